Context: an optimization exercise on an open-source flow, tuned for small area, a short achievable clock period and few clock cycles. The choices shown serve that exercise and are no tape-out recipe. Where RTL was checked, it was by simulation tests only, not by an equivalence proof against the original. Order is by start time. A run may have started before the one above it ended, and the first run may already hold edits. Some runs may be left out. An edit can pass the tests and still lose a function that they never use. Only the layout flow was run in runs 14 to 17, 20 and 21; the RTL was not checked for function there.

===== design/flow/design.v =====
package data_ram_pkg;
  typedef enum logic {
    ST_IDLE  = 1'b0,
    ST_SWEEP = 1'b1
  } state_e;
  function automatic integer lanes_of(input integer d_w, input integer lane_w);
    lanes_of = d_w / lane_w;
  endfunction
endpackage
module data_ram_array #(
  parameter int A_W    = 8,
  parameter int D_W    = 8,
  parameter int LANE_W = 8
) (
  input  logic                    clk,
  input  logic                    we_i,
  input  logic [D_W/LANE_W-1:0]   lane_mask_i,
  input  logic [A_W-1:0]          addr_i,
  input  logic [D_W-1:0]          wdata_i,
  output logic [D_W-1:0]          rdata_o
);
  localparam int LANES = D_W / LANE_W;
  logic [D_W-1:0] mem_q [2**A_W];
  always_ff @(posedge clk) begin
    rdata_o <= mem_q[addr_i];
    for (int k = 0; k < LANES; k++) begin
      if (we_i && lane_mask_i[k]) begin
        mem_q[addr_i][k*LANE_W +: LANE_W] <= wdata_i[k*LANE_W +: LANE_W];
      end
    end
  end
endmodule
module data_ram_sweep #(
  parameter int             A_W       = 7,
  parameter int             D_W       = 16,
  parameter int             LANE_W    = 8,
  parameter logic [D_W-1:0] FILL      = 16'hA5A5,
  parameter bit             SWEEP_RST = 1'b1
) (
  input  logic                              clk,
  input  logic                              clear,
  input  logic                              enable,
  input  logic                              read_en,
  input  logic                              write_en,
  input  logic [A_W-1:0]                    addr,
  input  logic [D_W-1:0]                    datain,
  input  logic [D_W / LANE_W-1:0]  lane_en,
  input  logic                              scrub_req,
  output logic [D_W-1:0]                    dataout,
  output logic                              rd_valid,
  output logic                              busy,
  output logic                              acc_err
);
  localparam int     LANES     = D_W / LANE_W;
  localparam logic RST_STATE = SWEEP_RST ? data_ram_pkg::ST_SWEEP : data_ram_pkg::ST_IDLE;
  logic             state_q, state_d;
  logic [A_W-1:0]   ptr_q, ptr_d;
  logic [D_W-1:0]   hold_q;
  logic             rd_valid_q, rd_valid_d;
  logic             acc_err_q, acc_err_d;
  logic             sweeping, access;
  logic             arr_we;
  logic [LANES-1:0] arr_mask;
  logic [A_W-1:0]   arr_addr;
  logic [D_W-1:0]   arr_wdata, arr_rdata;
  always_ff @(posedge clk or negedge clear) begin
    if (!clear) state_q <= RST_STATE;
    else        state_q <= state_d;
  end
  always_comb begin
    state_d = state_q;
    unique case (state_q)
      data_ram_pkg::ST_IDLE:  if (scrub_req) state_d = data_ram_pkg::ST_SWEEP;
      data_ram_pkg::ST_SWEEP: if (&ptr_q)    state_d = data_ram_pkg::ST_IDLE;
      default:  state_d = data_ram_pkg::ST_IDLE;
    endcase
  end
  always_comb begin
    sweeping   = (state_q == data_ram_pkg::ST_SWEEP);
    busy       = sweeping;
    access     = enable && (read_en || write_en);
    arr_we     = sweeping || (enable && write_en);
    arr_mask   = sweeping ? {LANES{1'b1}} : lane_en;
    arr_addr   = sweeping ? ptr_q : addr;
    arr_wdata  = sweeping ? FILL : datain;
    rd_valid_d = !sweeping && enable && read_en;
    acc_err_d  = sweeping && access;
    ptr_d      = sweeping ? ptr_q + A_W'(1) : '0;
  end
  always_ff @(posedge clk or negedge clear) begin
    if (!clear) begin
      ptr_q      <= '0;
      rd_valid_q <= 1'b0;
      acc_err_q  <= 1'b0;
      hold_q     <= '0;
    end else begin
      ptr_q      <= ptr_d;
      rd_valid_q <= rd_valid_d;
      acc_err_q  <= acc_err_d;
      if (rd_valid_q) hold_q <= arr_rdata;
    end
  end
  data_ram_array #(
    .A_W    (A_W),
    .D_W    (D_W),
    .LANE_W (LANE_W)
  ) u_array (
    .clk         (clk),
    .we_i        (arr_we),
    .lane_mask_i (arr_mask),
    .addr_i      (arr_addr),
    .wdata_i     (arr_wdata),
    .rdata_o     (arr_rdata)
  );
  assign dataout  = rd_valid_q ? arr_rdata : hold_q;
  assign rd_valid = rd_valid_q;
  assign acc_err  = acc_err_q;
endmodule

===== design/flow/constraint.sdc =====
create_clock -name core_clock -period 4.0 [get_ports {clk}]
set_input_delay 0.8000 -clock core_clock [delete_from_list [all_inputs] [get_ports {clk}]]
set_output_delay 0.8000 -clock core_clock [all_outputs]
set_load 0.01 [all_outputs]

===== design/flow/run.sh =====
#!/bin/bash
# synth_recipe.tcl (not shown) runs the flow's synth.tcl, then flattens the netlist and writes it again
# the make line also repeats each setting of config.mk as NAME=value (left out here)
make -C /OpenROAD-flow-scripts/flow DESIGN_CONFIG=/design/flow/config.mk WORK_HOME=/design/flow/orfs CLKGATE_MAP_FILE= SYNTH_SCRIPT=/design/flow/synth_recipe.tcl finish

===== design/flow/config.mk =====
export PLATFORM = sky130hd
export DESIGN_NAME = data_ram_sweep
export DESIGN_NICKNAME = data_ram_sweep
export VERILOG_FILES = /design/flow/design.v
export SDC_FILE = /design/flow/constraint.sdc
export NUM_CORES = 4
export LEC_CHECK = 0
export CAP_MARGIN = 20
export CORE_MARGIN = 2
export CORE_UTILIZATION = 40
export SLEW_MARGIN = 20

==> metrics.md, run 1 <==
| Metric | Value |
|---|---|
| Vias | `44232` |
| Placed cell count | `7626` |
| DRC | `0` |
| Worst Path Required | `4.70 ns` |
| #FFs+latches synth | `2090` |
| Max Buffers Root-to-Sink | `3` |
| Largest net degree at the start of global routing | `129` |
| Critical Path AT | `4.36 ns` |
| Port Buf Inserts | `49` |
| GR Overflow Total | `0` |
| Worst Skew | `0.0269 ns` |
| Mapped Area | `81200 um^2` |
| Outcome | `complete, no violations` |
| Synth warn | `2` |
| Vert. Die Dim | `454 um` |
| Setup crit end kind | `register` |
| Ys async rst share | `1.24%` |
| Crit Path Class | `reg -> reg` |
| Share of layout cells above drive strength 1 | `16.6%` |
| Starting Density | `40.2%` |
| Post-synth EDFFs | `2048` |
| Final setup violating endpoints | `0` |
| Worst-path clk slew | `0.06 ns` |
| Slew @ Worst Pin | `1.03 ns` |
| Rel. slew slack | `30.9%` |
| 1st-iter DRT viols | `4742` |
| Core Region | `202000 um^2` |
| R2R depth | `10` |
| MaxCap Viol Count | `0` |
| Initial DRT Pass Iterations | `5` |
| Worst reg2reg startpoint | `state_q` |
| IO Pins | `50` |
| GRT Overall Usage | `19.6%` |
| HPWL Detailed | `127000 um` |
| Worst min-delay path class | `in -> async` |
| CTS Buf Count | `197` |
| Fin cells | `7995` |
| Max-slew violations | `0` |
| Die X-Extent | `454 um` |
| Post CTS Setup Buffer Count | `0` |
| Root Buffer | `clkbuf_16` |
| Area delta synth->final | `17.8%` |
| Vias in the first global route | `43635` |
| Nets@finish | `5185` |
| Resize count post-CTS | `0` |
| Avg Inst Size Synth | `17.4 um^2` |
| Worst skew pair latency | `0.85 ns` |
| Row cnt | `165` |
| Final Critical Period | `3.66 ns` |
| R2R Path End | `u_array.rdata_o[3]` |
| Dpl ws | `-0.127 ns` |
| Syn Nets | `4685` |
| Period utilization | `91.5%` |
| Vias/cell | `5.53` |
| R2R setup slack | `0.34 ns` |
| Ys flop type | `edfxtp_1` |
| Post-synthesis cell count | `4653` |
| Final Worst Setup Slack | `0.342 ns` |
| Initial antenna violation count | `6` |
| Fillers | `17076` |
| Fmax | `273 MHz` |
| Htree depth | `4` |
| Final Hold Fails | `0` |
| Die ar. | `207000 um^2` |
| Clk sinks | `2090` |
| RD Place Congestion | `0.819` |
| Total Routed Length | `206000 um` |
| CTS tree | `done` |
| Routed Antenna Nets | `0` |
| First-pass GRT wire length | `299000 um` |
| Post-synthesis sequential area ratio | `77.0%` |
| RSZ-0062 raised after global routing | `false` |
| Yosys cell types | `40` |
| Worst Path Max Fanout | `33` |
| Wire length per cell | `25.7 um` |
| Cts hold-fix bufs | `0` |
| Crit start category | `register` |
layout by cell type, fill, tap and decap left out, types with 47 or more instances in the layout:
| master | instances |
|---|---|
| a41oi_1 | 64 |
| buf_12 | 97 |
| buf_4 | 458 |
| clkbuf_16 | 198 |
| clkdlybuf4s50_1 | 48 |
| clkinv_1 | 47 |
| edfxtp_1 | 2048 |
| mux2i_1 | 1025 |
| nor2_1 | 264 |
| o21ai_0 | 225 |
| o22ai_1 | 514 |
how the worst max path moves through the flow:
| stage | startpoint | cells past startpoint | slack [ns] | to |
|---|---|---|---|---|
| after floorplan | state_q | 4 | -0.84 | u_array.mem_q[0][11] |
| after global placement | addr[0] | 10 | -0.11 | u_array.rdata_o[6] |
| after detailed placement | addr[0] | 11 | -0.13 | u_array.rdata_o[6] |
| after CTS | state_q | 9 | 0.38 | u_array.rdata_o[13] |
| after global routing | state_q | 9 | 0.28 | u_array.rdata_o[13] |
| final | state_q | 10 | 0.34 | u_array.rdata_o[3] |
logic make-up (layout without fill, tap and decap cells):
logic type / Yosys count / count (layout) / synth area share, %
buf+inv: 306 / 974 / 1.80
fa+ha+maj: 1 / 1 / 0.0154
xor+xnor: 5 / 5 / 0.0540
simple gates: 353 / 353 / 1.82
mux: 1042 / 1042 / 12.9
flops: 2090 / 2090 / 77.0
other cells: 0 / 2 / 0
compound gates: 856 / 856 / 6.48
Yosys cell counts, types with 4 or more instances:
library cell     n  share of area [%]
o21ai_0        225                1.4
nand2_1         36               0.17
o32ai_1          6              0.065
buf_1            4              0.018
and2_1           6              0.046
o21ai_1         31               0.19
buf_6            8               0.11
dfrtp_1         25               0.77
mux2i_1       1025                 13
or2_2            8              0.062
nor2b_1         13               0.10
nor2_1         264                1.2
buf_4            5              0.046
dfxtp_1         16               0.39
nand2b_1         5              0.039
o22ai_1        514                4.0
or4_1           16               0.15
a41oi_1         64               0.69
mux2_2          16               0.22
edfxtp_1      2048                 76
clkbuf_1       100               0.46
buf_2          186                1.1
final cells by class:
type / count / area, um^2 / area share (%)
tap: 2672 / 3340 / 3.50
inverter: 3 / 11.3 / 0.0118
sequential: 2090 / 62500 / 65.3
timing repair buffer: 604 / 5870 / 6.13
clock buffer: 240 / 5180 / 5.42
multi-input combinational: 2257 / 17400 / 18.2
antenna: 2 / 5.00 / 0.00523
clock inverter: 127 / 1320 / 1.38
critical path: stages, from the launching register on:
cell	delay, ns
dfstp_2	0.55
buf_4	0.36
nor2_1	0.13
a22oi_2	0.27
buf_12	0.30
buf_12	0.24
buf_4	0.20
o22ai_1	0.10
o21ai_0	0.44
a41oi_1	0.35
or4_1	0.52
stage by stage:
step	hold WS [ns]	setup TNS, ns	utilization (%)	instance area (um^2)
finish	0.0354	0	47.4	95600
global route	0.0795	0	47.4	95600
CTS	0.0473	0	47.4	95600
detailed placement	0.489	-0.812	44.1	89100
global placement	0.485	-0.606	44.1	89100
floorplan	0.487	-751.74	-	81200
layer usage:
layer | track usage [%] | routed length (um) | vias up
met2 | 31.9 | 98800 | 1437
met5 | 0 | 0 | -
met4 | 5.50 | 5070 | 0
met3 | 2.54 | 11700 | 286
met1 | 27.6 | 90000 | 22844
li1 | - | - | 19665
sequential cells by signal, indices dropped and copies added (netlist names):
name / cells
rd_valid_q: 1
u_array.rdata_o: 16
u_array.mem_q: 2048
ptr_q: 7
state_q: 1
acc_err_q: 1
hold_q: 16
Testbench counts, summed over its fixed seeds: cycles 29,349.
Power of run 1 is not shown: the default activity estimate is doubtful for this run.
==> run 2: changes to the inputs <==
==> design/flow/design.v (replaced) <==
package data_ram_pkg;
  typedef enum logic {
    ST_IDLE  = 1'b0,
    ST_SWEEP = 1'b1
  } state_e;
  function automatic integer lanes_of(input integer d_w, input integer lane_w);
    lanes_of = d_w / lane_w;
  endfunction
endpackage
module data_ram_array #(
  parameter int             A_W    = 7,
  parameter int             D_W    = 16,
  parameter int             LANE_W = 8,
  parameter logic [D_W-1:0] FILL   = 16'hA5A5
) (
  input  logic                    clk,
  input  logic                    fill_i,        
  input  logic                    we_i,
  input  logic [D_W/LANE_W-1:0]   lane_mask_i,
  input  logic [A_W-1:0]          addr_i,
  input  logic [D_W-1:0]          wdata_i,
  output logic [D_W-1:0]          rdata_o
);
  localparam int LANES = D_W / LANE_W;
  localparam int WORDS = 2**A_W;
  logic [D_W-1:0] mem_q [WORDS];
  logic [D_W-1:0] wdata;
  assign wdata = fill_i ? FILL : wdata_i;
  always_ff @(posedge clk) begin
    for (int i = 0; i < WORDS; i++) begin
      for (int k = 0; k < LANES; k++) begin
        if (fill_i || (we_i && lane_mask_i[k] && addr_i == A_W'(i))) begin
          mem_q[i][k*LANE_W +: LANE_W] <= wdata[k*LANE_W +: LANE_W];
        end
      end
    end
  end
  assign rdata_o = mem_q[addr_i];
endmodule
module data_ram_sweep #(
  parameter int             A_W       = 7,
  parameter int             D_W       = 16,
  parameter int             LANE_W    = 8,
  parameter logic [D_W-1:0] FILL      = 16'hA5A5
) (
  input  logic                              clk,
  input  logic                              clear,
  input  logic                              enable,
  input  logic                              read_en,
  input  logic                              write_en,
  input  logic [A_W-1:0]                    addr,
  input  logic [D_W-1:0]                    datain,
  input  logic [D_W / LANE_W-1:0]           lane_en,
  input  logic                              scrub_req,
  output logic [D_W-1:0]                    dataout,
  output logic                              rd_valid,
  output logic                              busy,
  output logic                              acc_err
);
  logic             init_q;       
  logic [D_W-1:0]   dout_q;
  logic             rd_valid_q, acc_err_q;
  logic             rd_ok, wr_ok, fill;
  logic [D_W-1:0]   arr_rdata;
  assign busy  = init_q;
  assign rd_ok = !init_q && enable && read_en;
  assign wr_ok = !init_q && enable && write_en;
  assign fill  = init_q || scrub_req;
  always_ff @(posedge clk or negedge clear) begin
    if (!clear) begin
      init_q     <= 1'b1;
      rd_valid_q <= 1'b0;
      acc_err_q  <= 1'b0;
      dout_q     <= '0;
    end else begin
      init_q     <= 1'b0;
      rd_valid_q <= rd_ok;
      acc_err_q  <= init_q && enable && (read_en || write_en);
      if (rd_ok) dout_q <= arr_rdata;
    end
  end
  data_ram_array #(
    .A_W    (A_W),
    .D_W    (D_W),
    .LANE_W (LANE_W),
    .FILL   (FILL)
  ) u_array (
    .clk         (clk),
    .fill_i      (fill),
    .we_i        (wr_ok),
    .lane_mask_i (lane_en),
    .addr_i      (addr),
    .wdata_i     (datain),
    .rdata_o     (arr_rdata)
  );
  assign dataout  = dout_q;
  assign rd_valid = rd_valid_q;
  assign acc_err  = acc_err_q;
endmodule
==> run 2 against run 1 <==
  * Now fails the layout checks on setup timing
  * First-iteration DRC count rose to 3.3 times the previous value
  * Critical path depth is the same
  * Fmax fell by 8.9%
  * Count of clock-buffer cells in the layout up 39
  * Clock skew rose by 0.0098 ns
  * Critical endpoint is now dout_q[12]
  * Worst setup slack worse by 0.36 ns
==> metrics.md, run 2 <==
| Metric | Value |
|---|---|
| IO Pins | `50 (unchanged)` |
| Starting Density | `40.3% (was 40.2%)` |
| Critical Path AT | `4.74 ns (was 4.36 ns)` |
| CTS tree | `done (unchanged)` |
| Post-synthesis cell count | `4666 (was 4653)` |
| Crit Path Class | `in -> reg (was reg -> reg)` |
| Worst reg2reg startpoint | `u_array.mem_q[7][13] (was state_q)` |
| Nets@finish | `5706 (was 5185)` |
| Number of flip-flops in the largest register | `2048 (unchanged)` |
| GRT Overall Usage | `50.3% (was 19.6%)` |
| Port Buf Inserts | `49 (unchanged)` |
| Initial antenna violation count | `88 (was 6)` |
| Fillers | `16312 (was 17076)` |
| Row cnt | `162 (was 165)` |
| First element of the critical path | `addr[2] (was state_q)` |
| Vert. Die Dim | `447 um (was 454 um)` |
| Fmax | `249 MHz (was 273 MHz)` |
| #FFs+latches synth | `2067 (was 2090)` |
| Worst-path clk slew | `0.06 ns (about the same)` |
| Met1 GRT Util | `66.2% (was 27.6%)` |
| GR Overflow Total | `0 (unchanged)` |
| Dpl cell area | `91800 um^2 (was 89100 um^2)` |
| Htree depth | `4 (unchanged)` |
| DRC | `0 (unchanged)` |
| Mapped Area | `78600 um^2 (was 81200 um^2)` |
| Routed Antenna Nets | `0 (unchanged)` |
| Synth warn | `3 (was 2)` |
| RD Place Congestion | `1.09 (was 0.819)` |
| R2R Path End | `dout_q[13] (was u_array.rdata_o[3])` |
| Grt peak-use layer | `met1 (was met2)` |
| Fin util | `50.8% (was 47.4%)` |
| Post CTS Setup Buffer Count | `0 (unchanged)` |
| Top flop regs | `u_array.mem_q (2048), dout_q (16) (was u_array.mem_q (2048), hold_q (16), u_array.rdata_o (16))` |
| Root Buffer | `clkbuf_16 (unchanged)` |
| Area leader, netlist | `edfxtp_1 (unchanged)` |
| Commonest cells in the netlist | `edfxtp_1 (2048), a22oi_1 (591), o21ai_0 (285) (was edfxtp_1 (2048), mux2i_1 (1025), o22ai_1 (514))` |
| RSZ-0062 raised after global routing | `false (unchanged)` |
| Register area | `62000 um^2 (was 62500 um^2)` |
| Worst skew pair latency | `0.90 ns (was 0.85 ns)` |
| Syn Nets | `4697 (was 4685)` |
| Area delta synth->final | `26.2% (was 17.8%)` |
| Avg Inst Size Synth | `16.8 um^2 (was 17.4 um^2)` |
| Worst Path Required | `4.73 ns (was 4.70 ns)` |
| Commonest non-fill, non-tap cell in the layout | `edfxtp_1 (unchanged)` |
| GR Util met2 | `65.1% (was 31.9%)` |
| Die ar. | `200000 um^2 (was 207000 um^2)` |
| Final Cell Area | `99200 um^2 (was 95600 um^2)` |
| Die X-Extent | `447 um (was 454 um)` |
| Post-synth EDFFs | `2048 (unchanged)` |
| Worst min-delay path class | `in -> async (unchanged)` |
| Final Hold Fails | `0 (unchanged)` |
| Final setup violating endpoints | `1 (was 0)` |
| Initial DRT Pass Iterations | `8 (was 5)` |
| Dominant cells by area after synthesis | `edfxtp_1 (78%), a22oi_1 (5.6%), o21ai_0 (1.8%) (was edfxtp_1 (76%), mux2i_1 (13%), o22ai_1 (4.0%))` |
| Wire length per cell | `59.8 um (was 25.7 um)` |
| Period utilization | `100% (was 91.5%)` |
| MaxCap Viol Count | `0 (unchanged)` |
| Clk sinks | `2067 (was 2090)` |
| Share of layout cells above drive strength 1 | `25.6% (was 16.6%)` |
| Setup crit end kind | `register (unchanged)` |
| Vias in the first global route | `54148 (was 43635)` |
| R2R setup slack | `0.67 ns (was 0.34 ns)` |
| Slew @ Worst Pin | `1.36 ns (was 1.03 ns)` |
| Yosys cell types | `86 (was 40)` |
| Vias/cell | `7.43 (was 5.53)` |
| Layout Check Fails | `setup timing` |
| Commonest cells after routing, fill and taps aside | `edfxtp_1 (2048), buf_4 (844), a22oi_1 (591) (was edfxtp_1 (2048), mux2i_1 (1025), o22ai_1 (514))` |
| Ys async rst share | `0.919% (was 1.24%)` |
| Final Critical Period | `4.02 ns (was 3.66 ns)` |
| Resize count post-CTS | `0 (unchanged)` |
| Vias | `63587 (was 44232)` |
| Max-slew violations | `0 (unchanged)` |
| Cts hold-fix bufs | `0 (unchanged)` |
| Area of the multi-input gates | `15400 um^2 (was 17400 um^2)` |
| Largest net degree at the start of global routing | `129 (unchanged)` |
| HPWL Detailed | `364000 um (was 127000 um)` |
| CP endpoint | `dout_q[12] (was u_array.rdata_o[3])` |
| Post-synthesis sequential area ratio | `78.8% (was 77.0%)` |
| Register bank with the most flops | `u_array.mem_q (unchanged)` |
| R2R depth | `7 (was 10)` |
| 1st-iter DRT viols | `15570 (was 4742)` |
| Worst Skew | `0.0367 ns (was 0.0269 ns)` |
| CTS Buf Count | `222 (was 197)` |
| Worst Path Max Fanout | `20 (was 33)` |
| Top-count cell post-synth | `edfxtp_1 (unchanged)` |
| Max Buffers Root-to-Sink | `3 (unchanged)` |
| Met3 global-route usage | `30.5% (was 2.54%)` |
| Core Region | `195000 um^2 (was 202000 um^2)` |
| Final Worst Setup Slack | `-0.0152 ns (was 0.342 ns)` |
| Post-synth top area share | `78.2% (was 75.8%)` |
| Rel. slew slack | `8.67% (was 30.9%)` |
| Total Routed Length | `511000 um (was 206000 um)` |
| Ys flop type | `edfxtp_1 (unchanged)` |
| First-pass GRT wire length | `628000 um (was 299000 um)` |
| Crit start category | `input pin (was register)` |
| Outcome | `finished with violations (was complete, no violations)` |
-- run 2: logic make-up after synthesis --
family / Yosys count / synth area share, %
other: 1 / 0.00477
buffers and inverters: 328 / 1.95
AO/OA/AOI/OAI: 1457 / 13.2
multiplexers: 65 / 0.871
flip-flops: 2067 / 78.8
AND/OR/NAND/NOR: 748 / 5.12
-- run 2: layout make-up --
class	instances	share of cell area, %
Antenna cell	68	0.172
Clock buffer	279	5.87
Clock inverter	133	1.38
Inverter	4	0.0151
Multi-Input combinational cell	2271	15.6
Sequential cell	2067	62.5
Tap cell	2624	3.31
Timing Repair Buffer	1109	11.2
-- run 2: worst max-delay path: stages --
cell and delay (ns):
buf_2 0.18, buf_4 0.25, buf_4 0.22, and4_4 0.27, buf_4 0.30, a22oi_1 0.81, nor2_1 0.19, or4_1 0.65
nor4_2 0.83, a21oi_1 0.16
-- run 2: worst min path at each step --
stage / slack (ns) / startpoint / to
finish: 0.37 / clear / acc_err_q
global route: 0.35 / clear / acc_err_q
CTS: 0.34 / clear / acc_err_q
global placement: 0.50 / u_array.mem_q[0][2] / dout_q[2]
detailed placement: 0.52 / u_array.mem_q[0][11] / dout_q[11]
floorplan: 0.49 / u_array.mem_q[0][0] / dout_q[0]
-- run 2: stage by stage --
step	instances	hold WS, ns	setup TNS (ns)	worst slack (ns)
after floorplan	4666	0.490	0	0.322
after global placement	8072	0.503	-6.67	-0.986
after detailed placement	8074	0.518	-3.72	-0.542
after CTS	8486	0.337	0	0.345
after global routing	8492	0.350	0	0.219
final	8555	0.370	-0.0152	-0.0152
-- run 2: metal layers --
| layer | share of wire (%) | vias to the layer above |
|---|---|---|
| li1 | - | 21640 |
| met1 | 36 | 33182 |
| met2 | 39 | 7426 |
| met3 | 19 | 1293 |
| met4 | 5.4 | 46 |
| met5 | 0.14 | - |
Testbench counts for the RTL of run 2, summed over its fixed seeds: cycles 21,171.
Power of run 2 is not shown: the default activity estimate is doubtful for this run.
==> run 3: changes to the inputs <==
--- a/design/flow/config.mk
+++ b/design/flow/config.mk
@@ -9,3 +9,4 @@
 export CORE_MARGIN = 2
 export CORE_UTILIZATION = 40
+export SETUP_SLACK_MARGIN = 1.2
 export SLEW_MARGIN = 20
==> run 3 against run 2 <==
  * Now clean on timing, DRC and antenna
  * Area after synthesis stayed put
  * Non-clock buffer count is 96 lower
  * Global-route usage is 4.7 points lower
==> metrics.md, run 3 <==
| Metric | Value |
|---|---|
| Initial DRT Pass Iterations | `9 (was 8)` |
| Root Buffer | `clkbuf_16 (unchanged)` |
| Critical Path Most Common Cell | `a21oi_1 (was buf_4)` |
| Area leader, netlist | `edfxtp_1 (unchanged)` |
| Register bank with the most flops | `u_array.mem_q (unchanged)` |
| CTS tree | `done (unchanged)` |
| Area delta synth->final | `26.3% (was 26.2%)` |
| Worst Skew | `0.0271 ns (was 0.0367 ns)` |
| Top flop regs | `u_array.mem_q (2048), dout_q (16) (unchanged)` |
| Row cnt | `162 (unchanged)` |
| R2R Path End | `dout_q[10] (was dout_q[13])` |
| Crit start category | `input pin (unchanged)` |
| Final Worst Setup Slack | `1.04 ns (was -0.0152 ns)` |
| Total Routed Length | `467000 um (was 511000 um)` |
| Post-synthesis cell count | `4666 (unchanged)` |
| GR Overflow Total | `0 (unchanged)` |
| MaxCap Viol Count | `0 (unchanged)` |
| Commonest cells after routing, fill and taps aside | `edfxtp_1 (2048), buf_4 (752), a22oi_1 (572) (was edfxtp_1 (2048), buf_4 (844), a22oi_1 (591))` |
| Commonest non-fill, non-tap cell in the layout | `edfxtp_1 (unchanged)` |
| Initial antenna violation count | `64 (was 88)` |
| Core Region | `195000 um^2 (unchanged)` |
| Clk sinks | `2067 (unchanged)` |
| HPWL Detailed | `328000 um (was 364000 um)` |
| Ys flop type | `edfxtp_1 (unchanged)` |
| RSZ-0062 raised after global routing | `true (was false)` |
| GRT Overall Usage | `45.7% (was 50.3%)` |
| Port Buf Inserts | `49 (unchanged)` |
| Crit Path Class | `in -> reg (unchanged)` |
| Share of layout cells above drive strength 1 | `29.2% (was 25.6%)` |
| Critical Path AT | `3.77 ns (was 4.74 ns)` |
| Syn Nets | `4697 (unchanged)` |
| Dpl ws | `-0.573 ns (was -0.542 ns)` |
| Die X-Extent | `447 um (unchanged)` |
| TNS Setup | `0 ns (was -0.0152 ns)` |
| Vias/cell | `7.46 (was 7.43)` |
| Vias | `62763 (was 63587)` |
| Worst Path Max Fanout | `14 (was 20)` |
| Dominant cells by area after synthesis | `edfxtp_1 (78%), a22oi_1 (5.6%), o21ai_0 (1.8%) (unchanged)` |
| Setup crit end kind | `register (unchanged)` |
| Final Hold Fails | `0 (unchanged)` |
| Worst skew pair latency | `0.88 ns (was 0.90 ns)` |
| CP max stage delay | `0.93 ns (was 0.83 ns)` |
| Wire length per cell | `55.6 um (was 59.8 um)` |
| Worst reg2reg startpoint | `init_q (was u_array.mem_q[7][13])` |
| Slew @ Worst Pin | `1.33 ns (was 1.36 ns)` |
| Final Critical Period | `2.96 ns (was 4.02 ns)` |
| Yosys cell types | `86 (unchanged)` |
| Commonest cells in the netlist | `edfxtp_1 (2048), a22oi_1 (591), o21ai_0 (285) (unchanged)` |
| Vias in the first global route | `53841 (was 54148)` |
| Post-synth top area share | `78.2% (unchanged)` |
| Die ar. | `200000 um^2 (unchanged)` |
| Nets@finish | `5598 (was 5706)` |
| DRC | `0 (unchanged)` |
| Worst Path Required | `4.80 ns (was 4.73 ns)` |
| Mapped Area | `78600 um^2 (unchanged)` |
| IO Pins | `50 (unchanged)` |
| First-pass GRT wire length | `578000 um (was 628000 um)` |
| R2R setup slack | `1.12 ns (was 0.67 ns)` |
| CTS Buf Count | `206 (was 222)` |
| RD Place Congestion | `1.14 (was 1.09)` |
| Largest net degree at the start of global routing | `129 (unchanged)` |
| Worst min-delay path class | `in -> async (unchanged)` |
| Outcome | `complete, no violations (was finished with violations)` |
| Synth warn | `3 (unchanged)` |
| Fmax | `337 MHz (was 249 MHz)` |
| 1st-iter DRT viols | `15950 (was 15570)` |
| Max-slew violations | `0 (unchanged)` |
| Final Hold Slack | `0.475 ns (was 0.370 ns)` |
| Slowest CP cell | `and4b_2 (was nor4_2)` |
| Worst-path clk slew | `0.07 ns (was 0.06 ns)` |
| Post-synthesis sequential area ratio | `78.8% (unchanged)` |
| #FFs+latches synth | `2067 (unchanged)` |
| Top-count cell post-synth | `edfxtp_1 (unchanged)` |
| Crit-path cells | `buf_8 > buf_4 > and4b_2 > a22oi_1 > a21oi_1 > nor3_1 > and4_1 > a21oi_1 (was buf_2 > buf_4 > buf_4 > and4_4 > buf_4 > a22oi_1 > nor2_1 > or4_1 > nor4_2 > a21oi_1)` |
| Number of flip-flops in the largest register | `2048 (unchanged)` |
| Routed Antenna Nets | `0 (unchanged)` |
| Period utilization | `74.1% (was 100%)` |
| R2R depth | `10 (was 7)` |
| Final setup violating endpoints | `0 (was 1)` |
| Post-synth EDFFs | `2048 (unchanged)` |
| Starting Density | `40.3% (unchanged)` |
| Fillers | `16002 (was 16312)` |
| Max Buffers Root-to-Sink | `3 (unchanged)` |
| Rel. slew slack | `11.3% (was 8.67%)` |
| Vert. Die Dim | `447 um (unchanged)` |
| Avg Inst Size Synth | `16.8 um^2 (unchanged)` |
| Htree depth | `4 (unchanged)` |
| Ys async rst share | `0.919% (unchanged)` |
## run 3: layout make-up
type / instances / area, um^2 / share of cell area [%]
well taps: 2624 / 3280 / 3.31
clock buffers: 256 / 5490 / 5.53
repair buffers: 1013 / 10200 / 10.2
clock inverters: 117 / 927 / 0.934
diodes: 53 / 133 / 0.134
multi-input cells: 2275 / 17300 / 17.4
inverters: 4 / 15.0 / 0.0151
flip-flops and latches: 2067 / 62000 / 62.4
## run 3: metrics by stage
| step | util, % | instances | cell area, um^2 |
|---|---|---|---|
| after floorplan | - | 4666 | 79900 |
| after global placement | 46.9 | 7949 | 91600 |
| after detailed placement | 47.0 | 7953 | 91700 |
| after CTS | 50.5 | 8338 | 98500 |
| after global routing | 50.8 | 8367 | 99200 |
| final | 50.9 | 8409 | 99300 |
## run 3: how the worst max path moves through the flow
stage	start	to	slack (ns)	cells past startpoint
5_1_grt	addr[2]	dout_q[9]	1.18	9
4_1_cts	addr[0]	dout_q[9]	1.11	11
2_1_floorplan	addr[6]	u_array.mem_q[35][0]	0.59	9
3_3_place_gp	addr[2]	dout_q[15]	-0.70	11
3_5_place_dp	addr[6]	dout_q[9]	-0.57	10
6_report	addr[3]	dout_q[9]	1.04	8
## run 3: cells by family after synthesis
group,Yosys count,synth area share [%]
DFF,2067,78.8
other,1,0.00477
and+or+nand+nor,748,5.12
AOI/OAI and AO/OA,1457,13.2
muxes,65,0.871
buffers and inverters,328,1.95
## run 3: layer usage
layer | track usage, % | share of wire, % | wire [um] | up-vias
li1 | - | - | - | 21389
met1 | 56.0 | 33 | 155000 | 31764
met2 | 58.9 | 38 | 178000 | 7852
met3 | 30.2 | 21 | 97700 | 1687
met4 | 26.7 | 7.6 | 35400 | 71
met5 | 1.42 | 0.32 | 1500 | -
## run 3: worst max-delay path, delay by kind of cell
kind                   cells  cell delay (ns)
AOI/OAI and AO/OA          3             1.01
buffers and inverters      2             0.48
and+or+nand+nor            3             1.44
## run 3: repair_timing
item                                    in CTS  in global routing
endpoints found under the setup margin      32                 24
hold buffers                                 1                  0
setup buffers                                8                 17
gates cloned                                 3                  1
hold endpoints to repair                     8                  0
gates resized for setup                     67                100
pin swaps                                   11                 41
Power of run 3 is not shown: the default activity estimate is doubtful for this run.
==> run 4: changes to the inputs <==
--- a/design/flow/design.v
+++ b/design/flow/design.v
@@ -8,4 +8,34 @@
   endfunction
 endpackage
+module dr_and2 #(parameter int W = 1) (
+  input  logic [W-1:0] a,
+  input  logic [W-1:0] b,
+  output logic [W-1:0] y
+);
+  assign y = a & b;
+endmodule
+module dr_sel8 (
+  input  logic [7:0] d,
+  input  logic [7:0] s,
+  output logic       y
+);
+  logic [3:0] n;
+  for (genvar p = 0; p < 4; p++) begin : g_p
+    assign n[p] = ~((d[2*p] & s[2*p]) | (d[2*p+1] & s[2*p+1]));
+  end
+  assign y = ~(&n);
+endmodule
+module dr_nand4 #(parameter int W = 1) (
+  input  logic [W-1:0] a, b, c, d,
+  output logic [W-1:0] y
+);
+  assign y = ~(a & b & c & d);
+endmodule
+module dr_nor4 #(parameter int W = 1) (
+  input  logic [W-1:0] a, b, c, d,
+  output logic [W-1:0] y
+);
+  assign y = ~(a | b | c | d);
+endmodule
 module data_ram_array #(
   parameter int             A_W    = 7,
@@ -24,11 +54,31 @@
   localparam int LANES = D_W / LANE_W;
   localparam int WORDS = 2**A_W;
-  logic [D_W-1:0] mem_q [WORDS];
-  logic [D_W-1:0] wdata;
+  localparam int LO_W  = 3;
+  localparam int HI_W  = A_W - LO_W;
+  localparam int NLO   = 2**LO_W;
+  localparam int NHI   = 2**HI_W;
+  logic [D_W-1:0]       mem_q [WORDS];
+  logic [D_W-1:0]       wdata;
+  logic [NLO-1:0]       lo;           
+  logic [NHI-1:0]       hi;           
+  logic [LANES*NHI-1:0] hi_we;        
+  logic [NLO-1:0]       lo_we;        
+  logic [WORDS-1:0]     sel;          
   assign wdata = fill_i ? FILL : wdata_i;
+  always_comb begin
+    for (int m = 0; m < NLO; m++) begin
+      lo[m]    = (addr_i[LO_W-1:0] == LO_W'(m));
+      lo_we[m] = fill_i || lo[m];
+    end
+    for (int j = 0; j < NHI; j++) begin
+      hi[j] = (addr_i[A_W-1:LO_W] == HI_W'(j));
+      for (int k = 0; k < LANES; k++)
+        hi_we[k*NHI+j] = fill_i || (we_i && lane_mask_i[k] && hi[j]);
+    end
+  end
   always_ff @(posedge clk) begin
     for (int i = 0; i < WORDS; i++) begin
       for (int k = 0; k < LANES; k++) begin
-        if (fill_i || (we_i && lane_mask_i[k] && addr_i == A_W'(i))) begin
+        if (hi_we[k*NHI+i/NLO] && lo_we[i%NLO]) begin
           mem_q[i][k*LANE_W +: LANE_W] <= wdata[k*LANE_W +: LANE_W];
         end
@@ -36,5 +86,25 @@
     end
   end
-  assign rdata_o = mem_q[addr_i];
+  logic [D_W-1:0] l2 [WORDS/8];
+  logic [D_W-1:0] l3 [WORDS/32];
+  for (genvar i = 0; i < WORDS; i++) begin : g_sel
+    dr_and2 #(.W(1)) u_sel (.a(hi[i/NLO]), .b(lo[i%NLO]), .y(sel[i]));
+  end
+  for (genvar q = 0; q < WORDS/8; q++) begin : g_l2
+    for (genvar b = 0; b < D_W; b++) begin : g_bit
+      dr_sel8 u_l2 (
+        .d({mem_q[8*q+7][b], mem_q[8*q+6][b], mem_q[8*q+5][b], mem_q[8*q+4][b],
+            mem_q[8*q+3][b], mem_q[8*q+2][b], mem_q[8*q+1][b], mem_q[8*q][b]}),
+        .s(sel[8*q +: 8]),
+        .y(l2[q][b])
+      );
+    end
+  end
+  for (genvar r = 0; r < WORDS/32; r++) begin : g_l3
+    dr_nor4 #(.W(D_W)) u_l3 (
+      .a(l2[4*r]), .b(l2[4*r+1]), .c(l2[4*r+2]), .d(l2[4*r+3]), .y(l3[r])
+    );
+  end
+  dr_nand4 #(.W(D_W)) u_l4 (.a(l3[0]), .b(l3[1]), .c(l3[2]), .d(l3[3]), .y(rdata_o));
 endmodule
 module data_ram_sweep #(
--- a/design/flow/config.mk
+++ b/design/flow/config.mk
@@ -9,4 +9,6 @@
 export CORE_MARGIN = 2
 export CORE_UTILIZATION = 40
-export SETUP_SLACK_MARGIN = 1.2
+export SETUP_SLACK_MARGIN = 1.6
 export SLEW_MARGIN = 20
+export SYNTH_HIERARCHICAL = 1
+export SYNTH_MINIMUM_KEEP_SIZE = 0
==> run 4 against run 3 <==
  * Cell count decreased by 11%
  * Highest routed layer is now met4
  * Die area decreased by 2.4%
  * Hold slack got worse by 0.15 ns
  * Count of clock-buffer cells in the layout decreased by 4
  * Register-to-register slack improved by 0.50 ns
  * First-iteration DRC count decreased by 60%
  * Worst setup slack improved by 0.34 ns
==> metrics.md, run 4 <==
| Metric | Value |
|---|---|
| Ys async rst share | `0.919% (unchanged)` |
| Fin util | `49.4% (was 50.9%)` |
| Wire length per cell | `30.6 um (was 55.6 um)` |
| Post-synthesis sequential area ratio | `80.8% (was 78.8%)` |
| Port Buf Inserts | `49 (unchanged)` |
| Total Routed Length | `230000 um (was 467000 um)` |
| RD Place Congestion | `0.867 (was 1.14)` |
| Register bank with the most flops | `u_array.mem_q (unchanged)` |
| Crit Path Class | `in -> reg (unchanged)` |
| Initial antenna violation count | `5 (was 64)` |
| Final Cell Area | `94100 um^2 (was 99300 um^2)` |
| IO Pins | `50 (unchanged)` |
| Slew @ Worst Pin | `1.03 ns (was 1.33 ns)` |
| #FFs+latches synth | `2067 (unchanged)` |
| Yosys cell types | `33 (was 86)` |
| Vias | `45544 (was 62763)` |
| HPWL Detailed | `143000 um (was 328000 um)` |
| Avg Inst Size Synth | `19.1 um^2 (was 16.8 um^2)` |
| Vias in the first global route | `43758 (was 53841)` |
| Starting Density | `40.3% (about the same)` |
| DRC | `0 (unchanged)` |
| Post-synth top area share | `80.2% (was 78.2%)` |
| Critical Path AT | `3.35 ns (was 3.77 ns)` |
| Area delta synth->final | `22.7% (was 26.3%)` |
| First element of the critical path | `addr[4] (was addr[3])` |
| Die ar. | `195000 um^2 (was 200000 um^2)` |
| Dominant cells by area after synthesis | `edfxtp_1 (80%), a22oi_1 (10%), nand4_1 (2.2%) (was edfxtp_1 (78%), a22oi_1 (5.6%), o21ai_0 (1.8%))` |
| CP Buf/Inv Count | `6 (was 2)` |
| TNS Setup | `0 ns (unchanged)` |
| Clk sinks | `2067 (unchanged)` |
| Worst Path Required | `4.73 ns (was 4.80 ns)` |
| Nets@finish | `4852 (was 5598)` |
| Top-count cell post-synth | `edfxtp_1 (unchanged)` |
| Initial DRT Pass Iterations | `6 (was 9)` |
| Worst skew pair latency | `0.85 ns (was 0.88 ns)` |
| MaxCap Viol Count | `0 (unchanged)` |
| Post-synth EDFFs | `2048 (unchanged)` |
| First-pass GRT wire length | `324000 um (was 578000 um)` |
| Largest net degree at the start of global routing | `129 (unchanged)` |
| Area leader, netlist | `edfxtp_1 (unchanged)` |
| Final Critical Period | `2.63 ns (was 2.96 ns)` |
| Fmax | `381 MHz (was 337 MHz)` |
| Rel. slew slack | `31.6% (was 11.3%)` |
| 1st-iter DRT viols | `6351 (was 15950)` |
| Outcome | `complete, no violations (unchanged)` |
| Share of layout cells above drive strength 1 | `30.6% (was 29.2%)` |
| Commonest cells in the netlist | `edfxtp_1 (2048), a22oi_1 (1024), nand4_1 (274) (was edfxtp_1 (2048), a22oi_1 (591), o21ai_0 (285))` |
| Number of flip-flops in the largest register | `2048 (unchanged)` |
| Vert. Die Dim | `442 um (was 447 um)` |
| Worst min-delay path class | `in -> async (unchanged)` |
| Routed Antenna Nets | `0 (unchanged)` |
| Mapped Area | `76700 um^2 (was 78600 um^2)` |
| Top flop regs | `u_array.mem_q (2048), dout_q (16) (unchanged)` |
| Row cnt | `160 (was 162)` |
| Vias/cell | `6.07 (was 7.46)` |
| Crit-path cells | `buf_8 > buf_6 > nand2b_4 > buf_12 > nor2_4 > buf_8 > and2_4 > buf_4 > a22oi_2 > nand4_1 > nor4_4 > buf_4 > nand4_1 > mux2_4 (was buf_8 > buf_4 > and4b_2 > a22oi_1 > a21oi_1 > nor3_1 > and4_1 > a21oi_1)` |
| CTS tree | `done (unchanged)` |
| Commonest non-fill, non-tap cell in the layout | `edfxtp_1 (unchanged)` |
| Max Buffers Root-to-Sink | `3 (unchanged)` |
| Final setup violating endpoints | `0 (unchanged)` |
| Worst reg2reg startpoint | `init_q (unchanged)` |
| CP max stage delay | `0.42 ns (was 0.93 ns)` |
| Ys flop type | `edfxtp_1 (unchanged)` |
| Post-synthesis cell count | `4017 (was 4666)` |
| Worst-path clk slew | `0.06 ns (was 0.07 ns)` |
| Htree depth | `4 (unchanged)` |
| Final Hold Slack | `0.326 ns (was 0.475 ns)` |
| Final Hold Fails | `0 (unchanged)` |
| Dpl cell area | `85100 um^2 (was 91700 um^2)` |
| Max-slew violations | `0 (unchanged)` |
| Worst Path Max Fanout | `7 (was 14)` |
| Core Region | `190000 um^2 (was 195000 um^2)` |
| RSZ-0062 raised after global routing | `true (unchanged)` |
| Syn Nets | `4048 (was 4697)` |
| GR Overflow Total | `0 (unchanged)` |
| Period utilization | `65.7% (was 74.1%)` |
| Synth warn | `12 (was 3)` |
| Die X-Extent | `442 um (was 447 um)` |
| Crit start category | `input pin (unchanged)` |
| Worst Skew | `0.0635 ns (was 0.0271 ns)` |
| GRT Overall Usage | `22.8% (was 45.7%)` |
| Commonest cells after routing, fill and taps aside | `edfxtp_1 (2048), a22oi_1 (872), buf_4 (539) (was edfxtp_1 (2048), buf_4 (752), a22oi_1 (572))` |
| Root Buffer | `clkbuf_16 (unchanged)` |
| Slowest CP cell | `nor4_4 (was and4b_2)` |
| Setup crit end kind | `register (unchanged)` |
| CTS Buf Count | `201 (was 206)` |
| Delay-heaviest family, CP | `simple AND/OR/NAND/NOR gates (unchanged)` |
==> run 4: changes by cell type in the layout (fill, tap and decap cells not counted), sizes merged, moves of 129 or more <==
cell / previous run / this run
nand4: 74 / 274
nor2: 159 / 12
nand2: 189 / 2
a22oi: 591 / 1024
o31ai: 1 / 256
o21ai: 286 / 0
and2: 12 / 141
buf: 970 / 679
==> run 4: path summary, 6_finish.rpt <==
check	end	slack [ns]	depth (start not counted)
max reg2reg	u_array.mem_q[11][14]	1.62	5
max in group asynchronous	dout_q[12]	3.32	2
min reg2reg	dout_q[1]	0.62	1
min in group core_clock	acc_err_q	0.61	2
min	rd_valid_q	0.33	2
max	dout_q[7]	1.37	14
==> run 4: logic make-up (layout without fill, tap and decap cells) <==
| logic type | count (synthesis) | in the layout | synth area share [%] |
|---|---|---|---|
| AND/OR/NAND/NOR | 522 | 536 | 4.79 |
| AO/OA/AOI/OAI | 1281 | 1281 | 13.3 |
| flip-flops | 2067 | 2067 | 80.8 |
| multiplexers | 16 | 16 | 0.279 |
| other | 1 | 3 | 0.00489 |
| buffers and inverters | 130 | 1090 | 0.864 |
==> run 4: metrics by stage <==
| stage | instances | setup slack (ns) |
|---|---|---|
| 6_report | 7504 | 1.37 |
| 2_1_floorplan | 4017 | 1.21 |
| 3_3_place_gp | 7015 | -0.417 |
| 4_1_cts | 7476 | 1.47 |
| 5_1_grt | 7502 | 1.39 |
| 3_5_place_dp | 7015 | -0.400 |
==> run 4: what timing repair did <==
item,4_1_cts,5_1_grt
gates resized for setup,404,81
cloned,14,3
pin swaps,139,86
setup buffers,74,23
setup endpoints to repair,695,174
hold buffers,0,0
==> run 4: layout make-up <==
type / instances / area, um^2
Multi-Input combinational cell: 1834 / 15800
Fill cell: 15317 / 96300
Timing Repair Buffer: 707 / 6590
Antenna cell: 2 / 5.00
Sequential cell: 2067 / 62000
Clock inverter: 121 / 1280
Inverter: 10 / 52.6
Clock buffer: 252 / 5280
Tap cell: 2511 / 3140
==> run 4: metal layers <==
layer / wire length (um) / part of all wire, % / global-route usage [%]
met4: 8090 / 3.5 / 7.94
met5: 0 / 0 / 0
met2: 108000 / 47 / 36.0
met1: 94500 / 41 / 32.0
met3: 19100 / 8.3 / 4.06
==> run 4: modules after synthesis (local to each module, per instance), a selection <==
module          cells inside  copies in the design  cell area, um^2
data_ram_sweep            42                     1              754
dr_sel8                    5                   256             36.3
Testbench counts for the RTL of run 4, summed over its fixed seeds: cycles 21,171.
Power of run 4 is not shown: the default activity estimate is doubtful for this run.
==> run 5: changes to the inputs <==
--- a/design/flow/config.mk
+++ b/design/flow/config.mk
@@ -9,4 +9,6 @@
 export CORE_MARGIN = 2
 export CORE_UTILIZATION = 40
+export CTS_CLUSTER_DIAMETER = 80
+export CTS_CLUSTER_SIZE = 20
 export SETUP_SLACK_MARGIN = 1.6
 export SLEW_MARGIN = 20
==> run 5 against run 4 <==
  * Largest cell class unchanged
  * Critical endpoint is now dout_q[14]
  * Utilization down 1.7 points
  * Count of clock-buffer cells in the layout down 71
  * Hold slack better by 0.045 ns
  * Still clean
==> metrics.md, run 5 <==
| Metric | Value |
|---|---|
| Final setup violating endpoints | `0 (unchanged)` |
| Simple-gate share of the synthesized area | `4.79% (unchanged)` |
| Final Cell Area | `90800 um^2 (was 94100 um^2)` |
| Crit Path Class | `in -> reg (unchanged)` |
| Rel. slew slack | `31.9% (was 31.6%)` |
| Area leader, netlist | `edfxtp_1 (unchanged)` |
| Starting Density | `40.3% (unchanged)` |
| RSZ-0062 raised after global routing | `true (unchanged)` |
| Yosys cell types | `33 (unchanged)` |
| Crit start category | `input pin (unchanged)` |
| Number of flip-flops in the largest register | `2048 (unchanged)` |
| Fin cells | `7310 (was 7504)` |
| Final Hold Slack | `0.372 ns (was 0.326 ns)` |
| Dominant cells by area after synthesis | `edfxtp_1 (80%), a22oi_1 (10%), nand4_1 (2.2%) (unchanged)` |
| Final Hold Fails | `0 (unchanged)` |
| Share of layout cells above drive strength 1 | `27.6% (was 30.6%)` |
| Multiplexer share of the synthesized area | `0.279% (unchanged)` |
| Area delta synth->final | `18.4% (was 22.7%)` |
| Final Worst Setup Slack | `1.29 ns (was 1.37 ns)` |
| Crit-path cells | `buf_8 > or3b_4 > clkinvlp_4 > buf_8 > and2_4 > buf_12 > buf_6 > a22oi_2 > nand4_1 > nor4_4 > buf_4 > nand4_1 > mux2_4 (was buf_8 > buf_6 > nand2b_4 > buf_12 > nor2_4 > buf_8 > and2_4 > buf_4 > a22oi_2 > nand4_1 > nor4_4 > buf_4 > nand4_1 > mux2_4)` |
| CTS tree | `done (unchanged)` |
| Dpl cell area | `85100 um^2 (unchanged)` |
| Worst Path Required | `4.70 ns (was 4.73 ns)` |
| Post-synth top area share | `80.2% (unchanged)` |
| Avg Inst Size Synth | `19.1 um^2 (unchanged)` |
| Max-slew violations | `0 (unchanged)` |
| Register bank with the most flops | `u_array.mem_q (unchanged)` |
| Worst skew pair latency | `0.82 ns (was 0.85 ns)` |
| Outcome | `complete, no violations (unchanged)` |
| Worst min-delay path class | `in -> async (unchanged)` |
| Post-synthesis sequential area ratio | `80.8% (unchanged)` |
| First-pass GRT wire length | `320000 um (was 324000 um)` |
| Initial antenna violation count | `7 (was 5)` |
| Routed Antenna Nets | `0 (unchanged)` |
| Final Critical Period | `2.71 ns (was 2.63 ns)` |
| MaxCap Viol Count | `0 (unchanged)` |
| IO Pins | `50 (unchanged)` |
| Synth warn | `12 (unchanged)` |
| Top-count cell post-synth | `edfxtp_1 (unchanged)` |
| Commonest cells in the netlist | `edfxtp_1 (2048), a22oi_1 (1024), nand4_1 (274) (unchanged)` |
| Die ar. | `195000 um^2 (unchanged)` |
| Placed cell count | `7015 (unchanged)` |
| Setup crit end kind | `register (unchanged)` |
| Slowest CP cell | `nand4_1 (was nor4_4)` |
| 1st-iter DRT viols | `6434 (was 6351)` |
| Wire length per cell | `31.2 um (was 30.6 um)` |
| Mapped Area | `76700 um^2 (unchanged)` |
| Critical Path AT | `3.41 ns (was 3.35 ns)` |
| Row cnt | `160 (unchanged)` |
| Max Buffers Root-to-Sink | `3 (unchanged)` |
| Initial DRT Pass Iterations | `5 (was 6)` |
| Worst-path clk slew | `0.09 ns (was 0.06 ns)` |
| RD Place Congestion | `0.867 (unchanged)` |
| Main combinational cell family by area after synthesis | `compound AO/OA/AOI/OAI gates (unchanged)` |
| Vias | `45016 (was 45544)` |
| Ys async rst share | `0.919% (unchanged)` |
| Clk sinks | `2067 (unchanged)` |
| Commonest non-fill, non-tap cell in the layout | `edfxtp_1 (unchanged)` |
| Worst Skew | `0.0964 ns (was 0.0635 ns)` |
| Fillers | `15636 (was 15317)` |
| CP max stage delay | `0.43 ns (was 0.42 ns)` |
| Die X-Extent | `442 um (unchanged)` |
| Htree depth | `3 (was 4)` |
| Vias/cell | `6.16 (was 6.07)` |
| Fmax | `369 MHz (was 381 MHz)` |
| Vert. Die Dim | `442 um (unchanged)` |
| GR Overflow Total | `0 (unchanged)` |
| Adder-Cell Fraction of Synth Area | `0% (unchanged)` |
| Port Buf Inserts | `49 (unchanged)` |
| CTS Buf Count | `116 (was 201)` |
| #FFs+latches synth | `2067 (unchanged)` |
| Vias in the first global route | `43048 (was 43758)` |
| Post-synthesis cell count | `4017 (unchanged)` |
| Post-synth EDFFs | `2048 (unchanged)` |
| Ys flop type | `edfxtp_1 (unchanged)` |
| HPWL Detailed | `143000 um (unchanged)` |
| Syn Nets | `4048 (unchanged)` |
| Cts hold-fix bufs | `0 (unchanged)` |
| Total Routed Length | `228000 um (was 230000 um)` |
| Period utilization | `67.7% (was 65.7%)` |
| Slew @ Worst Pin | `1.02 ns (was 1.03 ns)` |
| Worst Path Max Fanout | `7 (unchanged)` |
| XOR/XNOR Fraction of Synth Area | `0% (unchanged)` |
| Commonest cells after routing, fill and taps aside | `edfxtp_1 (2048), a22oi_1 (895), buf_4 (521) (was edfxtp_1 (2048), a22oi_1 (872), buf_4 (539))` |
| Core Region | `190000 um^2 (unchanged)` |
| Dpl ws | `-0.400 ns (unchanged)` |
| DRC | `0 (unchanged)` |
| Root Buffer | `clkbuf_16 (unchanged)` |
| Complex-gate fraction of the synthesized area | `13.3% (unchanged)` |
| Largest net degree at the start of global routing | `129 (unchanged)` |
| Nets@finish | `4751 (was 4852)` |
| GRT Overall Usage | `22.5% (was 22.8%)` |
| Top flop regs | `u_array.mem_q (2048), dout_q (16) (unchanged)` |
[run 5: changes by cell type in the layout (fill, tap and decap cells not counted), moves of 6 or more]
cell and change:
buf_2 -11, clkdlybuf4s15_2 +6, clkinv_2 -46, clkbuf_16 -82, bufinv_16 -18, a22oi_1 +23, a22oi_2 -23, buf_4 -18
clkbuf_1 +17, and2_2 +11, clkinv_1 -30
[run 5: layout make-up]
type	instances	area, um^2	area share [%]
clock buffers	181	3190	3.51
flip-flops and latches	2067	62000	68.3
repair buffers	686	6500	7.16
well taps	2511	3140	3.46
clock inverters	15	241	0.266
diodes	1	2.50	0.00276
inverters	10	52.6	0.0579
multi-input cells	1839	15700	17.3
[run 5: metal layers]
metal	part of all wire [%]	global-route usage (%)	up-vias
met5	0	0	-
met2	47	35.8	2294
li1	-	-	18870
met3	8.6	3.05	294
met1	41	32.0	23558
met4	3.2	7.25	0
[run 5: kinds of logic after synthesis]
kind of cell / after synthesis
other cells: 1
compound gates: 1281
mux: 16
buf+inv: 130
simple gates: 522
flops: 2067
[run 5: metrics by stage]
| stage | util [%] | setup TNS (ns) |
|---|---|---|
| after detailed placement | 44.7 | -4.96 |
| after global routing | 47.7 | 0 |
| after global placement | 44.7 | -4.84 |
| after floorplan | - | 0 |
| final | 47.7 | 0 |
| after CTS | 47.2 | 0 |
[run 5: modules after synthesis (local to each module, per instance), excerpt]
module,flops+latches,copies in the design
data_ram_sweep,19,1
dr_sel8,0,256
[run 5: what timing repair did]
item | CTS | global route
gates resized for setup | 343 | 109
endpoints found under the setup margin | 819 | 526
setup buffers | 48 | 28
gates cloned | 16 | 6
endpoints found under the hold margin | 0 | 0
pin swaps | 109 | 85
[run 5: worst max-delay path, delay by kind of cell]
family          cells  cell delay (ns)
simple gates        5             1.29
buf+inv             6             0.88
mux                 1             0.28
compound gates      1             0.15
[run 5: path summary, 6_finish.rpt]
kind                       startpoint                     to  slack (ns)  depth (start not counted)
setup / recovery              addr[0]             dout_q[14]        1.29                         13
hold / removal                  clear              dout_q[6]        0.37                          2
min in group core_clock     dout_q[1]              dout_q[1]        0.62                          1
max in group asynchronous       clear             dout_q[13]        3.29                          2
hold reg to reg             dout_q[1]              dout_q[1]        0.62                          1
setup reg to reg               init_q  u_array.mem_q[14][14]        1.63                          5
Power of run 5 is not shown: the default activity estimate is doubtful for this run.
==> run 6: changes to the inputs <==
--- a/design/flow/design.v
+++ b/design/flow/design.v
@@ -38,4 +38,11 @@
   assign y = ~(a | b | c | d);
 endmodule
+module dr_aoi41 #(parameter int W = 1) (
+  input  logic [W-1:0] a, b, c, d,
+  input  logic         k,
+  output logic [W-1:0] y
+);
+  assign y = ~((a & b & c & d) | {W{k}});
+endmodule
 module data_ram_array #(
   parameter int             A_W    = 7,
@@ -47,4 +54,6 @@
   input  logic                    fill_i,        
   input  logic                    we_i,
+  input  logic                    re_i,          
+  input  logic                    kill_i,        
   input  logic [D_W/LANE_W-1:0]   lane_mask_i,
   input  logic [A_W-1:0]          addr_i,
@@ -61,4 +70,5 @@
   logic [D_W-1:0]       wdata;
   logic [NLO-1:0]       lo;           
+  logic [NLO-1:0]       lo_re;        
   logic [NHI-1:0]       hi;           
   logic [LANES*NHI-1:0] hi_we;        
@@ -70,4 +80,5 @@
       lo[m]    = (addr_i[LO_W-1:0] == LO_W'(m));
       lo_we[m] = fill_i || lo[m];
+      lo_re[m] = re_i && lo[m];
     end
     for (int j = 0; j < NHI; j++) begin
@@ -89,5 +100,5 @@
   logic [D_W-1:0] l3 [WORDS/32];
   for (genvar i = 0; i < WORDS; i++) begin : g_sel
-    dr_and2 #(.W(1)) u_sel (.a(hi[i/NLO]), .b(lo[i%NLO]), .y(sel[i]));
+    dr_and2 #(.W(1)) u_sel (.a(hi[i/NLO]), .b(lo_re[i%NLO]), .y(sel[i]));
   end
   for (genvar q = 0; q < WORDS/8; q++) begin : g_l2
@@ -106,5 +117,7 @@
     );
   end
-  dr_nand4 #(.W(D_W)) u_l4 (.a(l3[0]), .b(l3[1]), .c(l3[2]), .d(l3[3]), .y(rdata_o));
+  dr_aoi41 #(.W(D_W)) u_l4 (
+    .a(l3[0]), .b(l3[1]), .c(l3[2]), .d(l3[3]), .k(kill_i), .y(rdata_o)
+  );
 endmodule
 module data_ram_sweep #(
@@ -129,5 +142,6 @@
 );
   logic             init_q;       
-  logic [D_W-1:0]   dout_q;
+  logic [D_W-1:0]   dout_q;       
+  logic [D_W-1:0]   hold_q;       
   logic             rd_valid_q, acc_err_q;
   logic             rd_ok, wr_ok, fill;
@@ -143,9 +157,11 @@
       acc_err_q  <= 1'b0;
       dout_q     <= '0;
+      hold_q     <= '0;
     end else begin
       init_q     <= 1'b0;
       rd_valid_q <= rd_ok;
       acc_err_q  <= init_q && enable && (read_en || write_en);
-      if (rd_ok) dout_q <= arr_rdata;
+      dout_q     <= arr_rdata;
+      hold_q     <= rd_ok ? '0 : (rd_valid_q ? dout_q : hold_q);
     end
   end
@@ -159,4 +175,6 @@
     .fill_i      (fill),
     .we_i        (wr_ok),
+    .re_i        (enable && read_en),
+    .kill_i      (init_q),
     .lane_mask_i (lane_en),
     .addr_i      (addr),
@@ -164,5 +182,5 @@
     .rdata_o     (arr_rdata)
   );
-  assign dataout  = dout_q;
+  assign dataout  = dout_q | hold_q;
   assign rd_valid = rd_valid_q;
   assign acc_err  = acc_err_q;
==> run 6 against run 5 <==
  * Global-route usage up 0.39 points
  * Highest routed layer unchanged
  * Synthesized cell count up 1.4%
  * Hold slack worse by 0.016 ns
  * Critical path depth unchanged
  * Area after synthesis up 0.94%
  * Fmax down 2.7%
  * First-iteration DRC count down 7.7%
  * Worst setup slack worse by 0.074 ns
  * Via count up 1.2%
==> metrics.md, run 6 <==
| Metric | Value |
|---|---|
| Crit start category | `input pin (unchanged)` |
| Commonest non-fill, non-tap cell in the layout | `edfxtp_1 (unchanged)` |
| Critical Path Most Common Cell | `buf_6` |
| Top-count cell post-synth | `edfxtp_1 (unchanged)` |
| Area of the multi-input gates | `16500 um^2 (was 15700 um^2)` |
| Simple-gate share of the synthesized area | `4.92% (was 4.79%)` |
| Nets@finish | `4916 (was 4751)` |
| Worst-path clk slew | `0.08 ns (was 0.09 ns)` |
| Core Region | `192000 um^2 (was 190000 um^2)` |
| GR Overflow Total | `0 (unchanged)` |
| Ys async rst share | `1.68% (was 0.919%)` |
| 1st-iter DRT viols | `5940 (was 6434)` |
| DRC | `0 (unchanged)` |
| Post-synth EDFFs | `2048 (unchanged)` |
| Syn Nets | `4106 (was 4048)` |
| Worst Path Required | `4.65 ns (was 4.70 ns)` |
| Complex-gate fraction of the synthesized area | `13.4% (was 13.3%)` |
| Period utilization | `69.6% (was 67.7%)` |
| Mapped Area | `77400 um^2 (was 76700 um^2)` |
| Yosys cell types | `38 (was 33)` |
| Post-synthesis cell count | `4075 (was 4017)` |
| Root Buffer | `clkbuf_16 (unchanged)` |
| Post-synthesis sequential area ratio | `80.5% (was 80.8%)` |
| Post-synth top area share | `79.4% (was 80.2%)` |
| Worst reg2reg startpoint | `init_q (unchanged)` |
| CTS tree | `done (unchanged)` |
| Worst Path Max Fanout | `8 (was 7)` |
| R2R setup slack | `1.67 ns (was 1.63 ns)` |
| Htree depth | `3 (unchanged)` |
| Vert. Die Dim | `444 um (was 442 um)` |
| Fillers | `15792 (was 15636)` |
| Multiplexer share of the synthesized area | `0.207% (was 0.279%)` |
| Die ar. | `197000 um^2 (was 195000 um^2)` |
| Outcome | `complete, no violations (unchanged)` |
| Main combinational cell family by area after synthesis | `compound AO/OA/AOI/OAI gates (unchanged)` |
| Adder-Cell Fraction of Synth Area | `0% (unchanged)` |
| Ys flop type | `edfxtp_1 (unchanged)` |
| Avg Inst Size Synth | `19.0 um^2 (was 19.1 um^2)` |
| Max-slew violations | `0 (unchanged)` |
| Area leader, netlist | `edfxtp_1 (unchanged)` |
| Vias/cell | `6.09 (was 6.16)` |
| First element of the critical path | `read_en (was addr[0])` |
| CP max stage delay | `0.72 ns (was 0.43 ns)` |
| TNS Setup | `0 ns (unchanged)` |
| Clk sinks | `2083 (was 2067)` |
| Register area | `62400 um^2 (was 62000 um^2)` |
| First-pass GRT wire length | `327000 um (was 320000 um)` |
| # diodes | `0 (was 1)` |
| Final Critical Period | `2.78 ns (was 2.71 ns)` |
| Initial DRT Pass Iterations | `6 (was 5)` |
| XOR/XNOR Fraction of Synth Area | `0% (unchanged)` |
| Wire length per cell | `30.8 um (was 31.2 um)` |
| RD Place Congestion | `0.892 (was 0.867)` |
| Routed Antenna Nets | `0 (unchanged)` |
| Dpl cell area | `86400 um^2 (was 85100 um^2)` |
| #FFs+latches synth | `2083 (was 2067)` |
| Die X-Extent | `444 um (was 442 um)` |
| Initial antenna violation count | `5 (was 7)` |
| Setup crit end kind | `register (unchanged)` |
| RSZ-0062 raised after global routing | `true (unchanged)` |
| Critical Path AT | `3.43 ns (was 3.41 ns)` |
| Worst skew pair latency | `0.80 ns (was 0.82 ns)` |
| CP Depth | `13 (unchanged)` |
| Starting Density | `40.3% (about the same)` |
| Rel. slew slack | `22.6% (was 31.9%)` |
| Delay-heaviest family, CP | `simple AND/OR/NAND/NOR gates (unchanged)` |
| HPWL Detailed | `147000 um (was 143000 um)` |
| Row cnt | `161 (was 160)` |
| Port Buf Inserts | `49 (unchanged)` |
| Share of layout cells above drive strength 1 | `30.5% (was 27.6%)` |
| Final setup violating endpoints | `0 (unchanged)` |
| R2R Path End | `u_array.mem_q[9][0] (was u_array.mem_q[14][14])` |
| Max Buffers Root-to-Sink | `3 (unchanged)` |
| Worst min-delay path class | `in -> reg (was in -> async)` |
| Slowest CP cell | `nor4_4 (was nand4_1)` |
| Number of flip-flops in the largest register | `2048 (unchanged)` |
| Fmax | `359 MHz (was 369 MHz)` |
| CTS Buf Count | `118 (was 116)` |
| Final Hold Fails | `0 (unchanged)` |
| Largest net degree at the start of global routing | `129 (unchanged)` |
| Fin cells | `7478 (was 7310)` |
| Crit-path cells | `buf_6 > and2_4 > nand2b_4 > buf_8 > nor3_4 > buf_6 > buf_8 > and2_4 > buf_6 > a22oi_2 > nand4_1 > nor4_4 > a41oi_2 (was buf_8 > or3b_4 > clkinvlp_4 > buf_8 > and2_4 > buf_12 > buf_6 > a22oi_2 > nand4_1 > nor4_4 > buf_4 > nand4_1 > mux2_4)` |
| Worst Skew | `0.0506 ns (was 0.0964 ns)` |
| R2R depth | `6 (was 5)` |
| Vias | `45540 (was 45016)` |
| Area delta synth->final | `20.2% (was 18.4%)` |
| Slew @ Worst Pin | `1.16 ns (was 1.02 ns)` |
| Vias in the first global route | `44011 (was 43048)` |
| CP Buf/Inv Count | `5 (was 6)` |
| Commonest cells in the netlist | `edfxtp_1 (2048), a22oi_1 (1024), nand4_1 (258) (was edfxtp_1 (2048), a22oi_1 (1024), nand4_1 (274))` |
| CP endpoint | `dout_q[15] (was dout_q[14])` |
| IO Pins | `50 (unchanged)` |
| Total Routed Length | `231000 um (was 228000 um)` |
| Synth warn | `12 (unchanged)` |
| Commonest cells after routing, fill and taps aside | `edfxtp_1 (2048), a22oi_1 (884), buf_4 (599) (was edfxtp_1 (2048), a22oi_1 (895), buf_4 (521))` |
| Register bank with the most flops | `u_array.mem_q (unchanged)` |
| GRT Overall Usage | `22.9% (was 22.5%)` |
| Placed cell count | `7171 (was 7015)` |
| Final Cell Area | `93100 um^2 (was 90800 um^2)` |
| MaxCap Viol Count | `0 (unchanged)` |
| Crit Path Class | `in -> reg (unchanged)` |
| Top flop regs | `u_array.mem_q (2048), dout_q (16), hold_q (16) (was u_array.mem_q (2048), dout_q (16))` |
| Dominant cells by area after synthesis | `edfxtp_1 (79%), a22oi_1 (9.9%), nand4_1 (2.1%) (was edfxtp_1 (80%), a22oi_1 (10%), nand4_1 (2.2%))` |
-- run 6: cell types whose count changed after synthesis, sizes merged, moves of 11 or more --
cell,previous run,this run
or2,10,26
nor2,12,34
clkbuf,35,46
dfrtp,18,34
a41oi,0,16
mux2i,0,16
mux2,16,0
nand4,274,258
-- run 6: tightest hold or removal path, cell delays in order --
cell and delay, ns:
buf_6 0.07, buf_4 0.10, o211a_1 0.14
-- run 6: per-module statistics from Yosys, one instance, submodules excluded, excerpt --
module / flops+latches / times used / area, um^2
dr_sel8: 0 / 256 / 36.3
data_ram_sweep: 35 / 1 / 1320
-- run 6: per-stage QoR --
stage / hold slack, ns / setup WS [ns] / util [%]
2_1_floorplan: 0.478 / 1.23 / -
3_3_place_gp: 0.492 / -0.545 / 44.9
3_5_place_dp: 0.504 / -0.580 / 44.9
4_1_cts: 0.226 / 1.39 / 48.1
5_1_grt: 0.323 / 1.31 / 48.4
6_report: 0.356 / 1.22 / 48.4
-- run 6: how the worst min path moves through the flow --
stage	startpoint	endpoint	slack (ns)	cells after the start
final	enable	acc_err_q	0.36	3
after global routing	read_en	acc_err_q	0.32	3
after CTS	read_en	acc_err_q	0.23	2
after detailed placement	hold_q[8]	hold_q[8]	0.50	2
after global placement	hold_q[5]	hold_q[5]	0.49	2
after floorplan	hold_q[0]	hold_q[0]	0.48	2
-- run 6: repair_timing --
action,4_1_cts,5_1_grt
hold buffers,1,0
hold endpoints to repair,14,0
resized for setup,547,77
pin swaps,172,84
gates cloned,8,2
setup buffers,79,30
setup endpoints to repair,2714,547
-- run 6: final cells by class --
class / instances / share of cell area [%]
Sequential cell: 2083 / 67.0
Tap cell: 2526 / 3.40
Clock buffer: 170 / 3.45
Clock inverter: 17 / 0.235
Multi-Input combinational cell: 1871 / 17.7
Timing Repair Buffer: 810 / 8.17
Inverter: 1 / 0.0121
-- run 6: layer usage --
layer	wire [um]	GRT usage, %	vias to the layer above
li1	-	-	19281
met1	93700	31.8	23863
met2	109000	36.8	2063
met3	18100	3.47	333
met4	9360	8.09	0
met5	0	0	-
-- run 6: cells by family after synthesis --
| group | after synthesis |
|---|---|
| buf+inv | 126 |
| mux | 16 |
| other cells | 1 |
| compound gates | 1297 |
| simple gates | 552 |
| flops | 2083 |
Testbench counts for the RTL of run 6, summed over its fixed seeds: cycles 21,171.
Power of run 6 is not shown: the default activity estimate is doubtful for this run.
==> run 7: changes to the inputs <==
--- a/design/flow/config.mk
+++ b/design/flow/config.mk
@@ -11,5 +11,5 @@
 export CTS_CLUSTER_DIAMETER = 80
 export CTS_CLUSTER_SIZE = 20
-export SETUP_SLACK_MARGIN = 1.6
+export SETUP_SLACK_MARGIN = 1.2
 export SLEW_MARGIN = 20
 export SYNTH_HIERARCHICAL = 1
==> run 7 against run 6 <==
  * Via count is 2.3% lower
  * Non-clock buffer count is 151 lower
  * Still clean on timing, DRC and antenna
  * Flip-flop and latch count stayed put
  * Global-route usage is 0.44 points lower
  * Cell count is 2.2% lower
  * Synthesized cell count stayed put
  * Clock skew is 0.015 ns lower
  * Die area stayed put
  * Area after synthesis stayed put
  * Largest cell class unchanged
  * Wire length is 2.2% lower
==> metrics.md, run 7 <==
| Metric | Value |
|---|---|
| Clk sinks | `2083 (unchanged)` |
| HPWL Detailed | `147000 um (about the same)` |
| Cts hold-fix bufs | `0 (was 1)` |
| GRT Overall Usage | `22.4% (was 22.9%)` |
| CTS Buf Count | `117 (was 118)` |
| RD Place Congestion | `0.882 (was 0.892)` |
| Worst skew pair latency | `0.80 ns (about the same)` |
| Fmax | `350 MHz (was 359 MHz)` |
| Outcome | `complete, no violations (unchanged)` |
| Ys flop type | `edfxtp_1 (unchanged)` |
| Wire length per cell | `30.8 um (about the same)` |
| Share of layout cells above drive strength 1 | `23.0% (was 30.5%)` |
| Register bank with the most flops | `u_array.mem_q (unchanged)` |
| Port Buf Inserts | `49 (unchanged)` |
| Root Buffer | `clkbuf_16 (unchanged)` |
| Mapped Area | `77400 um^2 (unchanged)` |
| Dominant cells by area after synthesis | `edfxtp_1 (79%), a22oi_1 (9.9%), nand4_1 (2.1%) (unchanged)` |
| Setup crit end kind | `register (unchanged)` |
| Post-synth top area share | `79.4% (unchanged)` |
| Avg Inst Size Synth | `19.0 um^2 (unchanged)` |
| Htree depth | `3 (unchanged)` |
| GR Overflow Total | `0 (unchanged)` |
| IO Pins | `50 (unchanged)` |
| Area leader, netlist | `edfxtp_1 (unchanged)` |
| Vert. Die Dim | `444 um (unchanged)` |
| Commonest cells after routing, fill and taps aside | `edfxtp_1 (2048), a22oi_1 (994), buf_4 (488) (was edfxtp_1 (2048), a22oi_1 (884), buf_4 (599))` |
| Number of flip-flops in the largest register | `2048 (unchanged)` |
| Rel. slew slack | `28.6% (was 22.6%)` |
| Nets@finish | `4759 (was 4916)` |
| Post-synthesis cell count | `4075 (unchanged)` |
| MaxCap Viol Count | `0 (unchanged)` |
| Final Hold Fails | `0 (unchanged)` |
| Commonest cells in the netlist | `edfxtp_1 (2048), a22oi_1 (1024), nand4_1 (258) (unchanged)` |
| Core Region | `192000 um^2 (unchanged)` |
| Die X-Extent | `444 um (unchanged)` |
| Vias | `44508 (was 45540)` |
| Total Routed Length | `226000 um (was 231000 um)` |
| Yosys cell types | `38 (unchanged)` |
| Slew @ Worst Pin | `1.06 ns (was 1.16 ns)` |
| Initial antenna violation count | `10 (was 5)` |
| Register area | `62400 um^2 (about the same)` |
| Routed Antenna Nets | `0 (unchanged)` |
| Commonest non-fill, non-tap cell in the layout | `edfxtp_1 (unchanged)` |
| Max Buffers Root-to-Sink | `3 (unchanged)` |
| RSZ-0062 raised after global routing | `true (unchanged)` |
| First-pass GRT wire length | `320000 um (was 327000 um)` |
| Fin cells | `7314 (was 7478)` |
| Placed cell count | `7116 (was 7171)` |
| Crit start category | `input pin (unchanged)` |
| Vias/cell | `6.09 (about the same)` |
| Final Cell Area | `90500 um^2 (was 93100 um^2)` |
| Worst min-delay path class | `in -> async (was in -> reg)` |
| Post-synthesis sequential area ratio | `80.5% (unchanged)` |
| CTS tree | `done (unchanged)` |
| Area of the multi-input gates | `15100 um^2 (was 16500 um^2)` |
| Critical Path AT | `3.49 ns (was 3.43 ns)` |
| Final Hold Slack | `0.181 ns (was 0.356 ns)` |
| Worst-path clk slew | `0.09 ns (was 0.08 ns)` |
| Final setup violating endpoints | `0 (unchanged)` |
| Vias in the first global route | `42995 (was 44011)` |
| Fin util | `47.0% (was 48.4%)` |
| Fillers | `15936 (was 15792)` |
| Max-slew violations | `0 (unchanged)` |
| #FFs+latches synth | `2083 (unchanged)` |
| Starting Density | `40.3% (unchanged)` |
| Period utilization | `71.4% (was 69.6%)` |
| Post-synth EDFFs | `2048 (unchanged)` |
| Crit Path Class | `in -> reg (unchanged)` |
| 1st-iter DRT viols | `5505 (was 5940)` |
| Synth warn | `12 (unchanged)` |
| Ys async rst share | `1.68% (unchanged)` |
| DRC | `0 (unchanged)` |
| Worst Path Max Fanout | `5 (was 8)` |
| Final Critical Period | `2.86 ns (was 2.78 ns)` |
| Top flop regs | `u_array.mem_q (2048), dout_q (16), hold_q (16) (unchanged)` |
| Initial DRT Pass Iterations | `8 (was 6)` |
| Dpl cell area | `86400 um^2 (about the same)` |
| Worst Path Required | `4.63 ns (was 4.65 ns)` |
| Worst Skew | `0.0361 ns (was 0.0506 ns)` |
| Row cnt | `161 (unchanged)` |
| Syn Nets | `4106 (unchanged)` |
| Die ar. | `197000 um^2 (unchanged)` |
| Top-count cell post-synth | `edfxtp_1 (unchanged)` |
| Area delta synth->final | `16.8% (was 20.2%)` |
| Largest net degree at the start of global routing | `129 (unchanged)` |
==> run 7: cell counts after synthesis <==
No cell type changed its count.
==> run 7: cell type report <==
| cell class | instances | share of cell area (%) |
|---|---|---|
| flip-flops and latches | 2083 | 69.0 |
| multi-input cells | 1866 | 16.6 |
| repair buffers | 659 | 7.17 |
| well taps | 2526 | 3.49 |
| clock buffers | 157 | 3.48 |
| clock inverters | 15 | 0.220 |
| diodes | 7 | 0.0194 |
| inverters | 1 | 0.0124 |
==> run 7: cell families after synthesis <==
logic type	Yosys count	share of synthesized area (%)
flip-flops	2083	80.5
AO/OA/AOI/OAI	1297	13.4
AND/OR/NAND/NOR	552	4.92
buffers and inverters	126	0.898
multiplexers	16	0.207
other	1	0.00484
==> run 7: per-module statistics from Yosys (local to each module, per instance), a selection <==
module	times used	cells inside
data_ram_sweep	1	93
dr_sel8	256	5
==> run 7: metal layers <==
metal | share of wire [%] | routed length, um | up-vias | GRT usage (%)
met3 | 8.5 | 19200 | 310 | 4.14
met4 | 3.7 | 8450 | 2 | 7.71
met5 | 0.0058 | 13 | - | 0
met2 | 46 | 105000 | 2053 | 35.1
li1 | - | - | 18926 | -
met1 | 41 | 93200 | 23217 | 31.7
==> run 7: final timing paths <==
kind / from / to / slack, ns / cells after the start
max: enable / dout_q[15] / 1.14 / 15
max in group asynchronous: clear / dout_q[4] / 3.06 / 1
min in group core_clock: enable / acc_err_q / 0.24 / 2
min reg2reg: hold_q[5] / hold_q[5] / 0.52 / 2
min: clear / hold_q[4] / 0.18 / 1
max reg2reg: init_q / u_array.mem_q[105][9] / 1.30 / 5
==> run 7: what timing repair did <==
action / 4_1_cts / 5_1_grt
pin swaps: 34 / 21
hold endpoints to repair: 0 / 0
resized for setup: 182 / 23
endpoints found under the setup margin: 559 / 24
cloned: 1 / 1
setup buffers: 15 / 2
==> run 7: worst max-delay path: stages <==
cell and delay [ns]:
buf_6 0.10, and2_4 0.19, nand2b_4 0.08, buf_12 0.11
nor2_4 0.04, buf_12 0.12, buf_4 0.15, buf_6 0.16
and2_4 0.19, buf_12 0.14, buf_4 0.15, a22oi_1 0.18
nand4_1 0.33, nor4_4 0.52, a41oi_1 0.21
==> run 7: through the flow <==
stage / setup slack (ns) / setup TNS (ns)
after floorplan: 0.506 / 0
after global placement: -0.531 / -5.01
after detailed placement: -0.545 / -4.66
after CTS: 1.16 / 0
after global routing: 1.13 / 0
final: 1.14 / 0
Power of run 7 is not shown: the default activity estimate is doubtful for this run.
==> run 8: changes to the inputs <==
==> design/flow/design.v: back to that of run 4 <==
--- a/design/flow/config.mk
+++ b/design/flow/config.mk
@@ -11,5 +11,5 @@
 export CTS_CLUSTER_DIAMETER = 80
 export CTS_CLUSTER_SIZE = 20
-export SETUP_SLACK_MARGIN = 1.2
+export SETUP_SLACK_MARGIN = 1.4
 export SLEW_MARGIN = 20
 export SYNTH_HIERARCHICAL = 1
==> run 8 against run 7 <==
  * Critical path depth decreased by 1
  * Utilization increased by 0.58 points
  * Wire length rose by 0.36%
  * Cell area grew 0.18%
  * Flip-flop and latch count is 16 lower
  * Global-route usage shrank 0.092 points
  * Cell count is 0.21% higher
  * Register-to-register slack better by 0.25 ns
  * Highest routed layer is now met4
  * Die area down 0.92%
  * Via count rose by 0.93%
  * Clock skew rose by 0.060 ns
  * Fmax increased by 5.9%
==> metrics.md, run 8 <==
| Metric | Value |
|---|---|
| Crit start category | `input pin (unchanged)` |
| Die ar. | `195000 um^2 (was 197000 um^2)` |
| #FFs+latches synth | `2067 (was 2083)` |
| IO Pins | `50 (unchanged)` |
| Ys flop type | `edfxtp_1 (unchanged)` |
| Slew @ Worst Pin | `1.01 ns (was 1.06 ns)` |
| First-pass GRT wire length | `318000 um (was 320000 um)` |
| Worst skew pair latency | `0.82 ns (was 0.80 ns)` |
| CP max stage delay | `0.42 ns (was 0.52 ns)` |
| Nets@finish | `4769 (was 4759)` |
| Area of the multi-input gates | `15400 um^2 (was 15100 um^2)` |
| Worst min-delay path class | `in -> async (unchanged)` |
| Initial antenna violation count | `6 (was 10)` |
| Register area | `62000 um^2 (was 62400 um^2)` |
| Crit Path Class | `in -> reg (unchanged)` |
| DRC | `0 (unchanged)` |
| GR Overflow Total | `0 (unchanged)` |
| CTS tree | `done (unchanged)` |
| Vert. Die Dim | `442 um (was 444 um)` |
| Register bank with the most flops | `u_array.mem_q (unchanged)` |
| Critical Path Most Common Cell | `buf_8 (was buf_12)` |
| Root Buffer | `clkbuf_16 (unchanged)` |
| First element of the critical path | `addr[0] (was enable)` |
| Dominant cells by area after synthesis | `edfxtp_1 (80%), a22oi_1 (10%), nand4_1 (2.2%) (was edfxtp_1 (79%), a22oi_1 (9.9%), nand4_1 (2.1%))` |
| Top-count cell post-synth | `edfxtp_1 (unchanged)` |
| Max Buffers Root-to-Sink | `3 (unchanged)` |
| Syn Nets | `4048 (was 4106)` |
| Max layer used | `met4 (was met5)` |
| Delay-heaviest family, CP | `simple AND/OR/NAND/NOR gates (unchanged)` |
| Routed Antenna Nets | `0 (unchanged)` |
| Core Region | `190000 um^2 (was 192000 um^2)` |
| Worst Path Max Fanout | `7 (was 5)` |
| Avg Inst Size Synth | `19.1 um^2 (was 19.0 um^2)` |
| Row cnt | `160 (was 161)` |
| Share of layout cells above drive strength 1 | `26.7% (was 23.0%)` |
| Number of flip-flops in the largest register | `2048 (unchanged)` |
| Critical Path AT | `3.40 ns (was 3.49 ns)` |
| Final Critical Period | `2.70 ns (was 2.86 ns)` |
| Post-synthesis cell count | `4017 (was 4075)` |
| CP Buf/Inv Count | `7 (unchanged)` |
| Post-synth EDFFs | `2048 (unchanged)` |
| Top flop regs | `u_array.mem_q (2048), dout_q (16) (was u_array.mem_q (2048), dout_q (16), hold_q (16))` |
| TNS Setup | `0 ns (unchanged)` |
| Crit-path cells | `buf_8 > or3b_4 > clkinvlp_4 > buf_6 > buf_8 > and2_4 > buf_8 > buf_4 > a22oi_2 > nand4_1 > nor4_2 > buf_4 > nand4_1 > mux2_4 (was buf_6 > and2_4 > nand2b_4 > buf_12 > nor2_4 > buf_12 > buf_4 > buf_6 > and2_4 > buf_12 > buf_4 > a22oi_1 > nand4_1 > nor4_4 > a41oi_1)` |
| Fillers | `15659 (was 15936)` |
| CTS Buf Count | `116 (was 117)` |
| Post-synth top area share | `80.2% (was 79.4%)` |
| RSZ-0062 raised after global routing | `true (unchanged)` |
| HPWL Detailed | `143000 um (was 147000 um)` |
| Period utilization | `67.4% (was 71.4%)` |
| Port Buf Inserts | `49 (unchanged)` |
| Final setup violating endpoints | `0 (unchanged)` |
| Worst reg2reg startpoint | `init_q (unchanged)` |
| Met1 WL | `93400 um (was 93200 um)` |
| Clk sinks | `2067 (was 2083)` |
| Area leader, netlist | `edfxtp_1 (unchanged)` |
| Commonest cells after routing, fill and taps aside | `edfxtp_1 (2048), a22oi_1 (927), buf_4 (548) (was edfxtp_1 (2048), a22oi_1 (994), buf_4 (488))` |
| Initial DRT Pass Iterations | `5 (was 8)` |
| Mapped Area | `76700 um^2 (was 77400 um^2)` |
| Yosys cell types | `33 (was 38)` |
| Vias in the first global route | `42770 (was 42995)` |
| Total Routed Length | `226000 um (about the same)` |
| Commonest non-fill, non-tap cell in the layout | `edfxtp_1 (unchanged)` |
| Vias/cell | `6.13 (was 6.09)` |
| 1st-iter DRT viols | `6279 (was 5505)` |
| Die X-Extent | `442 um (was 444 um)` |
| Worst Path Required | `4.71 ns (was 4.63 ns)` |
| MaxCap Viol Count | `0 (unchanged)` |
| RD Place Congestion | `0.867 (was 0.882)` |
| Slowest CP cell | `nor4_2 (was nor4_4)` |
| Ys async rst share | `0.919% (was 1.68%)` |
| Fmax | `371 MHz (was 350 MHz)` |
| Outcome | `complete, no violations (unchanged)` |
| Max-slew violations | `0 (unchanged)` |
| Post-synthesis sequential area ratio | `80.8% (was 80.5%)` |
| Htree depth | `3 (unchanged)` |
| Area delta synth->final | `18.1% (was 16.8%)` |
| Commonest cells in the netlist | `edfxtp_1 (2048), a22oi_1 (1024), nand4_1 (274) (was edfxtp_1 (2048), a22oi_1 (1024), nand4_1 (258))` |
| Worst Skew | `0.0957 ns (was 0.0361 ns)` |
| Setup crit end kind | `register (unchanged)` |
| Synth warn | `12 (unchanged)` |
| WL met2 | `106000 um (was 105000 um)` |
| Routed wl met3 | `18800 um (was 19200 um)` |
| Final Hold Fails | `0 (unchanged)` |
| Worst-path clk slew | `0.09 ns (about the same)` |
| GRT Overall Usage | `22.3% (was 22.4%)` |
| Vias | `44922 (was 44508)` |
| Starting Density | `40.3% (about the same)` |
| Wire length per cell | `30.9 um (was 30.8 um)` |
| Largest net degree at the start of global routing | `129 (unchanged)` |
| Rel. slew slack | `32.6% (was 28.6%)` |
[run 8: cell count changes after synthesis, sizes merged, moves of 2 or more]
cell,before,now
a41oi,16,0
mux2,0,16
inv,1,10
or2,26,10
nand2b,7,4
buf,79,85
nand2,4,2
dfrtp,34,18
nor2,34,12
nand4,258,274
mux2i,16,0
clkbuf,46,35
nor3,6,4
[run 8: stage by stage]
stage,hold slack (ns),setup slack [ns],utilization [%],cells,area (um^2)
finish,0.385,1.30,47.6,7329,90600
global route,0.381,1.27,47.6,7328,90600
CTS,0.337,1.38,47.1,7272,89700
detailed placement,0.532,-0.400,44.7,7015,85100
global placement,0.528,-0.417,44.7,7015,85100
floorplan,0.504,1.21,-,4017,77000
[run 8: worst paths after layout]
path | end | slack (ns) | cells after the start
setup / recovery | dout_q[2] | 1.30 | 14
hold reg to reg | acc_err_q | 0.53 | 1
setup reg to reg | u_array.mem_q[5][5] | 1.55 | 3
min in group core_clock | acc_err_q | 0.53 | 1
max in group asynchronous | dout_q[13] | 3.27 | 2
hold / removal | dout_q[6] | 0.38 | 2
[run 8: kinds of logic (layout without fill, tap and decap cells)]
| group | Yosys count | in the layout | synth area share, % |
|---|---|---|---|
| AOI/OAI and AO/OA | 1281 | 1281 | 13.3 |
| DFF | 2067 | 2067 | 80.8 |
| other | 1 | 3 | 0.00489 |
| muxes | 16 | 16 | 0.279 |
| buffers and inverters | 130 | 917 | 0.864 |
| and+or+nand+nor | 522 | 534 | 4.79 |
[run 8: what timing repair did]
item | in CTS | in global routing
cloned | 7 | 7
setup endpoints to repair | 90 | 16
hold buffers | 0 | 0
setup buffers | 54 | 48
gates resized for setup | 245 | 95
pin swaps | 88 | 79
[run 8: Yosys stat by module, one instance, submodules excluded, a selection]
module,copies in the design,cell area (um^2),cells
dr_sel8,256,36.3,5
data_ram_sweep,1,754,42
[run 8: layer usage]
metal / vias to the layer above / global-route usage [%]
met2: 2239 / 35.3
li1: 18899 / -
met3: 308 / 3.10
met1: 23476 / 31.8
met5: - / 0
met4: 0 / 7.85
[run 8: cell type report]
| type | count | share of cell area (%) |
|---|---|---|
| sequential | 2067 | 68.4 |
| multi-input combinational | 1832 | 16.9 |
| timing repair buffer | 711 | 7.36 |
| clock buffer | 181 | 3.52 |
| tap | 2511 | 3.47 |
| clock inverter | 15 | 0.266 |
| inverter | 10 | 0.0580 |
| antenna | 2 | 0.00552 |
[run 8: worst register-to-register path, delay by kind of cell (launching register included)]
kind | cells | cell delay [ns]
buf+inv | 1 | 0.52
flops | 1 | 0.56
simple gates | 2 | 1.10
Testbench counts for the RTL of run 8, summed over its fixed seeds: cycles 21,171.
Power of run 8 is not shown: the default activity estimate is doubtful for this run.
==> run 9: changes to the inputs <==
--- a/design/flow/config.mk
+++ b/design/flow/config.mk
@@ -11,5 +11,5 @@
 export CTS_CLUSTER_DIAMETER = 80
 export CTS_CLUSTER_SIZE = 20
-export SETUP_SLACK_MARGIN = 1.4
+export SETUP_SLACK_MARGIN = 2.2
 export SLEW_MARGIN = 20
 export SYNTH_HIERARCHICAL = 1
==> run 9 against run 8 <==
  * Register-to-register slack hardly changed
  * Critical path type unchanged
  * Cell area is 18% higher
  * Critical path depth is 2 lower
  * Highest routed layer is now met5
==> metrics.md, run 9 <==
| Metric | Value |
|---|---|
| Vias/cell | `6.70 (was 6.13)` |
| Slew @ Worst Pin | `1.18 ns (was 1.01 ns)` |
| Routed Antenna Nets | `0 (unchanged)` |
| Final setup violating endpoints | `0 (unchanged)` |
| Worst Path Max Fanout | `13 (was 7)` |
| Ys flop type | `edfxtp_1 (unchanged)` |
| Final Hold Fails | `0 (unchanged)` |
| RD Place Congestion | `0.867 (unchanged)` |
| Initial antenna violation count | `21 (was 6)` |
| DRC | `0 (unchanged)` |
| Dominant cells by area after synthesis | `edfxtp_1 (80%), a22oi_1 (10%), nand4_1 (2.2%) (unchanged)` |
| Starting Density | `40.3% (unchanged)` |
| Commonest cells after routing, fill and taps aside | `edfxtp_1 (2048), a22oi_1 (893), buf_6 (404) (was edfxtp_1 (2048), a22oi_1 (927), buf_4 (548))` |
| Worst skew pair latency | `0.84 ns (was 0.82 ns)` |
| Fmax | `326 MHz (was 371 MHz)` |
| Yosys cell types | `33 (unchanged)` |
| Wire length per cell | `39.2 um (was 30.9 um)` |
| CTS Buf Count | `116 (unchanged)` |
| Ys async rst share | `0.919% (unchanged)` |
| CTS tree | `done (unchanged)` |
| Dpl cell area | `85100 um^2 (unchanged)` |
| Cts hold-fix bufs | `0 (unchanged)` |
| Top flop regs | `u_array.mem_q (2048), dout_q (16) (unchanged)` |
| Nets@finish | `5351 (was 4769)` |
| Initial DRT Pass Iterations | `6 (was 5)` |
| Post-synthesis sequential area ratio | `80.8% (unchanged)` |
| Critical Path AT | `3.80 ns (was 3.40 ns)` |
| Clk sinks | `2067 (unchanged)` |
| Period utilization | `76.8% (was 67.4%)` |
| Post-synthesis cell count | `4017 (unchanged)` |
| Final Cell Area | `107000 um^2 (was 90600 um^2)` |
| Mapped Area | `76700 um^2 (unchanged)` |
| Htree depth | `3 (unchanged)` |
| HPWL Detailed | `143000 um (unchanged)` |
| MaxCap Viol Count | `0 (unchanged)` |
| Die ar. | `195000 um^2 (unchanged)` |
| IO Pins | `50 (unchanged)` |
| Worst Path Required | `4.73 ns (was 4.71 ns)` |
| First-pass GRT wire length | `379000 um (was 318000 um)` |
| Crit Path Class | `in -> reg (unchanged)` |
| Fillers | `13438 (was 15659)` |
| Setup crit end kind | `register (unchanged)` |
| Row cnt | `160 (unchanged)` |
| Syn Nets | `4048 (unchanged)` |
| Share of layout cells above drive strength 1 | `38.2% (was 26.7%)` |
| #FFs+latches synth | `2067 (unchanged)` |
| Number of flip-flops in the largest register | `2048 (unchanged)` |
| Area leader, netlist | `edfxtp_1 (unchanged)` |
| Commonest cells in the netlist | `edfxtp_1 (2048), a22oi_1 (1024), nand4_1 (274) (unchanged)` |
| Root Buffer | `clkbuf_16 (unchanged)` |
| Commonest non-fill, non-tap cell in the layout | `edfxtp_1 (unchanged)` |
| Total Routed Length | `310000 um (was 226000 um)` |
| Area delta synth->final | `39.4% (was 18.1%)` |
| Core Region | `190000 um^2 (unchanged)` |
| Worst-path clk slew | `0.10 ns (was 0.09 ns)` |
| GRT Overall Usage | `27.4% (was 22.3%)` |
| Final Critical Period | `3.07 ns (was 2.70 ns)` |
| Die X-Extent | `442 um (unchanged)` |
| GR Overflow Total | `0 (unchanged)` |
| Post-synth EDFFs | `2048 (unchanged)` |
| Synth warn | `12 (unchanged)` |
| Outcome | `complete, no violations (unchanged)` |
| Max-slew violations | `0 (unchanged)` |
| Port Buf Inserts | `49 (unchanged)` |
| Post-synth top area share | `80.2% (unchanged)` |
| Top-count cell post-synth | `edfxtp_1 (unchanged)` |
| Register bank with the most flops | `u_array.mem_q (unchanged)` |
| Worst min-delay path class | `in -> reg (was in -> async)` |
| Vias in the first global route | `47313 (was 42770)` |
| RSZ-0062 raised after global routing | `true (unchanged)` |
| Vias | `53059 (was 44922)` |
| Crit start category | `input pin (unchanged)` |
| Rel. slew slack | `21.6% (was 32.6%)` |
| Avg Inst Size Synth | `19.1 um^2 (unchanged)` |
| Max Buffers Root-to-Sink | `3 (unchanged)` |
| 1st-iter DRT viols | `10761 (was 6279)` |
| Worst Skew | `0.102 ns (was 0.0957 ns)` |
| Largest net degree at the start of global routing | `83 (was 129)` |
| Vert. Die Dim | `442 um (unchanged)` |
==> run 9: area by class of cell <==
type | instances | area [um^2] | area share (%)
sequential | 2067 | 62000 | 58.0
timing repair buffer | 1252 | 19500 | 18.2
multi-input combinational | 1871 | 18800 | 17.6
clock buffer | 181 | 3190 | 2.98
tap | 2511 | 3140 | 2.94
clock inverter | 15 | 241 | 0.226
inverter | 10 | 63.8 | 0.0597
antenna | 11 | 27.5 | 0.0257
timing repair inverter | 2 | 20.0 | 0.0187
==> run 9: worst paths after layout <==
check / depth (start not counted) / slack, ns / from / end
max: 12 / 0.93 / addr[0] / dout_q[6]
min: 2 / 0.38 / write_en / acc_err_q
min in group asynchronous: 2 / 0.39 / clear / dout_q[14]
min reg2reg: 1 / 0.66 / dout_q[11] / dout_q[11]
max in group asynchronous: 2 / 3.25 / clear / dout_q[11]
max reg2reg: 5 / 1.55 / u_array.mem_q[22][6] / dout_q[6]
==> run 9: logic make-up (layout without fill, tap and decap cells) <==
logic type	count (synthesis)	after routing	synth area share, %
buffers and inverters	130	1460	0.864
AND/OR/NAND/NOR	522	573	4.79
flip-flops	2067	2067	80.8
multiplexers	16	16	0.279
AO/OA/AOI/OAI	1281	1281	13.3
other	1	12	0.00489
==> run 9: worst max-delay path, stage by stage <==
cell	delay [ns]
buf_8	0.10
buf_6	0.12
nand3b_1	0.12
inv_1	0.10
buf_12	0.20
and2_4	0.21
buf_4	0.18
a22oi_1	0.25
nand4_1	0.23
nor4_4	0.84
nand4_1	0.27
mux2_4	0.35
==> run 9: stage by stage <==
| step | utilization [%] | setup WS (ns) | cells | setup TNS [ns] | hold slack [ns] |
|---|---|---|---|---|---|
| floorplan | - | 1.21 | 4017 | 0 | 0.504 |
| global placement | 44.7 | -0.417 | 7015 | -4.84 | 0.528 |
| detailed placement | 44.7 | -0.400 | 7015 | -4.96 | 0.532 |
| CTS | 52.6 | 1.47 | 7649 | 0 | 0.337 |
| global route | 56.2 | 1.01 | 7911 | 0 | 0.392 |
| finish | 56.2 | 0.930 | 7920 | 0 | 0.378 |
==> run 9: repair_timing <==
item / CTS / global route
endpoints found under the setup margin: 3674 / 4095
gates resized for setup: 1209 / 513
gates cloned: 192 / 145
setup buffers: 246 / 115
pin swaps: 145 / 59
==> run 9: per-layer routing <==
metal  vias up  global-route usage, %  part of all wire, %
met2      4865                   41.8                   43
met1     26881                   37.2                   34
met5         -                      0               0.0055
li1      20351                      -                    -
met3       960                   5.23                   14
met4         2                   15.0                  8.5
==> run 9: Yosys stat by module (local to each module, per instance), a selection <==
module | cells inside | area, um^2 | flip-flops and latches
dr_sel8 | 5 | 36.3 | 0
data_ram_sweep | 42 | 754 | 19
Power of run 9 is not shown: the default activity estimate is doubtful for this run.
==> run 10: changes to the inputs <==
--- a/design/flow/config.mk
+++ b/design/flow/config.mk
@@ -8,8 +8,8 @@
 export CAP_MARGIN = 20
 export CORE_MARGIN = 2
-export CORE_UTILIZATION = 40
+export CORE_UTILIZATION = 50
 export CTS_CLUSTER_DIAMETER = 80
 export CTS_CLUSTER_SIZE = 20
-export SETUP_SLACK_MARGIN = 2.2
+export SETUP_SLACK_MARGIN = 1.8
 export SLEW_MARGIN = 20
 export SYNTH_HIERARCHICAL = 1
==> run 10 against run 9 <==
  * The layout now fails its checks (capacitance limit, slew limit)
  * Area after synthesis stayed put
  * Wire length is 12% lower
  * First-iteration DRC count is 29% lower
  * Cell count is 10% lower
  * Utilization is 8.8 points higher
  * Via count is 7.7% lower
  * Fmax is 7.9% lower
  * Cell area is 7.7% lower
  * Die area is 20% lower
  * Sequential share of layout area is 4.8 points higher
  * Count of clock-buffer cells in the layout is 17 lower
  * Worst setup slack worse by 0.26 ns
  * Highest routed layer unchanged
==> metrics.md, run 10 <==
| Metric | Value |
|---|---|
| Outcome | `finished with violations (was complete, no violations)` |
| Layout Check Fails | `capacitance limit, slew limit` |
| Area delta synth->final | `28.7% (was 39.4%)` |
| Max layer used | `met5 (unchanged)` |
| Final Worst Setup Slack | `0.667 ns (was 0.930 ns)` |
| Clk sinks | `2067 (unchanged)` |
| GRT Overall Usage | `28.7% (was 27.4%)` |
| Crit-path cells | `buf_12 > buf_8 > nand3b_1 > clkinvlp_4 > buf_12 > and2_4 > buf_4 > a22oi_2 > nand4_1 > nor4_4 > nand4_1 > mux2_4 (was buf_8 > buf_6 > nand3b_1 > inv_1 > buf_12 > and2_4 > buf_4 > a22oi_1 > nand4_1 > nor4_4 > nand4_1 > mux2_4)` |
| DRC | `0 (unchanged)` |
| Max Buffers Root-to-Sink | `3 (unchanged)` |
| GR Overflow Total | `0 (unchanged)` |
| Htree depth | `3 (unchanged)` |
| Yosys cell types | `33 (unchanged)` |
| Worst-path clk slew | `0.08 ns (was 0.10 ns)` |
| R2R depth | `9 (was 5)` |
| First element of the critical path | `addr[0] (unchanged)` |
| Syn Nets | `4048 (unchanged)` |
| Routed Antenna Nets | `0 (unchanged)` |
| Area leader, netlist | `edfxtp_1 (unchanged)` |
| Largest net degree at the start of global routing | `129 (was 83)` |
| Avg Inst Size Synth | `19.1 um^2 (unchanged)` |
| HPWL Detailed | `142000 um (was 143000 um)` |
| 1st-iter DRT viols | `7619 (was 10761)` |
| Worst skew pair latency | `0.79 ns (was 0.84 ns)` |
| #FFs+latches synth | `2067 (unchanged)` |
| Setup crit end kind | `register (unchanged)` |
| Row cnt | `143 (was 160)` |
| Nets@finish | `5051 (was 5351)` |
| CP Depth | `12 (unchanged)` |
| Synth warn | `12 (unchanged)` |
| Mapped Area | `76700 um^2 (unchanged)` |
| R2R setup slack | `1.28 ns (was 1.55 ns)` |
| Slowest CP cell | `nor4_4 (unchanged)` |
| Final Hold Fails | `0 (unchanged)` |
| Vias in the first global route | `42723 (was 47313)` |
| CP max stage delay | `0.87 ns (was 0.84 ns)` |
| Initial antenna violation count | `19 (was 21)` |
| Initial DRT Pass Iterations | `6 (unchanged)` |
| MaxCap Viol Count | `2 (was 0)` |
| CTS tree | `done (unchanged)` |
| WL met2 | `121000 um (was 134000 um)` |
| Register bank with the most flops | `u_array.mem_q (unchanged)` |
| Worst Path Required | `4.66 ns (was 4.73 ns)` |
| CTS Buf Count | `117 (was 116)` |
| Worst Skew | `0.0310 ns (was 0.102 ns)` |
| Wire length per cell | `38.1 um (was 39.2 um)` |
| R2R Path End | `u_array.mem_q[118][10] (was dout_q[6])` |
| Commonest cells after routing, fill and taps aside | `edfxtp_1 (2048), a22oi_1 (975), buf_6 (354) (was edfxtp_1 (2048), a22oi_1 (893), buf_6 (404))` |
| Port Buf Inserts | `49 (unchanged)` |
| Total Routed Length | `271000 um (was 310000 um)` |
| Worst Path Max Fanout | `6 (was 13)` |
| Slew @ Worst Pin | `1.59 ns (was 1.18 ns)` |
| Rel. slew slack | `-5.92% (was 21.6%)` |
| Number of flip-flops in the largest register | `2048 (unchanged)` |
| CP Buf/Inv Count | `5 (unchanged)` |
| Top-count cell post-synth | `edfxtp_1 (unchanged)` |
| CP endpoint | `dout_q[13] (was dout_q[6])` |
| Top flop regs | `u_array.mem_q (2048), dout_q (16) (unchanged)` |
| Routed wl met3 | `38300 um (was 44100 um)` |
| Delay-heaviest family, CP | `simple AND/OR/NAND/NOR gates (unchanged)` |
| Root Buffer | `clkbuf_16 (unchanged)` |
| Post-synth EDFFs | `2048 (unchanged)` |
| Commonest cells in the netlist | `edfxtp_1 (2048), a22oi_1 (1024), nand4_1 (274) (unchanged)` |
| Critical Path AT | `3.99 ns (was 3.80 ns)` |
| Met1 WL | `99900 um (was 106000 um)` |
| Vias | `48997 (was 53059)` |
| Fin cells | `7124 (was 7920)` |
| Placed cell count | `6535 (was 7015)` |
| IO Pins | `50 (unchanged)` |
| Ys async rst share | `0.919% (unchanged)` |
| First-pass GRT wire length | `320000 um (was 379000 um)` |
| Worst min-delay path class | `in -> async (was in -> reg)` |
| Starting Density | `50.5% (was 40.3%)` |
| RSZ-0062 raised after global routing | `true (unchanged)` |
| Core Region | `152000 um^2 (was 190000 um^2)` |
| RD Place Congestion | `0.910 (was 0.867)` |
| Ys flop type | `edfxtp_1 (unchanged)` |
| Worst reg2reg startpoint | `init_q (was u_array.mem_q[22][6])` |
| Dpl ws | `-1.23 ns (was -0.400 ns)` |
| Commonest non-fill, non-tap cell in the layout | `edfxtp_1 (unchanged)` |
| Die X-Extent | `396 um (was 442 um)` |
| Crit Path Class | `in -> reg (unchanged)` |
| Die ar. | `157000 um^2 (was 195000 um^2)` |
| Final setup violating endpoints | `0 (unchanged)` |
| Final Hold Slack | `0.412 ns (was 0.378 ns)` |
| Max-slew violations | `66 (was 0)` |
| Post-synth top area share | `80.2% (unchanged)` |
| Vias/cell | `6.88 (was 6.70)` |
| Post-synthesis cell count | `4017 (unchanged)` |
| Crit start category | `input pin (unchanged)` |
| Dominant cells by area after synthesis | `edfxtp_1 (80%), a22oi_1 (10%), nand4_1 (2.2%) (unchanged)` |
| Final Critical Period | `3.33 ns (was 3.07 ns)` |
| Period utilization | `83.3% (was 76.8%)` |
| Fmax | `300 MHz (was 326 MHz)` |
| Vert. Die Dim | `396 um (was 442 um)` |
| Share of layout cells above drive strength 1 | `32.8% (was 38.2%)` |
| Post-synthesis sequential area ratio | `80.8% (unchanged)` |
-- run 10: worst min path at each step --
stage                from          to  slack [ns]  cells after the start
2_1_floorplan       clear   acc_err_q        0.50                      0
3_3_place_gp   dout_q[11]  dout_q[11]        0.57                      1
3_5_place_dp    dout_q[9]   dout_q[9]        0.57                      1
4_1_cts             clear  rd_valid_q        0.39                      2
5_1_grt             clear  rd_valid_q        0.41                      2
6_report            clear  rd_valid_q        0.41                      2
-- run 10: per-layer routing --
| layer | vias up | global-route usage, % |
|---|---|---|
| met5 | - | 0 |
| met4 | 10 | 8.07 |
| met3 | 566 | 5.77 |
| met2 | 3687 | 44.0 |
| met1 | 25161 | 42.0 |
| li1 | 19573 | - |
-- run 10: cell type report --
class | instances | area (um^2)
Inverter | 10 | 71.3
Clock buffer | 164 | 3170
Antenna cell | 6 | 15.0
Sequential cell | 2067 | 62000
Timing Repair inverter | 2 | 22.5
Tap cell | 2030 | 2540
Clock inverter | 23 | 265
Fill cell | 10137 | 53300
Multi-Input combinational cell | 1836 | 18100
Timing Repair Buffer | 986 | 12600
-- run 10: cells by family after synthesis --
| group | Yosys count | synth area share, % |
|---|---|---|
| other cells | 1 | 0.00489 |
| mux | 16 | 0.279 |
| simple gates | 522 | 4.79 |
| compound gates | 1281 | 13.3 |
| buf+inv | 130 | 0.864 |
| flops | 2067 | 80.8 |
-- run 10: Yosys stat by module (local to each module, per instance), a selection --
module	area (um^2)	flops+latches	cells	copies in the design
data_ram_sweep	754	19	42	1
dr_sel8	36.3	0	5	256
-- run 10: timing repair --
action,CTS,global route
setup buffers,107,144
hold buffers,0,0
gates cloned,9,136
resized for setup,280,970
setup endpoints to repair,3160,3678
endpoints found under the hold margin,0,0
pin swaps,125,51
-- run 10: worst register-to-register path, cell delays in order (launching register included) --
cell and delay (ns):
dfstp_4 0.49, buf_12 0.13, and3b_2 0.37, buf_6 0.16, nand4_1 0.28, buf_12 0.27
buf_12 0.14, buf_4 0.14, o31ai_4 0.27, buf_6 0.19
-- run 10: metrics by stage --
stage / TNS, ns / util, % / cell area, um^2
floorplan: 0 / - / 77000
global placement: -16.59 / 55.5 / 84300
detailed placement: -14.34 / 55.5 / 84400
CTS: 0 / 59.2 / 90000
global route: 0 / 64.9 / 98700
finish: 0 / 64.9 / 98700
Power of run 10 is not shown: the default activity estimate is doubtful for this run.
==> run 11: changes to the inputs <==
--- a/design/flow/config.mk
+++ b/design/flow/config.mk
@@ -8,5 +8,5 @@
 export CAP_MARGIN = 20
 export CORE_MARGIN = 2
-export CORE_UTILIZATION = 50
+export CORE_UTILIZATION = 40
 export CTS_CLUSTER_DIAMETER = 80
 export CTS_CLUSTER_SIZE = 20
==> run 11 against run 10 <==
  * The run now finishes clean
  * Critical path depth is 2 higher
  * Cell count is 2.8% higher
  * Flip-flop and latch count stayed put
  * Synthesized cell count stayed put
  * Cell area is 7.3% lower
  * First-iteration DRC count is 17% lower
  * Non-clock buffer count is 292 lower
==> metrics.md, run 11 <==
| Metric | Value |
|---|---|
| Crit start category | `input pin (unchanged)` |
| Hold_sp | `write_en` |
| Delay-heaviest family, CP | `buffers and inverters (was simple AND/OR/NAND/NOR gates)` |
| Outcome | `complete, no violations (was finished with violations)` |
| CP max stage delay | `0.29 ns (was 0.87 ns)` |
| Crit Path Class | `in -> reg (unchanged)` |
| Top-count cell post-synth | `edfxtp_1 (unchanged)` |
| Vias | `45260 (was 48997)` |
| Synth warn | `12 (unchanged)` |
| GR Overflow Total | `0 (unchanged)` |
| Fillers | `15566 (was 10137)` |
| Setup crit end kind | `register (unchanged)` |
| R2R setup slack | `1.75 ns (was 1.28 ns)` |
| Post-synthesis cell count | `4017 (unchanged)` |
| Register bank with the most flops | `u_array.mem_q (unchanged)` |
| Worst skew pair latency | `0.81 ns (was 0.79 ns)` |
| Final setup violating endpoints | `0 (unchanged)` |
| Initial DRT Pass Iterations | `6 (unchanged)` |
| Ys async rst share | `0.919% (unchanged)` |
| Die ar. | `195000 um^2 (was 157000 um^2)` |
| MaxCap Viol Count | `0 (was 2)` |
| Syn Nets | `4048 (unchanged)` |
| #FFs+latches synth | `2067 (unchanged)` |
| Rel. slew slack | `26.7% (was -5.92%)` |
| Final Worst Setup Slack | `1.35 ns (was 0.667 ns)` |
| R2R Path End | `u_array.mem_q[124][15] (was u_array.mem_q[118][10])` |
| First element of the critical path | `addr[0] (unchanged)` |
| Row cnt | `160 (was 143)` |
| Critical Path AT | `3.34 ns (was 3.99 ns)` |
| Clk sinks | `2067 (unchanged)` |
| Vias/cell | `6.18 (was 6.88)` |
| Number of flip-flops in the largest register | `2048 (unchanged)` |
| 1st-iter DRT viols | `6310 (was 7619)` |
| Worst reg2reg startpoint | `init_q (unchanged)` |
| Share of layout cells above drive strength 1 | `28.4% (was 32.8%)` |
| Dominant cells by area after synthesis | `edfxtp_1 (80%), a22oi_1 (10%), nand4_1 (2.2%) (unchanged)` |
| Die X-Extent | `442 um (was 396 um)` |
| Commonest cells after routing, fill and taps aside | `edfxtp_1 (2048), a22oi_1 (896), buf_4 (499) (was edfxtp_1 (2048), a22oi_1 (975), buf_6 (354))` |
| CP Depth | `14 (was 12)` |
| Starting Density | `40.3% (was 50.5%)` |
| Total Routed Length | `230000 um (was 271000 um)` |
| Area delta synth->final | `19.3% (was 28.7%)` |
| Slowest CP cell | `nand4_1 (was nor4_4)` |
| Avg Inst Size Synth | `19.1 um^2 (unchanged)` |
| Final Critical Period | `2.65 ns (was 3.33 ns)` |
| Crit-path cells | `buf_8 > or3b_4 > clkinvlp_4 > buf_6 > buf_6 > and2_4 > buf_12 > buf_12 > a22oi_1 > nand4_1 > nor4_2 > buf_4 > nand4_1 > mux2_4 (was buf_12 > buf_8 > nand3b_1 > clkinvlp_4 > buf_12 > and2_4 > buf_4 > a22oi_2 > nand4_1 > nor4_4 > nand4_1 > mux2_4)` |
| Htree depth | `3 (unchanged)` |
| DRC | `0 (unchanged)` |
| Max-slew violations | `0 (was 66)` |
| Post-synth EDFFs | `2048 (unchanged)` |
| Worst min-delay path class | `in -> reg (was in -> async)` |
| Core Region | `190000 um^2 (was 152000 um^2)` |
| Worst Path Required | `4.69 ns (was 4.66 ns)` |
| CTS Buf Count | `116 (was 117)` |
| Slew @ Worst Pin | `1.10 ns (was 1.59 ns)` |
| Fmax | `378 MHz (was 300 MHz)` |
| R2R depth | `7 (was 9)` |
| Area leader, netlist | `edfxtp_1 (unchanged)` |
| Dpl ws | `-0.400 ns (was -1.23 ns)` |
| Top flop regs | `u_array.mem_q (2048), dout_q (16) (unchanged)` |
| Vias in the first global route | `43286 (was 42723)` |
| Nets@finish | `4760 (was 5051)` |
| RSZ-0062 raised after global routing | `true (unchanged)` |
| IO Pins | `50 (unchanged)` |
| Max Buffers Root-to-Sink | `3 (unchanged)` |
| CP endpoint | `dout_q[14] (was dout_q[13])` |
| Routed Antenna Nets | `0 (unchanged)` |
| GRT Overall Usage | `22.7% (was 28.7%)` |
| Cts hold-fix bufs | `0 (unchanged)` |
| Yosys cell types | `33 (unchanged)` |
| Post-synthesis sequential area ratio | `80.8% (unchanged)` |
| RD Place Congestion | `0.867 (was 0.910)` |
| Post-synth top area share | `80.2% (unchanged)` |
| Vert. Die Dim | `442 um (was 396 um)` |
| Root Buffer | `clkbuf_16 (unchanged)` |
| Ys flop type | `edfxtp_1 (unchanged)` |
| CP Buf/Inv Count | `7 (was 5)` |
| CTS tree | `done (unchanged)` |
| Worst Skew | `0.0871 ns (was 0.0310 ns)` |
| First-pass GRT wire length | `323000 um (was 320000 um)` |
| Commonest non-fill, non-tap cell in the layout | `edfxtp_1 (unchanged)` |
| Worst-path clk slew | `0.08 ns (about the same)` |
| Largest net degree at the start of global routing | `129 (unchanged)` |
| Worst Path Max Fanout | `14 (was 6)` |
| Wire length per cell | `31.4 um (was 38.1 um)` |
| Port Buf Inserts | `49 (unchanged)` |
| HPWL Detailed | `143000 um (was 142000 um)` |
| Final Hold Fails | `0 (unchanged)` |
| Commonest cells in the netlist | `edfxtp_1 (2048), a22oi_1 (1024), nand4_1 (274) (unchanged)` |
| Mapped Area | `76700 um^2 (unchanged)` |
| Initial antenna violation count | `4 (was 19)` |
| Final Hold Slack | `0.290 ns (was 0.412 ns)` |
| Period utilization | `66.2% (was 83.3%)` |
## run 11: cell count changes in the layout (fill, tap and decap cells not counted), moves of 105 or more
cell / delta
o31ai_1: +108
buf_6: -285
o31ai_4: -213
o31ai_2: +105
buf_4: +167
## run 11: modules after synthesis (local to each module, per instance), a selection
module / cell area [um^2] / copies in the design
data_ram_sweep: 754 / 1
dr_sel8: 36.3 / 256
## run 11: cell type report
class,instances,area [um^2],share of cell area (%)
Sequential cell,2067,62000,67.7
Tap cell,2511,3140,3.43
Clock inverter,15,241,0.264
Timing Repair Buffer,694,6790,7.42
Clock buffer,181,3190,3.48
Antenna cell,3,7.51,0.00820
Multi-Input combinational cell,1840,16100,17.6
Inverter,10,60.1,0.0656
## run 11: per-layer routing
metal	track usage [%]	wire length [um]	vias up
met5	0	0	-
met4	7.67	8400	0
met3	3.33	19800	330
met2	36.0	108000	2300
met1	32.2	94000	23720
li1	-	-	18910
## run 11: logic make-up (layout without fill, tap and decap cells)
logic type / count (synthesis) / in the layout / share of synthesized area [%]
mux: 16 / 16 / 0.279
compound gates: 1281 / 1281 / 13.3
buf+inv: 130 / 900 / 0.864
flops: 2067 / 2067 / 80.8
other cells: 1 / 4 / 0.00489
simple gates: 522 / 542 / 4.79
## run 11: per-stage QoR
step,utilization [%],area (um^2),cells,TNS (ns)
global route,48.1,91500,7318,0
finish,48.1,91600,7321,0
detailed placement,44.7,85100,7015,-4.96
global placement,44.7,85100,7015,-4.84
floorplan,-,77000,4017,0
CTS,47.5,90400,7295,0
## run 11: worst min path at each step
stage / to / slack [ns] / cells after the start
detailed placement: acc_err_q / 0.53 / 1
floorplan: acc_err_q / 0.50 / 0
finish: acc_err_q / 0.29 / 2
global placement: acc_err_q / 0.53 / 1
global route: acc_err_q / 0.28 / 2
CTS: dout_q[6] / 0.34 / 2
## run 11: what timing repair did
action	4_1_cts	5_1_grt
setup buffers	62	15
endpoints found under the setup margin	1617	542
gates resized for setup	436	151
pin swaps	127	62
gates cloned	22	8
Power of run 11 is not shown: the default activity estimate is doubtful for this run.
==> run 12: changes to the inputs <==
--- a/design/flow/config.mk
+++ b/design/flow/config.mk
@@ -11,4 +11,5 @@
 export CTS_CLUSTER_DIAMETER = 80
 export CTS_CLUSTER_SIZE = 20
+export GPL_ROUTABILITY_DRIVEN = 0
 export SETUP_SLACK_MARGIN = 1.8
 export SLEW_MARGIN = 20
==> run 12 against run 11 <==
  * Sequential share of layout area unchanged
  * Via count did not move
  * Synthesized cell count unchanged
  * Cell area is the same
  * Worst setup slack stayed put
  * Critical endpoint unchanged
  * Largest cell class unchanged
==> metrics.md, run 12 <==
| Metric | Value |
|---|---|
| Syn Nets | `4048 (unchanged)` |
| Starting Density | `40.3% (unchanged)` |
| Initial antenna violation count | `4 (unchanged)` |
| Crit Path Class | `in -> reg (unchanged)` |
| CP max stage delay | `0.29 ns (about the same)` |
| Ys async rst share | `0.919% (unchanged)` |
| Hold_sp | `write_en (unchanged)` |
| Setup crit end kind | `register (unchanged)` |
| CP Buf/Inv Count | `7 (unchanged)` |
| DRC | `0 (unchanged)` |
| Dominant cells by area after synthesis | `edfxtp_1 (80%), a22oi_1 (10%), nand4_1 (2.2%) (unchanged)` |
| Post-synth EDFFs | `2048 (unchanged)` |
| Clk sinks | `2067 (unchanged)` |
| GR Overflow Total | `0 (unchanged)` |
| Top flop regs | `u_array.mem_q (2048), dout_q (16) (unchanged)` |
| Crit-path cells | `buf_8 > or3b_4 > clkinvlp_4 > buf_6 > buf_6 > and2_4 > buf_12 > buf_12 > a22oi_1 > nand4_1 > nor4_2 > buf_4 > nand4_1 > mux2_4 (unchanged)` |
| Vias in the first global route | `43286 (unchanged)` |
| Worst skew pair latency | `0.81 ns (about the same)` |
| Nets@finish | `4760 (unchanged)` |
| CTS tree | `done (unchanged)` |
| Die ar. | `195000 um^2 (unchanged)` |
| Commonest cells after routing, fill and taps aside | `edfxtp_1 (2048), a22oi_1 (896), buf_4 (499) (unchanged)` |
| Hold EP | `acc_err_q (unchanged)` |
| Area leader, netlist | `edfxtp_1 (unchanged)` |
| Number of flip-flops in the largest register | `2048 (unchanged)` |
| Die X-Extent | `442 um (unchanged)` |
| Routed Antenna Nets | `0 (unchanged)` |
| Critical Path AT | `3.34 ns (about the same)` |
| Synth warn | `12 (unchanged)` |
| Post-synthesis sequential area ratio | `80.8% (unchanged)` |
| Fin util | `48.1% (unchanged)` |
| R2R depth | `7 (unchanged)` |
| Vias/cell | `6.18 (unchanged)` |
| Commonest non-fill, non-tap cell in the layout | `edfxtp_1 (unchanged)` |
| Met1 GRT Util | `32.2% (unchanged)` |
| Top-count cell post-synth | `edfxtp_1 (unchanged)` |
| CTS Buf Count | `116 (unchanged)` |
| Delay-heaviest family, CP | `buffers and inverters (unchanged)` |
| Crit start category | `input pin (unchanged)` |
| Worst reg2reg startpoint | `init_q (unchanged)` |
| First-pass GRT wire length | `323000 um (unchanged)` |
| Slew @ Worst Pin | `1.10 ns (unchanged)` |
| Vert. Die Dim | `442 um (unchanged)` |
| Total Routed Length | `230000 um (unchanged)` |
| Worst Skew | `0.0871 ns (unchanged)` |
| Worst min-delay path class | `in -> reg (unchanged)` |
| 1st-iter DRT viols | `6310 (unchanged)` |
| Wire length per cell | `31.4 um (unchanged)` |
| Commonest cells in the netlist | `edfxtp_1 (2048), a22oi_1 (1024), nand4_1 (274) (unchanged)` |
| Vias | `45260 (unchanged)` |
| TNS Setup | `0 ns (unchanged)` |
| Grt peak-use layer | `met2 (unchanged)` |
| MaxCap Viol Count | `0 (unchanged)` |
| Period utilization | `66.2% (unchanged)` |
| Mapped Area | `76700 um^2 (unchanged)` |
| IO Pins | `50 (unchanged)` |
| Ys flop type | `edfxtp_1 (unchanged)` |
| Htree depth | `3 (unchanged)` |
| Row cnt | `160 (unchanged)` |
| Avg Inst Size Synth | `19.1 um^2 (unchanged)` |
| Fmax | `378 MHz (unchanged)` |
| Slowest CP cell | `nand4_1 (unchanged)` |
| Max-slew violations | `0 (unchanged)` |
| Port Buf Inserts | `49 (unchanged)` |
| Max Buffers Root-to-Sink | `3 (unchanged)` |
| Worst Path Max Fanout | `14 (unchanged)` |
| Register bank with the most flops | `u_array.mem_q (unchanged)` |
| Met3 global-route usage | `3.33% (unchanged)` |
| Cts hold-fix bufs | `0 (unchanged)` |
| Final Critical Period | `2.65 ns (unchanged)` |
| Hold Path Stages | `2 (unchanged)` |
| Initial DRT Pass Iterations | `6 (unchanged)` |
| #FFs+latches synth | `2067 (unchanged)` |
| Root Buffer | `clkbuf_16 (unchanged)` |
| Share of layout cells above drive strength 1 | `28.4% (unchanged)` |
| Post-synth top area share | `80.2% (unchanged)` |
| CP Depth | `14 (unchanged)` |
| Area delta synth->final | `19.3% (unchanged)` |
| HPWL Detailed | `143000 um (unchanged)` |
| Core Region | `190000 um^2 (unchanged)` |
| R2R Path End | `u_array.mem_q[124][15] (unchanged)` |
| Rel. slew slack | `26.7% (unchanged)` |
| RSZ-0062 raised after global routing | `true (unchanged)` |
| Yosys cell types | `33 (unchanged)` |
| Worst Path Required | `4.69 ns (about the same)` |
| Final Hold Fails | `0 (unchanged)` |
| Worst-path clk slew | `0.08 ns (about the same)` |
| R2R setup slack | `1.75 ns (about the same)` |
| GR Util met2 | `36.0% (unchanged)` |
| Largest net degree at the start of global routing | `129 (unchanged)` |
| Final setup violating endpoints | `0 (unchanged)` |
| Outcome | `complete, no violations (unchanged)` |
| GRT Overall Usage | `22.7% (unchanged)` |
| Post-synthesis cell count | `4017 (unchanged)` |
run 12: cell counts after synthesis:
No cell type changed its count.
run 12: metal layers:
metal	part of all wire [%]	vias up
met5	0	-
met4	3.7	0
met3	8.6	330
met2	47	2300
met1	41	23720
li1	-	18910
run 12: through the flow:
step                      instance area [um^2]  setup WS [ns]  cells  hold WS [ns]
final                                    91600           1.35   7321         0.290
after global routing                     91500           1.34   7318         0.278
after CTS                                90400           1.47   7295         0.337
after detailed placement                 85100         -0.400   7015         0.532
after global placement                   85100         -0.417   7015         0.528
after floorplan                          77000           1.21   4017         0.504
run 12: what timing repair did:
| action | 4_1_cts | 5_1_grt |
|---|---|---|
| pin swaps | 127 | 62 |
| setup buffers | 62 | 15 |
| resized for setup | 436 | 151 |
| endpoints found under the setup margin | 1617 | 542 |
| cloned | 22 | 8 |
run 12: cell families (layout without fill, tap and decap cells):
logic type	Yosys count	count (layout)	share of synthesized area (%)
buffers and inverters	130	900	0.864
multiplexers	16	16	0.279
other	1	4	0.00489
AND/OR/NAND/NOR	522	542	4.79
AO/OA/AOI/OAI	1281	1281	13.3
flip-flops	2067	2067	80.8
run 12: how the worst max path moves through the flow:
stage / slack, ns / startpoint / endpoint
final: 1.35 / addr[0] / dout_q[14]
after global routing: 1.34 / addr[0] / dout_q[3]
after CTS: 1.47 / addr[0] / dout_q[3]
after detailed placement: -0.40 / addr[4] / dout_q[14]
after global placement: -0.42 / addr[4] / dout_q[5]
after floorplan: 1.21 / addr[1] / dout_q[0]
run 12: layout make-up:
class	instances	area [um^2]
flip-flops and latches	2067	62000
clock inverters	15	241
repair buffers	694	6790
inverters	10	60.1
fillers	15566	98800
clock buffers	181	3190
well taps	2511	3140
diodes	3	7.51
multi-input cells	1840	16100
run 12: modules after synthesis, one instance, submodules excluded, excerpt:
module / area, um^2 / cells
data_ram_sweep: 754 / 42
dr_sel8: 36.3 / 5
Power of run 12 is not shown: the default activity estimate is doubtful for this run.
==> run 13: changes to the inputs <==
==> design/flow/design.v: back to that of run 6 <==
--- a/design/flow/config.mk
+++ b/design/flow/config.mk
@@ -11,5 +11,4 @@
 export CTS_CLUSTER_DIAMETER = 80
 export CTS_CLUSTER_SIZE = 20
-export GPL_ROUTABILITY_DRIVEN = 0
 export SETUP_SLACK_MARGIN = 1.8
 export SLEW_MARGIN = 20
==> run 13 against run 12 <==
  * Clock skew is 0.033 ns lower
  * Fmax is 2.4% lower
  * Cell area increased by 8.0%
  * Synthesized cell count rose by 1.4%
  * Critical endpoint is now dout_q[15]
  * Count of clock-buffer cells in the layout is 11 lower
  * Utilization grew 3.3 points
  * Non-clock buffer count is 248 higher
==> metrics.md, run 13 <==
| Metric | Value |
|---|---|
| Setup crit end kind | `register (unchanged)` |
| Area delta synth->final | `27.7% (was 19.3%)` |
| Fillers | `15063 (was 15566)` |
| Final Critical Period | `2.71 ns (was 2.65 ns)` |
| Hold_sp | `read_en (was write_en)` |
| Syn Nets | `4106 (was 4048)` |
| Ys flop type | `edfxtp_1 (unchanged)` |
| GR Overflow Total | `0 (unchanged)` |
| Final setup violating endpoints | `0 (unchanged)` |
| Die ar. | `197000 um^2 (was 195000 um^2)` |
| Worst Skew | `0.0544 ns (was 0.0871 ns)` |
| R2R depth | `11 (was 7)` |
| GRT Overall Usage | `23.5% (was 22.7%)` |
| Max Buffers Root-to-Sink | `3 (unchanged)` |
| Hold EP | `acc_err_q (unchanged)` |
| MaxCap Viol Count | `0 (unchanged)` |
| First element of the critical path | `read_en (was addr[0])` |
| Worst reg2reg startpoint | `init_q (unchanged)` |
| Share of layout cells above drive strength 1 | `34.9% (was 28.4%)` |
| Synth warn | `12 (unchanged)` |
| DRC | `0 (unchanged)` |
| Post-synthesis cell count | `4075 (was 4017)` |
| Total Routed Length | `245000 um (was 230000 um)` |
| Crit start category | `input pin (unchanged)` |
| Avg Inst Size Synth | `19.0 um^2 (was 19.1 um^2)` |
| Initial DRT Pass Iterations | `6 (unchanged)` |
| Max-slew violations | `0 (unchanged)` |
| 1st-iter DRT viols | `6174 (was 6310)` |
| Commonest non-fill, non-tap cell in the layout | `edfxtp_1 (unchanged)` |
| Period utilization | `67.8% (was 66.2%)` |
| Routed Antenna Nets | `0 (unchanged)` |
| R2R setup slack | `1.55 ns (was 1.75 ns)` |
| RSZ-0062 raised after global routing | `true (unchanged)` |
| IO Pins | `50 (unchanged)` |
| Worst-path clk slew | `0.08 ns (about the same)` |
| Vias/cell | `6.23 (was 6.18)` |
| Number of flip-flops in the largest register | `2048 (unchanged)` |
| Area leader, netlist | `edfxtp_1 (unchanged)` |
| Mapped Area | `77400 um^2 (was 76700 um^2)` |
| Register bank with the most flops | `u_array.mem_q (unchanged)` |
| Post-synth top area share | `79.4% (was 80.2%)` |
| Outcome | `complete, no violations (unchanged)` |
| RD Place Congestion | `0.892` |
| Vias | `47446 (was 45260)` |
| Top flop regs | `u_array.mem_q (2048), dout_q (16), hold_q (16) (was u_array.mem_q (2048), dout_q (16))` |
| Critical Path AT | `3.36 ns (was 3.34 ns)` |
| Commonest cells after routing, fill and taps aside | `edfxtp_1 (2048), a22oi_1 (878), buf_4 (396) (was edfxtp_1 (2048), a22oi_1 (896), buf_4 (499))` |
| CTS tree | `done (unchanged)` |
| Crit Path Class | `in -> reg (unchanged)` |
| Die X-Extent | `444 um (was 442 um)` |
| Slew @ Worst Pin | `1.12 ns (was 1.10 ns)` |
| Ys async rst share | `1.68% (was 0.919%)` |
| #FFs+latches synth | `2083 (was 2067)` |
| Fin util | `51.4% (was 48.1%)` |
| Root Buffer | `clkbuf_16 (unchanged)` |
| Initial antenna violation count | `8 (was 4)` |
| Vias in the first global route | `44662 (was 43286)` |
| Htree depth | `3 (unchanged)` |
| Post-synthesis sequential area ratio | `80.5% (was 80.8%)` |
| Top-count cell post-synth | `edfxtp_1 (unchanged)` |
| Dominant cells by area after synthesis | `edfxtp_1 (79%), a22oi_1 (9.9%), nand4_1 (2.1%) (was edfxtp_1 (80%), a22oi_1 (10%), nand4_1 (2.2%))` |
| Clk sinks | `2083 (was 2067)` |
| Yosys cell types | `38 (was 33)` |
| Wire length per cell | `32.1 um (was 31.4 um)` |
| Final Hold Fails | `0 (unchanged)` |
| Worst skew pair latency | `0.80 ns (was 0.81 ns)` |
| Post-synth EDFFs | `2048 (unchanged)` |
| Port Buf Inserts | `49 (unchanged)` |
| Starting Density | `40.3% (about the same)` |
| Vert. Die Dim | `444 um (was 442 um)` |
| HPWL Detailed | `147000 um (was 143000 um)` |
| Commonest cells in the netlist | `edfxtp_1 (2048), a22oi_1 (1024), nand4_1 (258) (was edfxtp_1 (2048), a22oi_1 (1024), nand4_1 (274))` |
| Core Region | `192000 um^2 (was 190000 um^2)` |
| First-pass GRT wire length | `335000 um (was 323000 um)` |
| Row cnt | `161 (was 160)` |
| Rel. slew slack | `25.5% (was 26.7%)` |
| Nets@finish | `5055 (was 4760)` |
| Worst min-delay path class | `in -> reg (unchanged)` |
| Worst Path Max Fanout | `7 (was 14)` |
| Hold Path Stages | `2 (unchanged)` |
| CTS Buf Count | `118 (was 116)` |
| Worst Path Required | `4.65 ns (was 4.69 ns)` |
| Fmax | `369 MHz (was 378 MHz)` |
| Largest net degree at the start of global routing | `129 (unchanged)` |
| R2R Path End | `u_array.mem_q[126][3] (was u_array.mem_q[124][15])` |
[run 13: kinds of logic (layout without fill, tap and decap cells)]
group | after synthesis | after routing | share of synthesized area, %
flip-flops | 2083 | 2083 | 80.5
AO/OA/AOI/OAI | 1297 | 1297 | 13.4
AND/OR/NAND/NOR | 552 | 563 | 4.92
buffers and inverters | 126 | 1131 | 0.898
multiplexers | 16 | 16 | 0.207
other | 1 | 3 | 0.00484
[run 13: how the worst max path moves through the flow]
stage,endpoint,slack (ns),depth (start not counted)
finish,dout_q[15],1.29,13
floorplan,u_array.mem_q[0][11],1.23,3
global placement,dout_q[15],-0.54,10
CTS,dataout[12],1.39,2
detailed placement,dout_q[15],-0.58,11
global route,dout_q[2],1.31,13
[run 13: worst max-delay path, stage by stage]
cell and delay [ns]:
buf_6 0.10, and2_4 0.19, nand2b_4 0.08, buf_8 0.13
nor3_4 0.06, buf_6 0.15, buf_8 0.14, and2_4 0.18
buf_6 0.13, a22oi_2 0.18, nand4_1 0.34, nor4_4 0.68
a41oi_2 0.19
[run 13: Yosys stat by module, one instance, submodules excluded, excerpt]
module	times used	flip-flops and latches	cells inside
dr_sel8	256	0	5
data_ram_sweep	1	35	93
[run 13: layout make-up]
class                           instances  area [um^2]  area share [%]
Timing Repair inverter                  1         11.3          0.0114
Inverter                                1         30.0          0.0304
Timing Repair Buffer                  942        10800            10.9
Tap cell                             2526         3160            3.20
Clock buffer                          170         3210            3.25
Sequential cell                      2083        62400            63.1
Multi-Input combinational cell       1877        19100            19.3
Clock inverter                         17          219           0.221
Antenna cell                            2         5.00         0.00506
[run 13: timing repair]
action	in CTS	in global routing
pin swaps	226	123
gates cloned	28	19
setup buffers	135	76
hold endpoints to repair	14	0
hold buffers	1	0
gates resized for setup	727	577
endpoints found under the setup margin	4028	2564
[run 13: metrics by stage]
stage	setup slack (ns)	hold WS [ns]	area, um^2	setup TNS, ns	cells
floorplan	1.23	0.478	77700	0	4075
CTS	1.39	0.226	94400	0	7522
global placement	-0.545	0.492	86400	-5.57	7171
global route	1.31	0.236	98900	0	7618
finish	1.29	0.275	98900	0	7619
detailed placement	-0.580	0.504	86400	-3.26	7171
[run 13: per-layer routing]
| metal | track usage [%] | up-vias | wire length, um | part of all wire, % |
|---|---|---|---|---|
| li1 | - | 19639 | - | - |
| met1 | 32.4 | 24946 | 95700 | 39 |
| met2 | 37.5 | 2414 | 116000 | 47 |
| met3 | 4.12 | 445 | 21800 | 8.9 |
| met4 | 8.87 | 2 | 11800 | 4.8 |
| met5 | 0 | - | 13 | 0.0053 |
Testbench counts for the RTL of run 13, summed over its fixed seeds: cycles 21,171.
Power of run 13 is not shown: the default activity estimate is doubtful for this run.
==> run 14: changes to the inputs <==
--- a/design/flow/design.v
+++ b/design/flow/design.v
@@ -26,22 +26,15 @@
   assign y = ~(&n);
 endmodule
-module dr_nand4 #(parameter int W = 1) (
-  input  logic [W-1:0] a, b, c, d,
+module dr_nand2 #(parameter int W = 1) (
+  input  logic [W-1:0] a, b,
   output logic [W-1:0] y
 );
-  assign y = ~(a & b & c & d);
+  assign y = ~(a & b);
 endmodule
-module dr_nor4 #(parameter int W = 1) (
-  input  logic [W-1:0] a, b, c, d,
+module dr_nor2 #(parameter int W = 1) (
+  input  logic [W-1:0] a, b,
   output logic [W-1:0] y
 );
-  assign y = ~(a | b | c | d);
-endmodule
-module dr_aoi41 #(parameter int W = 1) (
-  input  logic [W-1:0] a, b, c, d,
-  input  logic         k,
-  output logic [W-1:0] y
-);
-  assign y = ~((a & b & c & d) | {W{k}});
+  assign y = ~(a | b);
 endmodule
 module data_ram_array #(
@@ -54,6 +47,4 @@
   input  logic                    fill_i,        
   input  logic                    we_i,
-  input  logic                    re_i,          
-  input  logic                    kill_i,        
   input  logic [D_W/LANE_W-1:0]   lane_mask_i,
   input  logic [A_W-1:0]          addr_i,
@@ -70,5 +61,4 @@
   logic [D_W-1:0]       wdata;
   logic [NLO-1:0]       lo;           
-  logic [NLO-1:0]       lo_re;        
   logic [NHI-1:0]       hi;           
   logic [LANES*NHI-1:0] hi_we;        
@@ -80,5 +70,4 @@
       lo[m]    = (addr_i[LO_W-1:0] == LO_W'(m));
       lo_we[m] = fill_i || lo[m];
-      lo_re[m] = re_i && lo[m];
     end
     for (int j = 0; j < NHI; j++) begin
@@ -98,7 +87,9 @@
   end
   logic [D_W-1:0] l2 [WORDS/8];
-  logic [D_W-1:0] l3 [WORDS/32];
+  logic [D_W-1:0] l3 [WORDS/16];
+  logic [D_W-1:0] l4 [WORDS/32];
+  logic [D_W-1:0] l5 [WORDS/64];
   for (genvar i = 0; i < WORDS; i++) begin : g_sel
-    dr_and2 #(.W(1)) u_sel (.a(hi[i/NLO]), .b(lo_re[i%NLO]), .y(sel[i]));
+    dr_and2 #(.W(1)) u_sel (.a(hi[i/NLO]), .b(lo[i%NLO]), .y(sel[i]));
   end
   for (genvar q = 0; q < WORDS/8; q++) begin : g_l2
@@ -112,12 +103,14 @@
     end
   end
-  for (genvar r = 0; r < WORDS/32; r++) begin : g_l3
-    dr_nor4 #(.W(D_W)) u_l3 (
-      .a(l2[4*r]), .b(l2[4*r+1]), .c(l2[4*r+2]), .d(l2[4*r+3]), .y(l3[r])
-    );
+  for (genvar r = 0; r < WORDS/16; r++) begin : g_l3
+    dr_nor2 #(.W(D_W)) u_l3 (.a(l2[2*r]), .b(l2[2*r+1]), .y(l3[r]));
   end
-  dr_aoi41 #(.W(D_W)) u_l4 (
-    .a(l3[0]), .b(l3[1]), .c(l3[2]), .d(l3[3]), .k(kill_i), .y(rdata_o)
-  );
+  for (genvar r = 0; r < WORDS/32; r++) begin : g_l4
+    dr_nand2 #(.W(D_W)) u_l4 (.a(l3[2*r]), .b(l3[2*r+1]), .y(l4[r]));
+  end
+  for (genvar r = 0; r < WORDS/64; r++) begin : g_l5
+    dr_nor2 #(.W(D_W)) u_l5 (.a(l4[2*r]), .b(l4[2*r+1]), .y(l5[r]));
+  end
+  dr_nand2 #(.W(D_W)) u_l6 (.a(l5[0]), .b(l5[1]), .y(rdata_o));
 endmodule
 module data_ram_sweep #(
@@ -142,6 +135,5 @@
 );
   logic             init_q;       
-  logic [D_W-1:0]   dout_q;       
-  logic [D_W-1:0]   hold_q;       
+  logic [D_W-1:0]   dout_q;
   logic             rd_valid_q, acc_err_q;
   logic             rd_ok, wr_ok, fill;
@@ -157,11 +149,9 @@
       acc_err_q  <= 1'b0;
       dout_q     <= '0;
-      hold_q     <= '0;
     end else begin
       init_q     <= 1'b0;
       rd_valid_q <= rd_ok;
       acc_err_q  <= init_q && enable && (read_en || write_en);
-      dout_q     <= arr_rdata;
-      hold_q     <= rd_ok ? '0 : (rd_valid_q ? dout_q : hold_q);
+      if (rd_ok) dout_q <= arr_rdata;
     end
   end
@@ -175,6 +165,4 @@
     .fill_i      (fill),
     .we_i        (wr_ok),
-    .re_i        (enable && read_en),
-    .kill_i      (init_q),
     .lane_mask_i (lane_en),
     .addr_i      (addr),
@@ -182,5 +170,5 @@
     .rdata_o     (arr_rdata)
   );
-  assign dataout  = dout_q | hold_q;
+  assign dataout  = dout_q;
   assign rd_valid = rd_valid_q;
   assign acc_err  = acc_err_q;
==> run 14 against run 13 <==
  * Flip-flop and latch count decreased by 16
  * Fmax fell by 2.2%
  * Worst setup slack worse by 0.060 ns
  * First-iteration DRC count fell by 11%
  * Cell count grew 1.2%
  * Hold slack improved by 0.050 ns
  * Synthesized cell count increased by 2.5%
  * Via count is 2.2% lower
  * Wire length fell by 4.2%
  * Still clean
  * Critical path type unchanged
  * Die area fell by 0.92%
==> metrics.md, run 14 <==
| Metric | Value |
|---|---|
| Number of flip-flops in the largest register | `2048 (unchanged)` |
| Commonest cells after routing, fill and taps aside | `edfxtp_1 (2048), a22oi_1 (849), buf_4 (633) (was edfxtp_1 (2048), a22oi_1 (878), buf_4 (396))` |
| GRT Overall Usage | `23.0% (was 23.5%)` |
| Core Region | `190000 um^2 (was 192000 um^2)` |
| Syn Nets | `4208 (was 4106)` |
| Fmax | `361 MHz (was 369 MHz)` |
| Delay-heaviest family, CP | `simple AND/OR/NAND/NOR gates (unchanged)` |
| Area of the multi-input gates | `17300 um^2 (was 19100 um^2)` |
| DRC | `0 (unchanged)` |
| Routed Antenna Nets | `0 (unchanged)` |
| Die ar. | `195000 um^2 (was 197000 um^2)` |
| Register bank with the most flops | `u_array.mem_q (unchanged)` |
| R2R depth | `7 (was 11)` |
| 1st-iter DRT viols | `5506 (was 6174)` |
| Fillers | `15439 (was 15063)` |
| CP max stage delay | `0.26 ns (was 0.68 ns)` |
| Max Buffers Root-to-Sink | `3 (unchanged)` |
| Crit-path cells | `buf_6 > buf_12 > or3b_4 > clkinvlp_4 > buf_12 > buf_12 > and2_4 > buf_6 > a22oi_2 > nand4_1 > nor2_2 > nand2_2 > nor2_4 > nand2_1 > mux2_4 (was buf_6 > and2_4 > nand2b_4 > buf_8 > nor3_4 > buf_6 > buf_8 > and2_4 > buf_6 > a22oi_2 > nand4_1 > nor4_4 > a41oi_2)` |
| Share of layout cells above drive strength 1 | `33.6% (was 34.9%)` |
| First-pass GRT wire length | `325000 um (was 335000 um)` |
| Die X-Extent | `442 um (was 444 um)` |
| Final setup violating endpoints | `0 (unchanged)` |
| Fin cells | `7710 (was 7619)` |
| Htree depth | `3 (unchanged)` |
| CTS tree | `done (unchanged)` |
| Ys async rst share | `0.919% (was 1.68%)` |
| Setup crit end kind | `register (unchanged)` |
| Worst Skew | `0.0509 ns (was 0.0544 ns)` |
| Clk sinks | `2067 (was 2083)` |
| Worst skew pair latency | `0.80 ns (about the same)` |
| Max-slew violations | `0 (unchanged)` |
| Final Cell Area | `95400 um^2 (was 98900 um^2)` |
| RD Place Congestion | `0.879 (was 0.892)` |
| Outcome | `complete, no violations (unchanged)` |
| Post-synth EDFFs | `2048 (unchanged)` |
| Top-count cell post-synth | `edfxtp_1 (unchanged)` |
| Avg Inst Size Synth | `18.4 um^2 (was 19.0 um^2)` |
| Placed cell count | `7279 (was 7171)` |
| Cts hold-fix bufs | `0 (was 1)` |
| Vert. Die Dim | `442 um (was 444 um)` |
| Hold EP | `acc_err_q (unchanged)` |
| Wire length per cell | `30.4 um (was 32.1 um)` |
| Worst Path Max Fanout | `7 (unchanged)` |
| Hold Path Stages | `2 (unchanged)` |
| Largest net degree at the start of global routing | `70 (was 129)` |
| Port Buf Inserts | `49 (unchanged)` |
| Dominant cells by area after synthesis | `edfxtp_1 (80%), a22oi_1 (10%), nand4_1 (2.1%) (was edfxtp_1 (79%), a22oi_1 (9.9%), nand4_1 (2.1%))` |
| Vias/cell | `6.02 (was 6.23)` |
| Slowest CP cell | `mux2_4 (was nor4_4)` |
| Rel. slew slack | `20.9% (was 25.5%)` |
| Worst reg2reg startpoint | `init_q (unchanged)` |
| HPWL Detailed | `145000 um (was 147000 um)` |
| Mapped Area | `76700 um^2 (was 77400 um^2)` |
| Root Buffer | `clkbuf_16 (unchanged)` |
| Worst-path clk slew | `0.08 ns (about the same)` |
| Commonest non-fill, non-tap cell in the layout | `edfxtp_1 (unchanged)` |
| Slew @ Worst Pin | `1.19 ns (was 1.12 ns)` |
| R2R Path End | `u_array.mem_q[85][1] (was u_array.mem_q[126][3])` |
| Hold_sp | `write_en (was read_en)` |
| Final Hold Fails | `0 (unchanged)` |
| Critical Path AT | `3.46 ns (was 3.36 ns)` |
| Top flop regs | `u_array.mem_q (2048), dout_q (16) (was u_array.mem_q (2048), dout_q (16), hold_q (16))` |
| Synth warn | `14 (was 12)` |
| Period utilization | `69.3% (was 67.8%)` |
| Final Critical Period | `2.77 ns (was 2.71 ns)` |
| Post-synthesis cell count | `4177 (was 4075)` |
| #FFs+latches synth | `2067 (was 2083)` |
| Total Routed Length | `235000 um (was 245000 um)` |
| Vias in the first global route | `44838 (was 44662)` |
| Worst min-delay path class | `in -> reg (unchanged)` |
| CP Buf/Inv Count | `6 (was 5)` |
| Starting Density | `40.3% (about the same)` |
| Nets@finish | `5135 (was 5055)` |
| Crit start category | `input pin (unchanged)` |
| Yosys cell types | `32 (was 38)` |
| MaxCap Viol Count | `0 (unchanged)` |
| Dpl cell area | `86300 um^2 (was 86400 um^2)` |
| Vias | `46411 (was 47446)` |
| TNS Setup | `0 ns (unchanged)` |
| Post-synth top area share | `80.2% (was 79.4%)` |
| Commonest cells in the netlist | `edfxtp_1 (2048), a22oi_1 (1024), nand4_1 (258) (unchanged)` |
| Post-synthesis sequential area ratio | `80.8% (was 80.5%)` |
| CTS Buf Count | `117 (was 118)` |
| R2R setup slack | `1.66 ns (was 1.55 ns)` |
| Initial antenna violation count | `4 (was 8)` |
| Worst Path Required | `4.69 ns (was 4.65 ns)` |
| RSZ-0062 raised after global routing | `true (unchanged)` |
| Ys flop type | `edfxtp_1 (unchanged)` |
| Initial DRT Pass Iterations | `5 (was 6)` |
| GR Overflow Total | `0 (unchanged)` |
| Area leader, netlist | `edfxtp_1 (unchanged)` |
| Register area | `62000 um^2 (was 62400 um^2)` |
| Critical Path Most Common Cell | `buf_12 (was buf_6)` |
| Row cnt | `160 (was 161)` |
| Area delta synth->final | `24.3% (was 27.7%)` |
| Crit Path Class | `in -> reg (unchanged)` |
| IO Pins | `50 (unchanged)` |
[run 14: cell type report]
type	count	share of cell area, %
diodes	4	0.0105
clock buffers	193	3.46
clock inverters	17	0.234
inverters	10	0.0722
multi-input cells	1997	18.2
flip-flops and latches	2067	65.0
well taps	2511	3.29
repair buffers	910	9.76
repair inverters	1	0.00918
[run 14: worst max path at each step]
| stage | from | end | slack, ns | cells after the start |
|---|---|---|---|---|
| floorplan | scrub_req | u_array.mem_q[0][11] | 1.23 | 3 |
| global placement | addr[0] | dout_q[6] | -0.47 | 14 |
| detailed placement | addr[0] | dout_q[6] | -0.51 | 14 |
| CTS | addr[1] | dout_q[15] | 1.31 | 15 |
| global route | addr[0] | dout_q[4] | 1.23 | 15 |
| finish | addr[1] | dout_q[6] | 1.23 | 15 |
[run 14: logic make-up (layout without fill, tap and decap cells)]
| group | Yosys count | count (layout) | share of synthesized area (%) |
|---|---|---|---|
| and+or+nand+nor | 682 | 699 | 4.79 |
| AOI/OAI and AO/OA | 1281 | 1281 | 13.3 |
| buffers and inverters | 130 | 1131 | 0.864 |
| DFF | 2067 | 2067 | 80.8 |
| muxes | 16 | 16 | 0.279 |
| other | 1 | 5 | 0.00489 |
[run 14: what timing repair did]
item | in CTS | in global routing
cloned | 26 | 9
setup buffers | 102 | 80
gates resized for setup | 694 | 202
pin swaps | 196 | 159
setup endpoints to repair | 2864 | 1384
[run 14: metrics by stage]
step / worst slack (ns) / util, % / hold WS [ns]
2_1_floorplan: 1.23 / - / 0.504
5_1_grt: 1.23 / 50.1 / 0.322
3_3_place_gp: -0.465 / 45.2 / 0.493
6_report: 1.23 / 50.1 / 0.325
3_5_place_dp: -0.515 / 45.3 / 0.499
4_1_cts: 1.31 / 49.1 / 0.392
[run 14: routing by layer]
layer	global-route usage [%]	wire length [um]	share of wire, %	up-vias
met1	30.4	91700	39	24163
met3	2.96	18100	7.7	392
met2	37.9	114000	48	2139
met4	10.3	11200	4.8	4
met5	0	23	0.0098	-
li1	-	-	-	19713
[run 14: per-module statistics from Yosys, one instance, submodules excluded, a selection]
| module | flip-flops and latches | cells inside | times used |
|---|---|---|---|
| dr_sel8 | 0 | 5 | 256 |
| data_ram_sweep | 19 | 42 | 1 |
Power of run 14 is not shown: the default activity estimate is doubtful for this run.
==> run 15: changes to the inputs <==
--- a/design/flow/design.v
+++ b/design/flow/design.v
@@ -26,9 +26,9 @@
   assign y = ~(&n);
 endmodule
-module dr_nand2 #(parameter int W = 1) (
-  input  logic [W-1:0] a, b,
+module dr_nand4 #(parameter int W = 1) (
+  input  logic [W-1:0] a, b, c, d,
   output logic [W-1:0] y
 );
-  assign y = ~(a & b);
+  assign y = ~(a & b & c & d);
 endmodule
 module dr_nor2 #(parameter int W = 1) (
@@ -86,31 +86,29 @@
     end
   end
-  logic [D_W-1:0] l2 [WORDS/8];
-  logic [D_W-1:0] l3 [WORDS/16];
-  logic [D_W-1:0] l4 [WORDS/32];
-  logic [D_W-1:0] l5 [WORDS/64];
+  logic [D_W-1:0] l2 [WORDS/16];
+  logic [D_W-1:0] l3 [WORDS/64];
+  logic [D_W-1:0] l4;
   for (genvar i = 0; i < WORDS; i++) begin : g_sel
     dr_and2 #(.W(1)) u_sel (.a(hi[i/NLO]), .b(lo[i%NLO]), .y(sel[i]));
   end
-  for (genvar q = 0; q < WORDS/8; q++) begin : g_l2
+  for (genvar q = 0; q < WORDS/16; q++) begin : g_l2
     for (genvar b = 0; b < D_W; b++) begin : g_bit
-      dr_sel8 u_l2 (
-        .d({mem_q[8*q+7][b], mem_q[8*q+6][b], mem_q[8*q+5][b], mem_q[8*q+4][b],
-            mem_q[8*q+3][b], mem_q[8*q+2][b], mem_q[8*q+1][b], mem_q[8*q][b]}),
-        .s(sel[8*q +: 8]),
-        .y(l2[q][b])
-      );
+      logic [15:0] d;
+      for (genvar w = 0; w < 16; w++) begin : g_w
+        assign d[w] = mem_q[16*q+w][b];
+      end
+      logic [1:0] h;
+      dr_sel8 u_lo (.d(d[7:0]),  .s(sel[16*q +: 8]),   .y(h[0]));
+      dr_sel8 u_hi (.d(d[15:8]), .s(sel[16*q+8 +: 8]), .y(h[1]));
+      dr_nor2 #(.W(1)) u_l2 (.a(h[0]), .b(h[1]), .y(l2[q][b]));
     end
   end
-  for (genvar r = 0; r < WORDS/16; r++) begin : g_l3
-    dr_nor2 #(.W(D_W)) u_l3 (.a(l2[2*r]), .b(l2[2*r+1]), .y(l3[r]));
+  for (genvar r = 0; r < WORDS/64; r++) begin : g_l3
+    dr_nand4 #(.W(D_W)) u_l3 (
+      .a(l2[4*r]), .b(l2[4*r+1]), .c(l2[4*r+2]), .d(l2[4*r+3]), .y(l3[r])
+    );
   end
-  for (genvar r = 0; r < WORDS/32; r++) begin : g_l4
-    dr_nand2 #(.W(D_W)) u_l4 (.a(l3[2*r]), .b(l3[2*r+1]), .y(l4[r]));
-  end
-  for (genvar r = 0; r < WORDS/64; r++) begin : g_l5
-    dr_nor2 #(.W(D_W)) u_l5 (.a(l4[2*r]), .b(l4[2*r+1]), .y(l5[r]));
-  end
-  dr_nand2 #(.W(D_W)) u_l6 (.a(l5[0]), .b(l5[1]), .y(rdata_o));
+  dr_nor2 #(.W(D_W)) u_l4 (.a(l3[0]), .b(l3[1]), .y(l4));
+  assign rdata_o = ~l4;
 endmodule
 module data_ram_sweep #(
==> run 15 against run 14 <==
  * Critical path depth shrank 1
  * Count of clock-buffer cells in the layout grew 11
  * Area after synthesis shrank 0.12%
  * Clock skew shrank 0.016 ns
  * Worst setup slack lost 0.36 ns
  * First-iteration DRC count grew 5.0%
  * Die area shrank 0.12%
  * Via count shrank 1.2%
  * Wire length shrank 0.55%
  * Fmax shrank 12%
==> metrics.md, run 15 <==
| Metric | Value |
|---|---|
| Period utilization | `78.4% (was 69.3%)` |
| Synth warn | `12 (was 14)` |
| Vias/cell | `6.07 (was 6.02)` |
| Vias in the first global route | `43479 (was 44838)` |
| Ys async rst share | `0.919% (unchanged)` |
| Mapped Area | `76600 um^2 (was 76700 um^2)` |
| Die X-Extent | `442 um (about the same)` |
| Total Routed Length | `233000 um (was 235000 um)` |
| #FFs+latches synth | `2067 (unchanged)` |
| Complex-gate fraction of the synthesized area | `13.3% (about the same)` |
| Starting Density | `40.3% (about the same)` |
| CTS tree | `done (unchanged)` |
| Area delta synth->final | `21.5% (was 24.3%)` |
| CTS Buf Count | `116 (was 117)` |
| Fmax | `319 MHz (was 361 MHz)` |
| Worst Path Required | `4.66 ns (was 4.69 ns)` |
| Adder-Cell Fraction of Synth Area | `0% (unchanged)` |
| Top flop regs | `u_array.mem_q (2048), dout_q (16) (unchanged)` |
| Post-synthesis cell count | `4129 (was 4177)` |
| Setup crit end kind | `register (unchanged)` |
| CP Buf/Inv Count | `6 (unchanged)` |
| Worst Path Max Fanout | `13 (was 7)` |
| GRT Overall Usage | `22.3% (was 23.0%)` |
| Largest net degree at the start of global routing | `129 (was 70)` |
| Max-slew violations | `0 (unchanged)` |
| CP max stage delay | `0.49 ns (was 0.26 ns)` |
| Max Buffers Root-to-Sink | `3 (unchanged)` |
| Htree depth | `3 (unchanged)` |
| Crit-path cells | `buf_6 > buf_12 > buf_8 > or3b_4 > clkinvlp_4 > buf_4 > and2_4 > a22oi_1 > nand4_1 > nor2_4 > nand4_1 > nor2_1 > inv_1 > mux2_2 (was buf_6 > buf_12 > or3b_4 > clkinvlp_4 > buf_12 > buf_12 > and2_4 > buf_6 > a22oi_2 > nand4_1 > nor2_2 > nand2_2 > nor2_4 > nand2_1 > mux2_4)` |
| Post-synth EDFFs | `2048 (unchanged)` |
| Clk sinks | `2067 (unchanged)` |
| Number of flip-flops in the largest register | `2048 (unchanged)` |
| Avg Inst Size Synth | `18.6 um^2 (was 18.4 um^2)` |
| Worst min-delay path class | `in -> async (was in -> reg)` |
| Worst skew pair latency | `0.80 ns (about the same)` |
| Initial antenna violation count | `8 (was 4)` |
| Worst Skew | `0.0346 ns (was 0.0509 ns)` |
| Slowest CP cell | `nand4_1 (was mux2_4)` |
| Multiplexer share of the synthesized area | `0.279% (about the same)` |
| DRC | `0 (unchanged)` |
| 1st-iter DRT viols | `5784 (was 5506)` |
| RD Place Congestion | `0.891 (was 0.879)` |
| Row cnt | `160 (unchanged)` |
| Register area | `62000 um^2 (about the same)` |
| HPWL Detailed | `142000 um (was 145000 um)` |
| Post-synthesis sequential area ratio | `80.9% (was 80.8%)` |
| Routed Antenna Nets | `0 (unchanged)` |
| Crit Path Class | `in -> reg (unchanged)` |
| Delay-heaviest family, CP | `simple AND/OR/NAND/NOR gates (unchanged)` |
| Area of the multi-input gates | `16000 um^2 (was 17300 um^2)` |
| Vert. Die Dim | `442 um (about the same)` |
| Critical Path Most Common Cell | `nand4_1 (was buf_12)` |
| Simple-gate share of the synthesized area | `4.58% (was 4.79%)` |
| Share of layout cells above drive strength 1 | `28.1% (was 33.6%)` |
| Final Hold Fails | `0 (unchanged)` |
| First-pass GRT wire length | `318000 um (was 325000 um)` |
| Worst-path clk slew | `0.09 ns (was 0.08 ns)` |
| Syn Nets | `4160 (was 4208)` |
| Initial DRT Pass Iterations | `8 (was 5)` |
| Die ar. | `195000 um^2 (about the same)` |
| RSZ-0062 raised after global routing | `true (unchanged)` |
| Top-count cell post-synth | `edfxtp_1 (unchanged)` |
| Core Region | `190000 um^2 (about the same)` |
| Final Critical Period | `3.14 ns (was 2.77 ns)` |
| IO Pins | `50 (unchanged)` |
| Dominant cells by area after synthesis | `edfxtp_1 (80%), a22oi_1 (10%), nand4_1 (2.4%) (was edfxtp_1 (80%), a22oi_1 (10%), nand4_1 (2.1%))` |
| Outcome | `complete, no violations (unchanged)` |
| MaxCap Viol Count | `0 (unchanged)` |
| Register bank with the most flops | `u_array.mem_q (unchanged)` |
| Critical Path AT | `3.80 ns (was 3.46 ns)` |
| Final Cell Area | `93100 um^2 (was 95400 um^2)` |
| XOR/XNOR Fraction of Synth Area | `0% (unchanged)` |
| Port Buf Inserts | `49 (unchanged)` |
| Commonest non-fill, non-tap cell in the layout | `edfxtp_1 (unchanged)` |
| Nets@finish | `4971 (was 5135)` |
| Root Buffer | `clkbuf_16 (unchanged)` |
| Commonest cells in the netlist | `edfxtp_1 (2048), a22oi_1 (1024), nand4_1 (290) (was edfxtp_1 (2048), a22oi_1 (1024), nand4_1 (258))` |
| Crit start category | `input pin (unchanged)` |
| GR Overflow Total | `0 (unchanged)` |
| Wire length per cell | `30.9 um (was 30.4 um)` |
| Final setup violating endpoints | `0 (unchanged)` |
| Dpl cell area | `85400 um^2 (was 86300 um^2)` |
| Area leader, netlist | `edfxtp_1 (unchanged)` |
| Fillers | `15609 (was 15439)` |
| Post-synth top area share | `80.3% (was 80.2%)` |
| Ys flop type | `edfxtp_1 (unchanged)` |
| Vias | `45846 (was 46411)` |
| Slew @ Worst Pin | `1.23 ns (was 1.19 ns)` |
| Yosys cell types | `32 (unchanged)` |
| Main combinational cell family by area after synthesis | `compound AO/OA/AOI/OAI gates (unchanged)` |
| Rel. slew slack | `17.9% (was 20.9%)` |
| Commonest cells after routing, fill and taps aside | `edfxtp_1 (2048), a22oi_1 (964), buf_4 (527) (was edfxtp_1 (2048), a22oi_1 (849), buf_4 (633))` |
run 15: cell families after synthesis:
family                 count (synthesis)
AOI/OAI and AO/OA                   1281
buffers and inverters                146
DFF                                 2067
muxes                                 16
other                                  1
and+or+nand+nor                      618
run 15: per-stage QoR:
stage,setup TNS (ns),setup slack (ns),utilization (%),hold slack [ns],cells
2_1_floorplan,0,1.23,-,0.504,4129
3_3_place_gp,-3.51,-0.615,44.9,0.494,7173
3_5_place_dp,-3.46,-0.548,44.9,0.500,7174
4_1_cts,0,1.05,47.7,0.404,7472
5_1_grt,0,0.929,49.0,0.484,7554
6_report,0,0.863,49.0,0.466,7556
run 15: path summary, 6_finish.rpt:
path / from / to / slack [ns] / depth (start not counted)
max in group asynchronous: clear / dout_q[7] / 3.04 / 2
min in group core_clock: write_en / acc_err_q / 0.50 / 2
worst min register to register: dout_q[2] / dout_q[2] / 0.52 / 1
worst max-delay path: addr[2] / dout_q[7] / 0.86 / 14
worst min-delay path: clear / dout_q[11] / 0.47 / 2
worst max register to register: u_array.mem_q[35][7] / dout_q[7] / 1.52 / 7
run 15: modules after synthesis, one instance, submodules excluded, excerpt:
module / times used / cells inside / cell area [um^2] / flops+latches
data_ram_sweep: 1 / 42 / 754 / 19
dr_sel8: 256 / 5 / 36.3 / 0
run 15: area by class of cell:
cell class                 instances  area share (%)
sequential                      2067            66.6
multi-input combinational       1925            17.2
tap                             2511            3.37
timing repair inverter             3          0.0309
antenna                            5          0.0134
inverter                          26           0.141
clock buffer                     204            3.52
timing repair buffer             801            9.01
clock inverter                    14           0.192
run 15: per-layer routing:
metal,GRT usage [%],wire [um],vias up,part of all wire (%)
li1,-,-,19364,-
met1,31.1,93500,23857,40
met2,35.3,109000,2238,47
met3,2.97,19300,385,8.3
met4,9.61,11500,2,4.9
met5,0,7,-,0.0030
run 15: repair_timing:
action | CTS | global route
pin swaps | 113 | 74
resized for setup | 423 | 249
setup buffers | 65 | 46
setup endpoints to repair | 2398 | 1844
gates cloned | 15 | 33
hold buffers | 0 | 0
Power of run 15 is not shown: the default activity estimate is doubtful for this run.
==> run 16: changes to the inputs <==
--- a/design/flow/design.v
+++ b/design/flow/design.v
@@ -32,9 +32,9 @@
   assign y = ~(a & b & c & d);
 endmodule
-module dr_nor2 #(parameter int W = 1) (
-  input  logic [W-1:0] a, b,
+module dr_nor4 #(parameter int W = 1) (
+  input  logic [W-1:0] a, b, c, d,
   output logic [W-1:0] y
 );
-  assign y = ~(a | b);
+  assign y = ~(a | b | c | d);
 endmodule
 module data_ram_array #(
@@ -86,29 +86,25 @@
     end
   end
-  logic [D_W-1:0] l2 [WORDS/16];
-  logic [D_W-1:0] l3 [WORDS/64];
-  logic [D_W-1:0] l4;
+  logic [D_W-1:0] l2 [WORDS/8];
+  logic [D_W-1:0] l3 [WORDS/32];
   for (genvar i = 0; i < WORDS; i++) begin : g_sel
     dr_and2 #(.W(1)) u_sel (.a(hi[i/NLO]), .b(lo[i%NLO]), .y(sel[i]));
   end
-  for (genvar q = 0; q < WORDS/16; q++) begin : g_l2
+  for (genvar q = 0; q < WORDS/8; q++) begin : g_l2
     for (genvar b = 0; b < D_W; b++) begin : g_bit
-      logic [15:0] d;
-      for (genvar w = 0; w < 16; w++) begin : g_w
-        assign d[w] = mem_q[16*q+w][b];
-      end
-      logic [1:0] h;
-      dr_sel8 u_lo (.d(d[7:0]),  .s(sel[16*q +: 8]),   .y(h[0]));
-      dr_sel8 u_hi (.d(d[15:8]), .s(sel[16*q+8 +: 8]), .y(h[1]));
-      dr_nor2 #(.W(1)) u_l2 (.a(h[0]), .b(h[1]), .y(l2[q][b]));
+      dr_sel8 u_l2 (
+        .d({mem_q[8*q+7][b], mem_q[8*q+6][b], mem_q[8*q+5][b], mem_q[8*q+4][b],
+            mem_q[8*q+3][b], mem_q[8*q+2][b], mem_q[8*q+1][b], mem_q[8*q][b]}),
+        .s(sel[8*q +: 8]),
+        .y(l2[q][b])
+      );
     end
   end
-  for (genvar r = 0; r < WORDS/64; r++) begin : g_l3
-    dr_nand4 #(.W(D_W)) u_l3 (
+  for (genvar r = 0; r < WORDS/32; r++) begin : g_l3
+    dr_nor4 #(.W(D_W)) u_l3 (
       .a(l2[4*r]), .b(l2[4*r+1]), .c(l2[4*r+2]), .d(l2[4*r+3]), .y(l3[r])
     );
   end
-  dr_nor2 #(.W(D_W)) u_l4 (.a(l3[0]), .b(l3[1]), .y(l4));
-  assign rdata_o = ~l4;
+  dr_nand4 #(.W(D_W)) u_l4 (.a(l3[0]), .b(l3[1]), .c(l3[2]), .d(l3[3]), .y(rdata_o));
 endmodule
 module data_ram_sweep #(
@@ -133,5 +129,5 @@
 );
   logic             init_q;       
-  logic [D_W-1:0]   dout_q;
+  logic [D_W-1:0]   dout_n_q;     
   logic             rd_valid_q, acc_err_q;
   logic             rd_ok, wr_ok, fill;
@@ -146,10 +142,10 @@
       rd_valid_q <= 1'b0;
       acc_err_q  <= 1'b0;
-      dout_q     <= '0;
+      dout_n_q   <= '1;
     end else begin
       init_q     <= 1'b0;
       rd_valid_q <= rd_ok;
       acc_err_q  <= init_q && enable && (read_en || write_en);
-      if (rd_ok) dout_q <= arr_rdata;
+      if (rd_ok) dout_n_q <= ~arr_rdata;
     end
   end
@@ -168,5 +164,5 @@
     .rdata_o     (arr_rdata)
   );
-  assign dataout  = dout_q;
+  assign dataout  = ~dout_n_q;
   assign rd_valid = rd_valid_q;
   assign acc_err  = acc_err_q;
==> run 16 against run 15 <==
  * Still clean on timing, DRC and antenna
  * Cell count down 2.3%
  * Synthesized cell count down 2.3%
  * Die area up 0.17%
  * First-iteration DRC count up 18%
  * Worst setup slack better by 0.35 ns
  * Critical path depth down 2
  * Non-clock buffer count down 44
  * Register-to-register slack better by 0.05 ns
  * Flip-flop and latch count unchanged
  * Critical endpoint is now dout_n_q[8]
==> metrics.md, run 16 <==
| Metric | Value |
|---|---|
| Number of flip-flops in the largest register | `2048 (unchanged)` |
| GRT Overall Usage | `23.3% (was 22.3%)` |
| Worst Path Required | `4.72 ns (was 4.66 ns)` |
| Worst-path clk slew | `0.09 ns (about the same)` |
| Die ar. | `195000 um^2 (about the same)` |
| Top flop regs | `u_array.mem_q (2048), dout_n_q (16) (was u_array.mem_q (2048), dout_q (16))` |
| Row cnt | `160 (unchanged)` |
| Setup crit end kind | `register (unchanged)` |
| Initial antenna violation count | `5 (was 8)` |
| Fmax | `359 MHz (was 319 MHz)` |
| Total Routed Length | `240000 um (was 233000 um)` |
| Vias/cell | `6.26 (was 6.07)` |
| Worst skew pair latency | `0.79 ns (was 0.80 ns)` |
| Worst Skew | `0.0539 ns (was 0.0346 ns)` |
| Root Buffer | `clkbuf_16 (unchanged)` |
| Wire length per cell | `32.5 um (was 30.9 um)` |
| Rel. slew slack | `10.4% (was 17.9%)` |
| Ys flop type | `edfxtp_1 (unchanged)` |
| Worst min-delay path class | `in -> reg (was in -> async)` |
| Commonest non-fill, non-tap cell in the layout | `edfxtp_1 (unchanged)` |
| Vias | `46162 (was 45846)` |
| RSZ-0062 raised after global routing | `true (unchanged)` |
| Port Buf Inserts | `49 (unchanged)` |
| Period utilization | `69.5% (was 78.4%)` |
| Vert. Die Dim | `442 um (about the same)` |
| Largest net degree at the start of global routing | `129 (unchanged)` |
| CP max stage delay | `0.67 ns (was 0.49 ns)` |
| Post-synth EDFFs | `2048 (unchanged)` |
| Final setup violating endpoints | `0 (unchanged)` |
| MaxCap Viol Count | `0 (unchanged)` |
| Post-synth top area share | `80.1% (was 80.3%)` |
| Final Cell Area | `94200 um^2 (was 93100 um^2)` |
| Outcome | `complete, no violations (unchanged)` |
| 1st-iter DRT viols | `6835 (was 5784)` |
| Mapped Area | `76800 um^2 (was 76600 um^2)` |
| Hold Path Stages | `2` |
| Synth warn | `12 (unchanged)` |
| Routed Antenna Nets | `0 (unchanged)` |
| Ys async rst share | `0.919% (unchanged)` |
| Dominant cells by area after synthesis | `edfxtp_1 (80%), a22oi_1 (10%), nand4_1 (2.2%) (was edfxtp_1 (80%), a22oi_1 (10%), nand4_1 (2.4%))` |
| Vias in the first global route | `43566 (was 43479)` |
| Yosys cell types | `33 (was 32)` |
| Register bank with the most flops | `u_array.mem_q (unchanged)` |
| Syn Nets | `4064 (was 4160)` |
| DRC | `0 (unchanged)` |
| GR Overflow Total | `0 (unchanged)` |
| #FFs+latches synth | `2067 (unchanged)` |
| Final Hold Fails | `0 (unchanged)` |
| Post-synthesis cell count | `4033 (was 4129)` |
| Nets@finish | `4837 (was 4971)` |
| Final Critical Period | `2.78 ns (was 3.14 ns)` |
| Core Region | `190000 um^2 (about the same)` |
| R2R depth | `8 (was 7)` |
| Initial DRT Pass Iterations | `6 (was 8)` |
| Area leader, netlist | `edfxtp_1 (unchanged)` |
| Top-count cell post-synth | `edfxtp_1 (unchanged)` |
| Final Hold Slack | `0.409 ns (was 0.466 ns)` |
| Fillers | `15280 (was 15609)` |
| HPWL Detailed | `142000 um (about the same)` |
| Worst Path Max Fanout | `16 (was 13)` |
| Share of layout cells above drive strength 1 | `30.8% (was 28.1%)` |
| IO Pins | `50 (unchanged)` |
| Crit-path cells | `buf_6 > buf_8 > buf_4 > nand3b_1 > inv_2 > buf_4 > and2_4 > a22oi_1 > nand4_1 > nor4_4 > nand4_1 > mux2i_1 (was buf_6 > buf_12 > buf_8 > or3b_4 > clkinvlp_4 > buf_4 > and2_4 > a22oi_1 > nand4_1 > nor2_4 > nand4_1 > nor2_1 > inv_1 > mux2_2)` |
| Clk sinks | `2067 (unchanged)` |
| Slowest CP cell | `nor4_4 (was nand4_1)` |
| CTS tree | `done (unchanged)` |
| Crit Path Class | `in -> reg (unchanged)` |
| Commonest cells after routing, fill and taps aside | `edfxtp_1 (2048), a22oi_1 (899), buf_4 (433) (was edfxtp_1 (2048), a22oi_1 (964), buf_4 (527))` |
| Slew @ Worst Pin | `1.34 ns (was 1.23 ns)` |
| Max-slew violations | `0 (unchanged)` |
| Htree depth | `3 (unchanged)` |
| Die X-Extent | `442 um (about the same)` |
| Commonest cells in the netlist | `edfxtp_1 (2048), a22oi_1 (1024), nand4_1 (274) (was edfxtp_1 (2048), a22oi_1 (1024), nand4_1 (290))` |
| Avg Inst Size Synth | `19.0 um^2 (was 18.6 um^2)` |
| R2R setup slack | `1.57 ns (was 1.52 ns)` |
| RD Place Congestion | `0.908 (was 0.891)` |
| Area delta synth->final | `22.7% (was 21.5%)` |
| CTS Buf Count | `118 (was 116)` |
| Post-synthesis sequential area ratio | `80.8% (was 80.9%)` |
| Dpl cell area | `84700 um^2 (was 85400 um^2)` |
| Max Buffers Root-to-Sink | `3 (unchanged)` |
| First-pass GRT wire length | `329000 um (was 318000 um)` |
| Starting Density | `40.3% (about the same)` |
| Critical Path AT | `3.51 ns (was 3.80 ns)` |
| Crit start category | `input pin (unchanged)` |
==> run 16: repair_timing <==
action / in CTS / in global routing
cloned: 26 / 16
setup buffers: 109 / 83
endpoints found under the setup margin: 1931 / 2541
hold buffers: 0 / 0
pin swaps: 138 / 98
resized for setup: 604 / 242
==> run 16: cell families (layout without fill, tap and decap cells) <==
group,after synthesis,after routing,share of synthesized area [%]
buf+inv,146,963,0.963
other cells,1,3,0.00489
simple gates,522,538,4.77
compound gates,1281,1281,13.3
flops,2067,2067,80.8
mux,16,16,0.209
==> run 16: per-stage QoR <==
step / util, % / TNS, ns / std cells / worst slack (ns)
floorplan: - / 0 / 4033 / 1.23
global placement: 44.4 / -4.30 / 6962 / -0.497
detailed placement: 44.5 / -4.26 / 6962 / -0.446
CTS: 48.2 / 0 / 7277 / 1.35
global route: 49.5 / 0 / 7378 / 1.30
finish: 49.5 / 0 / 7379 / 1.22
==> run 16: worst max-delay path: cells and delay by family <==
kind                   cells  cell delay [ns]
muxes                      1             0.17
AOI/OAI and AO/OA          1             0.22
buffers and inverters      5             0.64
and+or+nand+nor            5             1.65
==> run 16: area by class of cell <==
type | count | area (um^2) | share of cell area, %
sequential | 2067 | 62000 | 65.8
multi-input combinational | 1836 | 17200 | 18.2
timing repair buffer | 757 | 8280 | 8.79
tap | 2511 | 3140 | 3.34
clock buffer | 157 | 3120 | 3.31
clock inverter | 23 | 277 | 0.294
inverter | 25 | 183 | 0.194
timing repair inverter | 1 | 11.3 | 0.0120
antenna | 2 | 5.00 | 0.00531
==> run 16: layer usage <==
metal	share of wire (%)	GRT usage (%)
met3	9.0	3.26
met2	47	37.5
met5	0	0
met4	4.4	8.97
met1	39	32.2
==> run 16: final timing paths <==
path	from	end
max	addr[1]	dout_n_q[8]
min	write_en	acc_err_q
max reg2reg	init_q	u_array.mem_q[51][4]
min reg2reg	dout_n_q[13]	dout_n_q[13]
max in group asynchronous	clear	rd_valid_q
min in group asynchronous	clear	init_q
==> run 16: Yosys stat by module, one instance, submodules excluded, excerpt <==
module	copies in the design	flip-flops and latches	area (um^2)	cells
dr_sel8	256	0	36.3	5
data_ram_sweep	1	19	787	58
Power of run 16 is not shown: the default activity estimate is doubtful for this run.
==> run 17: changes to the inputs <==
--- a/design/flow/config.mk
+++ b/design/flow/config.mk
@@ -11,5 +11,5 @@
 export CTS_CLUSTER_DIAMETER = 80
 export CTS_CLUSTER_SIZE = 20
-export SETUP_SLACK_MARGIN = 1.8
+export SETUP_SLACK_MARGIN = 1.6
 export SLEW_MARGIN = 20
 export SYNTH_HIERARCHICAL = 1
==> run 17 against run 16 <==
  * Synthesized cell count did not move
  * Fmax rose by 2.2%
  * Sequential share of layout area rose by 2.3 points
  * Cell count fell by 1.5%
  * Critical path depth rose by 2
  * Area after synthesis did not move
  * Worst setup slack improved by 0.060 ns
  * Cell area fell by 3.4%
  * First-iteration DRC count fell by 5.4%
  * Register-to-register slack improved by 0.07 ns
  * Die area did not move
==> metrics.md, run 17 <==
| Metric | Value |
|---|---|
| Number of flip-flops in the largest register | `2048 (unchanged)` |
| Cts hold-fix bufs | `0 (unchanged)` |
| Largest net degree at the start of global routing | `129 (unchanged)` |
| Core Region | `190000 um^2 (unchanged)` |
| Top flop regs | `u_array.mem_q (2048), dout_n_q (16) (unchanged)` |
| HPWL Detailed | `142000 um (unchanged)` |
| Register bank with the most flops | `u_array.mem_q (unchanged)` |
| Worst min-delay path class | `in -> async (was in -> reg)` |
| Final Hold Slack | `0.432 ns (was 0.409 ns)` |
| GR Overflow Total | `0 (unchanged)` |
| Worst Path Required | `4.72 ns (about the same)` |
| CTS Buf Count | `118 (unchanged)` |
| Slew @ Worst Pin | `1.18 ns (was 1.34 ns)` |
| RD Place Congestion | `0.908 (unchanged)` |
| Syn Nets | `4064 (unchanged)` |
| Slowest CP cell | `nor4_4 (unchanged)` |
| R2R Path End | `u_array.mem_q[57][6] (was u_array.mem_q[51][4])` |
| Starting Density | `40.3% (unchanged)` |
| Rel. slew slack | `21.5% (was 10.4%)` |
| Root Buffer | `clkbuf_16 (unchanged)` |
| Max-slew violations | `0 (unchanged)` |
| DRC | `0 (unchanged)` |
| Commonest non-fill, non-tap cell in the layout | `edfxtp_1 (unchanged)` |
| Area leader, netlist | `edfxtp_1 (unchanged)` |
| Post-synthesis sequential area ratio | `80.8% (unchanged)` |
| Commonest cells after routing, fill and taps aside | `edfxtp_1 (2048), a22oi_1 (903), buf_4 (465) (was edfxtp_1 (2048), a22oi_1 (899), buf_4 (433))` |
| First-pass GRT wire length | `322000 um (was 329000 um)` |
| Crit Path Class | `in -> reg (unchanged)` |
| Nets@finish | `4725 (was 4837)` |
| MaxCap Viol Count | `0 (unchanged)` |
| Post-synthesis cell count | `4033 (unchanged)` |
| Dominant cells by area after synthesis | `edfxtp_1 (80%), a22oi_1 (10%), nand4_1 (2.2%) (unchanged)` |
| Total Routed Length | `229000 um (was 240000 um)` |
| Worst Skew | `0.0605 ns (was 0.0539 ns)` |
| Worst Path Max Fanout | `7 (was 16)` |
| Row cnt | `160 (unchanged)` |
| Commonest cells in the netlist | `edfxtp_1 (2048), a22oi_1 (1024), nand4_1 (274) (unchanged)` |
| R2R setup slack | `1.64 ns (was 1.57 ns)` |
| 1st-iter DRT viols | `6467 (was 6835)` |
| Clk sinks | `2067 (unchanged)` |
| Outcome | `complete, no violations (unchanged)` |
| Wire length per cell | `31.5 um (was 32.5 um)` |
| Port Buf Inserts | `49 (unchanged)` |
| Vias in the first global route | `43153 (was 43566)` |
| Final Hold Fails | `0 (unchanged)` |
| Critical Path Most Common Cell | `buf_6` |
| Die X-Extent | `442 um (unchanged)` |
| Worst reg2reg startpoint | `init_q (unchanged)` |
| Routed Antenna Nets | `0 (unchanged)` |
| Avg Inst Size Synth | `19.0 um^2 (unchanged)` |
| IO Pins | `50 (unchanged)` |
| Top-count cell post-synth | `edfxtp_1 (unchanged)` |
| GRT Overall Usage | `22.8% (was 23.3%)` |
| Ys flop type | `edfxtp_1 (unchanged)` |
| Max Buffers Root-to-Sink | `3 (unchanged)` |
| Yosys cell types | `33 (unchanged)` |
| Initial antenna violation count | `6 (was 5)` |
| Mapped Area | `76800 um^2 (unchanged)` |
| Crit start category | `input pin (unchanged)` |
| Ys async rst share | `0.919% (unchanged)` |
| Die ar. | `195000 um^2 (unchanged)` |
| Setup crit end kind | `register (unchanged)` |
| Htree depth | `3 (unchanged)` |
| Vias/cell | `6.18 (was 6.26)` |
| CP max stage delay | `0.48 ns (was 0.67 ns)` |
| CTS tree | `done (unchanged)` |
| Worst-path clk slew | `0.09 ns (about the same)` |
| Vert. Die Dim | `442 um (unchanged)` |
| Area delta synth->final | `18.5% (was 22.7%)` |
| Vias | `44898 (was 46162)` |
| Initial DRT Pass Iterations | `6 (unchanged)` |
| Final Worst Setup Slack | `1.28 ns (was 1.22 ns)` |
| Period utilization | `68.0% (was 69.5%)` |
| Final Critical Period | `2.72 ns (was 2.78 ns)` |
| Fin util | `47.8% (was 49.5%)` |
| Crit-path cells | `buf_6 > buf_8 > buf_6 > nand3b_1 > inv_4 > buf_12 > and2_4 > buf_6 > a22oi_2 > nand4_1 > nor4_4 > buf_6 > nand4_1 > mux2i_1 (was buf_6 > buf_8 > buf_4 > nand3b_1 > inv_2 > buf_4 > and2_4 > a22oi_1 > nand4_1 > nor4_4 > nand4_1 > mux2i_1)` |
| R2R depth | `6 (was 8)` |
| Fmax | `367 MHz (was 359 MHz)` |
| RSZ-0062 raised after global routing | `true (unchanged)` |
| Dpl ws | `-0.446 ns (unchanged)` |
| Post-synth EDFFs | `2048 (unchanged)` |
| Critical Path AT | `3.44 ns (was 3.51 ns)` |
| Worst skew pair latency | `0.79 ns (about the same)` |
| Share of layout cells above drive strength 1 | `28.1% (was 30.8%)` |
| Fillers | `15627 (was 15280)` |
| Synth warn | `12 (unchanged)` |
| Final setup violating endpoints | `0 (unchanged)` |
| #FFs+latches synth | `2067 (unchanged)` |
| Post-synth top area share | `80.1% (unchanged)` |
==> run 17: repair_timing <==
item / CTS / global route
resized for setup: 461 / 62
cloned: 15 / 1
pin swaps: 130 / 61
endpoints found under the setup margin: 726 / 208
setup buffers: 91 / 16
==> run 17: kinds of logic (layout without fill, tap and decap cells) <==
group	Yosys count	in the layout	share of synthesized area, %
other	1	3	0.00489
AO/OA/AOI/OAI	1281	1281	13.3
buffers and inverters	146	857	0.963
flip-flops	2067	2067	80.8
multiplexers	16	16	0.209
AND/OR/NAND/NOR	522	532	4.77
==> run 17: routing by layer <==
| layer | share of wire, % | global-route usage [%] | vias to the layer above |
|---|---|---|---|
| met3 | 8.0 | 3.29 | 366 |
| met4 | 4.3 | 8.50 | 0 |
| li1 | - | - | 18822 |
| met5 | 0 | 0 | - |
| met2 | 47 | 36.6 | 2182 |
| met1 | 40 | 31.6 | 23528 |
==> run 17: worst max path at each step <==
stage                      start              endpoint  slack [ns]  cells after the start
finish                   addr[2]          dout_n_q[10]        1.28                     14
global route             addr[2]           dout_n_q[8]        1.29                     14
CTS                 dout_n_q[14]           dataout[14]        1.35                      2
global placement         addr[4]          dout_n_q[13]       -0.50                     11
detailed placement       addr[4]           dout_n_q[9]       -0.45                     11
floorplan              scrub_req  u_array.mem_q[0][11]        1.23                      3
==> run 17: through the flow <==
stage / cell area (um^2) / cells / TNS, ns
2_1_floorplan: 77000 / 4033 / 0
3_3_place_gp: 84600 / 6962 / -4.30
3_5_place_dp: 84700 / 6962 / -4.26
4_1_cts: 90500 / 7248 / 0
5_1_grt: 91000 / 7266 / 0
6_report: 91000 / 7267 / 0
==> run 17: critical path, delay by kind of cell <==
kind,cells,cell delay (ns)
buf+inv,7,0.96
compound gates,1,0.19
simple gates,5,1.29
mux,1,0.17
==> run 17: final cells by class <==
| cell class | count | area, um^2 | area share, % |
|---|---|---|---|
| Antenna cell | 2 | 5.00 | 0.00550 |
| Clock buffer | 157 | 3120 | 3.43 |
| Clock inverter | 23 | 277 | 0.304 |
| Inverter | 25 | 156 | 0.172 |
| Multi-Input combinational cell | 1830 | 15900 | 17.4 |
| Sequential cell | 2067 | 62000 | 68.1 |
| Tap cell | 2511 | 3140 | 3.45 |
| Timing Repair Buffer | 652 | 6410 | 7.05 |
==> run 17: Yosys stat by module, one instance, submodules excluded, excerpt <==
module          copies in the design  cell area, um^2  cells inside  flip-flops and latches
data_ram_sweep                     1              787            58                      19
dr_sel8                          256             36.3             5                       0
Power of run 17 is not shown: the default activity estimate is doubtful for this run.
==> run 18: changes to the inputs <==
--- a/design/flow/design.v
+++ b/design/flow/design.v
@@ -129,5 +129,5 @@
 );
   logic             init_q;       
-  logic [D_W-1:0]   dout_n_q;     
+  logic [D_W-1:0]   dout_q;
   logic             rd_valid_q, acc_err_q;
   logic             rd_ok, wr_ok, fill;
@@ -142,10 +142,10 @@
       rd_valid_q <= 1'b0;
       acc_err_q  <= 1'b0;
-      dout_n_q   <= '1;
+      dout_q     <= '0;
     end else begin
       init_q     <= 1'b0;
       rd_valid_q <= rd_ok;
       acc_err_q  <= init_q && enable && (read_en || write_en);
-      if (rd_ok) dout_n_q <= ~arr_rdata;
+      if (rd_ok) dout_q <= arr_rdata;
     end
   end
@@ -164,5 +164,5 @@
     .rdata_o     (arr_rdata)
   );
-  assign dataout  = ~dout_n_q;
+  assign dataout  = dout_q;
   assign rd_valid = rd_valid_q;
   assign acc_err  = acc_err_q;
--- a/design/flow/config.mk
+++ b/design/flow/config.mk
@@ -11,5 +11,5 @@
 export CTS_CLUSTER_DIAMETER = 80
 export CTS_CLUSTER_SIZE = 20
-export SETUP_SLACK_MARGIN = 1.6
+export SETUP_SLACK_MARGIN = 1.9
 export SLEW_MARGIN = 20
 export SYNTH_HIERARCHICAL = 1
==> run 18 against run 17 <==
  * Cell area is 3.5% higher
  * Global-route usage is 0.44 points higher
  * Clock skew is 0.028 ns higher
  * Hold slack worse by 0.049 ns
  * Critical path type unchanged
  * Largest cell class unchanged
  * Area after synthesis hardly changed
  * Via count is 3.3% higher
  * Non-clock buffer count is 92 higher
  * Highest routed layer is now met5
  * Wire length is 4.9% higher
  * Flip-flop and latch count stayed put
==> metrics.md, run 18 <==
| Metric | Value |
|---|---|
| HPWL Detailed | `143000 um (was 142000 um)` |
| Top flop regs | `u_array.mem_q (2048), dout_q (16) (was u_array.mem_q (2048), dout_n_q (16))` |
| Fillers | `15255 (was 15627)` |
| Rel. slew slack | `6.92% (was 21.5%)` |
| Critical Path AT | `3.36 ns (was 3.44 ns)` |
| Period utilization | `66.5% (was 68.0%)` |
| Yosys cell types | `33 (unchanged)` |
| Htree depth | `3 (unchanged)` |
| Post-synth top area share | `80.2% (was 80.1%)` |
| WL met2 | `113000 um (was 109000 um)` |
| Vias | `46367 (was 44898)` |
| Die ar. | `195000 um^2 (about the same)` |
| Total Routed Length | `240000 um (was 229000 um)` |
| CP endpoint | `dout_q[6] (was dout_n_q[10])` |
| Dpl ws | `-0.400 ns (was -0.446 ns)` |
| Mapped Area | `76700 um^2 (was 76800 um^2)` |
| Dominant cells by area after synthesis | `edfxtp_1 (80%), a22oi_1 (10%), nand4_1 (2.2%) (unchanged)` |
| Crit Path Class | `in -> reg (unchanged)` |
| Wire length per cell | `32.5 um (was 31.5 um)` |
| Worst Skew | `0.0885 ns (was 0.0605 ns)` |
| Setup crit end kind | `register (unchanged)` |
| Vias in the first global route | `43748 (was 43153)` |
| DRC | `0 (unchanged)` |
| Worst skew pair latency | `0.81 ns (was 0.79 ns)` |
| Worst-path clk slew | `0.09 ns (about the same)` |
| Syn Nets | `4048 (was 4064)` |
| Worst reg2reg startpoint | `init_q (unchanged)` |
| GRT Overall Usage | `23.2% (was 22.8%)` |
| Clk sinks | `2067 (unchanged)` |
| Area of the multi-input gates | `17400 um^2 (was 15900 um^2)` |
| Initial DRT Pass Iterations | `6 (unchanged)` |
| First-pass GRT wire length | `328000 um (was 322000 um)` |
| Final Worst Setup Slack | `1.34 ns (was 1.28 ns)` |
| Avg Inst Size Synth | `19.1 um^2 (was 19.0 um^2)` |
| #FFs+latches synth | `2067 (unchanged)` |
| Number of flip-flops in the largest register | `2048 (unchanged)` |
| R2R setup slack | `1.68 ns (was 1.64 ns)` |
| Commonest non-fill, non-tap cell in the layout | `edfxtp_1 (unchanged)` |
| Final Hold Fails | `0 (unchanged)` |
| Final Hold Slack | `0.383 ns (was 0.432 ns)` |
| Ys async rst share | `0.919% (unchanged)` |
| Area delta synth->final | `22.7% (was 18.5%)` |
| Max-slew violations | `0 (unchanged)` |
| Routed wl met3 | `21800 um (was 18400 um)` |
| Post-synthesis sequential area ratio | `80.8% (about the same)` |
| Max layer used | `met5 (was met4)` |
| Commonest cells in the netlist | `edfxtp_1 (2048), a22oi_1 (1024), nand4_1 (274) (unchanged)` |
| Share of layout cells above drive strength 1 | `30.4% (was 28.1%)` |
| Final Critical Period | `2.66 ns (was 2.72 ns)` |
| Top-count cell post-synth | `edfxtp_1 (unchanged)` |
| Largest net degree at the start of global routing | `129 (unchanged)` |
| Fin cells | `7384 (was 7267)` |
| Routed Antenna Nets | `0 (unchanged)` |
| R2R Path End | `u_array.mem_q[57][9] (was u_array.mem_q[57][6])` |
| Worst Path Required | `4.71 ns (was 4.72 ns)` |
| Die X-Extent | `442 um (about the same)` |
| Vert. Die Dim | `442 um (about the same)` |
| Port Buf Inserts | `49 (unchanged)` |
| Starting Density | `40.3% (about the same)` |
| CTS tree | `done (unchanged)` |
| Fin util | `49.4% (was 47.8%)` |
| Commonest cells after routing, fill and taps aside | `edfxtp_1 (2048), a22oi_1 (908), buf_4 (390) (was edfxtp_1 (2048), a22oi_1 (903), buf_4 (465))` |
| Root Buffer | `clkbuf_16 (unchanged)` |
| First element of the critical path | `addr[0] (was addr[2])` |
| R2R depth | `8 (was 6)` |
| Slew @ Worst Pin | `1.40 ns (was 1.18 ns)` |
| GR Overflow Total | `0 (unchanged)` |
| Outcome | `complete, no violations (unchanged)` |
| Worst Path Max Fanout | `12 (was 7)` |
| Placed cell count | `7015 (was 6962)` |
| MaxCap Viol Count | `0 (unchanged)` |
| Fmax | `376 MHz (was 367 MHz)` |
| RD Place Congestion | `0.867 (was 0.908)` |
| Vias/cell | `6.28 (was 6.18)` |
| Worst min-delay path class | `in -> async (unchanged)` |
| Post-synthesis cell count | `4017 (was 4033)` |
| Post-synth EDFFs | `2048 (unchanged)` |
| IO Pins | `50 (unchanged)` |
| Synth warn | `12 (unchanged)` |
| Register area | `62000 um^2 (about the same)` |
| Final setup violating endpoints | `0 (unchanged)` |
| Ys flop type | `edfxtp_1 (unchanged)` |
| RSZ-0062 raised after global routing | `true (unchanged)` |
| CTS Buf Count | `116 (was 118)` |
| Initial antenna violation count | `6 (unchanged)` |
| 1st-iter DRT viols | `6633 (was 6467)` |
| Row cnt | `160 (unchanged)` |
| Area leader, netlist | `edfxtp_1 (unchanged)` |
| Crit start category | `input pin (unchanged)` |
| Met1 WL | `96000 um (was 92000 um)` |
| Nets@finish | `4818 (was 4725)` |
| Core Region | `190000 um^2 (unchanged)` |
| Max Buffers Root-to-Sink | `3 (unchanged)` |
| Register bank with the most flops | `u_array.mem_q (unchanged)` |
==> run 18: cell types whose count changed after synthesis, sizes merged <==
| cell | previous run | this run |
|---|---|---|
| inv | 25 | 10 |
| mux2 | 0 | 16 |
| buf | 86 | 85 |
| dfrtp | 2 | 18 |
| and3b | 2 | 1 |
| dfstp | 17 | 1 |
| nand3b | 3 | 4 |
| mux2i | 16 | 0 |
==> run 18: final cells by class <==
cell class                 instances  area share [%]
timing repair buffer             744            8.58
sequential                      2067            65.9
antenna                            8          0.0213
tap                             2511            3.34
clock inverter                    15           0.257
multi-input combinational       1847            18.5
inverter                          10          0.0784
timing repair inverter             1          0.0120
clock buffer                     181            3.39
==> run 18: how the worst min path moves through the flow <==
stage / end / depth (start not counted) / slack (ns)
3_5_place_dp: acc_err_q / 1 / 0.53
4_1_cts: dout_q[6] / 2 / 0.34
3_3_place_gp: acc_err_q / 1 / 0.53
5_1_grt: dout_q[0] / 2 / 0.38
6_report: dout_q[6] / 2 / 0.38
2_1_floorplan: acc_err_q / 0 / 0.50
==> run 18: cell families after synthesis <==
kind of cell	share of synthesized area [%]
other	0.00489
AO/OA/AOI/OAI	13.3
multiplexers	0.279
buffers and inverters	0.864
AND/OR/NAND/NOR	4.79
flip-flops	80.8
==> run 18: timing repair <==
| item | 4_1_cts | 5_1_grt |
|---|---|---|
| setup endpoints to repair | 2420 | 1811 |
| hold buffers | 0 | 0 |
| pin swaps | 132 | 56 |
| gates cloned | 34 | 17 |
| setup buffers | 74 | 40 |
| resized for setup | 569 | 354 |
==> run 18: per-stage QoR <==
step           TNS [ns]  instance area [um^2]
6_report              0                 94100
5_1_grt               0                 94100
4_1_cts               0                 91500
3_5_place_dp      -4.96                 85100
3_3_place_gp      -4.84                 85100
2_1_floorplan         0                 77000
==> run 18: critical path, stage by stage <==
cell and delay, ns:
buf_8 0.10, or3b_4 0.24, clkinvlp_4 0.16, buf_6 0.16, buf_6 0.11, and2_4 0.15, buf_12 0.15, a22oi_2 0.15
nand4_1 0.15, buf_4 0.20, nor4_4 0.52, nand4_1 0.15, mux2_4 0.30
==> run 18: per-module statistics from Yosys, one instance, submodules excluded, a selection <==
module / cell area, um^2 / flops+latches / cells / copies in the design
data_ram_sweep: 754 / 19 / 42 / 1
dr_sel8: 36.3 / 0 / 5 / 256
==> run 18: per-layer routing <==
| layer | global-route usage, % | vias up |
|---|---|---|
| met3 | 3.45 | 360 |
| met4 | 8.78 | 2 |
| met5 | 0 | - |
| met1 | 32.8 | 24315 |
| met2 | 36.5 | 2619 |
| li1 | - | 19071 |
Testbench counts for the RTL of run 18, summed over its fixed seeds: cycles 21,171.
Power of run 18 is not shown: the default activity estimate is doubtful for this run.
==> run 19: changes to the inputs <==
--- a/design/flow/config.mk
+++ b/design/flow/config.mk
@@ -11,5 +11,5 @@
 export CTS_CLUSTER_DIAMETER = 80
 export CTS_CLUSTER_SIZE = 20
-export SETUP_SLACK_MARGIN = 1.9
+export SETUP_SLACK_MARGIN = 1.7
 export SLEW_MARGIN = 20
 export SYNTH_HIERARCHICAL = 1
==> run 19 against run 18 <==
  * Synthesized cell count stayed put
  * First-iteration DRC count is 5.8% lower
  * Die area stayed put
  * Clock skew is 0.0040 ns higher
  * Sequential share of layout area is 2.3 points higher
  * Critical path depth stayed put
  * Via count is 2.5% lower
  * Largest cell class unchanged
  * Highest routed layer is now met4
==> metrics.md, run 19 <==
| Metric | Value |
|---|---|
| Outcome | `complete, no violations (unchanged)` |
| Post-synthesis cell count | `4017 (unchanged)` |
| Row cnt | `160 (unchanged)` |
| RD Place Congestion | `0.867 (unchanged)` |
| Commonest cells in the netlist | `edfxtp_1 (2048), a22oi_1 (1024), nand4_1 (274) (unchanged)` |
| Cts hold-fix bufs | `0 (unchanged)` |
| R2R setup slack | `1.72 ns (was 1.68 ns)` |
| Multiplexer share of the synthesized area | `0.279% (unchanged)` |
| Register area | `62000 um^2 (unchanged)` |
| MaxCap Viol Count | `0 (unchanged)` |
| Synth warn | `12 (unchanged)` |
| Total Routed Length | `229000 um (was 240000 um)` |
| RSZ-0062 raised after global routing | `true (unchanged)` |
| Final Critical Period | `2.62 ns (was 2.66 ns)` |
| Fmax | `382 MHz (was 376 MHz)` |
| Crit Path Class | `in -> reg (unchanged)` |
| Yosys cell types | `33 (unchanged)` |
| Initial DRT Pass Iterations | `6 (unchanged)` |
| Main combinational cell family by area after synthesis | `compound AO/OA/AOI/OAI gates (unchanged)` |
| Nets@finish | `4750 (was 4818)` |
| Wire length per cell | `31.3 um (was 32.5 um)` |
| Final Hold Slack | `0.338 ns (was 0.383 ns)` |
| Rel. slew slack | `29.6% (was 6.92%)` |
| Syn Nets | `4048 (unchanged)` |
| Post-synth top area share | `80.2% (unchanged)` |
| Initial antenna violation count | `3 (was 6)` |
| Area delta synth->final | `18.6% (was 22.7%)` |
| Critical Path AT | `3.33 ns (was 3.36 ns)` |
| Final setup violating endpoints | `0 (unchanged)` |
| Mapped Area | `76700 um^2 (unchanged)` |
| Routed Antenna Nets | `0 (unchanged)` |
| Final Hold Fails | `0 (unchanged)` |
| Share of layout cells above drive strength 1 | `28.3% (was 30.4%)` |
| Complex-gate fraction of the synthesized area | `13.3% (unchanged)` |
| Register bank with the most flops | `u_array.mem_q (unchanged)` |
| Fillers | `15617 (was 15255)` |
| Ys flop type | `edfxtp_1 (unchanged)` |
| Commonest cells after routing, fill and taps aside | `edfxtp_1 (2048), a22oi_1 (870), buf_4 (516) (was edfxtp_1 (2048), a22oi_1 (908), buf_4 (390))` |
| Vert. Die Dim | `442 um (unchanged)` |
| Die X-Extent | `442 um (unchanged)` |
| Top-count cell post-synth | `edfxtp_1 (unchanged)` |
| Area of the multi-input gates | `15800 um^2 (was 17400 um^2)` |
| Vias | `45186 (was 46367)` |
| Period utilization | `65.5% (was 66.5%)` |
| Worst Skew | `0.0925 ns (was 0.0885 ns)` |
| Ys async rst share | `0.919% (unchanged)` |
| Max Buffers Root-to-Sink | `3 (unchanged)` |
| Post-synthesis sequential area ratio | `80.8% (unchanged)` |
| GR Overflow Total | `0 (unchanged)` |
| Fin util | `47.8% (was 49.4%)` |
| Vias/cell | `6.18 (was 6.28)` |
| Starting Density | `40.3% (unchanged)` |
| Max-slew violations | `0 (unchanged)` |
| Commonest non-fill, non-tap cell in the layout | `edfxtp_1 (unchanged)` |
| 1st-iter DRT viols | `6251 (was 6633)` |
| Worst min-delay path class | `in -> reg (was in -> async)` |
| CTS Buf Count | `116 (unchanged)` |
| Adder-Cell Fraction of Synth Area | `0% (unchanged)` |
| GRT Overall Usage | `22.6% (was 23.2%)` |
| CTS tree | `done (unchanged)` |
| First-pass GRT wire length | `321000 um (was 328000 um)` |
| Vias in the first global route | `43153 (was 43748)` |
| Simple-gate share of the synthesized area | `4.79% (unchanged)` |
| #FFs+latches synth | `2067 (unchanged)` |
| DRC | `0 (unchanged)` |
| Slew @ Worst Pin | `1.06 ns (was 1.40 ns)` |
| Area leader, netlist | `edfxtp_1 (unchanged)` |
| Dominant cells by area after synthesis | `edfxtp_1 (80%), a22oi_1 (10%), nand4_1 (2.2%) (unchanged)` |
| Largest net degree at the start of global routing | `129 (unchanged)` |
| Avg Inst Size Synth | `19.1 um^2 (unchanged)` |
| Worst-path clk slew | `0.09 ns (about the same)` |
| Core Region | `190000 um^2 (unchanged)` |
| Top flop regs | `u_array.mem_q (2048), dout_q (16) (unchanged)` |
| Worst Path Max Fanout | `8 (was 12)` |
| XOR/XNOR Fraction of Synth Area | `0% (unchanged)` |
| Post-synth EDFFs | `2048 (unchanged)` |
| HPWL Detailed | `143000 um (unchanged)` |
| Port Buf Inserts | `49 (unchanged)` |
| Htree depth | `3 (unchanged)` |
| Worst Path Required | `4.71 ns (about the same)` |
| Crit start category | `input pin (unchanged)` |
| Clk sinks | `2067 (unchanged)` |
| Root Buffer | `clkbuf_16 (unchanged)` |
| Setup crit end kind | `register (unchanged)` |
| Die ar. | `195000 um^2 (unchanged)` |
| Number of flip-flops in the largest register | `2048 (unchanged)` |
| IO Pins | `50 (unchanged)` |
| Worst skew pair latency | `0.82 ns (was 0.81 ns)` |
run 19: cell counts after synthesis:
Identical to the previous run, type by type.
run 19: cells by family after synthesis:
| family | Yosys count |
|---|---|
| muxes | 16 |
| other | 1 |
| and+or+nand+nor | 522 |
| AOI/OAI and AO/OA | 1281 |
| buffers and inverters | 130 |
| DFF | 2067 |
run 19: what timing repair did:
item,4_1_cts,5_1_grt
endpoints found under the setup margin,919,518
gates resized for setup,421,93
gates cloned,20,5
pin swaps,126,80
setup buffers,57,15
run 19: stage by stage:
stage	worst slack (ns)	setup TNS (ns)	instances	area, um^2
2_1_floorplan	1.21	0	4017	77000
3_3_place_gp	-0.417	-4.84	7015	85100
3_5_place_dp	-0.400	-4.96	7015	85100
4_1_cts	1.47	0	7288	90300
5_1_grt	1.35	0	7308	91000
6_report	1.38	0	7310	91000
run 19: path summary, 6_finish.rpt:
path                            from                     end  cells past startpoint
max                          addr[0]               dout_q[2]                     13
min                           enable               acc_err_q                      2
max reg2reg                   init_q  u_array.mem_q[124][15]                      7
min reg2reg                dout_q[1]               dout_q[1]                      1
max in group asynchronous      clear                  init_q                      2
min in group asynchronous      clear               dout_q[6]                      2
run 19: per-module statistics from Yosys, one instance, submodules excluded, excerpt:
module          times used  cells  area (um^2)  flops+latches
data_ram_sweep           1     42          754             19
dr_sel8                256      5         36.3              0
run 19: worst max-delay path, stage by stage:
cell and delay, ns:
buf_8 0.11, or3b_4 0.24, clkinvlp_4 0.15, buf_6 0.16, buf_6 0.11, and2_4 0.17
buf_6 0.15, buf_4 0.13, a22oi_2 0.12, nand4_1 0.22, nor4_4 0.51, nand4_1 0.15
mux2_4 0.29
run 19: layer usage:
metal,track usage (%),routed length [um],vias up
met5,0,0,-
met4,7.50,7480,0
met3,3.28,19000,304
met2,36.0,109000,2312
met1,32.1,93800,23691
li1,-,-,18879
run 19: cell type report:
class / instances / share of cell area, %
Timing Repair Buffer: 684 / 7.19
Clock inverter: 15 / 0.265
Antenna cell: 2 / 0.00550
Clock buffer: 181 / 3.50
Tap cell: 2511 / 3.45
Sequential cell: 2067 / 68.1
Inverter: 10 / 0.0605
Multi-Input combinational cell: 1840 / 17.4
Power of run 19 is not shown: the default activity estimate is doubtful for this run.
==> run 20: changes to the inputs <==
--- a/design/flow/design.v
+++ b/design/flow/design.v
@@ -77,10 +77,16 @@
     end
   end
+  logic [D_W-1:0] we [WORDS];   
+  for (genvar i = 0; i < WORDS; i++) begin : g_we
+    for (genvar k = 0; k < LANES; k++) begin : g_lane
+      logic we_l;
+      dr_and2 #(.W(1)) u_we (.a(hi_we[k*NHI+i/NLO]), .b(lo_we[i%NLO]), .y(we_l));
+      assign we[i][k*LANE_W +: LANE_W] = {LANE_W{we_l}};
+    end
+  end
   always_ff @(posedge clk) begin
     for (int i = 0; i < WORDS; i++) begin
-      for (int k = 0; k < LANES; k++) begin
-        if (hi_we[k*NHI+i/NLO] && lo_we[i%NLO]) begin
-          mem_q[i][k*LANE_W +: LANE_W] <= wdata[k*LANE_W +: LANE_W];
-        end
+      for (int b = 0; b < D_W; b++) begin
+        if (we[i][b]) mem_q[i][b] <= wdata[b];
       end
     end
==> run 20 against run 19 <==
  * Area after synthesis is 1.5% lower
  * Cell area is 0.30% lower
  * Global-route usage is 0.26 points lower
  * Largest cell class unchanged
  * Hold slack better by 0.097 ns
  * Clock skew is 0.047 ns lower
  * Wire length is 3.8% lower
  * Utilization is 0.51 points higher
  * Register-to-register slack worse by 0.04 ns
  * Worst setup slack worse by 0.25 ns
  * Critical path depth stayed put
  * Critical path type unchanged
  * Fmax is 8.8% lower
==> metrics.md, run 20 <==
| Metric | Value |
|---|---|
| Wire length per cell | `30.5 um (was 31.3 um)` |
| Routed Antenna Nets | `0 (unchanged)` |
| Number of flip-flops in the largest register | `2048 (unchanged)` |
| Total Routed Length | `220000 um (was 229000 um)` |
| Top-count cell post-synth | `edfxtp_1 (unchanged)` |
| Initial DRT Pass Iterations | `6 (unchanged)` |
| Final setup violating endpoints | `0 (unchanged)` |
| Syn Nets | `3967 (was 4048)` |
| Post-synth EDFFs | `2048 (unchanged)` |
| Post-synth top area share | `81.4% (was 80.2%)` |
| Share of layout cells above drive strength 1 | `28.3% (about the same)` |
| Critical Path Most Common Cell | `buf_4 (was buf_6)` |
| Slowest CP cell | `nor4_4 (unchanged)` |
| Worst Path Required | `4.66 ns (was 4.71 ns)` |
| Area delta synth->final | `20.1% (was 18.6%)` |
| DRC | `0 (unchanged)` |
| Register area | `62000 um^2 (unchanged)` |
| Ys async rst share | `0.919% (unchanged)` |
| Final Cell Area | `90700 um^2 (was 91000 um^2)` |
| Die X-Extent | `439 um (was 442 um)` |
| Commonest non-fill, non-tap cell in the layout | `edfxtp_1 (unchanged)` |
| Post-synthesis sequential area ratio | `82.0% (was 80.8%)` |
| Worst-path clk slew | `0.09 ns (about the same)` |
| Port Buf Inserts | `49 (unchanged)` |
| Nets@finish | `4671 (was 4750)` |
| RD Place Congestion | `0.878 (was 0.867)` |
| Vias/cell | `5.96 (was 6.18)` |
| First-pass GRT wire length | `310000 um (was 321000 um)` |
| Area leader, netlist | `edfxtp_1 (unchanged)` |
| Clk sinks | `2067 (unchanged)` |
| Max Buffers Root-to-Sink | `3 (unchanged)` |
| CTS tree | `done (unchanged)` |
| Area of the multi-input gates | `15300 um^2 (was 15800 um^2)` |
| R2R Path End | `u_array.mem_q[83][0] (was u_array.mem_q[124][15])` |
| Commonest cells after routing, fill and taps aside | `edfxtp_1 (2048), a22oi_1 (913), buf_4 (334) (was edfxtp_1 (2048), a22oi_1 (870), buf_4 (516))` |
| Crit Path Class | `in -> reg (unchanged)` |
| Top flop regs | `u_array.mem_q (2048), dout_q (16) (unchanged)` |
| Htree depth | `3 (unchanged)` |
| Fmax | `348 MHz (was 382 MHz)` |
| Cts hold-fix bufs | `0 (unchanged)` |
| IO Pins | `50 (unchanged)` |
| Ys flop type | `edfxtp_1 (unchanged)` |
| Outcome | `complete, no violations (unchanged)` |
| Crit-path cells | `buf_6 > buf_12 > buf_4 > nand4b_1 > buf_4 > inv_4 > and2_4 > buf_4 > a22oi_1 > nand4_1 > nor4_4 > nand4_1 > mux2_4 (was buf_8 > or3b_4 > clkinvlp_4 > buf_6 > buf_6 > and2_4 > buf_6 > buf_4 > a22oi_2 > nand4_1 > nor4_4 > nand4_1 > mux2_4)` |
| Max-slew violations | `0 (unchanged)` |
| Slew @ Worst Pin | `0.904 ns (was 1.06 ns)` |
| Final Critical Period | `2.87 ns (was 2.62 ns)` |
| Crit start category | `input pin (unchanged)` |
| Worst Skew | `0.0455 ns (was 0.0925 ns)` |
| Root Buffer | `clkbuf_16 (unchanged)` |
| Worst skew pair latency | `0.78 ns (was 0.82 ns)` |
| Mapped Area | `75600 um^2 (was 76700 um^2)` |
| Final Hold Fails | `0 (unchanged)` |
| Dominant cells by area after synthesis | `edfxtp_1 (81%), a22oi_1 (10%), and2_1 (3.2%) (was edfxtp_1 (80%), a22oi_1 (10%), nand4_1 (2.2%))` |
| Vert. Die Dim | `439 um (was 442 um)` |
| Worst Path Max Fanout | `8 (unchanged)` |
| CP max stage delay | `0.59 ns (was 0.51 ns)` |
| Vias in the first global route | `41429 (was 43153)` |
| Avg Inst Size Synth | `19.2 um^2 (was 19.1 um^2)` |
| Dpl cell area | `84600 um^2 (was 85100 um^2)` |
| #FFs+latches synth | `2067 (unchanged)` |
| HPWL Detailed | `145000 um (was 143000 um)` |
| Die ar. | `192000 um^2 (was 195000 um^2)` |
| CTS Buf Count | `118 (was 116)` |
| GR Overflow Total | `0 (unchanged)` |
| Core Region | `188000 um^2 (was 190000 um^2)` |
| Setup crit end kind | `register (unchanged)` |
| Synth warn | `14 (was 12)` |
| RSZ-0062 raised after global routing | `true (unchanged)` |
| Yosys cell types | `31 (was 33)` |
| Critical Path AT | `3.53 ns (was 3.33 ns)` |
| 1st-iter DRT viols | `5833 (was 6251)` |
| Post-synthesis cell count | `3936 (was 4017)` |
| R2R depth | `5 (was 7)` |
| R2R setup slack | `1.68 ns (was 1.72 ns)` |
| Worst min-delay path class | `in -> async (was in -> reg)` |
| Fillers | `15504 (was 15617)` |
| Period utilization | `71.8% (was 65.5%)` |
| Row cnt | `159 (was 160)` |
| Vias | `43012 (was 45186)` |
| Starting Density | `40.2% (was 40.3%)` |
| Fin util | `48.3% (was 47.8%)` |
| Worst reg2reg startpoint | `init_q (unchanged)` |
| Rel. slew slack | `39.7% (was 29.6%)` |
| Register bank with the most flops | `u_array.mem_q (unchanged)` |
| Initial antenna violation count | `13 (was 3)` |
| Largest net degree at the start of global routing | `129 (unchanged)` |
| Final Worst Setup Slack | `1.13 ns (was 1.38 ns)` |
| MaxCap Viol Count | `0 (unchanged)` |
| Dpl ws | `-0.613 ns (was -0.400 ns)` |
| Commonest cells in the netlist | `edfxtp_1 (2048), a22oi_1 (1024), and2_1 (386) (was edfxtp_1 (2048), a22oi_1 (1024), nand4_1 (274))` |
| GRT Overall Usage | `22.4% (was 22.6%)` |
run 20: repair_timing:
item                                     CTS  global route
pin swaps                                114            51
setup buffers                             47            12
gates cloned                               7             4
endpoints found under the setup margin  2761          1916
resized for setup                        658           197
run 20: worst max path at each step:
stage | startpoint | endpoint | slack, ns | cells past startpoint
finish | addr[3] | dout_q[0] | 1.13 | 13
global route | addr[4] | dout_q[14] | 1.14 | 13
CTS | addr[0] | dout_q[9] | 1.24 | 13
detailed placement | addr[6] | dout_q[9] | -0.61 | 12
global placement | addr[1] | dout_q[8] | -0.66 | 11
floorplan | scrub_req | u_array.mem_q[0][11] | 1.16 | 4
run 20: area by class of cell:
class,count,share of cell area (%)
diodes,11,0.0303
clock buffers,174,3.58
clock inverters,22,0.310
inverters,5,0.0317
multi-input cells,1855,16.8
flip-flops and latches,2067,68.3
well taps,2495,3.44
repair buffers,593,7.47
run 20: metal layers:
layer  part of all wire (%)  wire [um]  track usage [%]
met5                 0.0064         14                0
met4                    3.6       7860             7.65
met3                    7.8      17200             2.75
met2                     48     106000             36.4
met1                     40      89100             31.2
run 20: cell families (layout without fill, tap and decap cells):
family / count (synthesis) / after routing / share of synthesized area [%]
mux: 16 / 16 / 0.283
other cells: 1 / 12 / 0.00496
flops: 2067 / 2067 / 82.0
compound gates: 1058 / 1058 / 10.5
simple gates: 775 / 780 / 7.09
buf+inv: 19 / 794 / 0.111
run 20: through the flow:
stage          instances  TNS [ns]  hold WS [ns]
5_1_grt             7211         0         0.452
2_1_floorplan       3936         0         0.504
3_3_place_gp        6945     -5.11         0.526
4_1_cts             7195         0         0.407
3_5_place_dp        6945     -5.12         0.536
6_report            7222         0         0.435
run 20: worst max-delay path: cells and delay by family:
kind	cells	cell delay [ns]
compound gates	1	0.19
mux	1	0.29
buf+inv	6	0.84
simple gates	5	1.38
run 20: per-module statistics from Yosys, one instance, submodules excluded, a selection:
module          times used  cells  area [um^2]  flops+latches
dr_sel8                256      5         36.3              0
data_ram_sweep           1     42          754             19
Power of run 20 is not shown: the default activity estimate is doubtful for this run.
==> run 21: changes to the inputs <==
--- a/design/flow/design.v
+++ b/design/flow/design.v
@@ -77,16 +77,10 @@
     end
   end
-  logic [D_W-1:0] we [WORDS];   
-  for (genvar i = 0; i < WORDS; i++) begin : g_we
-    for (genvar k = 0; k < LANES; k++) begin : g_lane
-      logic we_l;
-      dr_and2 #(.W(1)) u_we (.a(hi_we[k*NHI+i/NLO]), .b(lo_we[i%NLO]), .y(we_l));
-      assign we[i][k*LANE_W +: LANE_W] = {LANE_W{we_l}};
-    end
-  end
   always_ff @(posedge clk) begin
     for (int i = 0; i < WORDS; i++) begin
-      for (int b = 0; b < D_W; b++) begin
-        if (we[i][b]) mem_q[i][b] <= wdata[b];
+      for (int k = 0; k < LANES; k++) begin
+        if (hi_we[k*NHI+i/NLO] && lo_we[i%NLO]) begin
+          mem_q[i][k*LANE_W +: LANE_W] <= wdata[k*LANE_W +: LANE_W];
+        end
       end
     end
@@ -135,5 +129,5 @@
 );
   logic             init_q;       
-  logic [D_W-1:0]   dout_q;
+  logic [D_W-1:0]   dout_n_q;     
   logic             rd_valid_q, acc_err_q;
   logic             rd_ok, wr_ok, fill;
@@ -148,10 +142,10 @@
       rd_valid_q <= 1'b0;
       acc_err_q  <= 1'b0;
-      dout_q     <= '0;
+      dout_n_q   <= '1;
     end else begin
       init_q     <= 1'b0;
       rd_valid_q <= rd_ok;
       acc_err_q  <= init_q && enable && (read_en || write_en);
-      if (rd_ok) dout_q <= arr_rdata;
+      if (rd_ok) dout_n_q <= ~arr_rdata;
     end
   end
@@ -170,5 +164,5 @@
     .rdata_o     (arr_rdata)
   );
-  assign dataout  = dout_q;
+  assign dataout  = ~dout_n_q;
   assign rd_valid = rd_valid_q;
   assign acc_err  = acc_err_q;
==> run 21 against run 20 <==
  * Via count is 4.3% higher
  * Cell area is 0.80% higher
  * Critical path type unchanged
  * Synthesized cell count is 2.5% higher
  * Fmax is 5.0% higher
  * Still clean
==> metrics.md, run 21 <==
| Metric | Value |
|---|---|
| Max Buffers Root-to-Sink | `3 (unchanged)` |
| 1st-iter DRT viols | `6431 (was 5833)` |
| Commonest cells in the netlist | `edfxtp_1 (2048), a22oi_1 (1024), nand4_1 (274) (was edfxtp_1 (2048), a22oi_1 (1024), and2_1 (386))` |
| Row cnt | `160 (was 159)` |
| Simple-gate share of the synthesized area | `4.77% (was 7.09%)` |
| Vias in the first global route | `43126 (was 41429)` |
| Crit start category | `input pin (unchanged)` |
| Wire length per cell | `31.6 um (was 30.5 um)` |
| Post-synthesis sequential area ratio | `80.8% (was 82.0%)` |
| Top flop regs | `u_array.mem_q (2048), dout_n_q (16) (was u_array.mem_q (2048), dout_q (16))` |
| Yosys cell types | `33 (was 31)` |
| MaxCap Viol Count | `0 (unchanged)` |
| Final setup violating endpoints | `0 (unchanged)` |
| Commonest cells after routing, fill and taps aside | `edfxtp_1 (2048), a22oi_1 (903), buf_4 (465) (was edfxtp_1 (2048), a22oi_1 (913), buf_4 (334))` |
| #FFs+latches synth | `2067 (unchanged)` |
| HPWL Detailed | `142000 um (was 145000 um)` |
| CP max stage delay | `0.49 ns (was 0.59 ns)` |
| Worst-path clk slew | `0.09 ns (about the same)` |
| GRT Overall Usage | `22.8% (was 22.4%)` |
| Worst skew pair latency | `0.79 ns (was 0.78 ns)` |
| RD Place Congestion | `0.908 (was 0.878)` |
| Cts hold-fix bufs | `0 (unchanged)` |
| Final Critical Period | `2.74 ns (was 2.87 ns)` |
| Final Cell Area | `91500 um^2 (was 90700 um^2)` |
| Worst Path Max Fanout | `7 (was 8)` |
| CTS tree | `done (unchanged)` |
| Share of layout cells above drive strength 1 | `28.3% (about the same)` |
| Total Routed Length | `230000 um (was 220000 um)` |
| Slowest CP cell | `nor4_4 (unchanged)` |
| Crit-path cells | `buf_6 > buf_8 > buf_6 > nand3b_1 > inv_4 > buf_12 > and2_4 > buf_4 > a22oi_2 > nand4_1 > nor4_4 > buf_6 > nand4_1 > mux2i_1 (was buf_6 > buf_12 > buf_4 > nand4b_1 > buf_4 > inv_4 > and2_4 > buf_4 > a22oi_1 > nand4_1 > nor4_4 > nand4_1 > mux2_4)` |
| IO Pins | `50 (unchanged)` |
| Largest net degree at the start of global routing | `129 (unchanged)` |
| Vert. Die Dim | `442 um (was 439 um)` |
| Post-synth top area share | `80.1% (was 81.4%)` |
| Dpl ws | `-0.446 ns (was -0.613 ns)` |
| Vias/cell | `6.17 (was 5.96)` |
| XOR/XNOR Fraction of Synth Area | `0% (unchanged)` |
| Post-synth EDFFs | `2048 (unchanged)` |
| GR Overflow Total | `0 (unchanged)` |
| Delay-heaviest family, CP | `simple AND/OR/NAND/NOR gates (unchanged)` |
| Rel. slew slack | `17.1% (was 39.7%)` |
| CP Buf/Inv Count | `7 (was 6)` |
| Syn Nets | `4064 (was 3967)` |
| Complex-gate fraction of the synthesized area | `13.3% (was 10.5%)` |
| Critical Path Most Common Cell | `buf_6 (was buf_4)` |
| Crit Path Class | `in -> reg (unchanged)` |
| Ys flop type | `edfxtp_1 (unchanged)` |
| Fmax | `365 MHz (was 348 MHz)` |
| CTS Buf Count | `118 (unchanged)` |
| Final Worst Setup Slack | `1.26 ns (was 1.13 ns)` |
| Core Region | `190000 um^2 (was 188000 um^2)` |
| Dominant cells by area after synthesis | `edfxtp_1 (80%), a22oi_1 (10%), nand4_1 (2.2%) (was edfxtp_1 (81%), a22oi_1 (10%), and2_1 (3.2%))` |
| Fillers | `15587 (was 15504)` |
| Avg Inst Size Synth | `19.0 um^2 (was 19.2 um^2)` |
| Area delta synth->final | `19.2% (was 20.1%)` |
| Vias | `44877 (was 43012)` |
| Initial antenna violation count | `6 (was 13)` |
| Clk sinks | `2067 (unchanged)` |
| Routed Antenna Nets | `0 (unchanged)` |
| Worst min-delay path class | `in -> async (unchanged)` |
| Initial DRT Pass Iterations | `5 (was 6)` |
| Die X-Extent | `442 um (was 439 um)` |
| DRC | `0 (unchanged)` |
| Ys async rst share | `0.919% (unchanged)` |
| First-pass GRT wire length | `323000 um (was 310000 um)` |
| Outcome | `complete, no violations (unchanged)` |
| Final Hold Fails | `0 (unchanged)` |
| Htree depth | `3 (unchanged)` |
| Adder-Cell Fraction of Synth Area | `0% (unchanged)` |
| Die ar. | `195000 um^2 (was 192000 um^2)` |
| Dpl cell area | `84700 um^2 (was 84600 um^2)` |
| Max-slew violations | `0 (unchanged)` |
| Number of flip-flops in the largest register | `2048 (unchanged)` |
| Mapped Area | `76800 um^2 (was 75600 um^2)` |
| RSZ-0062 raised after global routing | `true (unchanged)` |
| Register bank with the most flops | `u_array.mem_q (unchanged)` |
| Critical Path AT | `3.46 ns (was 3.53 ns)` |
| Port Buf Inserts | `49 (unchanged)` |
| Area leader, netlist | `edfxtp_1 (unchanged)` |
| Period utilization | `68.4% (was 71.8%)` |
| Commonest non-fill, non-tap cell in the layout | `edfxtp_1 (unchanged)` |
| Nets@finish | `4736 (was 4671)` |
| Multiplexer share of the synthesized area | `0.209% (was 0.283%)` |
| Worst Skew | `0.0600 ns (was 0.0455 ns)` |
| Root Buffer | `clkbuf_16 (unchanged)` |
| Synth warn | `12 (was 14)` |
| Worst Path Required | `4.72 ns (was 4.66 ns)` |
| Top-count cell post-synth | `edfxtp_1 (unchanged)` |
| Main combinational cell family by area after synthesis | `compound AO/OA/AOI/OAI gates (unchanged)` |
| Setup crit end kind | `register (unchanged)` |
| Starting Density | `40.3% (was 40.2%)` |
| Post-synthesis cell count | `4033 (was 3936)` |
| Slew @ Worst Pin | `1.24 ns (was 0.904 ns)` |
run 21: layer usage:
layer / part of all wire [%] / GRT usage, %
met4: 4.1 / 8.54
met3: 8.0 / 3.40
met1: 40 / 31.5
met5: 0 / 0
met2: 48 / 36.8
run 21: cell families (layout without fill, tap and decap cells):
kind of cell | count (synthesis) | in the layout
buffers and inverters | 146 | 868
AOI/OAI and AO/OA | 1281 | 1281
muxes | 16 | 16
other | 1 | 3
DFF | 2067 | 2067
and+or+nand+nor | 522 | 532
run 21: repair_timing:
item | CTS | global route
endpoints found under the setup margin | 1465 | 599
gates resized for setup | 508 | 65
setup buffers | 93 | 22
pin swaps | 130 | 54
cloned | 15 | 4
run 21: area by class of cell:
type	instances	area, um^2	share of cell area [%]
flip-flops and latches	2067	62000	67.8
multi-input cells	1830	16100	17.6
repair buffers	663	6650	7.27
well taps	2511	3140	3.43
clock buffers	157	3120	3.41
clock inverters	23	277	0.302
inverters	25	169	0.185
diodes	2	5.00	0.00547
run 21: worst paths after layout:
check / from / to / slack, ns / cells past startpoint
max in group asynchronous: clear / rd_valid_q / 3.45 / 2
min reg2reg: dout_n_q[9] / dout_n_q[9] / 0.53 / 2
min: clear / init_q / 0.42 / 1
min in group core_clock: dout_n_q[9] / dout_n_q[9] / 0.53 / 2
max: addr[2] / dout_n_q[8] / 1.26 / 14
max reg2reg: init_q / u_array.mem_q[75][1] / 1.71 / 6
run 21: worst reg2reg max path, stage by stage, from the launching register on:
cell and delay (ns):
dfstp_2 0.39, buf_6 0.11, or2_4 0.27, buf_4 0.19, buf_4 0.19, nor2b_4 0.41
buf_6 0.43
run 21: metrics by stage:
stage               setup TNS (ns)  instances  utilization (%)  hold slack (ns)
floorplan                        0       4033                -            0.504
global placement             -4.30       6962             44.4            0.532
detailed placement           -4.26       6962             44.5            0.544
CTS                              0       7250             47.7            0.401
global route                     0       7277             48.0            0.391
finish                           0       7278             48.0            0.419
run 21: modules after synthesis (local to each module, per instance), a selection:
module,flip-flops and latches,area [um^2],copies in the design,cells inside
data_ram_sweep,19,787,1,58
dr_sel8,0,36.3,256,5
Power of run 21 is not shown: the default activity estimate is doubtful for this run.
==> run 22: changes to the inputs <==
--- a/design/flow/design.v
+++ b/design/flow/design.v
@@ -129,5 +129,5 @@
 );
   logic             init_q;       
-  logic [D_W-1:0]   dout_n_q;     
+  logic [D_W-1:0]   dout_q;
   logic             rd_valid_q, acc_err_q;
   logic             rd_ok, wr_ok, fill;
@@ -142,10 +142,10 @@
       rd_valid_q <= 1'b0;
       acc_err_q  <= 1'b0;
-      dout_n_q   <= '1;
+      dout_q     <= '0;
     end else begin
       init_q     <= 1'b0;
       rd_valid_q <= rd_ok;
       acc_err_q  <= init_q && enable && (read_en || write_en);
-      if (rd_ok) dout_n_q <= ~arr_rdata;
+      if (rd_ok) dout_q <= arr_rdata;
     end
   end
@@ -164,5 +164,5 @@
     .rdata_o     (arr_rdata)
   );
-  assign dataout  = ~dout_n_q;
+  assign dataout  = dout_q;
   assign rd_valid = rd_valid_q;
   assign acc_err  = acc_err_q;
--- a/design/flow/config.mk
+++ b/design/flow/config.mk
@@ -8,5 +8,5 @@
 export CAP_MARGIN = 20
 export CORE_MARGIN = 2
-export CORE_UTILIZATION = 40
+export CORE_UTILIZATION = 45
 export CTS_CLUSTER_DIAMETER = 80
 export CTS_CLUSTER_SIZE = 20
==> run 22 against run 21 <==
  * Still clean on timing, DRC and antenna
  * Global-route usage rose by 2.9 points
  * Via count rose by 1.2%
  * Area after synthesis barely moved
  * Clock skew fell by 0.0094 ns
  * Worst setup slack got worse by 0.15 ns
  * Cell count fell by 3.1%
  * Register-to-register slack improved by 0.03 ns
  * Sequential share of layout area fell by 0.61 points
  * Die area fell by 11%
  * Hold slack got worse by 0.12 ns
  * Fmax fell by 5.3%
==> metrics.md, run 22 <==
| Metric | Value |
|---|---|
| Starting Density | `45.3% (was 40.3%)` |
| HPWL Detailed | `146000 um (was 142000 um)` |
| 1st-iter DRT viols | `6185 (was 6431)` |
| GR Overflow Total | `0 (unchanged)` |
| Vert. Die Dim | `417 um (was 442 um)` |
| Fin util | `54.5% (was 48.0%)` |
| Nets@finish | `4815 (was 4736)` |
| CP Buf/Inv Count | `6 (was 7)` |
| Register bank with the most flops | `u_array.mem_q (unchanged)` |
| Vias | `45430 (was 44877)` |
| Total Routed Length | `229000 um (was 230000 um)` |
| Ys flop type | `edfxtp_1 (unchanged)` |
| Slowest CP cell | `nor4_4 (unchanged)` |
| Final setup violating endpoints | `0 (unchanged)` |
| Placed cell count | `6756 (was 6962)` |
| Post-synth top area share | `80.2% (was 80.1%)` |
| Die ar. | `174000 um^2 (was 195000 um^2)` |
| Vias/cell | `6.44 (was 6.17)` |
| Commonest non-fill, non-tap cell in the layout | `edfxtp_1 (unchanged)` |
| Max-slew violations | `0 (unchanged)` |
| Syn Nets | `4048 (was 4064)` |
| Wire length per cell | `32.5 um (was 31.6 um)` |
| Slew @ Worst Pin | `0.948 ns (was 1.24 ns)` |
| Post-synthesis cell count | `4017 (was 4033)` |
| Final Hold Slack | `0.300 ns (was 0.419 ns)` |
| IO Pins | `50 (unchanged)` |
| Fin cells | `7052 (was 7278)` |
| MaxCap Viol Count | `0 (unchanged)` |
| Setup crit end kind | `register (unchanged)` |
| Crit-path cells | `buf_6 > buf_12 > nand3b_1 > clkinvlp_4 > buf_12 > buf_8 > and2_4 > buf_12 > a22oi_2 > nand4_1 > nor4_4 > nand4_1 > mux2_4 (was buf_6 > buf_8 > buf_6 > nand3b_1 > inv_4 > buf_12 > and2_4 > buf_4 > a22oi_2 > nand4_1 > nor4_4 > buf_6 > nand4_1 > mux2i_1)` |
| Ys async rst share | `0.919% (unchanged)` |
| Worst Path Max Fanout | `8 (was 7)` |
| Area leader, netlist | `edfxtp_1 (unchanged)` |
| Worst min-delay path class | `in -> reg (was in -> async)` |
| Dominant cells by area after synthesis | `edfxtp_1 (80%), a22oi_1 (10%), nand4_1 (2.2%) (unchanged)` |
| Outcome | `complete, no violations (unchanged)` |
| #FFs+latches synth | `2067 (unchanged)` |
| DRC | `0 (unchanged)` |
| Core Region | `169000 um^2 (was 190000 um^2)` |
| Top-count cell post-synth | `edfxtp_1 (unchanged)` |
| First-pass GRT wire length | `321000 um (was 323000 um)` |
| Vias in the first global route | `43289 (was 43126)` |
| Post-synth EDFFs | `2048 (unchanged)` |
| Clk sinks | `2067 (unchanged)` |
| Area delta synth->final | `20.3% (was 19.2%)` |
| Yosys cell types | `33 (unchanged)` |
| Fillers | `12896 (was 15587)` |
| Share of layout cells above drive strength 1 | `28.9% (was 28.3%)` |
| Worst skew pair latency | `0.79 ns (about the same)` |
| Initial antenna violation count | `5 (was 6)` |
| First element of the critical path | `addr[1] (was addr[2])` |
| Critical Path Most Common Cell | `buf_12 (was buf_6)` |
| Worst reg2reg startpoint | `init_q (unchanged)` |
| Rel. slew slack | `36.8% (was 17.1%)` |
| Avg Inst Size Synth | `19.1 um^2 (was 19.0 um^2)` |
| Final Hold Fails | `0 (unchanged)` |
| Worst Path Required | `4.68 ns (was 4.72 ns)` |
| Fmax | `346 MHz (was 365 MHz)` |
| Routed Antenna Nets | `0 (unchanged)` |
| Synth warn | `12 (unchanged)` |
| Port Buf Inserts | `49 (unchanged)` |
| Number of flip-flops in the largest register | `2048 (unchanged)` |
| Hold_sp | `write_en` |
| Worst Skew | `0.0506 ns (was 0.0600 ns)` |
| Commonest cells after routing, fill and taps aside | `edfxtp_1 (2048), a22oi_1 (928), buf_4 (544) (was edfxtp_1 (2048), a22oi_1 (903), buf_4 (465))` |
| Worst-path clk slew | `0.09 ns (about the same)` |
| Row cnt | `151 (was 160)` |
| RD Place Congestion | `0.868 (was 0.908)` |
| Critical Path AT | `3.57 ns (was 3.46 ns)` |
| CP max stage delay | `0.50 ns (was 0.49 ns)` |
| Post-synthesis sequential area ratio | `80.8% (about the same)` |
| Commonest cells in the netlist | `edfxtp_1 (2048), a22oi_1 (1024), nand4_1 (274) (unchanged)` |
| Max Buffers Root-to-Sink | `3 (unchanged)` |
| Period utilization | `72.2% (was 68.4%)` |
| RSZ-0062 raised after global routing | `true (unchanged)` |
| Crit start category | `input pin (unchanged)` |
| Die X-Extent | `417 um (was 442 um)` |
| Top flop regs | `u_array.mem_q (2048), dout_q (16) (was u_array.mem_q (2048), dout_n_q (16))` |
| Root Buffer | `clkbuf_16 (unchanged)` |
| CTS Buf Count | `117 (was 118)` |
| CTS tree | `done (unchanged)` |
| Delay-heaviest family, CP | `simple AND/OR/NAND/NOR gates (unchanged)` |
| Crit Path Class | `in -> reg (unchanged)` |
| Largest net degree at the start of global routing | `129 (unchanged)` |
| TNS Setup | `0 ns (unchanged)` |
| Initial DRT Pass Iterations | `5 (unchanged)` |
| Final Critical Period | `2.89 ns (was 2.74 ns)` |
| Htree depth | `3 (unchanged)` |
| GRT Overall Usage | `25.7% (was 22.8%)` |
| Mapped Area | `76700 um^2 (was 76800 um^2)` |
## run 22: changes by cell type after synthesis
cell / previous run / this run
mux2_2: 0 / 7
and3b_2: 1 / 0
inv_1: 25 / 10
dfstp_2: 17 / 1
buf_12: 1 / 0
nand3b_4: 0 / 1
dfrtp_1: 2 / 18
mux2_4: 0 / 9
mux2i_1: 16 / 0
## run 22: what timing repair did
item	4_1_cts	5_1_grt
setup buffers	75	38
hold endpoints to repair	12	0
hold buffers	1	0
gates resized for setup	311	208
pin swaps	106	73
cloned	8	5
setup endpoints to repair	2030	1391
## run 22: worst paths after layout
check,endpoint,slack (ns),depth (start not counted)
min reg2reg,acc_err_q,0.55,1
min in group asynchronous,acc_err_q,0.56,2
max in group asynchronous,dout_q[6],2.98,2
min,acc_err_q,0.30,2
max,dout_q[14],1.11,13
max reg2reg,u_array.mem_q[87][10],1.74,7
## run 22: cell type report
class                           count  area [um^2]  area share, %
Timing Repair Buffer              763         7590           8.23
Clock buffer                      144         3050           3.31
Tap cell                         2218         2780           3.01
Antenna cell                        1         2.50        0.00271
Clock inverter                     24          267          0.289
Sequential cell                  2067        62000           67.2
Inverter                           10         68.8         0.0746
Multi-Input combinational cell   1825        16500           17.9
## run 22: through the flow
stage / setup WS (ns) / instance area [um^2]
floorplan: 1.21 / 77000
global placement: -0.884 / 85100
detailed placement: -0.880 / 85200
CTS: 1.22 / 90700
global route: 1.14 / 92300
finish: 1.11 / 92300
## run 22: Yosys stat by module (local to each module, per instance), a selection
module / copies in the design / area (um^2) / cells inside / flip-flops and latches
data_ram_sweep: 1 / 754 / 42 / 19
dr_sel8: 256 / 36.3 / 5 / 0
## run 22: worst reg2reg max path, delay by kind of cell (launching register included)
family                 cells  cell delay (ns)
AOI/OAI and AO/OA          1             0.29
buffers and inverters      4             0.87
and+or+nand+nor            2             0.41
DFF                        1             0.40
## run 22: per-layer routing
metal / GRT usage, % / share of wire (%) / up-vias
met4: 8.60 / 3.7 / 2
met1: 36.2 / 40 / 23826
li1: - / - / 19002
met3: 3.63 / 8.1 / 353
met5: 0 / 0.0057 / -
met2: 41.3 / 48 / 2247
## run 22: cells by family (layout without fill, tap and decap cells)
| logic type | after synthesis | count (layout) | synth area share [%] |
|---|---|---|---|
| buf+inv | 130 | 941 | 0.864 |
| flops | 2067 | 2067 | 80.8 |
| compound gates | 1281 | 1281 | 13.3 |
| mux | 16 | 16 | 0.279 |
| other cells | 1 | 2 | 0.00489 |
| simple gates | 522 | 527 | 4.79 |
Testbench counts for the RTL of run 22, summed over its fixed seeds: cycles 21,171.
Power of run 22 is not shown: the default activity estimate is doubtful for this run.
==> run 23: changes to the inputs <==
--- a/design/flow/config.mk
+++ b/design/flow/config.mk
@@ -8,5 +8,5 @@
 export CAP_MARGIN = 20
 export CORE_MARGIN = 2
-export CORE_UTILIZATION = 45
+export CORE_UTILIZATION = 35
 export CTS_CLUSTER_DIAMETER = 80
 export CTS_CLUSTER_SIZE = 20
==> run 23 against run 22 <==
  * Worst setup slack worse by 0.049 ns
  * Synthesized cell count unchanged
  * Die area up 28%
  * Sequential share of layout area down 0.15 points
  * Utilization down 12 points
  * Still clean
==> metrics.md, run 23 <==
| Metric | Value |
|---|---|
| Outcome | `complete, no violations (unchanged)` |
| Final setup violating endpoints | `0 (unchanged)` |
| Setup crit end kind | `register (unchanged)` |
| Crit Path Class | `in -> reg (unchanged)` |
| Register bank with the most flops | `u_array.mem_q (unchanged)` |
| Critical Path AT | `3.60 ns (was 3.57 ns)` |
| Top-count cell post-synth | `edfxtp_1 (unchanged)` |
| GRT Overall Usage | `19.7% (was 25.7%)` |
| Clk sinks | `2067 (unchanged)` |
| TNS Setup | `0 ns (unchanged)` |
| Period utilization | `73.4% (was 72.2%)` |
| CTS Buf Count | `117 (unchanged)` |
| Htree depth | `3 (unchanged)` |
| Nets@finish | `4749 (was 4815)` |
| Root Buffer | `clkbuf_16 (unchanged)` |
| DRC | `0 (unchanged)` |
| IO Pins | `50 (unchanged)` |
| Vias in the first global route | `43142 (was 43289)` |
| CTS tree | `done (unchanged)` |
| Max Buffers Root-to-Sink | `3 (unchanged)` |
| Share of layout cells above drive strength 1 | `29.0% (was 28.9%)` |
| Area leader, netlist | `edfxtp_1 (unchanged)` |
| Row cnt | `171 (was 151)` |
| RSZ-0062 raised after global routing | `true (unchanged)` |
| Dominant cells by area after synthesis | `edfxtp_1 (80%), a22oi_1 (10%), nand4_1 (2.2%) (unchanged)` |
| Commonest non-fill, non-tap cell in the layout | `edfxtp_1 (unchanged)` |
| Largest net degree at the start of global routing | `129 (unchanged)` |
| Post-synth top area share | `80.2% (unchanged)` |
| Vert. Die Dim | `472 um (was 417 um)` |
| Initial antenna violation count | `13 (was 5)` |
| Fmax | `340 MHz (was 346 MHz)` |
| Core Region | `218000 um^2 (was 169000 um^2)` |
| Slew @ Worst Pin | `1.08 ns (was 0.948 ns)` |
| Worst-path clk slew | `0.08 ns (was 0.09 ns)` |
| Worst Path Max Fanout | `6 (was 8)` |
| Starting Density | `35.3% (was 45.3%)` |
| Commonest cells in the netlist | `edfxtp_1 (2048), a22oi_1 (1024), nand4_1 (274) (unchanged)` |
| Routed Antenna Nets | `0 (unchanged)` |
| Vias/cell | `5.83 (was 6.44)` |
| Area delta synth->final | `20.6% (was 20.3%)` |
| HPWL Detailed | `144000 um (was 146000 um)` |
| Post-synth EDFFs | `2048 (unchanged)` |
| Worst Skew | `0.0417 ns (was 0.0506 ns)` |
| Port Buf Inserts | `49 (unchanged)` |
| Ys flop type | `edfxtp_1 (unchanged)` |
| First-pass GRT wire length | `319000 um (was 321000 um)` |
| Dpl cell area | `85500 um^2 (was 85200 um^2)` |
| Syn Nets | `4048 (unchanged)` |
| Worst skew pair latency | `0.78 ns (was 0.79 ns)` |
| 1st-iter DRT viols | `5331 (was 6185)` |
| Top flop regs | `u_array.mem_q (2048), dout_q (16) (unchanged)` |
| Total Routed Length | `227000 um (was 229000 um)` |
| Synth warn | `12 (unchanged)` |
| Ys async rst share | `0.919% (unchanged)` |
| Dpl ws | `-0.678 ns (was -0.880 ns)` |
| Crit start category | `input pin (unchanged)` |
| Final Hold Slack | `0.365 ns (was 0.300 ns)` |
| Die ar. | `223000 um^2 (was 174000 um^2)` |
| Die X-Extent | `472 um (was 417 um)` |
| GR Overflow Total | `0 (unchanged)` |
| Final Critical Period | `2.94 ns (was 2.89 ns)` |
| Number of flip-flops in the largest register | `2048 (unchanged)` |
| RD Place Congestion | `0.870 (was 0.868)` |
| Commonest cells after routing, fill and taps aside | `edfxtp_1 (2048), a22oi_1 (907), buf_4 (501) (was edfxtp_1 (2048), a22oi_1 (928), buf_4 (544))` |
| Avg Inst Size Synth | `19.1 um^2 (unchanged)` |
| Final Cell Area | `92500 um^2 (was 92300 um^2)` |
| Worst min-delay path class | `in -> reg (unchanged)` |
| Post-synthesis cell count | `4017 (unchanged)` |
| MaxCap Viol Count | `0 (unchanged)` |
| #FFs+latches synth | `2067 (unchanged)` |
| Yosys cell types | `33 (unchanged)` |
| Final Hold Fails | `0 (unchanged)` |
| Rel. slew slack | `27.9% (was 36.8%)` |
| Worst Path Required | `4.67 ns (was 4.68 ns)` |
| Mapped Area | `76700 um^2 (unchanged)` |
| Max-slew violations | `0 (unchanged)` |
| Initial DRT Pass Iterations | `6 (was 5)` |
| Post-synthesis sequential area ratio | `80.8% (unchanged)` |
| Fillers | `18748 (was 12896)` |
| Final Worst Setup Slack | `1.06 ns (was 1.11 ns)` |
| Wire length per cell | `29.6 um (was 32.5 um)` |
| Vias | `44651 (was 45430)` |
run 23: cell types whose count changed in the layout (fill, tap and decap cells not counted), moves of 14 or more:
| cell | before | now |
|---|---|---|
| a22oi_1 | 928 | 907 |
| a22oi_2 | 96 | 117 |
| buf_4 | 544 | 501 |
| clkbuf_1 | 26 | 56 |
| o31ai_1 | 86 | 63 |
| o31ai_2 | 71 | 108 |
| o31ai_4 | 99 | 85 |
run 23: stage by stage:
step / util [%] / cells
floorplan: - / 4017
global placement: 39.2 / 7325
detailed placement: 39.3 / 7326
CTS: 42.1 / 7611
global route: 42.5 / 7657
finish: 42.5 / 7659
run 23: per-module statistics from Yosys (local to each module, per instance), a selection:
module          times used  cells inside
dr_sel8                256             5
data_ram_sweep           1            42
run 23: cells by family after synthesis:
kind of cell	after synthesis	synth area share [%]
multiplexers	16	0.279
AND/OR/NAND/NOR	522	4.79
other	1	0.00489
buffers and inverters	130	0.864
AO/OA/AOI/OAI	1281	13.3
flip-flops	2067	80.8
run 23: worst max-delay path, cell delays in order:
cell	delay (ns)
buf_6	0.10
buf_12	0.13
or3b_4	0.25
clkinvlp_4	0.09
buf_12	0.15
buf_12	0.13
buf_16	0.15
and2_4	0.16
buf_12	0.12
a22oi_2	0.23
nand4_1	0.23
nor4_4	0.57
nand4_1	0.16
mux2_4	0.30
run 23: area by class of cell:
class	instances	area, um^2	share of cell area (%)
antenna	5	12.5	0.0135
clock buffer	180	3280	3.55
clock inverter	21	262	0.283
inverter	10	57.6	0.0622
multi-input combinational	1827	16600	17.9
sequential	2067	62000	67.0
tap	2854	3570	3.86
timing repair buffer	695	6720	7.27
run 23: final timing paths:
kind                       cells after the start                endpoint  slack [ns]      start
setup / recovery                              14               dout_q[4]        1.06    addr[1]
setup reg to reg                               5  u_array.mem_q[110][12]        1.72     init_q
hold / removal                                 2               acc_err_q        0.36     enable
min in group asynchronous                      2               dout_q[5]        0.45      clear
max in group asynchronous                      2               dout_q[8]        3.14      clear
hold reg to reg                                1               dout_q[8]        0.62  dout_q[8]
run 23: routing by layer:
| layer | track usage, % | share of wire (%) | up-vias | routed length [um] |
|---|---|---|---|---|
| met3 | 2.65 | 7.4 | 321 | 16700 |
| met1 | 26.5 | 40 | 23460 | 91300 |
| li1 | - | - | 18897 | - |
| met2 | 32.7 | 49 | 1961 | 111000 |
| met4 | 6.66 | 3.2 | 12 | 7340 |
| met5 | 0 | 0.033 | - | 74 |
run 23: repair_timing:
item	CTS	global route
endpoints found under the setup margin	1767	1038
resized for setup	464	101
pin swaps	113	69
cloned	7	4
hold buffers	0	0
setup buffers	77	39
Power of run 23 is not shown: the default activity estimate is doubtful for this run.

[afterwards: timing with drivers on the ports]
The results above use ideal ports. As a check the final layouts listed here were re-extracted and re-timed, cells and wires unchanged.
Step 1 (the two cells are an assumption about what drives the block):
set clk [get_ports {clk}]
set_driving_cell -lib_cell sky130_fd_sc_hd__clkbuf_16 $clk
set_driving_cell -lib_cell sky130_fd_sc_hd__buf_2 [delete_from_list [all_inputs] $clk]
Step 2, shift: input delay + t, output delay - t, t = (earliest + latest rising clock arrival at the registers) / 2. This alone moves slack from input paths to output paths.
Three values: ideal ports, drivers, drivers and shift; two values: the first two.
run | t (ns) | setup slack, ns | worst hold slack (ns) | worst setup path at the end | pins driven straight from the clock port
run 1 | 0.921 | 0.342 / 0.342 / -0.265 | 0.035 / -0.017 / 0.501 | input to register | 1
run 2 | 0.988 | -0.015 / 0.053 / -0.935 | 0.370 / 0.293 / 0.527 | input to register | 1
run 3 | 0.968 | 1.036 / 1.078 / 0.110 | 0.475 / 0.396 / 0.533 | input to register | 1
run 4 | 0.907 | 1.374 / 1.352 / 0.445 | 0.326 / 0.269 / 0.623 | input to register | 1
run 5 | 0.861 | 1.291 / 1.258 / 0.397 | 0.372 / 0.306 / 0.619 | input to register | 1
run 6 | 0.859 | 1.217 / 1.261 / 0.402 | 0.356 / 0.319 / 0.535 | input to register | 1
run 7 | 0.859 | 1.144 / 1.134 / 0.275 | 0.181 / 0.124 / 0.521 | input to register | 1
run 8 | 0.854 | 1.303 / 1.267 / 0.413 | 0.385 / 0.323 / 0.531 | input to register | 1
run 9 | 0.874 | 0.930 / 0.886 / 0.012 | 0.378 / 0.324 / 0.658 | input to register | 1
run 10 | 0.857 | 0.667 / 0.680 / -0.176 | 0.412 / 0.350 / 0.609 | input to register | 1
run 11 | 0.853 | 1.352 / 1.335 / 0.483 | 0.290 / 0.232 / 0.645 | input to register | 1
run 12 | 0.853 | 1.352 / 1.335 / 0.483 | 0.290 / 0.232 / 0.645 | input to register | 1
run 13 | 0.858 | 1.288 / 1.317 / 0.459 | 0.275 / 0.236 / 0.532 | input to register | 1
run 14 | 0.858 | 1.228 / 1.256 / 0.398 | 0.325 / 0.272 / 0.519 | input to register | 1
run 15 | 0.869 | 0.863 / 0.857 / -0.012 | 0.466 / 0.401 / 0.522 | input to register | 1
run 16 | 0.859 | 1.218 / 1.235 / 0.377 | 0.409 / 0.346 / 0.527 | input to register | 1
run 17 | 0.853 | 1.278 / 1.303 / 0.454 | 0.432 / 0.377 / 0.520 | input to register | 1
run 18 | 0.857 | 1.341 / 1.314 / 0.457 | 0.383 / 0.319 / 0.638 | input to register | 1
run 19 | 0.857 | 1.379 / 1.361 / 0.504 | 0.338 / 0.270 / 0.625 | input to register | 1
run 20 | 0.850 | 1.127 / 1.191 / 0.341 | 0.435 / 0.366 / 0.616 | input to register | 1
run 21 | 0.855 | 1.264 / 1.298 / 0.443 | 0.419 / 0.362 / 0.525 | input to register | 1
run 22 | 0.849 | 1.112 / 1.115 / 0.267 | 0.300 / 0.247 / 0.551 | input to register | 1
run 23 | 0.849 | 1.062 / 1.102 / 0.253 | 0.365 / 0.295 / 0.622 | input to register | 1
The setup slack of run 4, which loses most, moves by -0.022 ns with the drivers and by -0.929 ns with both steps.
